From an optimization exercise on the open Yosys and OpenROAD flow, aimed at small area, a short achievable clock period and few clock cycles per item; shortcuts taken in it are not production practice.
The RTL was checked by simulation tests, not by an equivalence proof against the original design.
Runs are listed by start time; runs that overlapped did not see each other's results, and the first one shown may already differ from the original design.
The series may have gaps, and a smaller design here may also do less where the tests do not look.
No activity file was given, so power comes from the tool's default toggle rates.

<file path="flow/run.sh">
#!/bin/bash
# synth_recipe.tcl (not shown) runs the flow's synth.tcl, then flattens the netlist and writes it again
# the make line also repeats each setting of config.mk as NAME=value (left out here)
make -C /OpenROAD-flow-scripts/flow DESIGN_CONFIG=/design/flow/config.mk WORK_HOME=/design/flow/orfs CLKGATE_MAP_FILE= SYNTH_SCRIPT=/design/flow/synth_recipe.tcl finish
</file>
<file path="flow/config.mk">
export PLATFORM = sky130hd
export DESIGN_NAME = newton_square_root_top
export DESIGN_NICKNAME = newton_square_root_top
export VERILOG_FILES = /design/flow/design.v
export SDC_FILE = /design/flow/constraint.sdc
export NUM_CORES = 4
export LEC_CHECK = 0
export CAP_MARGIN = 20
export CORE_MARGIN = 2
export CORE_UTILIZATION = 30
export SLEW_MARGIN = 20
</file>
<file path="flow/constraint.sdc">
create_clock -name core_clock -period 11.0 [get_ports {clock}]
set_input_delay 2.2000 -clock core_clock [delete_from_list [all_inputs] [get_ports {clock}]]
set_output_delay 2.2000 -clock core_clock [all_outputs]
set_load 0.01 [all_outputs]
</file>
<file path="flow/design.v">
package nsqrt_pkg;
   localparam logic [31:0] NEG_ONE_Q16 = 32'hFFFF_0000;
   localparam logic [31:0] TOL_RESET   = 32'h0001_0000;
endpackage
module newton_square_root_top (
   input  logic               clock,
   input  logic               reset,
   input  logic               req_valid,
   output logic               req_stall,
   input  logic signed [31:0] req_radicand,
   output logic               rsp_valid,
   input  logic               rsp_stall,
   output logic signed [31:0] rsp_root,
   output logic [6:0]         rsp_steps_taken,
   output logic               rsp_negative_input,
   input  logic               csr_write_enable,
   input  logic [31:0]        csr_write_data
);
   typedef enum logic [2:0] {
      S_IDLE, S_INIT, S_CHK0, S_UPD, S_DIV, S_OUT
   } state_type;
   state_type   state_ff;
   logic [31:0] tol_ff;
   logic [31:0] w_ff;       
   logic [4:0]  k_ff;       
   logic [4:0]  cnt_ff;     
   logic [30:0] x_ff;
   logic [23:0] q_ff;
   logic [30:0] p_ff;       
   logic [6:0]  n_ff;
   logic        neg_ff;
   logic        pend_ff;    
   logic [34:0] acc_ff;     
   logic [16:0] sqm_ff;     
   logic [33:0] sqw_ff;     
   always_ff @(posedge clock) begin
      if (reset) tol_ff <= nsqrt_pkg::TOL_RESET;
      else if (csr_write_enable) tol_ff <= csr_write_data;
   end
   assign req_stall          = (state_ff != S_IDLE);
   assign rsp_valid          = (state_ff == S_OUT);
   assign rsp_root           = {neg_ff, {15{neg_ff}} | x_ff[30:16], x_ff[15:0]};
   assign rsp_steps_taken    = n_ff;
   assign rsp_negative_input = neg_ff;
   logic [30:0] a;
   logic        a_ge1;
   logic [4:0]  half_bl;    
   logic [17:0] e0;
   assign a     = w_ff[30:0];
   assign a_ge1 = |a[30:16];
   assign e0    = a[17:0] - 18'h08000;
   always_comb begin
      half_bl = 5'd0;
      for (int i = 0; i < 31; i++)
         if (a[i]) half_bl = 5'((i + 2) / 2);
   end
   logic        sq_done, chk_pass, chk_le0, chk_cyc;
   logic [33:0] acc_mag;
   assign sq_done  = (sqm_ff == 17'd0);
   assign acc_mag  = acc_ff[34] ? ~acc_ff[33:0] : acc_ff[33:0];
   assign chk_pass = acc_ff[34] ? (acc_mag <= {2'b00, tol_ff}) : (acc_mag < {2'b00, tol_ff});
   assign chk_le0  = acc_ff[34];
   assign chk_cyc  = (acc_mag == {2'b00, x_ff, 1'b0});    
   logic        div_bit;
   logic [32:0] trial;
   logic        div_last;
   assign div_bit  = (cnt_ff < 5'd8) ? w_ff[3'd7 - cnt_ff[2:0]] : 1'b0;
   assign trial    = {1'b0, p_ff, div_bit} - {2'b00, x_ff};
   assign div_last = (cnt_ff == k_ff);
   logic [31:0] upd_s;
   logic [30:0] upd_d;
   logic [31:0] upd_r;
   logic [29:0] upd_f;
   logic        upd_big;
   assign upd_s   = {1'b0, x_ff} + {8'd0, q_ff};
   assign upd_d   = x_ff - {7'd0, q_ff};
   assign upd_f   = upd_d[30:1];
   assign upd_big = |upd_f[29:17];
   assign upd_r   = {1'b0, p_ff} + (upd_d[0] ? {8'd0, q_ff} : 32'd0);
   localparam logic [34:0] ACC_BIG = 35'h3_FFFF_FFFF;
   always_ff @(posedge clock) begin
      if (reset) begin
         state_ff <= S_IDLE;
      end else begin
         if (!sq_done) begin
            if (sqm_ff[0]) acc_ff <= acc_ff + {1'b0, sqw_ff};
            sqm_ff <= sqm_ff >> 1;
            sqw_ff <= sqw_ff << 1;
         end
         unique case (state_ff)
            S_IDLE: begin
               w_ff <= req_radicand;
               if (req_valid) state_ff <= S_INIT;
            end
            S_INIT: begin
               n_ff   <= '0;
               neg_ff <= w_ff[31];
               p_ff   <= '0;
               k_ff   <= 5'd8 + half_bl;
               cnt_ff <= 5'd16 - half_bl;
               if (w_ff[31] || a == 31'd0) begin
                  x_ff     <= '0;
                  state_ff <= S_OUT;
               end else begin
                  state_ff <= S_CHK0;
                  if (a_ge1) begin
                     x_ff <= a;
                     q_ff <= 24'h01_0000;
                     acc_ff <= ~35'h0_4000_0000;
                     if (e0[17] || |a[30:18]) begin
                        acc_ff <= ACC_BIG;
                        sqm_ff <= '0;
                     end else begin
                        sqm_ff <= e0[16:0];
                        sqw_ff <= {17'd0, e0[16:0]};
                     end
                  end else begin
                     x_ff   <= 31'h0001_0000;
                     q_ff   <= {8'd0, a[15:0]};
                     acc_ff <= ~{3'd0, a[15:0], 16'd0};
                     sqm_ff <= 17'd1;
                     sqw_ff <= 34'h1_0000_0000;
                  end
               end
            end
            S_CHK0: begin
               if (cnt_ff != 5'd0) begin
                  w_ff   <= w_ff << 1;
                  cnt_ff <= cnt_ff - 5'd1;
               end
               if (sq_done) begin
                  if (chk_pass) state_ff <= S_OUT;
                  else if (cnt_ff == 5'd0) state_ff <= S_UPD;
               end
            end
            S_UPD: begin
               x_ff    <= upd_s[31:1];
               n_ff    <= n_ff + 7'd1;
               p_ff    <= {7'd0, w_ff[31:8]};
               q_ff    <= '0;
               cnt_ff  <= '0;
               pend_ff <= 1'b1;
               if (upd_big) begin
                  acc_ff <= ACC_BIG;
                  sqm_ff <= '0;
               end else begin
                  acc_ff <= ~{3'd0, upd_r};
                  sqm_ff <= upd_f[16:0];
                  sqw_ff <= {17'd0, upd_f[16:0]};
               end
               state_ff <= S_DIV;
            end
            S_DIV: begin
               if (!div_last) begin
                  cnt_ff <= cnt_ff + 5'd1;
                  q_ff   <= {q_ff[22:0], ~trial[32]};
                  if (!trial[32]) p_ff <= trial[30:0];
                  else p_ff <= {p_ff[29:0], div_bit};
               end
               if (pend_ff && sq_done) begin
                  if (chk_pass) begin
                     state_ff <= S_OUT;
                  end else if (chk_le0) begin
                     state_ff <= S_OUT;
                     n_ff     <= 7'd100;
                     if (chk_cyc) begin
                        if (tol_ff != 32'd0) begin
                           x_ff[0] <= 1'b1;
                           n_ff    <= n_ff + 7'd1;
                        end else begin
                           x_ff[0] <= n_ff[0];
                        end
                     end
                  end else begin
                     pend_ff <= 1'b0;
                     if (div_last) state_ff <= S_UPD;
                  end
               end else if (!pend_ff && div_last) begin
                  state_ff <= S_UPD;
               end
            end
            S_OUT: if (!rsp_stall) state_ff <= S_IDLE;
            default: state_ff <= S_IDLE;
         endcase
      end
   end
endmodule
</file>
==> run summary, run 1 <==
Hold-fix buffers, CTS 0; fmax 187 MHz; H-tree depth 2; first-pass GRT wire length 122000 um; vias in the first global route 18703; TritonRoute pass-1 iters 6; number of flops mapped to enable cells by yosys 223; Async S/R FF share, synth 0%; clock buffer count from CTS 34; IO Count 111; clock network fraction of design power 17.9%; setup_tns 0 ns; Seq pwr share 28.5%; power after layout 0.00621 W; Rel. slew slack 26.1%; min Tclk post-route 5.34 ns; post_cts resized 0; crit path buf inv count 3; CP startpoint x_ff[0]; Synth Register Bits 258; max_cap viols 0; sequential cell area 0.00740 mm2; RSZ-0062 raised after global routing no; largest fanout on the critical path 25; yosys warns 1; core box area 0.0716 mm2; All-Layer GR Usage 21.7%; Critical Path AT 5.75 ns; Top FF cell, synth edfxtp_1; global route total overflow 0; CP max stage cell and4_1; Syn Nets 2695; sequential share of the synthesized area 34.0%; largest net degree at the start of global routing 68; Final setup viols 0; worst clock skew 0.0293 ns; worst hold slack 0.538 ns; clk slew on worst S/H paths 0.06 ns; Fill cells 7407; Max IR drop VDD 104 uV; status complete, no violations; postcts setup bufs 0; part of the cycle the worst path needs 48.5%; Skew-Pair Late Insertion Delay 0.57 ns; switching portion of total power 46.3%; area of the multi-input gates 0.0133 mm2; ANT nets after route 0; required time of the critical path 11.41 ns; share of layout cells above drive strength 1 7.32%; pwr/cell area 250 mW/mm2; die area 0.0746 mm2; CTS Root Cell clkbuf_16; R2R Path Start x_ff[0]; fin worst setup slack 5.66 ns; # nets final 2740; routed len/inst 23.7 um; pre-CTS setup slack 5.79 ns; CTS tree built; P_sw 0.00287 W; startpoint types flip-flop; Vias/cell 5.60; cell family with most CP delay simple AND/OR/NAND/NOR gates; delay of the slowest critical-path stage 0.81 ns; Hold WC Path Type reg -> reg; final hold viol count 0; Comb power frac 53.5%; Mapped Avg Cell Area 8.89 um2; maximum clock path buffer count 3; dpl hpwl 62100 um; # DRC 0; count of different cell masters after synthesis 87; fin. max-slew vios 0; antenna diode count 0; internal power 0.00333 W; worst-margin pin slew 1.11 ns; Post-Route WL 82000 um; number of port buffers 110; die height 273 um; Worst Path Class, Setup reg -> reg; via count 19374; Synth Cell Area 0.0217 mm2; number of DRC markers in iteration 0 2133; P_leak 9.69 nW; initial antenna violation count 3; hold wc startpoint tol_ff[13]; row cnt 98; Post-Synthesis Cells 2445; Num Clock Sinks 258; die width 273 um; critical path, cell by cell inv_1 -> ha_1 -> inv_1 -> fa_1 -> a211oi_2 -> o21ai_2 -> a311oi_4 -> o21ai_2 -> or4_1 -> and4_1 -> nor4_4 -> and4_1 -> buf_4 -> a22oi_1 -> nand2_1; Area Overhead vs Synth 14.1%; Crit. End Element flip-flop; RD Place Congestion 0.961; initial core utilization 30.4%
cells by family after synthesis:
kind of cell | after synthesis | synth area share (%)
AOI/OAI and AO/OA | 628 | 19.1
DFF | 258 | 34.0
xor gates and xnor gates | 181 | 7.29
adders and majority gates | 181 | 10.6
and+or+nand+nor | 778 | 17.0
buffers and inverters | 282 | 5.28
muxes | 137 | 6.69
synth_stat cells (15+ instances only):
cell | n | area [um2]
edfxtp_1 | 223 | 6700
nor2_1 | 216 | 811
xnor2_1 | 118 | 1030
nor3_1 | 63 | 315
o21bai_1 | 23 | 173
a21oi_1 | 160 | 801
inv_1 | 155 | 582
o21a_1 | 18 | 135
ha_1 | 175 | 2190
or2_2 | 24 | 150
nand2_1 | 217 | 815
a21o_1 | 59 | 443
o21ai_0 | 128 | 641
nor2b_1 | 21 | 131
o31ai_1 | 17 | 128
nand2b_1 | 29 | 181
or3_1 | 19 | 119
nor4_1 | 27 | 169
mux2i_1 | 89 | 891
a31oi_1 | 28 | 175
nand4_1 | 30 | 188
o211ai_1 | 19 | 143
mux2_2 | 46 | 518
nand3_1 | 64 | 320
a211oi_1 | 31 | 233
xor2_1 | 63 | 552
clkbuf_1 | 89 | 334
a22oi_1 | 15 | 113
buf_4 | 17 | 128
and3_1 | 21 | 131
buf_2 | 15 | 75.1
dfxtp_1 | 35 | 701
flip-flops by register name, summed over array words and instances, names as in the netlist:
signal / flops
neg_ff: 1
cnt_ff: 5
w_ff: 32
sqm_ff: 17
acc_ff: 35
k_ff: 5
p_ff: 31
q_ff: 24
pend_ff: 1
sqw_ff: 34
tol_ff: 32
n_ff: 7
state_ff: 3
x_ff: 31
power groups by stage:
stage	logic (W)	registers, W	clock network, W
final	0.00332	0.00177	0.00111
after detailed placement	0.00324	0.00177	0
after global placement	0.00324	0.00178	0
after floorplan	0.00240	0.00154	0
after global routing	0.00362	0.00178	0.00116
after CTS	0.00326	0.00176	0.00113
per-layer routing:
layer  GRT usage, %  up-vias  share of wire (%)
met3           4.16      150                9.0
met4           7.98        0                3.7
met2           34.0      859                 44
li1               -     9035                  -
met5              0        -                  0
met1           29.5     9330                 43
tightest hold or removal path, cell delays in order (launching register included):
cell     delay [ns]
dfxtp_1        0.35
mux2i_1        0.08
nor2_1         0.07
path summary, 6_finish.rpt:
check	cells past startpoint	slack, ns	to
min	2	0.54	tol_ff[13]
max reg2reg	15	5.66	sqm_ff[2]
max	15	5.66	sqm_ff[2]
min reg2reg	2	0.54	tol_ff[13]
cell type report:
| cell class | count | share of cell area [%] |
|---|---|---|
| multi-input combinational | 1905 | 53.5 |
| sequential | 258 | 29.8 |
| timing repair buffer | 136 | 5.19 |
| tap | 950 | 4.79 |
| clock buffer | 38 | 3.62 |
| inverter | 155 | 2.35 |
| clock inverter | 20 | 0.721 |
layout by cell type, fill, tap and decap left out, types with 29 or more instances in the layout:
cell | synthesis | layout
clkbuf_16 | 0 | 35
edfxtp_1 | 223 | 223
xnor2_1 | 118 | 118
nor2_1 | 216 | 214
mux2_2 | 46 | 46
mux2i_1 | 89 | 89
o21ai_0 | 128 | 127
nand2b_1 | 29 | 29
nand4_1 | 30 | 30
ha_1 | 175 | 175
a21oi_1 | 160 | 159
xor2_1 | 63 | 63
nand2_1 | 217 | 215
inv_1 | 155 | 154
nor3_1 | 63 | 61
a211oi_1 | 31 | 31
clkdlybuf4s50_1 | 0 | 108
nand3_1 | 64 | 64
a21o_1 | 59 | 59
dfxtp_1 | 35 | 35
per-stage QoR:
| step | cell area [um2] | cells | utilization [%] |
|---|---|---|---|
| global placement | 23700 | 3404 | 33.1 |
| CTS | 24800 | 3462 | 34.6 |
| floorplan | 21700 | 2445 | - |
| detailed placement | 23700 | 3404 | 33.1 |
| global route | 24800 | 3462 | 34.6 |
| finish | 24800 | 3462 | 34.6 |
Testbench counts, summed over its fixed seeds: cycles 60,949, items 640.
==> inputs of run 2 (changes only) <==
==> flow/design.v (replaced) <==
package nsqrt_pkg;
   localparam logic [31:0] NEG_ONE_Q16 = 32'hFFFF_0000;
   localparam logic [31:0] TOL_RESET   = 32'h0001_0000;
endpackage
module newton_square_root_top (
   input  logic               clock,
   input  logic               reset,
   input  logic               req_valid,
   output logic               req_stall,
   input  logic signed [31:0] req_radicand,
   output logic               rsp_valid,
   input  logic               rsp_stall,
   output logic signed [31:0] rsp_root,
   output logic [6:0]         rsp_steps_taken,
   output logic               rsp_negative_input,
   input  logic               csr_write_enable,
   input  logic [31:0]        csr_write_data
);
   typedef enum logic [2:0] {
      S_IDLE, S_INIT, S_CHK0, S_UPD, S_DIV, S_OUT, S_OUTP
   } state_type;
   state_type   state_ff;
   logic [31:0] tol_ff;
   logic [31:0] w_ff;       
   logic [4:0]  k_ff;       
   logic [4:0]  cnt_ff;     
   logic [30:0] x_ff;
   logic [23:0] q_ff;
   logic [30:0] p_ff;       
   logic [6:0]  n_ff;
   logic        neg_ff;
   logic        pend_ff;    
   logic        big_ff;     
   logic [34:0] acc_ff;     
   logic [16:0] sqm_ff;     
   logic [33:0] sqw_ff;     
   logic        cdone_ff;   
   logic        cpass_ff, cle0_ff, ccyc_ff;
   always_ff @(posedge clock) begin
      if (reset) tol_ff <= nsqrt_pkg::TOL_RESET;
      else if (csr_write_enable) tol_ff <= csr_write_data;
   end
   assign req_stall          = !(state_ff == S_IDLE || state_ff == S_OUT);
   assign rsp_valid          = (state_ff == S_OUT || state_ff == S_OUTP);
   assign rsp_root           = {neg_ff, {15{neg_ff}} | x_ff[30:16], x_ff[15:0]};
   assign rsp_steps_taken    = n_ff;
   assign rsp_negative_input = neg_ff;
   logic [30:0] a;
   logic        a_ge1;
   logic [4:0]  half_bl;    
   logic [17:0] e0;
   assign a     = w_ff[30:0];
   assign a_ge1 = |a[30:16];
   assign e0    = a[17:0] - 18'h08000;
   always_comb begin
      half_bl = 5'd0;
      for (int i = 0; i < 31; i++)
         if (a[i]) half_bl = 5'((i + 2) / 2);
   end
   logic sq_done, c_pos, c_neg, c_cyc;
   assign sq_done = (sqm_ff == 17'd0);
   assign c_pos   = (acc_ff[33:32] == 2'b00) && (acc_ff[31:0] < tol_ff);
   assign c_neg   = (acc_ff[33:32] == 2'b11) && (acc_ff[31:0] >= ~tol_ff);
   assign c_cyc   = (~acc_ff[33:0] == {2'b00, x_ff, 1'b0});    
   logic        div_bit;
   logic [32:0] trial;
   logic        div_last;
   assign div_bit  = (cnt_ff < 5'd8) ? w_ff[3'd7 - cnt_ff[2:0]] : 1'b0;
   assign trial    = {1'b0, p_ff, div_bit} - {2'b00, x_ff};
   assign div_last = (cnt_ff == k_ff - 5'd1);
   logic [31:0] upd_s;
   logic [30:0] upd_d;
   logic [31:0] upd_r;
   assign upd_s = {1'b0, x_ff} + {8'd0, q_ff};
   assign upd_d = x_ff - {7'd0, q_ff};
   assign upd_r = {1'b0, p_ff} + (upd_d[0] ? {8'd0, q_ff} : 32'd0);
   logic chk_ready, chk_pass, chk_le0;
   assign chk_ready = big_ff || cdone_ff;
   assign chk_pass  = !big_ff && cpass_ff;
   assign chk_le0   = !big_ff && cle0_ff;
   always_ff @(posedge clock) begin
      if (!sq_done) begin
         if (sqm_ff[0]) acc_ff <= acc_ff + {1'b0, sqw_ff};
         sqm_ff <= sqm_ff >> 1;
         sqw_ff <= sqw_ff << 1;
      end
      cdone_ff <= sq_done;
      cpass_ff <= acc_ff[34] ? c_neg : c_pos;
      cle0_ff  <= acc_ff[34];
      ccyc_ff  <= c_cyc;
      if (reset) begin
         state_ff <= S_IDLE;
      end else begin
         unique case (state_ff)
            S_IDLE: begin
               w_ff <= req_radicand;
               if (req_valid) state_ff <= S_INIT;
            end
            S_INIT: begin
               n_ff     <= '0;
               neg_ff   <= w_ff[31];
               p_ff     <= '0;
               k_ff     <= 5'd8 + half_bl;
               cnt_ff   <= 5'd16 - half_bl;
               cdone_ff <= 1'b0;
               if (w_ff[31] || a == 31'd0) begin
                  x_ff     <= '0;
                  state_ff <= S_OUT;
               end else begin
                  state_ff <= S_CHK0;
                  if (a_ge1) begin
                     x_ff   <= a;
                     q_ff   <= 24'h01_0000;
                     acc_ff <= ~35'h0_4000_0000;
                     big_ff <= e0[17] || |a[30:18];
                     sqm_ff <= e0[16:0];
                     sqw_ff <= {17'd0, e0[16:0]};
                  end else begin
                     x_ff   <= 31'h0001_0000;
                     q_ff   <= {8'd0, a[15:0]};
                     acc_ff <= ~{3'd0, a[15:0], 16'd0};
                     big_ff <= 1'b0;
                     sqm_ff <= 17'd1;
                     sqw_ff <= 34'h1_0000_0000;
                  end
               end
            end
            S_CHK0: begin
               if (cnt_ff >= 5'd2) begin
                  w_ff   <= w_ff << 2;
                  cnt_ff <= cnt_ff - 5'd2;
               end else if (cnt_ff == 5'd1) begin
                  w_ff   <= w_ff << 1;
                  cnt_ff <= 5'd0;
               end
               if (chk_ready) begin
                  if (chk_pass) state_ff <= S_OUT;
                  else if (cnt_ff <= 5'd2) state_ff <= S_UPD;
               end
            end
            S_UPD: begin
               x_ff     <= upd_s[31:1];
               n_ff     <= n_ff + 7'd1;
               p_ff     <= {7'd0, w_ff[31:8]};
               q_ff     <= '0;
               cnt_ff   <= '0;
               pend_ff  <= 1'b1;
               cdone_ff <= 1'b0;
               big_ff   <= |upd_d[30:18];
               acc_ff   <= ~{3'd0, upd_r};
               sqm_ff   <= upd_d[17:1];
               sqw_ff   <= {17'd0, upd_d[17:1]};
               state_ff <= S_DIV;
            end
            S_DIV: begin
               cnt_ff <= cnt_ff + 5'd1;
               q_ff   <= {q_ff[22:0], ~trial[32]};
               if (!trial[32]) p_ff <= trial[30:0];
               else p_ff <= {p_ff[29:0], div_bit};
               if (pend_ff && chk_ready) begin
                  if (chk_pass) begin
                     state_ff <= S_OUT;
                  end else if (chk_le0) begin
                     state_ff <= S_OUT;
                     n_ff     <= 7'd100;
                     if (ccyc_ff) begin
                        if (tol_ff != 32'd0) begin
                           x_ff[0] <= 1'b1;
                           n_ff    <= n_ff + 7'd1;
                        end else begin
                           x_ff[0] <= n_ff[0];
                        end
                     end
                  end else begin
                     pend_ff <= 1'b0;
                     if (div_last) state_ff <= S_UPD;
                  end
               end else if (!pend_ff && div_last) begin
                  state_ff <= S_UPD;
               end else if (pend_ff && div_last) begin
                  cnt_ff <= cnt_ff;
                  q_ff   <= q_ff;
                  p_ff   <= p_ff;
                  state_ff <= S_DIV;
               end
            end
            S_OUT: begin
               w_ff <= req_radicand;
               if (req_valid) state_ff <= rsp_stall ? S_OUTP : S_INIT;
               else if (!rsp_stall) state_ff <= S_IDLE;
            end
            S_OUTP: if (!rsp_stall) state_ff <= S_INIT;
            default: state_ff <= S_IDLE;
         endcase
      end
   end
endmodule
==> run summary, run 2 <==
status complete, no violations; postcts setup bufs 0; Critical Path AT 5.47 ns; max reg flops 35; initial core utilization 30.5%; die height 274 um; Post-Route WL 78800 um; dpl hpwl 60600 um; number of DRC markers in iteration 0 2119; Worst Hold Path EP sqm_ff[1]; CTS Root Cell clkbuf_16; FF-to-FF setup slack 5.88 ns; Seq pwr share 30.4%; reg2reg path depth 18; yosys warns 1; maximum clock path buffer count 3; clk slew on worst S/H paths 0.06 ns; post_cts resized 0; reg2reg end p_ff[4]; worst clock skew 0.0163 ns; Area Overhead vs Synth 13.2%; Synth Register Bits 263; hold wc startpoint sqm_ff[2]; IO Count 111; pre-CTS setup slack 5.99 ns; synth top area cells edfxtp_1 (19%), ha_1 (12%), dfxtp_1 (11%); fin. max-slew vios 0; initial antenna violation count 1; worst-margin pin slew 1.01 ns; most common cell after layout, fill and taps aside nand2_1; R2R Path Start w_ff[1]; P_leak 10.2 nW; sequential share of the synthesized area 30.4%; clock network fraction of design power 15.8%; largest fanout on the critical path 29; ANT nets after route 0; share of layout cells above drive strength 1 5.46%; routed len/inst 21.6 um; # DRC 0; Hold-fix buffers, CTS 0; pwr/cell area 265 mW/mm2; final hold viol count 0; setup_tns 0 ns; number of flops mapped to enable cells by yosys 138; Max IR drop VDD 139 uV; core box area 0.0717 mm2; Final setup viols 0; Num Clock Sinks 263; Yosys top cell by area edfxtp_1; via count 20103; internal power 0.00337 W; # nets final 2954; Vias/cell 5.52; area share of the leading cell type in the synthesized netlist 19.0%; global route total overflow 0; Worst Path Class, Setup reg -> reg; fin worst setup slack 5.88 ns; switching portion of total power 48.4%; TritonRoute pass-1 iters 5; part of the cycle the worst path needs 46.6%; Syn Nets 2932; CTS tree built; Post-Synthesis Cells 2648; min Tclk post-route 5.12 ns; RD Place Congestion 0.952; fmax 195 MHz; power after layout 0.00654 W; most frequent cells in the layout nand2_1 (251), nor2_1 (242), a21oi_1 (235); clock buffer count from CTS 31; Synth Cell Area 0.0218 mm2; Async S/R FF share, synth 0%; H-tree depth 1; Skew-Pair Late Insertion Delay 0.60 ns; largest registers acc_ff: 35 flops, sqw_ff: 34 flops; Hold WC Path Type reg -> reg; Synth top cells by count nand2_1 (251), nor2_1 (243), a21oi_1 (235); die area 0.0750 mm2; Top FF cell, synth edfxtp_1; vias in the first global route 18873; max_cap viols 0; count of different cell masters after synthesis 93; Mapped Avg Cell Area 8.25 um2; most common cell in the netlist nand2_1; P_sw 0.00317 W; Crit. End Element flip-flop; die width 274 um; Top reg by flops acc_ff; startpoint types flip-flop; largest net degree at the start of global routing 64; RSZ-0062 raised after global routing no; Rel. slew slack 32.6%; Min-Delay Path Depth 2; row cnt 98; first-pass GRT wire length 118000 um; All-Layer GR Usage 20.5%; required time of the critical path 11.34 ns; number of port buffers 110; Comb power frac 53.8%
## run 2: cell count changes after synthesis, moves of 27 or more
cell      previous run  this run
dfxtp_1             35       125
nand2_1            217       251
edfxtp_1           223       138
mux2_2              46         3
a21oi_1            160       235
nor2_1             216       243
ha_1               175       210
o21ai_0            128       164
## run 2: worst max path at each step
stage,start,endpoint,cells past startpoint
after floorplan,reset,w_ff[0],2
after global placement,w_ff[0],p_ff[4],18
after detailed placement,w_ff[0],p_ff[4],18
after CTS,w_ff[0],p_ff[4],18
after global routing,cnt_ff[0],p_ff[4],18
final,w_ff[1],p_ff[4],18
## run 2: through the flow
stage	instance area (um2)	instances	util [%]	hold WS, ns
2_1_floorplan	21800	2648	-	0.371
3_3_place_gp	23800	3587	33.1	0.431
3_5_place_dp	23800	3587	33.1	0.441
4_1_cts	24700	3643	34.5	0.448
5_1_grt	24700	3643	34.5	0.470
6_report	24700	3645	34.5	0.449
## run 2: area by class of cell
class                   instances  area [um2]
diodes                          2        5.00
multi-input cells            2068       14000
clock inverters                11         108
flip-flops and latches        263        6650
repair buffers                139        1310
inverters                     167         627
fillers                      7544       47000
clock buffers                  45         858
well taps                     950        1190
## run 2: kinds of logic after synthesis
group,Yosys count,synth area share (%)
AO/OA/AOI/OAI,767,22.3
XOR/XNOR,161,6.46
adder cells (fa/ha/maj),215,12.5
buffers and inverters,317,5.90
flip-flops,263,30.4
multiplexers,96,4.54
AND/OR/NAND/NOR,829,17.9
## run 2: power by group through the flow
| stage | registers (W) | logic [W] | clock network, W |
|---|---|---|---|
| after global placement | 0.00198 | 0.00344 | 0 |
| after floorplan | 0.00165 | 0.00261 | 0 |
| after global routing | 0.00201 | 0.00387 | 0.00108 |
| after CTS | 0.00197 | 0.00346 | 0.00104 |
| after detailed placement | 0.00198 | 0.00344 | 0 |
| final | 0.00199 | 0.00352 | 0.00103 |
## run 2: routing by layer
| metal | share of wire (%) | GRT usage [%] | wire length (um) | vias up |
|---|---|---|---|---|
| met5 | 0.013 | 0 | 10 | - |
| met4 | 1.9 | 4.00 | 1500 | 2 |
| met3 | 8.1 | 3.21 | 6390 | 87 |
| met2 | 43 | 31.5 | 33800 | 823 |
| met1 | 47 | 30.0 | 37100 | 9595 |
| li1 | - | - | - | 9596 |
## run 2: worst max-delay path, stage by stage, from the launching register on
cell      delay, ns
edfxtp_1       0.60
mux4_2         0.55
nand2_1        0.09
nand2_1        0.05
nand2_1        0.09
ha_1           0.18
inv_1          0.06
fa_1           0.42
a211oi_1       0.38
o21ai_1        0.19
a22o_1         0.33
a221oi_1       0.38
o311ai_1       0.16
a21oi_1        0.34
o21ai_4        0.19
buf_4          0.29
inv_2          0.30
or4_1          0.17
nand3_1        0.07
Testbench counts for the RTL of run 2, summed over its fixed seeds: cycles 57,797, items 640.
==> inputs of run 3 (changes only) <==
--- a/flow/design.v
+++ b/flow/design.v
@@ -18,4 +18,4 @@
 );
-   typedef enum logic [2:0] {
-      S_IDLE, S_INIT, S_CHK0, S_UPD, S_DIV, S_OUT, S_OUTP
+   typedef enum logic [3:0] {
+      S_IDLE, S_INIT, S_CHK0, S_UPD, S_DIV, S_CYC, S_OUT, S_OUTP
    } state_type;
@@ -28,3 +28,3 @@
    logic [23:0] q_ff;
-   logic [30:0] p_ff;       
+   logic [31:0] p_ff;       
    logic [6:0]  n_ff;
@@ -37,3 +37,3 @@
    logic        cdone_ff;   
-   logic        cpass_ff, cle0_ff, ccyc_ff;
+   logic        cpass_ff, cle0_ff, czero_ff;
    always_ff @(posedge clock) begin
@@ -59,12 +59,12 @@
    end
-   logic sq_done, c_pos, c_neg, c_cyc;
+   logic        sq_done, c_pass;
+   logic [33:0] acc_mag;
    assign sq_done = (sqm_ff == 17'd0);
-   assign c_pos   = (acc_ff[33:32] == 2'b00) && (acc_ff[31:0] < tol_ff);
-   assign c_neg   = (acc_ff[33:32] == 2'b11) && (acc_ff[31:0] >= ~tol_ff);
-   assign c_cyc   = (~acc_ff[33:0] == {2'b00, x_ff, 1'b0});    
-   logic        div_bit;
+   assign acc_mag = acc_ff[33:0] ^ {34{acc_ff[34]}};
+   assign c_pass  = {acc_mag, 1'b0} < {2'b00, tol_ff, acc_ff[34]};
+   logic        div_next;   
    logic [32:0] trial;
    logic        div_last;
-   assign div_bit  = (cnt_ff < 5'd8) ? w_ff[3'd7 - cnt_ff[2:0]] : 1'b0;
-   assign trial    = {1'b0, p_ff, div_bit} - {2'b00, x_ff};
+   assign div_next = (cnt_ff < 5'd7) ? w_ff[3'd6 - cnt_ff[2:0]] : 1'b0;
+   assign trial    = {1'b0, p_ff} - {2'b00, x_ff};
    assign div_last = (cnt_ff == k_ff - 5'd1);
@@ -75,3 +75,3 @@
    assign upd_d = x_ff - {7'd0, q_ff};
-   assign upd_r = {1'b0, p_ff} + (upd_d[0] ? {8'd0, q_ff} : 32'd0);
+   assign upd_r = {1'b0, p_ff[31:1]} + (upd_d[0] ? {8'd0, q_ff} : 32'd0);
    logic chk_ready, chk_pass, chk_le0;
@@ -87,5 +87,5 @@
       cdone_ff <= sq_done;
-      cpass_ff <= acc_ff[34] ? c_neg : c_pos;
+      cpass_ff <= c_pass;
       cle0_ff  <= acc_ff[34];
-      ccyc_ff  <= c_cyc;
+      czero_ff <= (acc_ff == 35'd0);
       if (reset) begin
@@ -143,3 +143,3 @@
                n_ff     <= n_ff + 7'd1;
-               p_ff     <= {7'd0, w_ff[31:8]};
+               p_ff     <= {7'd0, w_ff[31:7]};
                q_ff     <= '0;
@@ -157,4 +157,4 @@
                q_ff   <= {q_ff[22:0], ~trial[32]};
-               if (!trial[32]) p_ff <= trial[30:0];
-               else p_ff <= {p_ff[29:0], div_bit};
+               if (!trial[32]) p_ff <= {trial[30:0], div_next};
+               else p_ff <= {p_ff[30:0], div_next};
                if (pend_ff && chk_ready) begin
@@ -163,12 +163,6 @@
                   end else if (chk_le0) begin
-                     state_ff <= S_OUT;
-                     n_ff     <= 7'd100;
-                     if (ccyc_ff) begin
-                        if (tol_ff != 32'd0) begin
-                           x_ff[0] <= 1'b1;
-                           n_ff    <= n_ff + 7'd1;
-                        end else begin
-                           x_ff[0] <= n_ff[0];
-                        end
-                     end
+                     state_ff <= S_CYC;
+                     cdone_ff <= 1'b0;
+                     sqm_ff   <= 17'd1;
+                     sqw_ff   <= {2'b00, x_ff, 1'b1};
                   end else begin
@@ -186,2 +180,16 @@
             end
+            S_CYC: begin
+               if (cdone_ff) begin
+                  state_ff <= S_OUT;
+                  n_ff     <= 7'd100;
+                  if (czero_ff) begin
+                     if (cpass_ff) begin
+                        x_ff[0] <= 1'b1;
+                        n_ff    <= n_ff + 7'd1;
+                     end else begin
+                        x_ff[0] <= n_ff[0];
+                     end
+                  end
+               end
+            end
             S_OUT: begin
==> run summary, run 3 <==
status complete, no violations; RD Place Congestion 0.959; max_cap viols 0; Max IR drop VDD 124 uV; CTS tree built; FF-to-FF setup slack 6.51 ns; Num Clock Sinks 264; All-Layer GR Usage 19.8%; CTS Root Cell clkbuf_16; final hold viol count 0; setup_tns 0 ns; Worst Path Class, Setup reg -> out; required time of the critical path 8.80 ns; area share of the leading cell type in the synthesized netlist 19.1%; critical path, cell by cell nor2b_1 -> nor3_2 -> buf_4 -> inv_1 -> clkdlybuf4s50_1; sequential cell area 0.00668 mm2; initial antenna violation count 1; most common cell after layout, fill and taps aside nand2_1; adder-cell share of the synthesized area 10.7%; clk slew on worst S/H paths 0.06 ns; die height 274 um; most common cell in the netlist nand2_1; antenna diode count 0; die width 274 um; Mapped Avg Cell Area 8.20 um2; initial core utilization 30.4%; global route total overflow 0; delay of the slowest critical-path stage 0.71 ns; post_cts resized 0; IO Count 111; worst hold slack 0.455 ns; RSZ-0062 raised after global routing no; Seq pwr share 29.2%; ANT nets after route 0; maximum clock path buffer count 3; Top FF cell, synth edfxtp_1; clock buffer count from CTS 35; core box area 0.0717 mm2; Async S/R FF share, synth 0%; count of different cell masters after synthesis 93; H-tree depth 2; Placed Area 0.0237 mm2; Syn Nets 2915; largest registers acc_ff: 35 flops, sqw_ff: 34 flops; dpl hpwl 58300 um; hold wc startpoint sqm_ff[6]; Vias/cell 5.55; worst clock skew 0.0237 ns; power after layout 0.00704 W; switching portion of total power 48.2%; internal power 0.00365 W; number of flops mapped to enable cells by yosys 139; first-pass GRT wire length 115000 um; post-synthesis xor/xnor area fraction 6.34%; Rel. slew slack 29.2%; Area Overhead vs Synth 13.7%; complex-gate fraction of the synthesized area 22.9%; TritonRoute pass-1 iters 5; startpoint types flip-flop; mux cell area share after synthesis 5.33%; Crit. End Element output pin; R2R Path Start x_ff[0]; synth top area cells edfxtp_1 (19%), dfxtp_1 (11%), ha_1 (10%); area of the multi-input gates 0.0139 mm2; reg2reg end acc_ff[25]; Fill cells 7499; vias in the first global route 18757; largest fanout on the critical path 65; # DRC 0; share of layout cells above drive strength 1 6.05%; Synth Register Bits 264; P_leak 10.0 nW; Critical Path AT 2.73 ns; reg2reg path depth 15; fmax 203 MHz; Post-Route WL 76100 um; # nets final 2939; sequential share of the synthesized area 30.6%; pwr/cell area 284 mW/mm2; Top reg by flops acc_ff; part of the cycle the worst path needs 44.8%; yosys warns 1; Final setup viols 0; routed len/inst 20.8 um; Min-Delay Path Depth 1; most frequent cells in the layout nand2_1 (237), nor2_1 (229), a21oi_1 (223); Comb power frac 54.6%; post-route cell area 0.0248 mm2; Skew-Pair Late Insertion Delay 0.55 ns; row cnt 98; final core utilization 34.6%; worst-margin pin slew 1.06 ns; number of DRC markers in iteration 0 2179; Yosys top cell by area edfxtp_1; number of port buffers 110; Synth top cells by count nand2_1 (238), nor2_1 (233), a21oi_1 (224); main combinational cell family by area after synthesis compound AO/OA/AOI/OAI gates; Synth Cell Area 0.0218 mm2; clock network fraction of design power 16.2%; Hold-fix buffers, CTS 0; fin. max-slew vios 0; Post-Synthesis Cells 2663; largest net degree at the start of global routing 66; P_sw 0.00339 W; postcts setup bufs 0; max reg flops 35; Simple-Gate Fraction of Synth Area 18.1%; min Tclk post-route 4.93 ns; Hold WC Path Type reg -> reg; via count 20312; Worst Hold Path EP sqm_ff[5]; die area 0.0749 mm2; CP max stage cell dfxtp_1
==> run 3: cell count changes after synthesis, sizes merged, moves of 10 or more <==
cell    change
ha         -32
nand3      +18
o21a       +18
o21ai      +18
mux2i      +16
xnor2      -15
o21bai     -14
a21oi      -13
xor2       +12
and3       -11
nand2      -10
==> run 3: power groups by stage <==
stage / clock network (W) / registers [W] / logic [W]
floorplan: 0 / 0.00165 / 0.00295
global placement: 0 / 0.00204 / 0.00376
detailed placement: 0 / 0.00205 / 0.00377
CTS: 0.00116 / 0.00203 / 0.00380
global route: 0.00119 / 0.00207 / 0.00424
finish: 0.00114 / 0.00205 / 0.00384
==> run 3: critical path, delay by kind of cell (launching register included) <==
kind | cells | cell delay (ns)
buffers and inverters | 3 | 1.07
and+or+nand+nor | 2 | 0.37
DFF | 1 | 0.71
==> run 3: stage by stage <==
stage               setup WS [ns]  instances
CTS                          6.05       3660
detailed placement           5.81       3600
global placement             5.86       3600
global route                 5.88       3660
finish                       6.07       3660
floorplan                    5.80       2663
==> run 3: cells by family (layout without fill, tap and decap cells) <==
logic type,count (synthesis),after routing
AOI/OAI and AO/OA,783,783
xor gates and xnor gates,158,158
adders and majority gates,183,183
buffers and inverters,325,372
DFF,264,264
muxes,113,113
and+or+nand+nor,837,837
==> run 3: worst max-delay path by stage <==
stage / startpoint / endpoint / depth (start not counted)
floorplan: reset / q_ff[0] / 7
global placement: reset / acc_ff[22] / 11
detailed placement: reset / acc_ff[22] / 11
CTS: state_ff[2] / req_stall / 5
global route: state_ff[2] / req_stall / 5
finish: state_ff[2] / req_stall / 5
==> run 3: layer usage <==
metal	GRT usage, %	vias up	wire length [um]	share of wire [%]
met2	30.7	874	33000	43
met3	2.60	128	6080	8.0
met5	0	-	0	0
met1	28.0	9627	34200	45
li1	-	9683	-	-
met4	7.20	0	2810	3.7
==> run 3: layout make-up <==
type	count	area share [%]
sequential	264	26.9
tap	950	4.79
multi-input combinational	2074	55.9
timing repair buffer	143	5.39
clock buffer	41	3.70
inverter	169	2.56
clock inverter	19	0.781
Testbench counts for the RTL of run 3, summed over its fixed seeds: cycles 58,277, items 640.
==> inputs of run 4 (changes only) <==
==> flow/flow/run.sh (new file) <==
#!/bin/bash
# The standard layout, with timing repair aiming well below the clock period.
set -euo pipefail
echo "export SETUP_SLACK_MARGIN = 7.0" >> config.mk
bash standard.sh > standard.log 2>&1
==> flow/standard.sh (new file) <==
#!/bin/bash
# synth_recipe.tcl (not shown) runs the flow's synth.tcl, then flattens the netlist and writes it again
# the make line also repeats each setting of config.mk as NAME=value (left out here)
make -C /OpenROAD-flow-scripts/flow DESIGN_CONFIG=/design/flow/config.mk WORK_HOME=/design/flow/orfs CLKGATE_MAP_FILE= SYNTH_SCRIPT=/design/flow/synth_recipe.tcl "${@:-finish}"
--- a/flow/config.mk
+++ b/flow/config.mk
@@ -11 +11,2 @@
 export SLEW_MARGIN = 20
+export SETUP_SLACK_MARGIN = 7.0
removed: flow/run.sh
==> run summary, run 4 <==
complex-gate fraction of the synthesized area 22.9%; fmax 248 MHz; via count 20566; die width 274 um; main combinational cell family by area after synthesis compound AO/OA/AOI/OAI gates; worst-margin pin slew 1.05 ns; setup_tns 0 ns; initial core utilization 30.4%; die height 274 um; Vias/cell 5.53; fin worst setup slack 6.97 ns; worst clock skew 0.0226 ns; initial antenna violation count 3; pre-CTS setup slack 5.49 ns; global route total overflow 0; Rel. slew slack 30.1%; row cnt 98; count of different cell masters after synthesis 93; mux cell area share after synthesis 5.33%; Syn Nets 2915; Post-Route WL 79000 um; Hold WC Path Type reg -> reg; Top reg by flops acc_ff; pwr/cell area 286 mW/mm2; Yosys top cell by area edfxtp_1; # nets final 3000; Crit. End Element output pin; Synth top cells by count nand2_1 (238), nor2_1 (233), a21oi_1 (224); adder-cell share of the synthesized area 10.7%; Simple-Gate Fraction of Synth Area 18.1%; reg2reg path depth 16; RSZ-0062 raised after global routing yes; vias in the first global route 18938; largest fanout on the critical path 4; hold wc startpoint sqm_ff[7]; clk slew on worst S/H paths 0.05 ns; Fill cells 7328; required time of the critical path 8.80 ns; yosys warns 1; Mapped Avg Cell Area 8.20 um2; IO Count 111; Critical Path AT 1.83 ns; Worst Hold Path EP sqm_ff[6]; H-tree depth 2; max reg flops 35; largest registers acc_ff: 35 flops, sqw_ff: 34 flops; power after layout 0.00737 W; core box area 0.0717 mm2; die area 0.0749 mm2; dpl hpwl 57200 um; share of layout cells above drive strength 1 8.98%; CTS tree built; cell family with most CP delay buffers and inverters; CTS Root Cell clkbuf_16; clock buffer count from CTS 34; Num Clock Sinks 264; startpoint types flip-flop; Post-Synthesis Cells 2663; RD Place Congestion 0.912; Max IR drop VDD 135 uV; Synth Register Bits 264; most common cell after layout, fill and taps aside nand2_1; TritonRoute pass-1 iters 5; antenna diode count 0; Area Overhead vs Synth 18.1%; Skew-Pair Late Insertion Delay 0.56 ns; Post-Layout Cell Count 3722; delay of the slowest critical-path stage 0.50 ns; Async S/R FF share, synth 0%; Synth Cell Area 0.0218 mm2; status complete, no violations; area share of the leading cell type in the synthesized netlist 19.1%; CP max stage cell clkdlybuf4s50_1; most used cell along the critical path buf_4; min Tclk post-route 4.03 ns; fin. max-slew vios 0; ANT nets after route 0; largest net degree at the start of global routing 47; number of flops mapped to enable cells by yosys 139; part of the cycle the worst path needs 36.6%; All-Layer GR Usage 20.2%; R2R Path Start x_ff[0]; number of DRC markers in iteration 0 2030; # DRC 0; final core utilization 35.9%; routed len/inst 21.2 um; max_cap viols 0; P_leak 10.5 nW; most common cell in the netlist nand2_1; reg2reg end p_ff[15]; FF-to-FF setup slack 7.13 ns; number of port buffers 110; post-synthesis xor/xnor area fraction 6.34%; Top FF cell, synth edfxtp_1; sequential share of the synthesized area 30.6%; Min-Delay Path Depth 2; critical path, cell by cell buf_4 -> buf_4 -> clkdlybuf4s50_1; most frequent cells in the layout nand2_1 (235), nor2_1 (229), a21oi_1 (220); Final setup viols 0; Inst Count DP 3596; maximum clock path buffer count 3; crit path buf inv count 3; first-pass GRT wire length 117000 um; synth top area cells edfxtp_1 (19%), dfxtp_1 (11%), ha_1 (10%); final hold viol count 0; Worst Path Class, Setup reg -> out
-- run 4: cell types whose count changed in the layout (fill, tap and decap cells not counted), moves of 5 or more --
cell,before,now
buf_12,0,7
bufbuf_16,0,5
dlygate4sd2_1,0,15
buf_4,33,75
clkdlybuf4s50_1,108,92
clkbuf_16,35,41
-- run 4: how the worst max path moves through the flow --
| stage | startpoint | end | cells after the start |
|---|---|---|---|
| floorplan | reset | q_ff[0] | 7 |
| global placement | reset | sqw_ff[5] | 15 |
| detailed placement | reset | sqw_ff[5] | 15 |
| CTS | state_ff[1] | req_stall | 6 |
| global route | x_ff[0] | rsp_root[0] | 3 |
| finish | x_ff[0] | rsp_root[0] | 3 |
-- run 4: per-layer routing --
layer	track usage, %	vias to the layer above	part of all wire (%)
li1	-	9811	-
met1	29.1	9796	45
met2	31.2	831	44
met3	2.53	122	7.9
met4	6.43	6	3.4
met5	0	-	0.052
-- run 4: cell type report --
type | count | area (um2) | share of cell area, %
clock inverter | 19 | 230 | 0.893
tap | 950 | 1190 | 4.61
inverter | 169 | 651 | 2.52
sequential | 264 | 6680 | 25.9
timing repair buffer | 204 | 2060 | 7.98
clock buffer | 41 | 941 | 3.65
multi-input combinational | 2075 | 14000 | 54.4
-- run 4: cells by family (layout without fill, tap and decap cells) --
group                      Yosys count  count (layout)
AOI/OAI and AO/OA                  783             783
xor gates and xnor gates           158             158
adders and majority gates          183             183
buffers and inverters              325             433
DFF                                264             264
muxes                              113             113
and+or+nand+nor                    837             838
-- run 4: power breakdown --
group	internal, W	switching [W]
logic	0.00171	0.00242
registers	0.00144	0.000590
clock network	0.000729	0.000468
-- run 4: timing repair --
| action | in CTS | in global routing |
|---|---|---|
| hold buffers | 0 | 0 |
| pin swaps | 6 | 4 |
| cloned | 6 | 5 |
| setup endpoints to repair | 161 | 74 |
| setup buffers | 29 | 25 |
| gates resized for setup | 56 | 20 |
-- run 4: worst reg2reg max path: cells and delay by family (launching register included) --
kind | cells | cell delay, ns
AO/OA/AOI/OAI | 7 | 1.50
flip-flops | 1 | 0.45
adder cells (fa/ha/maj) | 2 | 0.60
AND/OR/NAND/NOR | 3 | 0.44
buffers and inverters | 4 | 0.65
-- run 4: through the flow --
step | hold slack [ns] | instance area (um2)
2_1_floorplan | 0.329 | 21900
3_3_place_gp | 0.449 | 23700
3_5_place_dp | 0.449 | 23700
4_1_cts | 0.460 | 25400
5_1_grt | 0.476 | 25800
6_report | 0.457 | 25800
==> inputs of run 5 (changes only) <==
--- a/flow/design.v
+++ b/flow/design.v
@@ -24,3 +24,3 @@
    logic [31:0] w_ff;       
-   logic [4:0]  k_ff;       
+   logic [3:0]  k_ff;       
    logic [4:0]  cnt_ff;     
@@ -28,3 +28,4 @@
    logic [23:0] q_ff;
-   logic [31:0] p_ff;       
+   logic [32:0] p_ff;       
+   logic [32:0] x3_ff;      
    logic [6:0]  n_ff;
@@ -35,3 +36,4 @@
    logic [16:0] sqm_ff;     
-   logic [33:0] sqw_ff;     
+   logic        sqp_ff;     
+   logic [32:0] sqw_ff;     
    logic        cdone_ff;   
@@ -59,19 +61,44 @@
    end
+   logic [3:0] k_init;
+   assign k_init = 4'(((5'd8 + half_bl) | 5'd1) + 5'd1 >> 1);
    logic        sq_done, c_pass;
    logic [33:0] acc_mag;
-   assign sq_done = (sqm_ff == 17'd0);
+   assign sq_done = (sqm_ff == 17'd0) && !sqp_ff;
+   logic        bd_neg, bd_two, bd_zero;
+   logic [34:0] bd_add;
+   assign bd_neg  = sqm_ff[1] && !(sqm_ff[0] && sqp_ff);
+   assign bd_zero = (sqm_ff[1] == sqm_ff[0]) && (sqm_ff[0] == sqp_ff);
+   assign bd_two  = (sqm_ff[1] != sqm_ff[0]) && (sqm_ff[0] == sqp_ff);
+   assign bd_add  = (bd_two ? {1'b0, sqw_ff, 1'b0} : {2'b00, sqw_ff}) ^ {35{bd_neg}};
    assign acc_mag = acc_ff[33:0] ^ {34{acc_ff[34]}};
    assign c_pass  = {acc_mag, 1'b0} < {2'b00, tol_ff, acc_ff[34]};
-   logic        div_next;   
-   logic [32:0] trial;
-   logic        div_last;
-   assign div_next = (cnt_ff < 5'd7) ? w_ff[3'd6 - cnt_ff[2:0]] : 1'b0;
-   assign trial    = {1'b0, p_ff} - {2'b00, x_ff};
-   assign div_last = (cnt_ff == k_ff - 5'd1);
-   logic [31:0] upd_s;
+   logic [1:0]  div_next;   
+   logic [33:0] t1, t2, t3;
+   logic        d1, d2, d3, div_first, div_last;
+   logic [30:0] p_new;
+   assign div_first = (cnt_ff == 5'd0);
+   assign div_last  = (cnt_ff[3:0] == k_ff - 4'd1);
+   always_comb begin
+      unique case (cnt_ff[2:0])
+         3'd0: div_next = w_ff[7:6];
+         3'd1: div_next = w_ff[5:4];
+         3'd2: div_next = w_ff[3:2];
+         3'd3: div_next = w_ff[1:0];
+         default: div_next = 2'b00;
+      endcase
+      if (cnt_ff[4:3] != 2'b00) div_next = 2'b00;
+   end
+   assign t1 = {1'b0, p_ff} - {3'b000, x_ff};
+   assign t2 = {1'b0, p_ff} - {2'b00, x_ff, 1'b0};
+   assign t3 = {1'b0, p_ff} - {1'b0, x3_ff};
+   assign d1 = !t1[33];
+   assign d2 = !t2[33];
+   assign d3 = !t3[33] && !div_first;
+   assign p_new = d3 ? t3[30:0] : d2 ? t2[30:0] : d1 ? t1[30:0] : p_ff[30:0];
+   logic [32:0] upd_s;
    logic [30:0] upd_d;
    logic [31:0] upd_r;
-   assign upd_s = {1'b0, x_ff} + {8'd0, q_ff};
+   assign upd_s = {2'b00, x_ff} + (state_ff == S_UPD ? {9'd0, q_ff} : {1'b0, x_ff, 1'b0});
    assign upd_d = x_ff - {7'd0, q_ff};
-   assign upd_r = {1'b0, p_ff[31:1]} + (upd_d[0] ? {8'd0, q_ff} : 32'd0);
+   assign upd_r = {1'b0, p_ff[32:2]} + (upd_d[0] ? {8'd0, q_ff} : 32'd0);
    logic chk_ready, chk_pass, chk_le0;
@@ -82,5 +109,6 @@
       if (!sq_done) begin
-         if (sqm_ff[0]) acc_ff <= acc_ff + {1'b0, sqw_ff};
-         sqm_ff <= sqm_ff >> 1;
-         sqw_ff <= sqw_ff << 1;
+         if (!bd_zero) acc_ff <= acc_ff + bd_add + {34'd0, bd_neg};
+         sqp_ff <= sqm_ff[1];
+         sqm_ff <= sqm_ff >> 2;
+         sqw_ff <= sqw_ff << 2;
       end
@@ -102,4 +130,4 @@
                p_ff     <= '0;
-               k_ff     <= 5'd8 + half_bl;
-               cnt_ff   <= 5'd16 - half_bl;
+               k_ff     <= k_init;
+               cnt_ff   <= 5'd26 - {k_init, 1'b0};
                cdone_ff <= 1'b0;
@@ -116,3 +144,4 @@
                      sqm_ff <= e0[16:0];
-                     sqw_ff <= {17'd0, e0[16:0]};
+                     sqw_ff <= {16'd0, e0[16:0]};
+                     sqp_ff <= 1'b0;
                   end else begin
@@ -123,3 +152,4 @@
                      sqm_ff <= 17'd1;
-                     sqw_ff <= 34'h1_0000_0000;
+                     sqw_ff <= 33'h1_0000_0000;
+                     sqp_ff <= 1'b0;
                   end
@@ -128,8 +158,5 @@
             S_CHK0: begin
-               if (cnt_ff >= 5'd2) begin
+               if (cnt_ff != 5'd0) begin
                   w_ff   <= w_ff << 2;
                   cnt_ff <= cnt_ff - 5'd2;
-               end else if (cnt_ff == 5'd1) begin
-                  w_ff   <= w_ff << 1;
-                  cnt_ff <= 5'd0;
                end
@@ -143,3 +170,3 @@
                n_ff     <= n_ff + 7'd1;
-               p_ff     <= {7'd0, w_ff[31:7]};
+               p_ff     <= {9'd0, w_ff[31:8]};
                q_ff     <= '0;
@@ -151,3 +178,4 @@
                sqm_ff   <= upd_d[17:1];
-               sqw_ff   <= {17'd0, upd_d[17:1]};
+               sqw_ff   <= {16'd0, upd_d[17:1]};
+               sqp_ff   <= 1'b0;
                state_ff <= S_DIV;
@@ -156,5 +184,5 @@
                cnt_ff <= cnt_ff + 5'd1;
-               q_ff   <= {q_ff[22:0], ~trial[32]};
-               if (!trial[32]) p_ff <= {trial[30:0], div_next};
-               else p_ff <= {p_ff[30:0], div_next};
+               q_ff   <= {q_ff[21:0], d2, d3 | (d1 & !d2)};
+               p_ff   <= {p_new, div_next};
+               if (div_first) x3_ff <= upd_s;
                if (pend_ff && chk_ready) begin
@@ -166,3 +194,4 @@
                      sqm_ff   <= 17'd1;
-                     sqw_ff   <= {2'b00, x_ff, 1'b1};
+                     sqw_ff   <= {1'b0, x_ff, 1'b1};
+                     sqp_ff   <= 1'b0;
                   end else begin
==> run summary, run 5 <==
clock buffer count from CTS 38; part of the cycle the worst path needs 37.8%; routed len/inst 22.9 um; hold wc startpoint sqm_ff[8]; global route total overflow 0; max_cap viols 0; Synth Register Bits 297; critical path, cell by cell inv_2 -> ha_4 -> nor2b_4 -> buf_12 -> mux2i_4 -> xnor2_2 -> inv_1 -> fa_2 -> nor2b_2 -> o31a_1 -> nor4_2 -> or4_4 -> a311oi_4 -> o21ai_2 -> a211oi_2 -> nor3_1 -> nand3b_1 -> mux2i_1; number of flops mapped to enable cells by yosys 172; initial antenna violation count 6; worst-margin pin slew 1.05 ns; Top FF cell, synth edfxtp_1; most common cell after layout, fill and taps aside nor2_1; status complete, no violations; die width 303 um; Num Clock Sinks 297; worst clock skew 0.0257 ns; H-tree depth 2; die area 0.0920 mm2; maximum clock path buffer count 3; CP startpoint sqm_ff[0]; area share of the leading cell type in the synthesized netlist 19.2%; number of port buffers 110; yosys warns 1; Post-Layout Cell Count 4539; count of different cell masters after synthesis 107; internal power 0.00473 W; largest net degree at the start of global routing 44; Simple-Gate Fraction of Synth Area 15.2%; Final setup viols 0; max reg flops 35; Vias/cell 5.71; IO Count 111; synth top area cells edfxtp_1 (19%), ha_1 (12%), dfxtp_1 (9.3%); min Tclk post-route 4.16 ns; share of layout cells above drive strength 1 12.8%; clock network fraction of design power 14.9%; Inst Count DP 4355; Synth top cells by count nor2_1 (275), a21oi_1 (262), ha_1 (253); R2R Path Start sqm_ff[0]; Async S/R FF share, synth 0%; via count 25940; worst hold slack 0.453 ns; # nets final 3672; power after layout 0.00902 W; P_sw 0.00429 W; largest fanout on the critical path 8; die height 303 um; most frequent cells in the layout nor2_1 (271), a21oi_1 (252), ha_1 (242); Yosys top cell by area edfxtp_1; post-synthesis xor/xnor area fraction 8.02%; # DRC 0; CTS tree built; switching portion of total power 47.6%; dpl hpwl 76000 um; Crit. End Element flip-flop; Worst Path Class, Setup reg -> reg; required time of the critical path 11.46 ns; Critical Path AT 4.62 ns; Hold WC Path Type reg -> reg; row cnt 109; number of DRC markers in iteration 0 2930; Seq pwr share 22.5%; ANT nets after route 0; Hold-fix buffers, CTS 0; Mapped Avg Cell Area 8.45 um2; sequential share of the synthesized area 28.5%; pwr/cell area 279 mW/mm2; vias in the first global route 24066; P_leak 13.1 nW; fmax 240 MHz; fin. max-slew vios 0; Top reg by flops acc_ff; most common cell in the netlist nor2_1; mux cell area share after synthesis 5.37%; Skew-Pair Late Insertion Delay 0.58 ns; Area Overhead vs Synth 20.4%; All-Layer GR Usage 21.7%; initial core utilization 30.3%; Post-Route WL 104000 um; Rel. slew slack 29.7%; RD Place Congestion 0.973; adder-cell share of the synthesized area 12.3%; core box area 0.0886 mm2; final hold viol count 0; Syn Nets 3509; startpoint types flip-flop; main combinational cell family by area after synthesis compound AO/OA/AOI/OAI gates; setup_tns 0 ns; delay of the slowest critical-path stage 0.52 ns; Post-Synthesis Cells 3180; Max IR drop VDD 215 uV; CTS Root Cell clkbuf_16; clk slew on worst S/H paths 0.06 ns; Synth Cell Area 0.0269 mm2; Comb power frac 62.5%; TritonRoute pass-1 iters 6; CP max stage cell or4_4; RSZ-0062 raised after global routing yes; first-pass GRT wire length 151000 um; complex-gate fraction of the synthesized area 25.4%
-- run 5: final cells by class --
cell class | instances | area [um2]
Tap cell | 1165 | 1460
Multi-Input combinational cell | 2537 | 18500
Sequential cell | 297 | 7680
Clock inverter | 19 | 231
Timing Repair Buffer | 264 | 2590
Fill cell | 9113 | 56300
Antenna cell | 1 | 2.50
Inverter | 205 | 782
Clock buffer | 51 | 1070
-- run 5: critical path: cells and delay by family, from the launching register on --
| family | cells | cell delay (ns) |
|---|---|---|
| AO/OA/AOI/OAI | 4 | 1.03 |
| XOR/XNOR | 1 | 0.13 |
| adder cells (fa/ha/maj) | 2 | 0.63 |
| buffers and inverters | 3 | 0.29 |
| flip-flops | 1 | 0.37 |
| multiplexers | 2 | 0.39 |
| AND/OR/NAND/NOR | 6 | 1.21 |
-- run 5: power by group through the flow --
stage / sequential (W) / clock, W / combinational, W
finish: 0.00203 / 0.00135 / 0.00564
CTS: 0.00201 / 0.00136 / 0.00528
floorplan: 0.00176 / 0 / 0.00375
global route: 0.00204 / 0.00140 / 0.00609
global placement: 0.00205 / 0 / 0.00489
detailed placement: 0.00205 / 0 / 0.00491
-- run 5: cells by family (layout without fill, tap and decap cells) --
| logic type | Yosys count | count (layout) |
|---|---|---|
| AOI/OAI and AO/OA | 1027 | 1027 |
| and+or+nand+nor | 863 | 864 |
| buffers and inverters | 347 | 539 |
| DFF | 297 | 297 |
| adders and majority gates | 260 | 260 |
| xor gates and xnor gates | 246 | 246 |
| muxes | 140 | 140 |
| other | 0 | 1 |
-- run 5: worst paths after layout --
| path | slack, ns | to | cells past startpoint |
|---|---|---|---|
| worst max-delay path | 6.84 | acc_ff[34] | 18 |
| worst min-delay path | 0.45 | sqm_ff[6] | 2 |
| worst max register to register | 6.84 | acc_ff[34] | 18 |
| worst min register to register | 0.45 | sqm_ff[6] | 2 |
-- run 5: metal layers --
metal  wire (um)  GRT usage (%)
met2       44100           32.5
met5           0              0
met1       45400           31.2
met3       10800           3.46
met4        3720           7.88
-- run 5: per-stage QoR --
step	util [%]	worst slack, ns	cell area, um2
6_report	36.5	6.84	32400
5_1_grt	36.5	6.70	32400
4_1_cts	35.7	6.79	31600
3_5_place_dp	33.0	5.42	29200
3_3_place_gp	33.0	5.54	29200
2_1_floorplan	-	7.00	27000
-- run 5: timing repair --
item	CTS	global route
pin swaps	28	53
setup buffers	63	41
gates cloned	7	2
endpoints found under the setup margin	212	67
resized for setup	105	88
endpoints found under the hold margin	0	0
Testbench counts for the RTL of run 5, summed over its fixed seeds: cycles 36,725, items 640.
==> inputs of run 6 (changes only) <==
==> flow/flow/run.sh (replaced) <==
#!/bin/bash
# The standard layout, with timing repair aiming well below the clock period.
set -euo pipefail
echo "export SETUP_SLACK_MARGIN = 8.0" >> config.mk
bash standard.sh > standard.log 2>&1
--- a/flow/config.mk
+++ b/flow/config.mk
@@ -11,2 +11,2 @@
 export SLEW_MARGIN = 20
-export SETUP_SLACK_MARGIN = 7.0
+export SETUP_SLACK_MARGIN = 8.0
==> run summary, run 6 <==
status complete, no violations; Top reg by flops acc_ff; Top FF cell, synth edfxtp_1; number of port buffers 110; CP max stage cell or4_4; fin worst setup slack 6.83 ns; most common cell in the netlist nor2_1; Async S/R FF share, synth 0%; die width 303 um; fmax 240 MHz; Yosys top cell by area edfxtp_1; number of DRC markers in iteration 0 3302; die area 0.0920 mm2; global route total overflow 0; Critical Path AT 4.63 ns; RSZ-0062 raised after global routing yes; final hold viol count 0; P_leak 15.1 nW; # DRC 0; Worst Path Class, Setup reg -> reg; Synth top cells by count nor2_1 (275), a21oi_1 (262), ha_1 (253); Syn Nets 3509; largest net degree at the start of global routing 44; Area Overhead vs Synth 38.6%; most common cell after layout, fill and taps aside nor2_1; number of flops mapped to enable cells by yosys 172; count of different cell masters after synthesis 107; maximum clock path buffer count 3; die height 303 um; post-route cell area 0.0372 mm2; vias in the first global route 26139; crit path buf inv count 2; synth top area cells edfxtp_1 (19%), ha_1 (12%), dfxtp_1 (9.3%); TritonRoute pass-1 iters 17; Post-Layout Cell Count 4802; setup_tns 0 ns; Skew-Pair Late Insertion Delay 0.60 ns; yosys warns 1; pwr/cell area 281 mW/mm2; max_cap viols 0; initial antenna violation count 2; delay of the slowest critical-path stage 0.57 ns; Post-Synthesis Cells 3180; min Tclk post-route 4.17 ns; first-pass GRT wire length 169000 um; P_sw 0.00494 W; pre-CTS setup slack 5.83 ns; largest fanout on the critical path 6; Mapped Avg Cell Area 8.45 um2; internal power 0.00552 W; power after layout 0.0105 W; core box area 0.0886 mm2; startpoint types flip-flop; Hold WC Path Type reg -> reg; share of layout cells above drive strength 1 27.2%; fin. max-slew vios 0; cell family with most CP delay simple AND/OR/NAND/NOR gates; Final setup viols 0; # nets final 3938; Comb power frac 68.3%; clock network fraction of design power 12.7%; All-Layer GR Usage 24.4%; most frequent cells in the layout nor2_1 (240), buf_4 (239), ha_1 (225); Placed Area 0.0296 mm2; Synth Register Bits 297; Seq pwr share 19.0%; initial core utilization 30.3%; ANT nets after route 0; clock buffer count from CTS 39; Crit. End Element flip-flop; max reg flops 35; via count 27909; part of the cycle the worst path needs 37.9%; antenna diode count 0; area share of the leading cell type in the synthesized netlist 19.2%; Inst Count DP 4345; Num Clock Sinks 297; CTS tree built; Synth Cell Area 0.0269 mm2; Rel. slew slack 27.2%; dpl hpwl 77200 um; routed len/inst 24.6 um; worst-margin pin slew 1.08 ns; row cnt 109; Post-Route WL 118000 um; sequential share of the synthesized area 28.5%; Max IR drop VDD 192 uV; CTS Root Cell clkbuf_16; critical path, cell by cell inv_2 -> ha_4 -> nor2b_4 -> buf_12 -> mux2i_4 -> xnor2_1 -> ha_2 -> nand2_2 -> or3_4 -> or4_4 -> a311oi_4 -> nor3_2 -> o21a_1 -> and4_1 -> o31ai_1 -> a22oi_1; required time of the critical path 11.46 ns; switching portion of total power 47.2%; H-tree depth 2; RD Place Congestion 0.974; IO Count 111; clk slew on worst S/H paths 0.06 ns; Vias/cell 5.81; worst clock skew 0.0233 ns
==> run 6: final timing paths <==
path | start | endpoint | slack, ns | cells past startpoint
worst max register to register | sqm_ff[0] | acc_ff[26] | 6.83 | 16
worst min register to register | sqm_ff[4] | sqm_ff[2] | 0.47 | 2
worst min-delay path | sqm_ff[4] | sqm_ff[2] | 0.47 | 2
worst max-delay path | sqm_ff[0] | acc_ff[26] | 6.83 | 16
==> run 6: area by class of cell <==
class                      instances  area [um2]
clock buffer                      55        1100
clock inverter                    14         155
fill                            8417       51400
inverter                         205         818
multi-input combinational       2541       20400
sequential                       297        7680
tap                             1165        1460
timing repair buffer             525        5650
==> run 6: power by group through the flow <==
stage / Combinational, W / Clock [W] / Sequential [W]
after CTS: 0.00643 / 0.00134 / 0.00196
final: 0.00715 / 0.00133 / 0.00199
after global placement: 0.00496 / 0 / 0.00210
after floorplan: 0.00392 / 0 / 0.00176
after detailed placement: 0.00498 / 0 / 0.00210
after global routing: 0.00758 / 0.00138 / 0.00200
==> run 6: worst min-delay path: cells and delay by family (launching register included) <==
family / cells / cell delay, ns
AO/OA/AOI/OAI: 1 / 0.06
flip-flops: 1 / 0.31
buffers and inverters: 1 / 0.05
==> run 6: metrics by stage <==
stage	utilization [%]	hold WS (ns)
2_1_floorplan	-	0.350
3_3_place_gp	33.4	0.458
3_5_place_dp	33.4	0.457
4_1_cts	40.0	0.465
5_1_grt	42.0	0.476
6_report	42.0	0.467
==> run 6: cell families (layout without fill, tap and decap cells) <==
kind of cell	Yosys count	after routing	share of synthesized area [%]
AOI/OAI and AO/OA	1027	1028	25.4
xor gates and xnor gates	246	246	8.02
adders and majority gates	260	260	12.3
buffers and inverters	347	799	5.22
DFF	297	297	28.5
muxes	140	140	5.37
and+or+nand+nor	863	867	15.2
==> run 6: repair_timing <==
item	in CTS	in global routing
pin swaps	198	126
setup buffers	275	84
gates cloned	28	1
hold buffers	0	0
resized for setup	565	293
endpoints found under the setup margin	411	332
==> run 6: layer usage <==
metal	track usage, %	part of all wire [%]	up-vias	wire, um
li1	-	-	12572	-
met1	32.1	40	13379	47000
met2	37.7	43	1554	50800
met3	5.22	11	400	12400
met4	12.6	6.6	4	7780
met5	0	0.029	-	34
==> inputs of run 7 (changes only) <==
--- a/flow/design.v
+++ b/flow/design.v
@@ -103,6 +103,23 @@
    assign upd_r = {1'b0, p_ff[32:2]} + (upd_d[0] ? {8'd0, q_ff} : 32'd0);
+   logic [4:0] qf_bf, qf_br, qf_bt;
+   logic [5:0] qf_bmax;
+   logic       qf;
+   always_comb begin
+      qf_bf = 5'd0;
+      qf_br = 5'd0;
+      qf_bt = 5'd0;
+      for (int i = 0; i < 17; i++)
+         if (sqm_ff[i]) qf_bf = 5'(i + 1);
+      for (int i = 0; i < 31; i++) begin
+         if (!acc_ff[i]) qf_br = 5'(i + 1);
+         if (tol_ff[i]) qf_bt = 5'(i + 1);
+      end
+      qf_bmax = {1'b0, (qf_br > qf_bt) ? qf_br : qf_bt};
+      if (!acc_ff[31] || tol_ff[31]) qf_bmax = 6'd32;
+   end
+   assign qf = div_first && ({qf_bf, 1'b0} >= qf_bmax + 6'd3);
    logic chk_ready, chk_pass, chk_le0;
-   assign chk_ready = big_ff || cdone_ff;
-   assign chk_pass  = !big_ff && cpass_ff;
-   assign chk_le0   = !big_ff && cle0_ff;
+   assign chk_ready = big_ff || cdone_ff || qf;
+   assign chk_pass  = !big_ff && !qf && cpass_ff;
+   assign chk_le0   = !big_ff && !qf && cle0_ff;
    always_ff @(posedge clock) begin
@@ -158,5 +175,8 @@
             S_CHK0: begin
-               if (cnt_ff != 5'd0) begin
+               if (cnt_ff >= 5'd4) begin
+                  w_ff   <= w_ff << 4;
+                  cnt_ff <= cnt_ff - 5'd4;
+               end else if (cnt_ff != 5'd0) begin
                   w_ff   <= w_ff << 2;
-                  cnt_ff <= cnt_ff - 5'd2;
+                  cnt_ff <= 5'd0;
                end
@@ -164,3 +184,3 @@
                   if (chk_pass) state_ff <= S_OUT;
-                  else if (cnt_ff <= 5'd2) state_ff <= S_UPD;
+                  else if (cnt_ff <= 5'd4) state_ff <= S_UPD;
                end
==> flow/flow/run.sh (replaced) <==
#!/bin/bash
# The standard layout, with timing repair aiming well below the clock period.
set -euo pipefail
echo "export SETUP_SLACK_MARGIN = 6.0" >> config.mk
bash standard.sh > standard.log 2>&1
--- a/flow/config.mk
+++ b/flow/config.mk
@@ -11,2 +11,2 @@
 export SLEW_MARGIN = 20
-export SETUP_SLACK_MARGIN = 8.0
+export SETUP_SLACK_MARGIN = 6.0
==> run summary, run 7 <==
status complete, no violations; CTS Root Cell clkbuf_16; number of port buffers 110; IO Count 111; Synth Cell Area 0.0279 mm2; max reg flops 35; CTS tree built; Final setup viols 0; Post-Synthesis Cells 3452; core box area 0.0919 mm2; initial antenna violation count 3; clock buffer count from CTS 37; Area Overhead vs Synth 16.7%; synth top area cells edfxtp_1 (19%), ha_1 (12%), dfxtp_1 (9.0%); Synth Register Bits 297; Async S/R FF share, synth 0%; part of the cycle the worst path needs 49.9%; routed len/inst 21.9 um; H-tree depth 2; maximum clock path buffer count 3; P_leak 12.9 nW; # nets final 3874; die area 0.0955 mm2; number of DRC markers in iteration 0 2623; row cnt 111; area share of the leading cell type in the synthesized netlist 18.5%; fin worst setup slack 5.51 ns; count of different cell masters after synthesis 96; Hold WC Path Type reg -> reg; Max IR drop VDD 189 uV; initial core utilization 30.3%; worst-margin pin slew 1.09 ns; RSZ-0062 raised after global routing yes; most common cell after layout, fill and taps aside nand2_1; Synth top cells by count nand2_1 (344), nor2_1 (318), a21oi_1 (309); largest fanout on the critical path 5; antenna diode count 0; vias in the first global route 25282; first-pass GRT wire length 155000 um; # DRC 0; Vias/cell 5.62; Syn Nets 3794; min Tclk post-route 5.49 ns; number of flops mapped to enable cells by yosys 172; most frequent cells in the layout nand2_1 (333), nor2_1 (301), a21oi_1 (290); worst clock skew 0.0258 ns; Post-Route WL 105000 um; Top reg by flops acc_ff; TritonRoute pass-1 iters 6; Top FF cell, synth edfxtp_1; via count 26967; ANT nets after route 0; die height 309 um; Yosys top cell by area edfxtp_1; pre-CTS setup slack 4.66 ns; Critical Path AT 5.98 ns; dpl hpwl 77900 um; pwr/cell area 315 mW/mm2; Rel. slew slack 26.8%; Mapped Avg Cell Area 8.08 um2; setup_tns 0 ns; final hold viol count 0; fmax 182 MHz; clk slew on worst S/H paths 0.06 ns; Skew-Pair Late Insertion Delay 0.56 ns; required time of the critical path 11.49 ns; die width 309 um; RD Place Congestion 0.947; fin. max-slew vios 0; Hold-fix buffers, CTS 0; share of layout cells above drive strength 1 9.09%; startpoint types flip-flop; delay of the slowest critical-path stage 0.41 ns; global route total overflow 0; Num Clock Sinks 297; All-Layer GR Usage 21.0%; max_cap viols 0; CP max stage cell a2111oi_2; most common cell in the netlist nand2_1; Worst Path Class, Setup reg -> reg; Crit. End Element flip-flop; sequential share of the synthesized area 27.5%; largest net degree at the start of global routing 68; yosys warns 1
-- run 7: changes by cell type after synthesis, sizes merged, moves of 13 or more --
cell	change
ha	+13
nor2	+40
o21ai	+55
buf	+21
nand2	+111
xor2	+21
a21o	-25
a22o	-19
mux2	-31
a21oi	+46
mux2i	+27
-- run 7: layer usage --
metal / global-route usage (%) / vias to the layer above / wire length (um)
met5: 0 / - / 0
li1: - / 12678 / -
met2: 32.7 / 1249 / 45000
met4: 5.60 / 0 / 3220
met1: 30.3 / 12869 / 47000
met3: 3.04 / 171 / 9760
-- run 7: what timing repair did --
action | in CTS | in global routing
gates cloned | 8 | 3
pin swaps | 56 | 59
setup endpoints to repair | 156 | 149
setup buffers | 25 | 11
resized for setup | 76 | 96
-- run 7: through the flow --
stage	area (um2)	hold slack, ns	utilization, %	total power, W	instances
3_5_place_dp	30300	0.495	32.9	0.00859	4689
2_1_floorplan	28000	0.350	-	0.00666	3452
3_3_place_gp	30300	0.491	32.9	0.00855	4689
6_report	32600	0.518	35.4	0.0102	4798
5_1_grt	32600	0.529	35.4	0.0109	4798
4_1_cts	32000	0.511	34.8	0.00995	4784
-- run 7: worst max-delay path, delay by kind of cell (launching register included) --
| family | cells | cell delay, ns |
|---|---|---|
| and+or+nand+nor | 6 | 1.00 |
| xor gates and xnor gates | 1 | 0.12 |
| AOI/OAI and AO/OA | 13 | 2.33 |
| muxes | 1 | 0.20 |
| adders and majority gates | 3 | 0.59 |
| DFF | 1 | 0.39 |
| buffers and inverters | 7 | 0.82 |
-- run 7: final cells by class --
cell class / count / area [um2]
Multi-Input combinational cell: 2789 / 19400
Timing Repair Buffer: 198 / 2040
Sequential cell: 297 / 7690
Inverter: 209 / 792
Tap cell: 1243 / 1560
Clock buffer: 52 / 1000
Clock inverter: 10 / 100
Fill cell: 9546 / 59400
-- run 7: worst paths after layout --
path / from / end / slack, ns / cells past startpoint
hold reg to reg: sqm_ff[4] / sqm_ff[2] / 0.52 / 2
hold / removal: sqm_ff[4] / sqm_ff[2] / 0.52 / 2
setup / recovery: tol_ff[4] / sqw_ff[20] / 5.51 / 31
setup reg to reg: tol_ff[4] / sqw_ff[20] / 5.51 / 31
-- run 7: power breakdown --
part | total, W | internal, W | switching (W) | leakage [nW]
registers | 0.00226 | 0.00167 | 0.000593 | 2.64
logic | 0.00679 | 0.00267 | 0.00412 | 9.73
clock network | 0.00120 | 0.000679 | 0.000517 | 0.538
total | 0.0102 | 0.00501 | 0.00523 | 12.9
-- run 7: cells by family (layout without fill, tap and decap cells) --
family          after synthesis  count (layout)  share of synthesized area, %
mux                         136             136                          4.89
flops                       297             297                          27.5
fa+ha+maj                   273             273                          12.4
simple gates               1029            1036                          16.8
compound gates             1084            1084                          24.6
buf+inv                     373             469                          5.59
xor+xnor                    260             260                          8.19
Testbench counts for the RTL of run 7, summed over its fixed seeds: cycles 33,071, items 640.
==> inputs of run 8 (changes only) <==
==> flow/flow/run.sh (replaced) <==
#!/bin/bash
# The standard layout, with timing repair aiming well below the clock period.
set -euo pipefail
echo "export SETUP_SLACK_MARGIN = 7.0" >> config.mk
bash standard.sh > standard.log 2>&1
--- a/flow/config.mk
+++ b/flow/config.mk
@@ -11,2 +11,2 @@
 export SLEW_MARGIN = 20
-export SETUP_SLACK_MARGIN = 6.0
+export SETUP_SLACK_MARGIN = 7.0
==> run summary, run 8 <==
number of flops mapped to enable cells by yosys 172; setup_tns 0 ns; worst-margin pin slew 1.13 ns; All-Layer GR Usage 21.5%; reg2reg end state_ff[1]; Yosys top cell by area edfxtp_1; vias in the first global route 25565; status complete, no violations; delay of the slowest critical-path stage 0.50 ns; Max IR drop VDD 239 uV; Critical Path AT 5.90 ns; most common cell in the netlist nand2_1; startpoint types flip-flop; Vias/cell 5.69; RSZ-0062 raised after global routing yes; part of the cycle the worst path needs 49.3%; maximum clock path buffer count 3; CP max stage cell dfxtp_1; Inst Count DP 4684; via count 28283; Syn Nets 3794; share of layout cells above drive strength 1 17.7%; sequential share of the synthesized area 27.5%; Crit. End Element flip-flop; GRT met1 Usage 30.1%; FF-to-FF setup slack 5.58 ns; area share of the leading cell type in the synthesized netlist 18.5%; CTS tree built; max_cap viols 0; Synth Cell Area 0.0279 mm2; Hold-fix buffers, CTS 0; largest fanout on the critical path 7; yosys warns 1; Num Clock Sinks 297; reg2reg path depth 26; required time of the critical path 11.48 ns; Mapped Avg Cell Area 8.08 um2; # nets final 4043; initial antenna violation count 9; most frequent cells in the layout nand2_1 (324), nor2_1 (290), a21oi_1 (265); Worst Path Class, Setup reg -> reg; routed len/inst 22.3 um; Async S/R FF share, synth 0%; initial core utilization 30.3%; worst clock skew 0.0346 ns; number of port buffers 110; max reg flops 35; Top FF cell, synth edfxtp_1; count of different cell masters after synthesis 96; Area Overhead vs Synth 26.3%; clk slew on worst S/H paths 0.06 ns; most common cell after layout, fill and taps aside nand2_1; Skew-Pair Late Insertion Delay 0.58 ns; Top reg by flops acc_ff; dpl hpwl 76600 um; Post-Synthesis Cells 3452; Most Crowded Layer GR met2; most used cell along the critical path o21ai_1; largest net degree at the start of global routing 80; TritonRoute pass-1 iters 6; RD Place Congestion 0.941; IO Count 111; Hold WC Path Type reg -> reg; crit path buf inv count 0; core box area 0.0919 mm2; Final setup viols 0; ANT nets after route 0; global-route met3 utilization 4.08%; number of DRC markers in iteration 0 3257; die area 0.0955 mm2; Worst Setup EP state_ff[1]; Rel. slew slack 24.8%; Synth top cells by count nand2_1 (344), nor2_1 (318), a21oi_1 (309); critical path depth 26; first-pass GRT wire length 157000 um; GR Util met2 32.1%; die width 309 um; fin. max-slew vios 0; cell family with most CP delay compound AO/OA/AOI/OAI gates; CP startpoint acc_ff[5]; # DRC 0; H-tree depth 2; final hold viol count 0; row cnt 111; die height 309 um; P_leak 14.1 nW; Post-Route WL 111000 um; fmax 184 MHz; global route total overflow 0; synth top area cells edfxtp_1 (19%), ha_1 (12%), dfxtp_1 (9.0%); Synth Register Bits 297; CTS Root Cell clkbuf_16; pwr/cell area 321 mW/mm2; min Tclk post-route 5.42 ns; clock buffer count from CTS 37; R2R Path Start acc_ff[5]; Post-Layout Cell Count 4975
==> run 8: cell counts after synthesis <==
Identical to the previous run, type by type.
==> run 8: worst min-delay path by stage <==
stage                from          to  slack, ns  cells after the start
6_report        sqm_ff[8]   sqm_ff[6]       0.52                      2
5_1_grt        sqm_ff[10]   sqm_ff[8]       0.54                      2
4_1_cts        sqm_ff[10]   sqm_ff[8]       0.51                      2
3_5_place_dp   sqm_ff[13]  sqm_ff[11]       0.50                      2
3_3_place_gp   sqm_ff[13]  sqm_ff[11]       0.49                      2
2_1_floorplan  acc_ff[34]     cle0_ff       0.35                      0
==> run 8: logic make-up (layout without fill, tap and decap cells) <==
logic type,after synthesis,after routing,synth area share [%]
adders and majority gates,273,273,12.4
xor gates and xnor gates,260,260,8.19
DFF,297,297,27.5
and+or+nand+nor,1029,1038,16.8
AOI/OAI and AO/OA,1084,1084,24.6
other,0,3,0
buffers and inverters,373,641,5.59
muxes,136,136,4.89
==> run 8: metal layers <==
metal / routed length (um) / part of all wire [%]
met1: 47200 / 43
met2: 47000 / 42
met3: 11500 / 10
met4: 5190 / 4.7
met5: 39 / 0.035
==> run 8: what timing repair did <==
action | in CTS | in global routing
gates cloned | 13 | 9
setup buffers | 101 | 98
endpoints found under the setup margin | 297 | 245
pin swaps | 123 | 154
resized for setup | 194 | 277
==> run 8: layout make-up <==
class                      instances  area (um2)
multi-input combinational       2791       20300
antenna                            3        7.51
fill                            9300       56700
tap                             1243        1560
sequential                       297        7710
timing repair buffer             365        3630
clock buffer                      51        1040
inverter                         209         811
clock inverter                    16         171
==> run 8: stage by stage <==
step           hold WS, ns  instance area [um2]  power [W]  setup WS [ns]  util (%)
2_1_floorplan        0.350                28100    0.00668           6.04         -
3_3_place_gp         0.492                30300    0.00853           4.48      32.9
3_5_place_dp         0.500                30300    0.00855           4.42      32.9
4_1_cts              0.512                33200     0.0103           5.62      36.1
5_1_grt              0.541                35200     0.0120           5.34      38.3
6_report             0.518                35200     0.0113           5.58      38.3
==> run 8: worst reg2reg max path, cell delays in order, from the launching register on <==
cell	delay [ns]
dfxtp_1	0.50
o221ai_1	0.18
a31oi_1	0.26
o211ai_1	0.16
a41oi_2	0.24
nor2b_1	0.08
ha_1	0.19
nor2b_1	0.11
o21a_1	0.11
o21ai_1	0.06
a21o_2	0.30
mux2i_4	0.22
or2_4	0.28
ha_2	0.21
nor3_2	0.12
xor2_1	0.20
ha_1	0.27
a21o_1	0.17
a21oi_2	0.14
nor2_2	0.06
or2_4	0.28
o32a_1	0.36
o21ai_1	0.10
o21ai_2	0.09
a211oi_2	0.29
o21ai_1	0.14
a221oi_2	0.24
==> run 8: where the power goes <==
group	leakage, nW	internal (W)	switching [W]	total, W
clock	0.584	0.000737	0.000534	0.00127
combinational	10.9	0.00324	0.00456	0.00780
sequential	2.64	0.00167	0.000577	0.00225
==> inputs of run 9 (changes only) <==
--- a/flow/design.v
+++ b/flow/design.v
@@ -35,2 +35,3 @@
    logic [34:0] acc_ff;     
+   logic        accc_ff;    
    logic [16:0] sqm_ff;     
@@ -65,3 +66,5 @@
    logic [33:0] acc_mag;
-   assign sq_done = (sqm_ff == 17'd0) && !sqp_ff;
+   logic        sq_idle;
+   assign sq_idle = (sqm_ff == 17'd0) && !sqp_ff;
+   assign sq_done = sq_idle && !accc_ff;
    logic        bd_neg, bd_two, bd_zero;
@@ -72,2 +75,8 @@
    assign bd_add  = (bd_two ? {1'b0, sqw_ff, 1'b0} : {2'b00, sqw_ff}) ^ {35{bd_neg}};
+   logic [34:0] bd_term;
+   logic [18:0] acc_lo_add;
+   logic [16:0] acc_hi_add;
+   assign bd_term    = (sq_idle || bd_zero) ? 35'd0 : bd_add;
+   assign acc_lo_add = {1'b0, acc_ff[17:0]} + {1'b0, bd_term[17:0]} + {18'd0, bd_neg && !sq_idle && !bd_zero};
+   assign acc_hi_add = acc_ff[34:18] + bd_term[34:18] + {16'd0, accc_ff};
    assign acc_mag = acc_ff[33:0] ^ {34{acc_ff[34]}};
@@ -105,3 +114,2 @@
    logic [5:0] qf_bmax;
-   logic       qf;
    always_comb begin
@@ -119,3 +127,4 @@
    end
-   assign qf = div_first && ({qf_bf, 1'b0} >= qf_bmax + 6'd3);
+   logic qf_ff, qf;
+   assign qf = qf_ff && (cnt_ff == 5'd1);
    logic chk_ready, chk_pass, chk_le0;
@@ -126,3 +135,6 @@
       if (!sq_done) begin
-         if (!bd_zero) acc_ff <= acc_ff + bd_add + {34'd0, bd_neg};
+         acc_ff  <= {acc_hi_add, acc_lo_add[17:0]};
+         accc_ff <= acc_lo_add[18];
+      end
+      if (!sq_idle) begin
          sqp_ff <= sqm_ff[1];
@@ -132,2 +144,3 @@
       cdone_ff <= sq_done;
+      qf_ff    <= div_first && ({qf_bf, 1'b0} >= qf_bmax + 6'd3);
       cpass_ff <= c_pass;
@@ -159,2 +172,3 @@
                      acc_ff <= ~35'h0_4000_0000;
+                     accc_ff <= 1'b0;
                      big_ff <= e0[17] || |a[30:18];
@@ -167,2 +181,3 @@
                      acc_ff <= ~{3'd0, a[15:0], 16'd0};
+                     accc_ff <= 1'b0;
                      big_ff <= 1'b0;
@@ -197,2 +212,3 @@
                acc_ff   <= ~{3'd0, upd_r};
+               accc_ff  <= 1'b0;
                sqm_ff   <= upd_d[17:1];
==> flow/flow/run.sh (replaced) <==
#!/bin/bash
# The standard layout, with timing repair aiming well below the clock period.
set -euo pipefail
echo "export SETUP_SLACK_MARGIN = 7" >> config.mk
bash standard.sh > standard.log 2>&1
--- a/flow/config.mk
+++ b/flow/config.mk
@@ -11,2 +11,2 @@
 export SLEW_MARGIN = 20
-export SETUP_SLACK_MARGIN = 7.0
+export SETUP_SLACK_MARGIN = 7
==> run summary, run 9 <==
status complete, no violations; startpoint types flip-flop; worst clock skew 0.0272 ns; Post-Route WL 108000 um; initial antenna violation count 2; most used cell along the critical path buf_4; sequential cell area 0.00776 mm2; crit path buf inv count 5; required time of the critical path 11.44 ns; CP max stage cell dfxtp_4; vias in the first global route 25998; yosys warns 1; Vias/cell 5.68; sequential share of the synthesized area 27.9%; Final setup viols 0; max_cap viols 0; most frequent cells in the layout nand2_1 (309), nor2_1 (303), a21oi_1 (256), ha_1 (256), o21ai_0 (240); Top reg by flops acc_ff; core box area 0.0915 mm2; final hold viol count 0; Synth Register Bits 299; # DRC 0; All-Layer GR Usage 21.9%; Post-Synthesis Cells 3414; largest fanout on the critical path 7; count of different cell masters after synthesis 102; TritonRoute pass-1 iters 9; first-pass GRT wire length 160000 um; worst-margin pin slew 1.03 ns; max reg flops 35; number of port buffers 110; area of the multi-input gates 0.0199 mm2; IO Count 111; cell family with most CP delay compound AO/OA/AOI/OAI gates; Top FF cell, synth edfxtp_1; delay of the slowest critical-path stage 0.35 ns; setup_tns 0 ns; Crit. End Element flip-flop; area share of the leading cell type in the synthesized netlist 18.7%; Fill cells 9196; H-tree depth 2; Critical Path AT 4.93 ns; RSZ-0062 raised after global routing yes; Mapped Avg Cell Area 8.10 um2; Hold-fix buffers, CTS 0; CTS Root Cell clkbuf_16; fin. max-slew vios 0; number of DRC markers in iteration 0 2936; Syn Nets 3758; CTS tree built; die height 308 um; P_leak 14.1 nW; largest net degree at the start of global routing 49; die area 0.0946 mm2; routed len/inst 22.3 um; dpl hpwl 74800 um; pwr/cell area 329 mW/mm2; initial core utilization 30.2%; die width 308 um; Num Clock Sinks 299; part of the cycle the worst path needs 40.8%; Skew-Pair Late Insertion Delay 0.59 ns; Post-Layout Cell Count 4849; clk slew on worst S/H paths 0.06 ns; Synth Cell Area 0.0276 mm2; ANT nets after route 0; Inst Count DP 4584; Rel. slew slack 31.0%; synth top area cells edfxtp_1 (19%), ha_1 (12%), dfxtp_1 (9.2%); RD Place Congestion 0.915; fmax 223 MHz; Synth top cells by count nor2_1 (324), nand2_1 (319), a21oi_1 (299); share of layout cells above drive strength 1 16.5%; Hold WC Path Type reg -> reg; maximum clock path buffer count 3; Async S/R FF share, synth 0%; Max IR drop VDD 159 uV; clock buffer count from CTS 39; number of flops mapped to enable cells by yosys 172; Area Overhead vs Synth 25.2%; # nets final 3976; Yosys top cell by area edfxtp_1; Worst Path Class, Setup reg -> reg; via count 27525; row cnt 111; min Tclk post-route 4.49 ns; global route total overflow 0; most common cell in the netlist nor2_1; most common cell after layout, fill and taps aside nand2_1
run 9: cell types whose count changed after synthesis, moves of 10 or more:
cell      before  now
a22o_1         9   31
a21oi_1      309  299
o21ai_1       12   34
o21ai_0      289  271
nor3_1        62   77
xnor2_1      147  137
nand2_1      344  319
xor2_1       112  101
o22ai_1       35   13
clkbuf_1      95  122
a21o_1        64   79
a22oi_1       30   18
nand2b_1      44   54
buf_2         24   13
run 9: final timing paths:
| kind | startpoint | cells past startpoint | slack [ns] | endpoint |
|---|---|---|---|---|
| setup / recovery | tol_ff[3] | 25 | 6.51 | qf_ff |
| hold / removal | tol_ff[31] | 2 | 0.49 | tol_ff[31] |
| setup reg to reg | tol_ff[3] | 25 | 6.51 | qf_ff |
| hold reg to reg | tol_ff[31] | 2 | 0.49 | tol_ff[31] |
run 9: layer usage:
metal / vias up / share of wire [%] / global-route usage, %
li1: 12817 / - / -
met5: - / 0 / 0
met2: 1279 / 45 / 35.6
met4: 0 / 5.5 / 9.80
met1: 13177 / 42 / 29.1
met3: 252 / 8.0 / 2.81
run 9: timing repair:
action | 4_1_cts | 5_1_grt
gates cloned | 13 | 2
setup buffers | 124 | 54
hold endpoints to repair | 0 | 0
pin swaps | 110 | 112
gates resized for setup | 238 | 183
setup endpoints to repair | 260 | 163
run 9: layout make-up:
cell class / instances / area share (%)
repair buffers: 339 / 9.85
multi-input cells: 2749 / 57.6
well taps: 1186 / 4.29
clock buffers: 50 / 3.08
flip-flops and latches: 299 / 22.4
repair inverters: 1 / 0.0217
inverters: 203 / 2.27
clock inverters: 21 / 0.466
diodes: 1 / 0.00723
run 9: logic make-up after synthesis:
| logic type | Yosys count | synth area share (%) |
|---|---|---|
| adders and majority gates | 275 | 12.7 |
| xor gates and xnor gates | 238 | 7.54 |
| AOI/OAI and AO/OA | 1049 | 24.0 |
| and+or+nand+nor | 1055 | 17.7 |
| buffers and inverters | 369 | 5.42 |
| muxes | 129 | 4.69 |
| DFF | 299 | 27.9 |
run 9: worst register-to-register path: cells and delay by family (launching register included):
kind,cells,cell delay [ns]
AO/OA/AOI/OAI,13,2.29
buffers and inverters,5,0.65
adder cells (fa/ha/maj),2,0.58
AND/OR/NAND/NOR,5,0.47
flip-flops,1,0.35
run 9: power by group:
part	leakage, nW	internal, W	switching, W
Combinational	10.8	0.00347	0.00432
Clock	0.604	0.000733	0.000544
Sequential	2.67	0.00166	0.000668
Total	14.1	0.00586	0.00553
run 9: stage by stage:
| stage | utilization (%) | worst slack [ns] | hold WS, ns | power [W] | cell area, um2 |
|---|---|---|---|---|---|
| final | 37.8 | 6.51 | 0.492 | 0.0114 | 34600 |
| after global routing | 37.8 | 6.26 | 0.521 | 0.0121 | 34600 |
| after CTS | 36.4 | 6.34 | 0.502 | 0.0107 | 33300 |
| after detailed placement | 32.8 | 5.51 | 0.487 | 0.00853 | 30000 |
| after global placement | 32.8 | 5.53 | 0.480 | 0.00846 | 30000 |
| after floorplan | - | 6.67 | 0.350 | 0.00678 | 27900 |
Testbench counts for the RTL of run 9, summed over its fixed seeds: cycles 33,470, items 640.
==> inputs of run 10 (changes only) <==
==> flow/flow/run.sh (replaced) <==
#!/bin/bash
# The standard layout, with timing repair aiming well below the clock period.
set -euo pipefail
echo "export SETUP_SLACK_MARGIN = 7.5" >> config.mk
bash standard.sh > standard.log 2>&1
--- a/flow/config.mk
+++ b/flow/config.mk
@@ -11,2 +11,2 @@
 export SLEW_MARGIN = 20
-export SETUP_SLACK_MARGIN = 7
+export SETUP_SLACK_MARGIN = 7.5
==> run summary, run 10 <==
P_leak 15.4 nW; CTS Root Cell clkbuf_16; RD Place Congestion 0.907; adder-cell share of the synthesized area 12.7%; fin. max-slew vios 0; global route total overflow 0; required time of the critical path 11.44 ns; largest net degree at the start of global routing 47; pwr/cell area 332 mW/mm2; initial core utilization 30.2%; part of the cycle the worst path needs 40.4%; complex-gate fraction of the synthesized area 24.0%; number of flops mapped to enable cells by yosys 172; most frequent cells in the layout nand2_1 (300), nor2_1 (294), buf_4 (259); Vias/cell 5.69; worst-margin pin slew 1.19 ns; antenna diode count 0; die area 0.0946 mm2; die height 308 um; number of port buffers 110; number of DRC markers in iteration 0 3187; area of the multi-input gates 0.0208 mm2; Async S/R FF share, synth 0%; Critical Path AT 4.88 ns; Post-Layout Cell Count 5012; TritonRoute pass-1 iters 7; Skew-Pair Late Insertion Delay 0.59 ns; fin worst setup slack 6.55 ns; die width 308 um; Rel. slew slack 19.8%; IO Count 111; Max IR drop VDD 169 uV; via count 28500; startpoint types flip-flop; share of layout cells above drive strength 1 23.9%; Synth top cells by count nor2_1 (324), nand2_1 (319), a21oi_1 (299); Simple-Gate Fraction of Synth Area 17.7%; Final setup viols 0; row cnt 111; sequential share of the synthesized area 27.9%; Num Clock Sinks 299; Crit. End Element flip-flop; Area Overhead vs Synth 34.8%; yosys warns 1; Top reg by flops acc_ff; All-Layer GR Usage 22.6%; most common cell after layout, fill and taps aside nand2_1; Mapped Avg Cell Area 8.10 um2; main combinational cell family by area after synthesis compound AO/OA/AOI/OAI gates; Syn Nets 3758; Yosys top cell by area edfxtp_1; most common cell in the netlist nor2_1; worst clock skew 0.0249 ns; Post-Route WL 114000 um; Top FF cell, synth edfxtp_1; setup_tns 0 ns; # DRC 0; pre-CTS setup slack 5.57 ns; CTS tree built; fmax 225 MHz; # nets final 4140; Synth Register Bits 299; Fill cells 8865; Post-Synthesis Cells 3414; count of different cell masters after synthesis 102; maximum clock path buffer count 3; Hold-fix buffers, CTS 0; vias in the first global route 26897; Inst Count DP 4588; routed len/inst 22.8 um; area share of the leading cell type in the synthesized netlist 18.7%; post-synthesis xor/xnor area fraction 7.54%; max_cap viols 0; Synth Cell Area 0.0276 mm2; first-pass GRT wire length 164000 um; dpl hpwl 74400 um; initial antenna violation count 3; RSZ-0062 raised after global routing yes; min Tclk post-route 4.45 ns; core box area 0.0915 mm2; final hold viol count 0; largest fanout on the critical path 7; status complete, no violations; Hold WC Path Type reg -> reg; clock buffer count from CTS 39; mux cell area share after synthesis 4.69%; sequential cell area 0.00775 mm2; H-tree depth 2; ANT nets after route 0; clk slew on worst S/H paths 0.06 ns; max reg flops 35; Worst Path Class, Setup reg -> reg; synth top area cells edfxtp_1 (19%), ha_1 (12%), dfxtp_1 (9.2%)
-- run 10: cell counts after synthesis --
Identical to the previous run, type by type.
-- run 10: layer usage --
layer	global-route usage [%]	part of all wire, %	vias up
li1	-	-	13153
met1	29.7	41	13535
met2	35.8	44	1458
met3	3.25	8.9	354
met4	11.7	6.2	0
met5	0	0	-
-- run 10: cells by family after synthesis --
| group | after synthesis |
|---|---|
| AO/OA/AOI/OAI | 1049 |
| XOR/XNOR | 238 |
| multiplexers | 129 |
| buffers and inverters | 369 |
| adder cells (fa/ha/maj) | 275 |
| flip-flops | 299 |
| AND/OR/NAND/NOR | 1055 |
-- run 10: timing repair --
item | 4_1_cts | 5_1_grt
gates cloned | 23 | 5
setup endpoints to repair | 304 | 191
setup buffers | 212 | 113
gates resized for setup | 501 | 305
endpoints found under the hold margin | 0 | 0
pin swaps | 165 | 211
-- run 10: stage by stage --
stage | total power, W | hold slack (ns) | util [%] | instance area [um2]
3_3_place_gp | 0.00852 | 0.482 | 33.0 | 30200
5_1_grt | 0.0131 | 0.521 | 40.7 | 37300
4_1_cts | 0.0112 | 0.504 | 38.2 | 34900
2_1_floorplan | 0.00684 | 0.350 | - | 28100
6_report | 0.0124 | 0.505 | 40.7 | 37300
3_5_place_dp | 0.00859 | 0.489 | 33.0 | 30200
-- run 10: path summary, 6_finish.rpt --
| kind | endpoint | slack (ns) | from | cells past startpoint |
|---|---|---|---|---|
| worst max-delay path | qf_ff | 6.55 | tol_ff[1] | 24 |
| worst max register to register | qf_ff | 6.55 | tol_ff[1] | 24 |
| worst min register to register | tol_ff[31] | 0.50 | tol_ff[31] | 2 |
| worst min-delay path | tol_ff[31] | 0.50 | tol_ff[31] | 2 |
-- run 10: critical path: stages, from the launching register on --
cell and delay (ns):
dfxtp_2 0.33, nor2_4 0.13, o311ai_4 0.10, a311oi_2 0.31
o311ai_2 0.12, a311oi_2 0.37, o311ai_2 0.16, a31oi_2 0.27
ha_4 0.25, nor2b_4 0.12, o21a_1 0.16, o21ai_1 0.11
nand2b_1 0.08, a21oi_2 0.18, a31oi_4 0.09, nor2b_4 0.17
a21oi_4 0.23, nand2_2 0.09, nand2_1 0.08, xor2_1 0.18
ha_1 0.29, a21oi_2 0.12, o21ai_1 0.07, o2111ai_1 0.18
nand3_1 0.12
-- run 10: area by class of cell --
type	instances	area share [%]
multi-input combinational	2750	55.9
sequential	299	20.8
timing repair buffer	502	13.9
tap	1186	3.98
clock buffer	52	2.83
inverter	203	2.12
clock inverter	19	0.416
timing repair inverter	1	0.0201
-- run 10: power breakdown --
part           leakage (nW)  switching, W  internal, W  total [W]
Sequential             2.67      0.000613      0.00166    0.00227
Clock                 0.582      0.000544     0.000723    0.00127
Combinational          12.1       0.00477      0.00405    0.00883
Total                  15.4       0.00593      0.00644     0.0124
==> inputs of run 11 (changes only) <==
--- a/flow/design.v
+++ b/flow/design.v
@@ -40,2 +40,3 @@
    logic        cdone_ff;   
+   logic        fresh_ff;   
    logic        cpass_ff, cle0_ff, czero_ff;
@@ -53,6 +54,12 @@
    logic [4:0]  half_bl;    
-   logic [17:0] e0;
    assign a     = w_ff[30:0];
    assign a_ge1 = |a[30:16];
-   assign e0    = a[17:0] - 18'h08000;
+   logic [30:0] sa;
+   logic        sa_ge1, sa_pos;
+   logic [17:0] e0;
+   assign sa     = (state_ff == S_INIT) ? w_ff[30:0] : req_radicand[30:0];
+   assign sa_pos = (state_ff == S_INIT) ? !w_ff[31] && (w_ff[30:0] != 31'd0)
+                                        : !req_radicand[31] && (req_radicand[30:0] != 31'd0);
+   assign sa_ge1 = |sa[30:16];
+   assign e0     = sa[17:0] - 18'h08000;
    always_comb begin
@@ -64,2 +71,4 @@
    assign k_init = 4'(((5'd8 + half_bl) | 5'd1) + 5'd1 >> 1);
+   logic [4:0] cnt_cur;     
+   assign cnt_cur = fresh_ff ? 5'd26 - {k_init, 1'b0} : cnt_ff;
    logic        sq_done, c_pass;
@@ -112,19 +121,16 @@
    assign upd_r = {1'b0, p_ff[32:2]} + (upd_d[0] ? {8'd0, q_ff} : 32'd0);
-   logic [4:0] qf_bf, qf_br, qf_bt;
-   logic [5:0] qf_bmax;
+   logic [4:0] qf_bf, qf_bf_ff;
+   logic [5:0] qf_bm, qf_bm_ff;
+   logic [31:0] qf_rt;
+   logic        qf;
+   assign qf_rt = ~acc_ff[31:0] | tol_ff;
    always_comb begin
       qf_bf = 5'd0;
-      qf_br = 5'd0;
-      qf_bt = 5'd0;
+      qf_bm = 6'd0;
       for (int i = 0; i < 17; i++)
          if (sqm_ff[i]) qf_bf = 5'(i + 1);
-      for (int i = 0; i < 31; i++) begin
-         if (!acc_ff[i]) qf_br = 5'(i + 1);
-         if (tol_ff[i]) qf_bt = 5'(i + 1);
-      end
-      qf_bmax = {1'b0, (qf_br > qf_bt) ? qf_br : qf_bt};
-      if (!acc_ff[31] || tol_ff[31]) qf_bmax = 6'd32;
-   end
-   logic qf_ff, qf;
-   assign qf = qf_ff && (cnt_ff == 5'd1);
+      for (int i = 0; i < 32; i++)
+         if (qf_rt[i]) qf_bm = 6'(i + 1);
+   end
+   assign qf = (cnt_ff == 5'd1) && ({qf_bf_ff, 1'b0} >= qf_bm_ff + 6'd3);
    logic chk_ready, chk_pass, chk_le0;
@@ -144,3 +150,4 @@
       cdone_ff <= sq_done;
-      qf_ff    <= div_first && ({qf_bf, 1'b0} >= qf_bmax + 6'd3);
+      qf_bf_ff <= qf_bf;
+      qf_bm_ff <= qf_bm;
       cpass_ff <= c_pass;
@@ -148,2 +155,19 @@
       czero_ff <= (acc_ff == 35'd0);
+      if (((state_ff == S_IDLE || state_ff == S_OUT) && req_valid) || state_ff == S_INIT) begin
+         fresh_ff <= 1'b1;
+         cdone_ff <= 1'b0;
+         accc_ff  <= 1'b0;
+         sqp_ff   <= 1'b0;
+         if (sa_ge1) begin
+            acc_ff <= ~35'h0_4000_0000;
+            big_ff <= e0[17] || |sa[30:18];
+            sqm_ff <= e0[16:0];
+            sqw_ff <= {16'd0, e0[16:0]};
+         end else begin
+            acc_ff <= ~{3'd0, sa[15:0], 16'd0};
+            big_ff <= 1'b0;
+            sqm_ff <= 17'd1;
+            sqw_ff <= 33'h1_0000_0000;
+         end
+      end
       if (reset) begin
@@ -154,43 +178,26 @@
                w_ff <= req_radicand;
-               if (req_valid) state_ff <= S_INIT;
+               if (req_valid) state_ff <= sa_pos ? S_CHK0 : S_INIT;
             end
             S_INIT: begin
+               fresh_ff <= 1'b1;
+               neg_ff   <= w_ff[31];
                n_ff     <= '0;
-               neg_ff   <= w_ff[31];
-               p_ff     <= '0;
-               k_ff     <= k_init;
-               cnt_ff   <= 5'd26 - {k_init, 1'b0};
-               cdone_ff <= 1'b0;
-               if (w_ff[31] || a == 31'd0) begin
-                  x_ff     <= '0;
-                  state_ff <= S_OUT;
+               x_ff     <= '0;
+               state_ff <= sa_pos ? S_CHK0 : S_OUT;
+            end
+            S_CHK0: begin
+               if (fresh_ff) begin
+                  fresh_ff <= 1'b0;
+                  n_ff     <= '0;
+                  neg_ff   <= 1'b0;
+                  p_ff     <= '0;
+                  k_ff     <= k_init;
+                  x_ff     <= a_ge1 ? a : 31'h0001_0000;
+                  q_ff     <= a_ge1 ? 24'h01_0000 : {8'd0, a[15:0]};
+               end
+               if (cnt_cur >= 5'd4) begin
+                  w_ff   <= w_ff << 4;
+                  cnt_ff <= cnt_cur - 5'd4;
                end else begin
-                  state_ff <= S_CHK0;
-                  if (a_ge1) begin
-                     x_ff   <= a;
-                     q_ff   <= 24'h01_0000;
-                     acc_ff <= ~35'h0_4000_0000;
-                     accc_ff <= 1'b0;
-                     big_ff <= e0[17] || |a[30:18];
-                     sqm_ff <= e0[16:0];
-                     sqw_ff <= {16'd0, e0[16:0]};
-                     sqp_ff <= 1'b0;
-                  end else begin
-                     x_ff   <= 31'h0001_0000;
-                     q_ff   <= {8'd0, a[15:0]};
-                     acc_ff <= ~{3'd0, a[15:0], 16'd0};
-                     accc_ff <= 1'b0;
-                     big_ff <= 1'b0;
-                     sqm_ff <= 17'd1;
-                     sqw_ff <= 33'h1_0000_0000;
-                     sqp_ff <= 1'b0;
-                  end
-               end
-            end
-            S_CHK0: begin
-               if (cnt_ff >= 5'd4) begin
-                  w_ff   <= w_ff << 4;
-                  cnt_ff <= cnt_ff - 5'd4;
-               end else if (cnt_ff != 5'd0) begin
-                  w_ff   <= w_ff << 2;
+                  if (cnt_cur != 5'd0) w_ff <= w_ff << 2;
                   cnt_ff <= 5'd0;
@@ -199,3 +206,3 @@
                   if (chk_pass) state_ff <= S_OUT;
-                  else if (cnt_ff <= 5'd4) state_ff <= S_UPD;
+                  else if (cnt_cur <= 5'd4) state_ff <= S_UPD;
                end
@@ -261,3 +268,3 @@
                w_ff <= req_radicand;
-               if (req_valid) state_ff <= rsp_stall ? S_OUTP : S_INIT;
+               if (req_valid) state_ff <= rsp_stall ? S_OUTP : sa_pos ? S_CHK0 : S_INIT;
                else if (!rsp_stall) state_ff <= S_IDLE;
==> flow/flow/run.sh (replaced) <==
#!/bin/bash
# The standard layout, with timing repair aiming well below the clock period.
set -euo pipefail
echo "export SETUP_SLACK_MARGIN = 7.0" >> config.mk
bash standard.sh > standard.log 2>&1
--- a/flow/config.mk
+++ b/flow/config.mk
@@ -11,2 +11,2 @@
 export SLEW_MARGIN = 20
-export SETUP_SLACK_MARGIN = 7.5
+export SETUP_SLACK_MARGIN = 7.0
==> run summary, run 11 <==
H-tree depth 2; Top reg by flops acc_ff; area of the multi-input gates 0.0198 mm2; vias in the first global route 26278; R2R Path Start sqm_ff[3]; # nets final 3952; All-Layer GR Usage 22.7%; CP startpoint sqm_ff[3]; yosys warns 1; synth top area cells edfxtp_1 (18%), ha_1 (11%), dfxtp_1 (9.9%); post-route cell area 0.0342 mm2; Top FF cell, synth edfxtp_1; Critical Path AT 4.97 ns; first-pass GRT wire length 166000 um; part of the cycle the worst path needs 40.6%; Worst Setup EP cdone_ff; Area Overhead vs Synth 21.8%; fin. max-slew vios 0; Mapped Avg Cell Area 8.20 um2; most used cell along the critical path buf_4; Placed Area 0.0305 mm2; max reg flops 35; initial core utilization 30.2%; RD Place Congestion 0.972; min Tclk post-route 4.47 ns; Synth top cells by count nand2_1 (407), nor2_1 (289), ha_1 (258); largest net degree at the start of global routing 58; via count 28003; routed len/inst 23.3 um; Async S/R FF share, synth 0%; most frequent cells in the layout nand2_1 (396), nor2_1 (281), ha_1 (256); sequential share of the synthesized area 28.2%; die area 0.0961 mm2; reg2reg path depth 28; status complete, no violations; P_leak 14.1 nW; Syn Nets 3762; Skew-Pair Late Insertion Delay 0.64 ns; Max IR drop VDD 179 uV; maximum clock path buffer count 3; most common cell after layout, fill and taps aside nand2_1; clk slew on worst S/H paths 0.06 ns; share of layout cells above drive strength 1 13.1%; worst hold slack 0.494 ns; Yosys top cell by area edfxtp_1; worst-margin pin slew 1.11 ns; Rel. slew slack 26.2%; pwr/cell area 352 mW/mm2; Num Clock Sinks 310; sequential cell area 0.00794 mm2; clock buffer count from CTS 40; Vias/cell 5.71; largest fanout on the critical path 2; RSZ-0062 raised after global routing yes; Synth Cell Area 0.0281 mm2; Synth Register Bits 310; number of port buffers 110; final hold viol count 0; Post-Synthesis Cells 3425; FF-to-FF setup slack 6.53 ns; pre-CTS setup slack 5.64 ns; most common cell in the netlist nand2_1; count of different cell masters after synthesis 101; global route total overflow 0; fin worst setup slack 6.53 ns; reg2reg end cdone_ff; ANT nets after route 0; required time of the critical path 11.50 ns; die height 310 um; Fill cells 9565; dpl hpwl 82400 um; startpoint types flip-flop; row cnt 112; fmax 224 MHz; number of flops mapped to enable cells by yosys 171; die width 310 um; number of DRC markers in iteration 0 3049; Hold WC Path Type reg -> reg; CTS tree built; TritonRoute pass-1 iters 9; Final setup viols 0; CP max stage cell or4_4; Post-Route WL 114000 um; delay of the slowest critical-path stage 0.56 ns; Worst Path Class, Setup reg -> reg; IO Count 111; setup_tns 0 ns; initial antenna violation count 5; area share of the leading cell type in the synthesized netlist 18.3%; Crit. End Element flip-flop; # DRC 0; max_cap viols 0; core box area 0.0930 mm2; CTS Root Cell clkbuf_16; worst clock skew 0.0640 ns
-- run 11: power breakdown --
part	internal (W)	leakage (nW)	switching [W]	total, W
Combinational	0.00358	10.7	0.00469	0.00827
Sequential	0.00174	2.76	0.000675	0.00241
Clock	0.000777	0.639	0.000590	0.00137
-- run 11: metrics by stage --
stage          util [%]  cells  power, W
4_1_cts            35.7   4851    0.0116
3_3_place_gp       32.8   4670   0.00947
3_5_place_dp       32.8   4670   0.00952
2_1_floorplan         -   3425   0.00758
5_1_grt            36.8   4898    0.0129
6_report           36.8   4900    0.0120
-- run 11: cells by family (layout without fill, tap and decap cells) --
logic type               after synthesis  after routing  synth area share [%]
other                                  0              2                     0
adder cells (fa/ha/maj)              268            268                  12.2
AND/OR/NAND/NOR                     1131           1132                  18.7
flip-flops                           310            310                  28.2
AO/OA/AOI/OAI                       1007           1009                  23.7
XOR/XNOR                             244            244                  7.61
buffers and inverters                336            552                  4.89
multiplexers                         129            129                  4.64
-- run 11: final cells by class --
| type | instances | share of cell area [%] |
|---|---|---|
| Multi-Input combinational cell | 2782 | 57.8 |
| Sequential cell | 310 | 23.2 |
| Timing Repair Buffer | 296 | 8.59 |
| Tap cell | 1254 | 4.59 |
| Clock buffer | 54 | 3.23 |
| Inverter | 185 | 2.05 |
| Clock inverter | 17 | 0.567 |
| Antenna cell | 2 | 0.0146 |
-- run 11: worst min-delay path by stage --
stage / start / end / slack [ns] / depth (start not counted)
final: tol_ff[19] / tol_ff[19] / 0.49 / 2
after global routing: tol_ff[31] / tol_ff[31] / 0.52 / 2
after CTS: tol_ff[19] / tol_ff[19] / 0.50 / 2
after detailed placement: tol_ff[19] / tol_ff[19] / 0.48 / 2
after global placement: tol_ff[9] / tol_ff[9] / 0.48 / 2
after floorplan: acc_ff[34] / cle0_ff / 0.35 / 0
-- run 11: timing repair --
action / 4_1_cts / 5_1_grt
setup endpoints to repair: 260 / 173
hold buffers: 0 / 0
setup buffers: 101 / 40
cloned: 9 / 7
gates resized for setup: 187 / 110
pin swaps: 34 / 42
-- run 11: routing by layer --
| layer | GRT usage [%] | vias to the layer above | wire, um |
|---|---|---|---|
| met5 | 0 | - | 27 |
| met4 | 9.97 | 4 | 6140 |
| met2 | 35.2 | 1310 | 49200 |
| li1 | - | 12912 | - |
| met1 | 30.9 | 13453 | 48600 |
| met3 | 4.00 | 324 | 10400 |
-- run 11: critical path: cells and delay by family (launching register included) --
kind | cells | cell delay (ns)
DFF | 1 | 0.32
and+or+nand+nor | 4 | 1.04
buffers and inverters | 24 | 3.02
Testbench counts for the RTL of run 11, summed over its fixed seeds: cycles 32,936, items 640.
==> inputs of run 12 (changes only) <==
==> flow/run.sh (new file) <==
#!/bin/bash
# synth_recipe.tcl (not shown) runs the flow's synth.tcl, then flattens the netlist and writes it again
# the make line also repeats each setting of config.mk as NAME=value (left out here)
make -C /OpenROAD-flow-scripts/flow DESIGN_CONFIG=/design/flow/config.mk WORK_HOME=/design/flow/orfs CLKGATE_MAP_FILE= SYNTH_SCRIPT=/design/flow/synth_recipe.tcl finish
--- a/flow/config.mk
+++ b/flow/config.mk
@@ -10,3 +10,3 @@
 export CORE_UTILIZATION = 30
+export SETUP_SLACK_MARGIN = 5
 export SLEW_MARGIN = 20
-export SETUP_SLACK_MARGIN = 7.0
removed: flow/flow/run.sh
removed: flow/standard.sh
==> run summary, run 12 <==
pre-CTS setup slack 5.38 ns; min Tclk post-route 5.66 ns; Crit. End Element flip-flop; worst clock skew 0.0393 ns; part of the cycle the worst path needs 51.5%; RSZ-0062 raised after global routing no; fin worst setup slack 5.34 ns; CTS tree built; reg2reg path depth 16; area share of the leading cell type in the synthesized netlist 18.3%; Synth top cells by count nand2_1 (407), nor2_1 (289), ha_1 (258); max reg flops 35; Yosys top cell by area edfxtp_1; internal power 0.00545 W; number of port buffers 110; Critical Path AT 6.02 ns; Worst Path Class, Setup reg -> reg; worst-margin pin slew 1.05 ns; first-pass GRT wire length 155000 um; number of DRC markers in iteration 0 2706; share of layout cells above drive strength 1 5.00%; All-Layer GR Usage 21.1%; most common cell in the netlist nand2_1; Skew-Pair Late Insertion Delay 0.60 ns; worst hold slack 0.497 ns; fmax 177 MHz; initial antenna violation count 1; Worst Setup EP x_ff[28]; reg2reg end x_ff[28]; die area 0.0961 mm2; Async S/R FF share, synth 0%; Post-Layout Cell Count 4737; global route total overflow 0; P_leak 12.9 nW; most common cell after layout, fill and taps aside nand2_1; RD Place Congestion 0.949; Syn Nets 3762; startpoint types flip-flop; # DRC 0; Seq pwr share 22.7%; IO Count 111; Mapped Avg Cell Area 8.20 um2; Post-Synthesis Cells 3425; TritonRoute pass-1 iters 6; Comb power frac 65.8%; clk slew on worst S/H paths 0.06 ns; P_sw 0.00537 W; pwr/cell area 343 mW/mm2; row cnt 112; CP startpoint state_ff[1]; switching portion of total power 49.6%; yosys warns 1; Final setup viols 0; power after layout 0.0108 W; most frequent cells in the layout nand2_1 (406), nor2_1 (286), ha_1 (258); Vias/cell 5.60; synth top area cells edfxtp_1 (18%), ha_1 (11%), dfxtp_1 (9.9%); die height 310 um; CTS Root Cell clkbuf_16; initial core utilization 30.2%; clock buffer count from CTS 38; final hold viol count 0; dpl hpwl 81100 um; Num Clock Sinks 310; Synth Cell Area 0.0281 mm2; die width 310 um; sequential share of the synthesized area 28.2%; number of flops mapped to enable cells by yosys 171; count of different cell masters after synthesis 101; fin. max-slew vios 0; largest net degree at the start of global routing 63; FF-to-FF setup slack 5.34 ns; status complete, no violations; Top FF cell, synth edfxtp_1; Rel. slew slack 30.1%; Synth Register Bits 310; required time of the critical path 11.35 ns; Hold WC Path Type reg -> reg; setup_tns 0 ns; Top reg by flops acc_ff; largest fanout on the critical path 53; ANT nets after route 0; Max IR drop VDD 177 uV; max_cap viols 0; routed len/inst 22.0 um; clock network fraction of design power 11.5%; Post-Route WL 104000 um; Inst Count DP 4670; # nets final 3793; via count 26538; Area Overhead vs Synth 12.4%; maximum clock path buffer count 3; core box area 0.0930 mm2; vias in the first global route 24884; R2R Path Start state_ff[1]; H-tree depth 2; Hold-fix buffers, CTS 0
## run 12: cell families after synthesis
family | Yosys count | synth area share (%)
muxes | 129 | 4.64
xor gates and xnor gates | 244 | 7.61
and+or+nand+nor | 1131 | 18.7
buffers and inverters | 336 | 4.89
adders and majority gates | 268 | 12.2
DFF | 310 | 28.2
AOI/OAI and AO/OA | 1007 | 23.7
## run 12: power by group through the flow
stage | Sequential [W] | Combinational, W | Clock, W
floorplan | 0.00203 | 0.00548 | 0
global placement | 0.00245 | 0.00692 | 0
detailed placement | 0.00244 | 0.00697 | 0
CTS | 0.00242 | 0.00703 | 0.00125
global route | 0.00248 | 0.00789 | 0.00130
finish | 0.00246 | 0.00712 | 0.00124
## run 12: how the worst min path moves through the flow
stage	start	end	slack (ns)	cells after the start
floorplan	acc_ff[34]	cle0_ff	0.35	0
global placement	tol_ff[10]	tol_ff[10]	0.48	2
detailed placement	tol_ff[13]	tol_ff[13]	0.48	2
CTS	tol_ff[13]	tol_ff[13]	0.50	2
global route	tol_ff[10]	tol_ff[10]	0.52	2
finish	tol_ff[13]	tol_ff[13]	0.50	2
## run 12: area by class of cell
type | instances | area [um2]
inverter | 185 | 694
multi-input combinational | 2779 | 18900
antenna | 1 | 2.50
clock buffer | 56 | 1070
timing repair buffer | 142 | 1330
fill | 9879 | 61500
tap | 1254 | 1570
sequential | 310 | 7920
clock inverter | 10 | 98.8
## run 12: through the flow
| stage | cell area, um2 | utilization (%) |
|---|---|---|
| global placement | 30400 | 32.7 |
| floorplan | 28100 | - |
| finish | 31600 | 33.9 |
| CTS | 31600 | 33.9 |
| global route | 31600 | 33.9 |
| detailed placement | 30400 | 32.7 |
## run 12: critical path, cell delays in order, from the launching register on
cell and delay (ns):
dfxtp_1 0.65, nand2_1 0.20, nor2_4 0.62, buf_4 0.56, buf_4 0.53, o21ai_0 0.16, ha_1 0.37, a21o_1 0.18
a21o_1 0.17, a21o_1 0.20, a211oi_1 0.24, nor2_1 0.10, or4b_1 0.47, o221ai_1 0.29, a21oi_1 0.23, xor2_1 0.20
a22o_1 0.25
## run 12: per-layer routing
layer  vias to the layer above  GRT usage, %  routed length, um
li1                      12580             -                  -
met1                     12653          29.3              46900
met2                      1104          32.2              44100
met3                       199          4.28               9370
met4                         2          8.03               4020
met5                         -             0                 12
## run 12: what timing repair did
action,in CTS,in global routing
gates resized for setup,0,1
setup buffers,0,0
endpoints found under the setup margin,0,4
==> inputs of run 13 (changes only) <==
--- a/flow/design.v
+++ b/flow/design.v
@@ -39,5 +39,3 @@
    logic [32:0] sqw_ff;     
-   logic        cdone_ff;   
    logic        fresh_ff;   
-   logic        cpass_ff, cle0_ff, czero_ff;
    always_ff @(posedge clock) begin
@@ -136,5 +134,5 @@
    logic chk_ready, chk_pass, chk_le0;
-   assign chk_ready = big_ff || cdone_ff || qf;
-   assign chk_pass  = !big_ff && !qf && cpass_ff;
-   assign chk_le0   = !big_ff && !qf && cle0_ff;
+   assign chk_ready = big_ff || sq_done || qf;
+   assign chk_pass  = !big_ff && !qf && c_pass;
+   assign chk_le0   = !big_ff && !qf && acc_ff[34];
    always_ff @(posedge clock) begin
@@ -149,11 +147,6 @@
       end
-      cdone_ff <= sq_done;
       qf_bf_ff <= qf_bf;
       qf_bm_ff <= qf_bm;
-      cpass_ff <= c_pass;
-      cle0_ff  <= acc_ff[34];
-      czero_ff <= (acc_ff == 35'd0);
       if (((state_ff == S_IDLE || state_ff == S_OUT) && req_valid) || state_ff == S_INIT) begin
          fresh_ff <= 1'b1;
-         cdone_ff <= 1'b0;
          accc_ff  <= 1'b0;
@@ -216,3 +209,2 @@
                pend_ff  <= 1'b1;
-               cdone_ff <= 1'b0;
                big_ff   <= |upd_d[30:18];
@@ -235,3 +227,2 @@
                      state_ff <= S_CYC;
-                     cdone_ff <= 1'b0;
                      sqm_ff   <= 17'd1;
@@ -253,7 +244,7 @@
             S_CYC: begin
-               if (cdone_ff) begin
+               if (sq_done) begin
                   state_ff <= S_OUT;
                   n_ff     <= 7'd100;
-                  if (czero_ff) begin
-                     if (cpass_ff) begin
+                  if (acc_ff == 35'd0) begin
+                     if (c_pass) begin
                         x_ff[0] <= 1'b1;
==> flow/flow/run.sh (new file) <==
#!/bin/bash
# The standard layout, with timing repair aiming well below the clock period.
set -euo pipefail
echo "export SETUP_SLACK_MARGIN = 7.0" >> config.mk
bash standard.sh > standard.log 2>&1
==> flow/standard.sh (new file) <==
#!/bin/bash
# synth_recipe.tcl (not shown) runs the flow's synth.tcl, then flattens the netlist and writes it again
# the make line also repeats each setting of config.mk as NAME=value (left out here)
make -C /OpenROAD-flow-scripts/flow DESIGN_CONFIG=/design/flow/config.mk WORK_HOME=/design/flow/orfs CLKGATE_MAP_FILE= SYNTH_SCRIPT=/design/flow/synth_recipe.tcl "${@:-finish}"
--- a/flow/config.mk
+++ b/flow/config.mk
@@ -10,3 +10,3 @@
 export CORE_UTILIZATION = 30
-export SETUP_SLACK_MARGIN = 5
 export SLEW_MARGIN = 20
+export SETUP_SLACK_MARGIN = 7.0
removed: flow/run.sh
==> run summary, run 13 <==
core box area 0.0903 mm2; largest net degree at the start of global routing 56; H-tree depth 2; fin worst setup slack 6.62 ns; area of the multi-input gates 0.0194 mm2; Mapped Avg Cell Area 8.14 um2; number of port buffers 110; Num Clock Sinks 306; Top reg by flops acc_ff; number of DRC markers in iteration 0 3434; setup_tns 0 ns; clk slew on worst S/H paths 0.06 ns; # DRC 0; RSZ-0062 raised after global routing yes; Hold-fix buffers, CTS 0; # nets final 3945; routed len/inst 22.6 um; Skew-Pair Late Insertion Delay 0.59 ns; GRT met1 Usage 30.3%; TritonRoute pass-1 iters 8; most common cell in the netlist nand2_1; die width 306 um; first-pass GRT wire length 158000 um; min Tclk post-route 4.38 ns; All-Layer GR Usage 21.9%; Final setup viols 0; most frequent cells in the layout nand2_1 (364), nor2_1 (340), ha_1 (250); global-route met3 utilization 4.61%; Post-Route WL 109000 um; fin. max-slew vios 0; fmax 229 MHz; status complete, no violations; die height 306 um; Hold WC Path Type reg -> reg; count of different cell masters after synthesis 98; RD Place Congestion 0.962; Yosys top cell by area edfxtp_1; sequential cell area 0.00786 mm2; CTS tree built; dpl hpwl 76500 um; Critical Path AT 4.82 ns; yosys warns 1; via count 27619; largest fanout on the critical path 3; pwr/cell area 380 mW/mm2; most common cell after layout, fill and taps aside nand2_1; CTS Root Cell clkbuf_16; Crit. End Element flip-flop; number of flops mapped to enable cells by yosys 171; global route total overflow 0; initial antenna violation count 9; initial core utilization 30.4%; part of the cycle the worst path needs 39.8%; Syn Nets 3704; area share of the leading cell type in the synthesized netlist 18.7%; Synth top cells by count nand2_1 (372), nor2_1 (357), ha_1 (259); share of layout cells above drive strength 1 14.5%; Area Overhead vs Synth 24.0%; worst hold slack 0.498 ns; ANT nets after route 0; Post-Synthesis Cells 3366; required time of the critical path 11.44 ns; Max IR drop VDD 201 uV; sequential share of the synthesized area 28.6%; synth top area cells edfxtp_1 (19%), ha_1 (12%), dfxtp_1 (9.9%); Most Crowded Layer GR met2; Synth Register Bits 306; final hold viol count 0; die area 0.0938 mm2; worst-margin pin slew 0.934 ns; P_leak 14.0 nW; GR Util met2 33.3%; Fill cells 9205; max reg flops 35; pre-CTS setup slack 5.55 ns; Vias/cell 5.74; Synth Cell Area 0.0274 mm2; Async S/R FF share, synth 0%; max_cap viols 0; IO Count 111; Top FF cell, synth edfxtp_1; maximum clock path buffer count 3; Rel. slew slack 37.8%; worst clock skew 0.0316 ns; row cnt 110; Worst Path Class, Setup reg -> reg; clock buffer count from CTS 38; vias in the first global route 25588; startpoint types flip-flop
## run 13: layout make-up
type | count | area share, %
inverter | 197 | 2.25
timing repair inverter | 1 | 0.0258
tap | 1176 | 4.33
sequential | 306 | 23.1
multi-input combinational | 2726 | 57.0
antenna | 2 | 0.0147
clock inverter | 16 | 0.372
timing repair buffer | 337 | 9.67
clock buffer | 54 | 3.18
## run 13: path summary, 6_finish.rpt
kind / from / to / slack (ns) / depth (start not counted)
worst min register to register: tol_ff[13] / tol_ff[13] / 0.50 / 2
worst max register to register: sqm_ff[1] / acc_ff[34] / 6.62 / 21
worst min-delay path: tol_ff[13] / tol_ff[13] / 0.50 / 2
worst max-delay path: sqm_ff[1] / acc_ff[34] / 6.62 / 21
## run 13: layer usage
| metal | vias up | routed length (um) |
|---|---|---|
| met5 | - | 69 |
| met4 | 10 | 4450 |
| met3 | 266 | 11300 |
| met2 | 1346 | 46700 |
| met1 | 13286 | 46300 |
| li1 | 12711 | - |
## run 13: report_power, final
group / switching [W] / internal, W
clock network: 0.000565 / 0.000712
registers: 0.000586 / 0.00175
logic: 0.00519 / 0.00412
## run 13: per-stage QoR
step	area, um2	util [%]	instances	total power [W]
6_report	34000	37.6	4815	0.0129
3_5_place_dp	29700	32.8	4534	0.00961
3_3_place_gp	29700	32.8	4534	0.00954
4_1_cts	32600	36.1	4723	0.0119
2_1_floorplan	27500	-	3366	0.00773
5_1_grt	34000	37.6	4813	0.0138
## run 13: logic make-up after synthesis
kind of cell    count (synthesis)  share of synthesized area (%)
simple gates                 1114                           18.6
fa+ha+maj                     269                           12.6
flops                         306                           28.6
compound gates               1000                           24.1
mux                            91                           3.32
xor+xnor                      247                           7.89
buf+inv                       339                           4.99
## run 13: worst max-delay path, stage by stage (launching register included)
cell     delay, ns
dfxtp_4       0.36
inv_4         0.06
ha_4          0.15
or3b_4        0.37
or4_4         0.55
o21ai_4       0.10
buf_12        0.13
nor2_4        0.03
fa_2          0.37
fa_2          0.35
a21o_1        0.18
a21oi_2       0.15
o21ai_1       0.07
a31o_2        0.27
nand3_2       0.09
a21oi_2       0.07
nor4_2        0.24
buf_4         0.17
o41ai_4       0.08
mux2i_1       0.22
xor2_1        0.16
nand2_1       0.06
## run 13: repair_timing
item | CTS | global route
gates resized for setup | 179 | 137
setup buffers | 105 | 87
cloned | 14 | 3
pin swaps | 61 | 97
endpoints found under the setup margin | 325 | 204
Testbench counts for the RTL of run 13, summed over its fixed seeds: cycles 32,034, items 640.
==> inputs of run 14 (changes only) <==
--- a/flow/design.v
+++ b/flow/design.v
@@ -57,5 +57,4 @@
    logic [17:0] e0;
-   assign sa     = (state_ff == S_INIT) ? w_ff[30:0] : req_radicand[30:0];
-   assign sa_pos = (state_ff == S_INIT) ? !w_ff[31] && (w_ff[30:0] != 31'd0)
-                                        : !req_radicand[31] && (req_radicand[30:0] != 31'd0);
+   assign sa     = w_ff[30:0];
+   assign sa_pos = !w_ff[31] && (w_ff[30:0] != 31'd0);
    assign sa_ge1 = |sa[30:16];
@@ -149,3 +148,3 @@
       qf_bm_ff <= qf_bm;
-      if (((state_ff == S_IDLE || state_ff == S_OUT) && req_valid) || state_ff == S_INIT) begin
+      if (state_ff == S_INIT) begin
          fresh_ff <= 1'b1;
@@ -171,3 +170,3 @@
                w_ff <= req_radicand;
-               if (req_valid) state_ff <= sa_pos ? S_CHK0 : S_INIT;
+               if (req_valid) state_ff <= S_INIT;
             end
@@ -259,3 +258,3 @@
                w_ff <= req_radicand;
-               if (req_valid) state_ff <= rsp_stall ? S_OUTP : sa_pos ? S_CHK0 : S_INIT;
+               if (req_valid) state_ff <= rsp_stall ? S_OUTP : S_INIT;
                else if (!rsp_stall) state_ff <= S_IDLE;
==> run summary, run 14 <==
# nets final 3812; worst clock skew 0.0584 ns; Min-Delay Path Depth 1; hold wc startpoint sqm_ff[16]; status complete, no violations; Top reg by flops acc_ff; Post-Route WL 102000 um; Num Clock Sinks 306; vias in the first global route 24114; Rel. slew slack 27.8%; number of port buffers 110; Synth top cells by count nor2_1 (309), nand2_1 (283), ha_1 (259); largest net degree at the start of global routing 61; Syn Nets 3642; routed len/inst 21.8 um; clk slew on worst S/H paths 0.06 ns; min Tclk post-route 4.01 ns; largest fanout on the critical path 8; die area 0.0938 mm2; core box area 0.0903 mm2; Hold WC Path Type reg -> reg; Worst Path Class, Setup reg -> reg; IO Count 111; yosys warns 1; Area Overhead vs Synth 20.4%; Synth Register Bits 306; dpl hpwl 73700 um; ANT nets after route 0; Top FF cell, synth edfxtp_1; global route total overflow 0; die width 306 um; fmax 249 MHz; Skew-Pair Late Insertion Delay 0.61 ns; post-route cell area 0.0330 mm2; initial core utilization 30.3%; most frequent cells in the layout nor2_1 (293), nand2_1 (278), ha_1 (254); Post-Synthesis Cells 3304; most common cell after layout, fill and taps aside nor2_1; clock buffer count from CTS 39; via count 26262; Max IR drop VDD 168 uV; startpoint types flip-flop; required time of the critical path 11.32 ns; part of the cycle the worst path needs 36.5%; setup_tns 0 ns; Hold-fix buffers, CTS 0; TritonRoute pass-1 iters 6; count of different cell masters after synthesis 95; RD Place Congestion 0.961; Crit. End Element flip-flop; row cnt 110; reg2reg end w_ff[30]; synth top area cells edfxtp_1 (19%), ha_1 (12%), dfxtp_1 (9.9%); R2R Path Start w_ff[22]; max_cap viols 0; pwr/cell area 388 mW/mm2; Worst Hold Path EP qf_bf_ff[0]; P_leak 13.5 nW; fin. max-slew vios 0; Async S/R FF share, synth 0%; most common cell in the netlist nor2_1; All-Layer GR Usage 20.7%; number of flops mapped to enable cells by yosys 171; Mapped Avg Cell Area 8.29 um2; Synth Cell Area 0.0274 mm2; reg2reg path depth 18; maximum clock path buffer count 3; die height 306 um; H-tree depth 2; CTS Root Cell clkbuf_16; Yosys top cell by area edfxtp_1; CTS tree built; first-pass GRT wire length 149000 um; share of layout cells above drive strength 1 12.0%; FF-to-FF setup slack 6.99 ns; Vias/cell 5.61; Placed Area 0.0296 mm2; sequential share of the synthesized area 28.6%; # DRC 0; Critical Path AT 4.33 ns; initial antenna violation count 1; area share of the leading cell type in the synthesized netlist 18.7%; worst-margin pin slew 1.07 ns; max reg flops 35; Final setup viols 0; number of DRC markers in iteration 0 2744; RSZ-0062 raised after global routing yes; final hold viol count 0
-- run 14: changes by cell type after synthesis, sizes merged, moves of 10 or more --
cell,before,now
clkbuf,91,101
a311o,13,2
a31oi,63,33
a21oi,233,259
nand2,373,283
nor3,66,44
nand3,59,77
o21ai,227,286
and3,21,32
nor4,34,24
nor2,361,310
o31ai,30,13
mux2i,91,133
-- run 14: power breakdown --
| group | switching [W] | internal [W] |
|---|---|---|
| logic | 0.00503 | 0.00396 |
| registers | 0.000600 | 0.00177 |
| clock network | 0.000568 | 0.000881 |
-- run 14: metrics by stage --
step	power, W	std cells	hold WS (ns)	util (%)	setup WS (ns)
final	0.0128	4682	0.484	36.6	6.99
after global routing	0.0137	4681	0.508	36.6	6.86
after CTS	0.0121	4628	0.475	35.6	6.92
after detailed placement	0.00995	4469	0.473	32.8	6.05
after global placement	0.00991	4469	0.477	32.8	6.05
after floorplan	0.00800	3304	0.439	-	6.91
-- run 14: cell type report --
| cell class | count | area (um2) |
|---|---|---|
| inverter | 195 | 739 |
| clock buffer | 49 | 1060 |
| antenna | 1 | 2.50 |
| sequential | 306 | 7860 |
| multi-input combinational | 2653 | 18900 |
| timing repair buffer | 279 | 2650 |
| fill | 9187 | 57300 |
| clock inverter | 23 | 364 |
| tap | 1176 | 1470 |
-- run 14: how the worst max path moves through the flow --
stage	start	endpoint	slack [ns]
2_1_floorplan	reset	x3_ff[0]	6.91
3_3_place_gp	w_ff[26]	w_ff[13]	6.05
3_5_place_dp	w_ff[26]	w_ff[15]	6.05
4_1_cts	state_ff[1]	req_stall	6.92
5_1_grt	sqm_ff[0]	acc_ff[34]	6.86
6_report	w_ff[22]	w_ff[30]	6.99
-- run 14: repair_timing --
| action | in CTS | in global routing |
|---|---|---|
| cloned | 6 | 5 |
| pin swaps | 28 | 45 |
| setup buffers | 81 | 48 |
| endpoints found under the setup margin | 303 | 237 |
| gates resized for setup | 113 | 83 |
-- run 14: kinds of logic after synthesis --
family / after synthesis / share of synthesized area [%]
and+or+nand+nor: 965 / 16.3
buffers and inverters: 349 / 5.24
muxes: 142 / 5.23
adders and majority gates: 269 / 12.6
DFF: 306 / 28.6
AOI/OAI and AO/OA: 1030 / 24.3
xor gates and xnor gates: 243 / 7.77
-- run 14: worst max-delay path: stages (launching register included) --
cell and delay, ns:
edfxtp_1 0.40, buf_4 0.19, nor4_1 0.53, nand2_1 0.19, a21oi_1 0.16, nor2_1 0.09
ha_4 0.20, xnor2_2 0.14, ha_1 0.31, nand2_1 0.07, o21ai_2 0.13, ha_2 0.20
o211ai_1 0.12, and3b_4 0.26, o2111ai_2 0.09, a21oi_2 0.09, buf_6 0.14, nor2_4 0.21
clkbuf_16 0.20
-- run 14: routing by layer --
metal | up-vias | track usage (%) | routed length [um]
met4 | 2 | 7.74 | 4440
li1 | 12388 | - | -
met1 | 12498 | 29.0 | 45300
met3 | 198 | 2.71 | 8690
met2 | 1176 | 32.2 | 43700
met5 | - | 0 | 11
Testbench counts for the RTL of run 14, summed over its fixed seeds: cycles 32,568, items 640.
==> inputs of run 15 (changes only) <==
--- a/flow/design.v
+++ b/flow/design.v
@@ -75,8 +75,17 @@
    assign sq_done = sq_idle && !accc_ff;
-   logic        bd_neg, bd_two, bd_zero;
+   logic        bd_act_ff, bd_neg_ff, bd_two_ff;
+   logic [2:0]  bd_step, bd_upd, bd_init;
+   logic [2:0]  bd_one;    
+   always_comb begin
+      bd_step = {!(sqm_ff[3] == sqm_ff[2] && sqm_ff[2] == sqm_ff[1]),
+                 sqm_ff[3] && !(sqm_ff[2] && sqm_ff[1]),
+                 (sqm_ff[3] != sqm_ff[2]) && (sqm_ff[2] == sqm_ff[1])};
+      bd_upd  = {upd_d[2] || upd_d[1], upd_d[2], upd_d[2] && !upd_d[1]};
+      bd_init = {e0[1] || e0[0], e0[1], e0[1] && !e0[0]};
+      bd_one  = 3'b100;
+   end
+   logic        bd_neg;
    logic [34:0] bd_add;
-   assign bd_neg  = sqm_ff[1] && !(sqm_ff[0] && sqp_ff);
-   assign bd_zero = (sqm_ff[1] == sqm_ff[0]) && (sqm_ff[0] == sqp_ff);
-   assign bd_two  = (sqm_ff[1] != sqm_ff[0]) && (sqm_ff[0] == sqp_ff);
-   assign bd_add  = (bd_two ? {1'b0, sqw_ff, 1'b0} : {2'b00, sqw_ff}) ^ {35{bd_neg}};
+   assign bd_neg  = bd_neg_ff;
+   assign bd_add  = (bd_two_ff ? {1'b0, sqw_ff, 1'b0} : {2'b00, sqw_ff}) ^ {35{bd_neg_ff}};
    logic [34:0] bd_term;
@@ -84,4 +93,4 @@
    logic [16:0] acc_hi_add;
-   assign bd_term    = (sq_idle || bd_zero) ? 35'd0 : bd_add;
-   assign acc_lo_add = {1'b0, acc_ff[17:0]} + {1'b0, bd_term[17:0]} + {18'd0, bd_neg && !sq_idle && !bd_zero};
+   assign bd_term    = bd_act_ff ? bd_add : 35'd0;
+   assign acc_lo_add = {1'b0, acc_ff[17:0]} + {1'b0, bd_term[17:0]} + {18'd0, bd_act_ff && bd_neg_ff};
    assign acc_hi_add = acc_ff[34:18] + bd_term[34:18] + {16'd0, accc_ff};
@@ -144,2 +153,3 @@
          sqm_ff <= sqm_ff >> 2;
+         {bd_act_ff, bd_neg_ff, bd_two_ff} <= bd_step;
          sqw_ff <= sqw_ff << 2;
@@ -156,2 +166,3 @@
             sqm_ff <= e0[16:0];
+            {bd_act_ff, bd_neg_ff, bd_two_ff} <= bd_init;
             sqw_ff <= {16'd0, e0[16:0]};
@@ -161,2 +172,3 @@
             sqm_ff <= 17'd1;
+            {bd_act_ff, bd_neg_ff, bd_two_ff} <= bd_one;
             sqw_ff <= 33'h1_0000_0000;
@@ -212,2 +224,3 @@
                sqm_ff   <= upd_d[17:1];
+               {bd_act_ff, bd_neg_ff, bd_two_ff} <= bd_upd;
                sqw_ff   <= {16'd0, upd_d[17:1]};
@@ -227,2 +240,3 @@
                      sqm_ff   <= 17'd1;
+                     {bd_act_ff, bd_neg_ff, bd_two_ff} <= bd_one;
                      sqw_ff   <= {1'b0, x_ff, 1'b1};
==> run summary, run 15 <==
status complete, no violations; internal power 0.00543 W; worst-margin pin slew 1.11 ns; # nets final 3969; All-Layer GR Usage 21.4%; die width 310 um; worst hold slack 0.495 ns; Synth Register Bits 309; switching portion of total power 48.3%; Mapped Avg Cell Area 8.09 um2; first-pass GRT wire length 157000 um; routed length on met3 10300 um; via count 27829; vias in the first global route 25234; pwr/cell area 311 mW/mm2; Top FF cell, synth edfxtp_1; core box area 0.0930 mm2; TritonRoute pass-1 iters 6; largest fanout on the critical path 5; number of port buffers 110; part of the cycle the worst path needs 36.5%; Skew-Pair Late Insertion Delay 0.59 ns; M1 wire length 48300 um; complex-gate fraction of the synthesized area 25.2%; required time of the critical path 11.33 ns; number of flops mapped to enable cells by yosys 171; Hold-fix buffers, CTS 0; Synth Cell Area 0.0281 mm2; Max Used Layer met5; Synth top cells by count nand2_1 (345), a21oi_1 (300), nor2_1 (282); clock buffer count from CTS 38; global route total overflow 0; Post-Route WL 110000 um; adder-cell share of the synthesized area 12.3%; fmax 249 MHz; Post-Synthesis Cells 3470; area share of the leading cell type in the synthesized netlist 18.3%; yosys warns 1; clk slew on worst S/H paths 0.06 ns; row cnt 112; Worst Path Class, Setup reg -> reg; Top reg by flops acc_ff; Syn Nets 3808; fin. max-slew vios 0; RSZ-0062 raised after global routing yes; CTS Root Cell clkbuf_16; worst clock skew 0.0362 ns; Crit. End Element flip-flop; post-synthesis xor/xnor area fraction 7.86%; Yosys top cell by area edfxtp_1; Simple-Gate Fraction of Synth Area 17.3%; share of layout cells above drive strength 1 10.6%; Vias/cell 5.67; pre-CTS setup slack 5.49 ns; max reg flops 35; Num Clock Sinks 309; maximum clock path buffer count 3; most common cell in the netlist nand2_1; Rel. slew slack 25.7%; P_sw 0.00507 W; Final setup viols 0; setup_tns 0 ns; max_cap viols 0; final hold viol count 0; H-tree depth 2; IO Count 111; clock network fraction of design power 12.3%; antenna diode count 0; # DRC 0; Critical Path AT 4.35 ns; synth top area cells edfxtp_1 (18%), ha_1 (12%), dfxtp_1 (9.8%); dpl hpwl 77800 um; Comb power frac 66.0%; die height 310 um; initial antenna violation count 2; RD Place Congestion 0.944; Async S/R FF share, synth 0%; routed len/inst 22.4 um; min Tclk post-route 4.02 ns; Area Overhead vs Synth 20.2%; startpoint types flip-flop; Max IR drop VDD 160 uV; Hold WC Path Type reg -> reg; sequential share of the synthesized area 28.1%; count of different cell masters after synthesis 88; largest net degree at the start of global routing 76; ANT nets after route 0; main combinational cell family by area after synthesis compound AO/OA/AOI/OAI gates; fin worst setup slack 6.98 ns; P_leak 13.7 nW; final core utilization 36.3%; Seq pwr share 21.6%; CTS tree built; initial core utilization 30.2%; most frequent cells in the layout nand2_1 (343), a21oi_1 (287), nor2_1 (270); die area 0.0961 mm2; Routed met2 length 47900 um; number of DRC markers in iteration 0 3478; mux cell area share after synthesis 3.86%; most common cell after layout, fill and taps aside nand2_1
[run 15: cell count changes after synthesis, sizes merged, moves of 25 or more]
cell    previous run  this run
nand2            283       345
mux2i            133       105
nor2             310       283
a21oi            259       301
and2              15        49
clkbuf           101       126
[run 15: timing repair]
item | 4_1_cts | 5_1_grt
pin swaps | 9 | 40
gates resized for setup | 102 | 87
setup buffers | 76 | 54
cloned | 5 | 13
setup endpoints to repair | 302 | 159
[run 15: worst max-delay path, cell delays in order (launching register included)]
cell       delay [ns]
edfxtp_1         0.47
or4_4            0.59
a21oi_4          0.16
o21ai_4          0.09
a21oi_4          0.20
nor2_4           0.06
ha_4             0.19
xnor2_2          0.14
ha_2             0.20
buf_4            0.13
nand2_1          0.09
nor2_1           0.06
a211oi_2         0.32
nand4_1          0.29
buf_4            0.24
clkbuf_16        0.16
mux2i_2          0.28
o21ai_1          0.09
[run 15: logic make-up (layout without fill, tap and decap cells)]
logic type	Yosys count	in the layout
xor gates and xnor gates	252	252
adders and majority gates	269	269
muxes	108	108
and+or+nand+nor	1039	1042
buffers and inverters	377	559
AOI/OAI and AO/OA	1116	1119
DFF	309	309
[run 15: layout make-up]
cell class                 instances  area, um2
inverter                         200        778
clock buffer                      57       1100
clock inverter                    10        121
sequential                       309       7920
tap                             1254       1570
fill                            9593      59300
multi-input combinational       2790      19400
timing repair buffer             292       2880
[run 15: path summary, 6_finish.rpt]
kind / startpoint / end / slack, ns / cells after the start
setup / recovery: w_ff[2] / w_ff[11] / 6.98 / 17
hold / removal: tol_ff[17] / tol_ff[17] / 0.50 / 2
setup reg to reg: w_ff[2] / w_ff[11] / 6.98 / 17
hold reg to reg: tol_ff[17] / tol_ff[17] / 0.50 / 2
[run 15: metal layers]
metal	vias to the layer above	track usage [%]
met1	13358	30.7
met3	173	2.85
met4	2	6.28
li1	12957	-
met2	1339	33.1
met5	-	0
[run 15: power by group through the flow]
| stage | Clock, W | Sequential, W | Combinational (W) |
|---|---|---|---|
| after global placement | 0 | 0.00241 | 0.00582 |
| after floorplan | 0 | 0.00199 | 0.00465 |
| after global routing | 0.00134 | 0.00230 | 0.00756 |
| after CTS | 0.00130 | 0.00224 | 0.00640 |
| final | 0.00129 | 0.00227 | 0.00693 |
| after detailed placement | 0 | 0.00241 | 0.00588 |
[run 15: per-stage QoR]
stage                     instances  total power (W)  cell area [um2]
after floorplan                3470          0.00664            28200
after global placement         4696          0.00823            30400
after detailed placement       4697          0.00829            30400
after CTS                      4845          0.00994            32700
after global routing           4912           0.0112            33800
final                          4912           0.0105            33800
Testbench counts for the RTL of run 15, summed over its fixed seeds: cycles 32,568, items 640.
==> inputs of run 16 (changes only) <==
--- a/flow/config.mk
+++ b/flow/config.mk
@@ -9,3 +9,3 @@
 export CORE_MARGIN = 2
-export CORE_UTILIZATION = 30
+export CORE_UTILIZATION = 45
 export SLEW_MARGIN = 20
==> run summary, run 16 <==
TritonRoute pass-1 iters 6; Post-Route WL 109000 um; Rel. slew slack 24.6%; maximum clock path buffer count 3; Post-Synthesis Cells 3470; largest net degree at the start of global routing 74; sequential share of the synthesized area 28.1%; yosys warns 1; Mapped Avg Cell Area 8.09 um2; Top FF cell, synth edfxtp_1; clock buffer count from CTS 41; routed len/inst 24.4 um; most common cell in the netlist nand2_1; RSZ-0062 raised after global routing yes; P_leak 13.6 nW; worst-margin pin slew 1.12 ns; die area 0.0644 mm2; routed length on met3 7800 um; Top reg by flops acc_ff; post-route cell area 0.0333 mm2; Skew-Pair Late Insertion Delay 0.59 ns; Synth top cells by count nand2_1 (345), a21oi_1 (300), nor2_1 (282); M1 wire length 46300 um; part of the cycle the worst path needs 37.1%; reg2reg path depth 18; Fill cells 5825; ANT nets after route 0; pwr/cell area 322 mW/mm2; Final setup viols 0; RD Place Congestion 0.948; min Tclk post-route 4.08 ns; row cnt 91; Worst Path Class, Setup reg -> reg; Max IR drop VDD 134 uV; Placed Area 0.0299 mm2; via count 27366; All-Layer GR Usage 32.9%; synth top area cells edfxtp_1 (18%), ha_1 (12%), dfxtp_1 (9.8%); number of flops mapped to enable cells by yosys 171; fmax 245 MHz; max reg flops 35; most frequent cells in the layout nand2_1 (344), a21oi_1 (284), nor2_1 (269); setup_tns 0 ns; Vias/cell 6.10; area share of the leading cell type in the synthesized netlist 18.3%; clk slew on worst S/H paths 0.06 ns; status complete, no violations; initial antenna violation count 6; Hold-fix buffers, CTS 0; die height 254 um; largest fanout on the critical path 5; share of layout cells above drive strength 1 11.0%; Synth Cell Area 0.0281 mm2; Post-Layout Cell Count 4485; first-pass GRT wire length 160000 um; Num Clock Sinks 309; Syn Nets 3808; Crit. End Element flip-flop; Area Overhead vs Synth 18.5%; CTS Root Cell clkbuf_16; IO Count 111; initial core utilization 45.5%; Critical Path AT 4.38 ns; vias in the first global route 26151; die width 254 um; Min-Delay Path Depth 1; Async S/R FF share, synth 0%; Yosys top cell by area edfxtp_1; final hold viol count 0; Routed met2 length 50500 um; Inst Count DP 4279; Max Used Layer met5; worst clock skew 0.0247 ns; global route total overflow 0; Hold WC Path Type reg -> reg; max_cap viols 0; H-tree depth 2; startpoint types flip-flop; core box area 0.0617 mm2; most common cell after layout, fill and taps aside nand2_1; # nets final 3955; dpl hpwl 79900 um; fin. max-slew vios 0; number of port buffers 110; required time of the critical path 11.30 ns; count of different cell masters after synthesis 88; CTS tree built; # DRC 0; number of DRC markers in iteration 0 2454; Synth Register Bits 309
## run 16: repair_timing
item / in CTS / in global routing
setup buffers: 81 / 43
endpoints found under the setup margin: 228 / 201
gates cloned: 5 / 3
pin swaps: 19 / 45
resized for setup: 123 / 93
## run 16: cells by family after synthesis
group	count (synthesis)	synth area share, %
compound gates	1116	25.2
flops	309	28.1
fa+ha+maj	269	12.3
simple gates	1039	17.3
xor+xnor	252	7.86
buf+inv	377	5.35
mux	108	3.86
## run 16: final timing paths
| kind | start | to | slack, ns |
|---|---|---|---|
| worst max-delay path | w_ff[11] | w_ff[23] | 6.92 |
| worst min-delay path | sqm_ff[15] | qf_bf_ff[0] | 0.48 |
| worst max register to register | w_ff[11] | w_ff[23] | 6.92 |
| worst min register to register | sqm_ff[15] | qf_bf_ff[0] | 0.48 |
## run 16: metrics by stage
step           hold WS (ns)  utilization, %  setup WS, ns  total power, W
6_report              0.476            53.9          6.92          0.0107
4_1_cts               0.476            52.6          6.89          0.0103
5_1_grt               0.508            53.9          6.84          0.0115
3_5_place_dp          0.468            48.5          5.45         0.00837
2_1_floorplan         0.432               -          6.88         0.00664
3_3_place_gp          0.464            48.4          5.47         0.00825
## run 16: report_power, final
group / switching, W / total, W / internal, W
sequential: 0.000537 / 0.00226 / 0.00172
combinational: 0.00406 / 0.00707 / 0.00301
clock: 0.000571 / 0.00140 / 0.000831
## run 16: layout make-up
cell class	count	area, um2	area share (%)
Multi-Input combinational cell	2786	19500	58.5
Antenna cell	1	2.50	0.00752
Tap cell	837	1050	3.15
Clock buffer	47	1060	3.18
Inverter	200	767	2.30
Sequential cell	309	7910	23.8
Timing Repair Buffer	279	2740	8.22
Clock inverter	26	289	0.868
## run 16: routing by layer
layer	vias up	track usage [%]
li1	12915	-
met1	13148	43.3
met2	1109	54.3
met3	192	4.40
met4	2	13.4
met5	-	0
## run 16: worst max-delay path: stages, from the launching register on
cell and delay (ns):
edfxtp_1 0.46, or4_4 0.61, a21oi_4 0.16, o21ai_4 0.09
a21oi_4 0.20, nor2_2 0.07, ha_2 0.22, xnor2_2 0.16
ha_4 0.29, nor2_2 0.04, a21oi_2 0.15, ha_2 0.21
o311ai_2 0.12, nand4_1 0.15, buf_4 0.14, buf_12 0.11
o21ai_4 0.09, a21oi_4 0.33, clkbuf_16 0.21
==> inputs of run 17 (changes only) <==
--- a/flow/design.v
+++ b/flow/design.v
@@ -69,3 +69,3 @@
    logic [4:0] cnt_cur;     
-   assign cnt_cur = fresh_ff ? 5'd26 - {k_init, 1'b0} : cnt_ff;
+   assign cnt_cur = cnt_ff;
    logic        sq_done, c_pass;
@@ -186,2 +186,4 @@
                fresh_ff <= 1'b1;
+               k_ff     <= k_init;
+               cnt_ff   <= 5'd26 - {k_init, 1'b0};
                neg_ff   <= w_ff[31];
@@ -197,3 +199,2 @@
                   p_ff     <= '0;
-                  k_ff     <= k_init;
                   x_ff     <= a_ge1 ? a : 31'h0001_0000;
==> flow/flow/run.sh (replaced) <==
#!/bin/bash
# The standard layout, with timing repair aiming well below the clock period.
set -euo pipefail
echo "export SETUP_SLACK_MARGIN = 7" >> config.mk
bash standard.sh > standard.log 2>&1
--- a/flow/config.mk
+++ b/flow/config.mk
@@ -9,4 +9,4 @@
 export CORE_MARGIN = 2
-export CORE_UTILIZATION = 45
+export CORE_UTILIZATION = 30
 export SLEW_MARGIN = 20
-export SETUP_SLACK_MARGIN = 7.0
+export SETUP_SLACK_MARGIN = 7
==> run summary, run 17 <==
worst-margin pin slew 1.02 ns; Mapped Avg Cell Area 8.09 um2; Top FF cell, synth edfxtp_1; yosys warns 1; pwr/cell area 345 mW/mm2; # DRC 0; Crit. End Element output pin; Max IR drop VDD 138 uV; Critical Path AT 1.79 ns; Worst Path Class, Setup reg -> out; Syn Nets 3817; internal power 0.00573 W; share of layout cells above drive strength 1 9.17%; routed len/inst 22.1 um; Synth Register Bits 309; RD Place Congestion 0.961; RSZ-0062 raised after global routing yes; Area Overhead vs Synth 17.7%; largest fanout on the critical path 2; number of flops mapped to enable cells by yosys 171; clock buffer count from CTS 38; clk slew on worst S/H paths 0.06 ns; die area 0.0963 mm2; worst clock skew 0.0261 ns; Async S/R FF share, synth 0%; die width 310 um; Seq pwr share 22.5%; number of DRC markers in iteration 0 3125; Skew-Pair Late Insertion Delay 0.58 ns; area share of the leading cell type in the synthesized netlist 18.2%; final core utilization 35.5%; H-tree depth 2; vias in the first global route 24930; P_leak 13.5 nW; delay of the slowest critical-path stage 0.43 ns; max reg flops 35; CTS Root Cell clkbuf_16; Synth Cell Area 0.0281 mm2; IO Count 111; required time of the critical path 8.80 ns; synth top area cells edfxtp_1 (18%), ha_1 (12%), dfxtp_1 (9.8%); Yosys top cell by area edfxtp_1; power after layout 0.0114 W; number of port buffers 110; part of the cycle the worst path needs 36.3%; via count 27516; most common cell in the netlist nand2_1; min Tclk post-route 3.99 ns; global route total overflow 0; antenna diode count 0; Post-Route WL 108000 um; largest net degree at the start of global routing 58; row cnt 112; initial antenna violation count 8; final hold viol count 0; max_cap viols 0; Final setup viols 0; Num Clock Sinks 309; startpoint types flip-flop; most common cell after layout, fill and taps aside nand2_1; fin. max-slew vios 0; critical path, cell by cell buf_4 -> or2_2 -> dlygate4sd2_1; Rel. slew slack 31.9%; dpl hpwl 77900 um; # nets final 3956; Post-Synthesis Cells 3478; fmax 251 MHz; Hold WC Path Type reg -> reg; maximum clock path buffer count 3; die height 310 um; TritonRoute pass-1 iters 7; switching portion of total power 49.8%; sequential share of the synthesized area 28.1%; initial core utilization 30.2%; setup_tns 0 ns; count of different cell masters after synthesis 95; CTS tree built; Synth top cells by count nand2_1 (382), nor2_1 (286), a21oi_1 (276); core box area 0.0932 mm2; clock network fraction of design power 10.8%; All-Layer GR Usage 21.5%; CP max stage cell edfxtp_1; Top reg by flops acc_ff; P_sw 0.00569 W; ANT nets after route 0; status complete, no violations; Comb power frac 66.8%; first-pass GRT wire length 157000 um; Vias/cell 5.62; most frequent cells in the layout nand2_1 (373), nor2_1 (276), a21oi_1 (270)
[run 17: changes by cell type after synthesis, moves of 12 or more]
cell,change
o21ai_1,-21
a22oi_1,-25
a21o_1,-16
a211oi_1,+18
and3_1,+20
a21oi_1,-24
o21ai_0,+13
clkbuf_1,-13
nand2_1,+37
nand3_1,+12
nor2b_1,-12
[run 17: what timing repair did]
action                     CTS  global route
cloned                       4             4
hold endpoints to repair     0             0
hold buffers                 0             0
setup buffers               61            44
resized for setup           59            77
pin swaps                    7            30
setup endpoints to repair  209           137
[run 17: cell families after synthesis]
logic type / share of synthesized area, %
AND/OR/NAND/NOR: 18.6
multiplexers: 4.03
flip-flops: 28.1
adder cells (fa/ha/maj): 12.3
AO/OA/AOI/OAI: 24.3
XOR/XNOR: 7.56
buffers and inverters: 5.17
[run 17: per-layer routing]
layer	vias up	part of all wire, %	GRT usage [%]
met2	1332	42	31.6
met5	-	0.025	0
met1	13047	44	30.9
li1	12953	-	-
met3	180	11	4.41
met4	4	3.5	7.65
[run 17: critical path: cells and delay by family, from the launching register on]
family	cells	cell delay [ns]
buf+inv	2	0.49
flops	1	0.43
simple gates	1	0.30
[run 17: path summary, 6_finish.rpt]
path                  start           end  slack (ns)  depth (start not counted)
setup reg to reg   w_ff[26]     sqm_ff[0]        7.07                          8
setup / recovery   x_ff[17]  rsp_root[17]        7.01                          3
hold reg to reg   tol_ff[7]     tol_ff[7]        0.50                          2
hold / removal    tol_ff[7]     tol_ff[7]        0.50                          2
[run 17: layout make-up]
class / instances / area, um2
fillers: 9695 / 60100
clock buffers: 49 / 1030
inverters: 194 / 743
flip-flops and latches: 309 / 7910
clock inverters: 15 / 128
well taps: 1254 / 1570
multi-input cells: 2811 / 19200
repair buffers: 263 / 2530
[run 17: power by group through the flow]
stage | sequential, W | combinational [W] | clock [W]
floorplan | 0.00212 | 0.00530 | 0
global placement | 0.00265 | 0.00675 | 0
detailed placement | 0.00265 | 0.00680 | 0
CTS | 0.00254 | 0.00721 | 0.00124
global route | 0.00258 | 0.00841 | 0.00128
finish | 0.00257 | 0.00763 | 0.00123
[run 17: through the flow]
step	std cells	worst slack [ns]	area, um2	hold WS [ns]
CTS	4846	6.89	32400	0.502
global route	4895	6.96	33100	0.516
global placement	4717	6.23	30500	0.477
floorplan	3478	6.94	28200	0.432
detailed placement	4717	6.17	30500	0.486
finish	4895	7.01	33100	0.497
Testbench counts for the RTL of run 17, summed over its fixed seeds: cycles 32,568, items 640.
==> inputs of run 18 (changes only) <==
==> flow/flow/run.sh (replaced) <==
#!/bin/bash
# The standard layout, with timing repair aiming well below the clock period.
set -euo pipefail
echo "export SETUP_SLACK_MARGIN = 7.5" >> config.mk
bash standard.sh > standard.log 2>&1
--- a/flow/config.mk
+++ b/flow/config.mk
@@ -11,2 +11,2 @@
 export SLEW_MARGIN = 20
-export SETUP_SLACK_MARGIN = 7
+export SETUP_SLACK_MARGIN = 7.5
==> run summary, run 18 <==
Yosys top cell by area edfxtp_1; number of DRC markers in iteration 0 3132; Hold-fix buffers, CTS 0; largest net degree at the start of global routing 58; Top FF cell, synth edfxtp_1; Hold WC Path Type reg -> reg; Syn Nets 3817; synth top area cells edfxtp_1 (18%), ha_1 (12%), dfxtp_1 (9.8%); Async S/R FF share, synth 0%; count of different cell masters after synthesis 95; routed len/inst 23.0 um; most frequent cells in the layout nand2_1 (364), nor2_1 (266), a21oi_1 (253); sequential share of the synthesized area 28.1%; core box area 0.0932 mm2; RD Place Congestion 0.950; area share of the leading cell type in the synthesized netlist 18.2%; Crit. End Element output pin; H-tree depth 2; clk slew on worst S/H paths 0.06 ns; final hold viol count 0; die width 310 um; worst clock skew 0.0249 ns; RSZ-0062 raised after global routing yes; delay of the slowest critical-path stage 0.36 ns; most common cell after layout, fill and taps aside nand2_1; Final setup viols 0; # nets final 4089; die area 0.0963 mm2; Placed Area 0.0305 mm2; Seq pwr share 20.7%; internal power 0.00638 W; number of flops mapped to enable cells by yosys 171; max reg flops 35; Worst Path Class, Setup reg -> out; TritonRoute pass-1 iters 7; startpoint types flip-flop; fmax 256 MHz; required time of the critical path 8.80 ns; status complete, no violations; most common cell in the netlist nand2_1; die height 310 um; P_sw 0.00620 W; CP startpoint state_ff[1]; number of port buffers 110; Area Overhead vs Synth 27.2%; max_cap viols 0; Fill cells 9362; area of the multi-input gates 0.0206 mm2; pwr/cell area 352 mW/mm2; Skew-Pair Late Insertion Delay 0.58 ns; CTS Root Cell clkbuf_16; largest fanout on the critical path 4; clock buffer count from CTS 39; P_leak 14.6 nW; Top reg by flops acc_ff; via count 28627; min Tclk post-route 3.91 ns; Max IR drop VDD 148 uV; setup_tns 0 ns; # DRC 0; share of layout cells above drive strength 1 18.2%; Num Clock Sinks 309; dpl hpwl 78500 um; Comb power frac 69.1%; initial antenna violation count 1; part of the cycle the worst path needs 35.5%; ANT nets after route 0; Vias/cell 5.69; sequential cell area 0.00792 mm2; critical path, cell by cell nor2b_4 -> buf_4 -> nor3_4 -> buf_12 -> inv_2 -> buf_2; first-pass GRT wire length 166000 um; vias in the first global route 26503; Synth top cells by count nand2_1 (382), nor2_1 (286), a21oi_1 (276); row cnt 112; Synth Cell Area 0.0281 mm2; clock network fraction of design power 10.2%; fin. max-slew vios 0; antenna diode count 0; worst-margin pin slew 1.12 ns; Rel. slew slack 24.6%; switching portion of total power 49.3%; Mapped Avg Cell Area 8.09 um2; Synth Register Bits 309; initial core utilization 30.2%; maximum clock path buffer count 3; All-Layer GR Usage 22.8%; post-route cell area 0.0358 mm2; Post-Route WL 116000 um; CTS tree built; hold wc startpoint tol_ff[19]; yosys warns 1; CP max stage cell dfxtp_4; Critical Path AT 1.71 ns; Post-Synthesis Cells 3478; global route total overflow 0; R2R Path Start state_ff[1]; IO Count 111
run 18: cells by family (layout without fill, tap and decap cells):
kind of cell | after synthesis | count (layout) | share of synthesized area, %
buffers and inverters | 359 | 647 | 5.17
AND/OR/NAND/NOR | 1122 | 1130 | 18.6
adder cells (fa/ha/maj) | 270 | 270 | 12.3
flip-flops | 309 | 309 | 28.1
AO/OA/AOI/OAI | 1062 | 1064 | 24.3
multiplexers | 113 | 113 | 4.03
XOR/XNOR | 243 | 243 | 7.56
run 18: worst paths after layout:
check,endpoint,slack (ns),cells past startpoint
max reg2reg,x_ff[28],7.14,17
min reg2reg,tol_ff[19],0.49,2
min,tol_ff[19],0.49,2
max,req_stall,7.09,6
run 18: per-layer routing:
metal  wire length, um  up-vias  global-route usage [%]
li1                  -    13255                       -
met1             48300    13680                    31.2
met2             49500     1454                    34.6
met3             12500      236                    4.66
met4              5330        2                    9.56
met5                13        -                       0
run 18: final cells by class:
class	instances	share of cell area (%)
Clock inverter	16	0.378
Timing Repair Buffer	386	10.5
Sequential cell	309	22.1
Inverter	194	2.15
Multi-Input combinational cell	2820	57.5
Tap cell	1254	4.38
Clock buffer	51	2.99
run 18: power groups by stage:
stage,clock [W],sequential (W),combinational (W)
after floorplan,0,0.00212,0.00535
after global placement,0,0.00270,0.00675
after detailed placement,0,0.00270,0.00679
after CTS,0.00129,0.00256,0.00787
after global routing,0.00133,0.00261,0.00944
final,0.00128,0.00261,0.00869
run 18: repair_timing:
action                                  CTS  global route
gates resized for setup                 405           225
setup buffers                           156            76
cloned                                   15             5
pin swaps                                71           115
endpoints found under the setup margin  323           201
run 18: critical path: cells and delay by family, from the launching register on:
kind,cells,cell delay (ns)
simple gates,2,0.31
buf+inv,4,0.46
flops,1,0.36
run 18: metrics by stage:
step,total power [W],instances,util (%),hold WS [ns],setup WS (ns)
finish,0.0126,5030,38.4,0.493,7.09
global route,0.0134,5030,38.4,0.539,7.04
CTS,0.0117,4948,36.6,0.499,7.12
detailed placement,0.00949,4710,32.7,0.484,5.90
global placement,0.00945,4709,32.7,0.475,5.96
floorplan,0.00746,3478,-,0.432,7.25
==> inputs of run 19 (changes only) <==
--- a/flow/design.v
+++ b/flow/design.v
@@ -104,2 +104,4 @@
    assign div_last  = (cnt_ff[3:0] == k_ff - 4'd1);
+   logic div_done;
+   assign div_done  = (cnt_ff == {1'b0, k_ff});
    always_comb begin
@@ -231,5 +233,7 @@
             S_DIV: begin
-               cnt_ff <= cnt_ff + 5'd1;
-               q_ff   <= {q_ff[21:0], d2, d3 | (d1 & !d2)};
-               p_ff   <= {p_new, div_next};
+               if (!div_done) begin
+                  cnt_ff <= cnt_ff + 5'd1;
+                  q_ff   <= {q_ff[21:0], d2, d3 | (d1 & !d2)};
+                  p_ff   <= {p_new, div_next};
+               end
                if (div_first) x3_ff <= upd_s;
@@ -240,17 +244,9 @@
                      state_ff <= S_CYC;
-                     sqm_ff   <= 17'd1;
-                     {bd_act_ff, bd_neg_ff, bd_two_ff} <= bd_one;
-                     sqw_ff   <= {1'b0, x_ff, 1'b1};
-                     sqp_ff   <= 1'b0;
+                     fresh_ff <= 1'b1;
                   end else begin
                      pend_ff <= 1'b0;
-                     if (div_last) state_ff <= S_UPD;
+                     if (div_last || div_done) state_ff <= S_UPD;
                   end
-               end else if (!pend_ff && div_last) begin
+               end else if (!pend_ff && (div_last || div_done)) begin
                   state_ff <= S_UPD;
-               end else if (pend_ff && div_last) begin
-                  cnt_ff <= cnt_ff;
-                  q_ff   <= q_ff;
-                  p_ff   <= p_ff;
-                  state_ff <= S_DIV;
                end
@@ -258,3 +254,9 @@
             S_CYC: begin
-               if (sq_done) begin
+               if (fresh_ff) begin
+                  fresh_ff <= 1'b0;
+                  sqm_ff   <= 17'd1;
+                  {bd_act_ff, bd_neg_ff, bd_two_ff} <= bd_one;
+                  sqw_ff   <= {1'b0, x_ff, 1'b1};
+                  sqp_ff   <= 1'b0;
+               end else if (sq_done) begin
                   state_ff <= S_OUT;
==> flow/flow/run.sh (replaced) <==
#!/bin/bash
# The standard layout, with timing repair aiming well below the clock period.
set -euo pipefail
echo "export SETUP_SLACK_MARGIN = 7.0" >> config.mk
bash standard.sh > standard.log 2>&1
--- a/flow/config.mk
+++ b/flow/config.mk
@@ -11,2 +11,2 @@
 export SLEW_MARGIN = 20
-export SETUP_SLACK_MARGIN = 7.5
+export SETUP_SLACK_MARGIN = 7.0
==> run summary, run 19 <==
FF-to-FF setup slack 6.98 ns; hold wc startpoint tol_ff[20]; Post-Synthesis Cells 3292; Top reg by flops acc_ff; fmax 249 MHz; Post-Route WL 104000 um; internal power 0.00589 W; min Tclk post-route 4.02 ns; main combinational cell family by area after synthesis compound AO/OA/AOI/OAI gates; Top FF cell, synth edfxtp_1; routed len/inst 22.2 um; row cnt 111; # DRC 0; largest net degree at the start of global routing 42; CP startpoint x_ff[0]; H-tree depth 2; ANT nets after route 0; R2R Path Start x_ff[0]; reg2reg path depth 16; initial antenna violation count 5; setup_tns 0 ns; Worst Path Class, Setup reg -> reg; Max Used Layer met5; Final setup viols 0; Comb power frac 66.3%; RD Place Congestion 0.935; Skew-Pair Late Insertion Delay 0.58 ns; count of different cell masters after synthesis 95; most frequent cells in the layout nand2_1 (294), ha_1 (257), nor2_1 (253); IO Count 111; most common cell in the netlist nand2_1; number of flops mapped to enable cells by yosys 171; number of DRC markers in iteration 0 2473; critical path, cell by cell buf_6 -> ha_4 -> inv_2 -> fa_2 -> a211oi_4 -> o21ai_2 -> a32o_2 -> a32o_2 -> a311o_1 -> a21oi_4 -> buf_12 -> a21oi_4 -> buf_12 -> nand3_2 -> o211ai_1 -> a32o_2; share of layout cells above drive strength 1 11.3%; Num Clock Sinks 309; via count 26270; first-pass GRT wire length 153000 um; pre-CTS setup slack 5.74 ns; Mapped Avg Cell Area 8.35 um2; Hold WC Path Type reg -> reg; most used cell along the critical path a32o_2; maximum clock path buffer count 3; startpoint types flip-flop; core box area 0.0912 mm2; required time of the critical path 11.33 ns; fin worst setup slack 6.98 ns; initial core utilization 30.1%; TritonRoute pass-1 iters 7; # nets final 3793; Hold-fix buffers, CTS 0; mux cell area share after synthesis 5.39%; Syn Nets 3631; Worst Hold Path EP tol_ff[20]; P_sw 0.00537 W; die width 307 um; status complete, no violations; Area Overhead vs Synth 19.9%; Min-Delay Path Depth 2; vias in the first global route 24504; post-synthesis xor/xnor area fraction 7.80%; CTS Root Cell clkbuf_16; delay of the slowest critical-path stage 0.57 ns; CTS tree built; fin. max-slew vios 0; die height 307 um; max_cap viols 0; All-Layer GR Usage 21.1%; routed length on met3 10100 um; global route total overflow 0; final hold viol count 0; Vias/cell 5.62; largest fanout on the critical path 7; M1 wire length 44500 um; switching portion of total power 47.7%; dpl hpwl 73700 um; reg2reg end p_ff[23]; adder-cell share of the synthesized area 12.6%; die area 0.0941 mm2; pwr/cell area 342 mW/mm2; area share of the leading cell type in the synthesized netlist 18.7%; Crit. End Element flip-flop; part of the cycle the worst path needs 36.5%; CP max stage cell edfxtp_1; complex-gate fraction of the synthesized area 23.2%; clk slew on worst S/H paths 0.06 ns; Seq pwr share 20.9%; synth top area cells edfxtp_1 (19%), ha_1 (12%), dfxtp_1 (10%); worst clock skew 0.0244 ns; most common cell after layout, fill and taps aside nand2_1; Rel. slew slack 14.7%; max reg flops 35; Synth Cell Area 0.0275 mm2; Max IR drop VDD 169 uV; worst-margin pin slew 1.26 ns; clock network fraction of design power 12.8%; Synth top cells by count nand2_1 (296), ha_1 (260), nor2_1 (260); number of port buffers 110; Async S/R FF share, synth 0%; yosys warns 1; RSZ-0062 raised after global routing yes; Critical Path AT 4.35 ns; clock buffer count from CTS 39; P_leak 13.6 nW; Yosys top cell by area edfxtp_1; sequential share of the synthesized area 28.7%; Synth Register Bits 309; Routed met2 length 45000 um; Simple-Gate Fraction of Synth Area 17.3%
run 19: changes by cell type in the layout (fill, tap and decap cells not counted), moves of 16 or more:
cell             change
ha_4                -17
nor2b_1             +25
buf_6               -55
mux2i_1             +21
buf_4               -64
clkdlybuf4s50_1     +23
or2_2               +18
ha_1                +30
nand2_1             -70
o21ai_1             -16
o211ai_1            -18
a21o_1              +20
run 19: kinds of logic (layout without fill, tap and decap cells):
kind of cell             count (synthesis)  in the layout
buffers and inverters                  337            524
flip-flops                             309            309
multiplexers                           146            146
XOR/XNOR                               245            245
AO/OA/AOI/OAI                          985            989
adder cells (fa/ha/maj)                270            270
other                                    0              2
AND/OR/NAND/NOR                       1000           1001
run 19: worst max path at each step:
stage	end	slack, ns	cells past startpoint
after floorplan	p_ff[0]	6.99	3
after global placement	x_ff[30]	5.72	16
after detailed placement	x_ff[30]	5.74	16
after CTS	x_ff[30]	6.99	19
after global routing	x_ff[30]	6.89	18
final	p_ff[23]	6.98	16
run 19: worst max-delay path: cells and delay by family, from the launching register on:
family | cells | cell delay (ns)
flops | 1 | 0.57
compound gates | 9 | 1.97
simple gates | 1 | 0.06
fa+ha+maj | 2 | 0.55
buf+inv | 4 | 0.59
run 19: layout make-up:
| class | instances | area (um2) |
|---|---|---|
| Sequential cell | 309 | 7910 |
| Multi-Input combinational cell | 2651 | 18900 |
| Inverter | 182 | 698 |
| Antenna cell | 2 | 5.00 |
| Tap cell | 1186 | 1480 |
| Clock inverter | 17 | 240 |
| Clock buffer | 54 | 1150 |
| Timing Repair Buffer | 271 | 2600 |
| Fill cell | 9294 | 58300 |
run 19: routing by layer:
layer	vias to the layer above	track usage (%)
li1	12330	-
met1	12493	29.2
met2	1216	32.9
met3	227	3.82
met4	4	7.18
met5	-	0
run 19: power by group through the flow:
stage | Combinational [W] | Sequential, W | Clock, W
after CTS | 0.00699 | 0.00234 | 0.00145
after global routing | 0.00817 | 0.00239 | 0.00149
final | 0.00747 | 0.00236 | 0.00144
after global placement | 0.00645 | 0.00241 | 0
after floorplan | 0.00505 | 0.00205 | 0
after detailed placement | 0.00650 | 0.00240 | 0
run 19: per-stage QoR:
stage | instance area, um2 | power, W | hold WS (ns) | instances | util [%]
floorplan | 27600 | 0.00711 | 0.431 | 3292 | -
global placement | 29800 | 0.00885 | 0.479 | 4478 | 32.7
detailed placement | 29800 | 0.00891 | 0.487 | 4478 | 32.7
CTS | 32200 | 0.0108 | 0.503 | 4619 | 35.3
global route | 33000 | 0.0121 | 0.524 | 4670 | 36.1
finish | 33000 | 0.0113 | 0.497 | 4672 | 36.1
run 19: what timing repair did:
item,4_1_cts,5_1_grt
setup endpoints to repair,122,65
gates cloned,9,4
setup buffers,61,47
resized for setup,101,86
pin swaps,22,53
Testbench counts for the RTL of run 19, summed over its fixed seeds: cycles 32,728, items 640.
==> inputs of run 20 (changes only) <==
==> flow/flow/run.sh (replaced) <==
#!/bin/bash
# The standard layout, with timing repair aiming well below the clock period.
set -euo pipefail
echo "export SETUP_SLACK_MARGIN = 6.5" >> config.mk
bash standard.sh > standard.log 2>&1
--- a/flow/config.mk
+++ b/flow/config.mk
@@ -11,2 +11,2 @@
 export SLEW_MARGIN = 20
-export SETUP_SLACK_MARGIN = 7.0
+export SETUP_SLACK_MARGIN = 6.5
==> run summary, run 20 <==
status complete, no violations; routed len/inst 21.8 um; Placed Area 0.0298 mm2; CTS Root Cell clkbuf_16; first-pass GRT wire length 149000 um; reg2reg end p_ff[11]; dpl hpwl 73800 um; largest net degree at the start of global routing 68; vias in the first global route 24264; P_leak 12.9 nW; critical path depth 11; Vias/cell 5.59; maximum clock path buffer count 3; hold wc startpoint sqm_ff[15]; number of port buffers 110; core box area 0.0912 mm2; clock network fraction of design power 13.5%; FF-to-FF setup slack 6.65 ns; min Tclk post-route 4.46 ns; most frequent cells in the layout nand2_1 (295), ha_1 (259), nor2_1 (254); die height 307 um; Min-Delay Path Depth 1; P_sw 0.00515 W; Skew-Pair Late Insertion Delay 0.59 ns; Yosys top cell by area edfxtp_1; Seq pwr share 23.1%; Post-Route WL 99500 um; required time of the critical path 11.44 ns; crit path buf inv count 3; cell family with most CP delay compound AO/OA/AOI/OAI gates; synth top area cells edfxtp_1 (19%), ha_1 (12%), dfxtp_1 (10%); delay of the slowest critical-path stage 0.49 ns; sequential cell area 0.00791 mm2; Top reg by flops acc_ff; clock buffer count from CTS 40; Post-Synthesis Cells 3292; Num Clock Sinks 309; Critical Path AT 4.90 ns; initial core utilization 30.1%; CP max stage cell a2111oi_0; Comb power frac 63.4%; Worst Path Class, Setup in -> reg; sequential share of the synthesized area 28.7%; clk slew on worst S/H paths 0.06 ns; pwr/cell area 339 mW/mm2; Worst Hold Path EP qf_bf_ff[0]; setup_tns 0 ns; CTS tree built; Synth top cells by count nand2_1 (296), ha_1 (260), nor2_1 (260); final core utilization 34.6%; Area Overhead vs Synth 14.6%; share of layout cells above drive strength 1 6.69%; area share of the leading cell type in the synthesized netlist 18.7%; startpoint types input port; # DRC 0; part of the cycle the worst path needs 40.6%; antenna diode count 0; Rel. slew slack 28.6%; die area 0.0941 mm2; switching portion of total power 48.2%; TritonRoute pass-1 iters 8; fin. max-slew vios 0; row cnt 111; RD Place Congestion 0.964; Hold WC Path Type reg -> reg; worst-margin pin slew 1.06 ns; reg2reg path depth 14; Hold-fix buffers, CTS 0; R2R Path Start x_ff[12]; die width 307 um; largest fanout on the critical path 34; count of different cell masters after synthesis 95; most used cell along the critical path o311ai_0; number of flops mapped to enable cells by yosys 171; Max IR drop VDD 166 uV; Final setup viols 0; most common cell after layout, fill and taps aside nand2_1; internal power 0.00553 W; via count 25507; yosys warns 1; fmax 224 MHz; max reg flops 35; # nets final 3687; number of DRC markers in iteration 0 2503; All-Layer GR Usage 20.5%; RSZ-0062 raised after global routing no; IO Count 111; Syn Nets 3631; most common cell in the netlist nand2_1; Mapped Avg Cell Area 8.35 um2; worst clock skew 0.0309 ns; H-tree depth 2; Synth Cell Area 0.0275 mm2; ANT nets after route 0; Crit. End Element flip-flop; fin worst setup slack 6.54 ns; Top FF cell, synth edfxtp_1; global route total overflow 0; final hold viol count 0; Async S/R FF share, synth 0%; post-route cell area 0.0315 mm2; critical path, cell by cell buf_2 -> clkinvlp_4 -> nand2_1 -> buf_4 -> nor2_1 -> o311ai_0 -> a2111oi_0 -> o311ai_0 -> a2111oi_1 -> o2111a_1 -> a31oi_1; Fill cells 9425; pre-CTS setup slack 5.04 ns; Synth Register Bits 309; max_cap viols 0; area of the multi-input gates 0.0185 mm2; initial antenna violation count 2; worst hold slack 0.489 ns
==> run 20: kinds of logic after synthesis <==
family	share of synthesized area [%]
XOR/XNOR	7.80
AO/OA/AOI/OAI	23.2
buffers and inverters	5.04
flip-flops	28.7
AND/OR/NAND/NOR	17.3
multiplexers	5.39
adder cells (fa/ha/maj)	12.6
==> run 20: what timing repair did <==
item	4_1_cts	5_1_grt
gates cloned	4	0
setup buffers	3	14
endpoints found under the setup margin	84	45
pin swaps	3	4
hold endpoints to repair	0	0
resized for setup	32	21
==> run 20: per-stage QoR <==
step / total power (W) / std cells
global placement: 0.00884 / 4471
finish: 0.0107 / 4562
global route: 0.0115 / 4562
CTS: 0.0105 / 4548
detailed placement: 0.00890 / 4471
floorplan: 0.00709 / 3292
==> run 20: power groups by stage <==
stage          Sequential [W]  Combinational [W]  Clock, W
4_1_cts               0.00244            0.00662   0.00146
3_5_place_dp          0.00245            0.00645         0
6_report              0.00247            0.00677   0.00144
2_1_floorplan         0.00205            0.00504         0
5_1_grt               0.00249            0.00748   0.00149
3_3_place_gp          0.00245            0.00638         0
==> run 20: per-layer routing <==
metal | global-route usage (%) | part of all wire (%) | vias to the layer above
li1 | - | - | 12102
met1 | 28.8 | 44 | 12109
met4 | 7.10 | 3.4 | 0
met2 | 31.7 | 44 | 1124
met3 | 3.07 | 8.9 | 172
met5 | 0 | 0 | -
==> run 20: layout make-up <==
class                      instances  area share (%)
inverter                         182            2.20
clock inverter                    17           0.806
multi-input combinational       2649            58.5
sequential                       309            25.1
tap                             1186            4.71
clock buffer                      53            3.59
timing repair buffer             166            5.07
==> run 20: how the worst max path moves through the flow <==
stage | start | to
2_1_floorplan | reset | w_ff[0]
3_3_place_gp | state_ff[0] | x_ff[30]
3_5_place_dp | state_ff[0] | x_ff[30]
4_1_cts | p_ff[1] | p_ff[29]
5_1_grt | p_ff[1] | p_ff[29]
6_report | reset | big_ff
==> inputs of run 21 (changes only) <==
--- a/flow/design.v
+++ b/flow/design.v
@@ -104,4 +104,2 @@
    assign div_last  = (cnt_ff[3:0] == k_ff - 4'd1);
-   logic div_done;
-   assign div_done  = (cnt_ff == {1'b0, k_ff});
    always_comb begin
@@ -233,7 +231,5 @@
             S_DIV: begin
-               if (!div_done) begin
-                  cnt_ff <= cnt_ff + 5'd1;
-                  q_ff   <= {q_ff[21:0], d2, d3 | (d1 & !d2)};
-                  p_ff   <= {p_new, div_next};
-               end
+               cnt_ff <= cnt_ff + 5'd1;
+               q_ff   <= {q_ff[21:0], d2, d3 | (d1 & !d2)};
+               p_ff   <= {p_new, div_next};
                if (div_first) x3_ff <= upd_s;
@@ -244,9 +240,17 @@
                      state_ff <= S_CYC;
-                     fresh_ff <= 1'b1;
+                     sqm_ff   <= 17'd1;
+                     {bd_act_ff, bd_neg_ff, bd_two_ff} <= bd_one;
+                     sqw_ff   <= {1'b0, x_ff, 1'b1};
+                     sqp_ff   <= 1'b0;
                   end else begin
                      pend_ff <= 1'b0;
-                     if (div_last || div_done) state_ff <= S_UPD;
+                     if (div_last) state_ff <= S_UPD;
                   end
-               end else if (!pend_ff && (div_last || div_done)) begin
+               end else if (!pend_ff && div_last) begin
                   state_ff <= S_UPD;
+               end else if (pend_ff && div_last) begin
+                  cnt_ff <= cnt_ff;
+                  q_ff   <= q_ff;
+                  p_ff   <= p_ff;
+                  state_ff <= S_DIV;
                end
@@ -254,9 +258,3 @@
             S_CYC: begin
-               if (fresh_ff) begin
-                  fresh_ff <= 1'b0;
-                  sqm_ff   <= 17'd1;
-                  {bd_act_ff, bd_neg_ff, bd_two_ff} <= bd_one;
-                  sqw_ff   <= {1'b0, x_ff, 1'b1};
-                  sqp_ff   <= 1'b0;
-               end else if (sq_done) begin
+               if (sq_done) begin
                   state_ff <= S_OUT;
==> flow/flow/run.sh (replaced) <==
#!/bin/bash
# The standard layout, with timing repair aiming well below the clock period.
set -euo pipefail
echo "export SETUP_SLACK_MARGIN = 7.0" >> config.mk
bash standard.sh > standard.log 2>&1
--- a/flow/config.mk
+++ b/flow/config.mk
@@ -9,4 +9,5 @@
 export CORE_MARGIN = 2
-export CORE_UTILIZATION = 30
+export CORE_UTILIZATION = 50
+export PLACE_DENSITY = 0.65
 export SLEW_MARGIN = 20
-export SETUP_SLACK_MARGIN = 6.5
+export SETUP_SLACK_MARGIN = 7.0
==> run summary, run 21 <==
Synth Register Bits 309; Critical Path AT 1.77 ns; most frequent cells in the layout nand2_1 (378), nor2_1 (277), a21oi_1 (269); largest net degree at the start of global routing 58; Comb power frac 65.9%; core box area 0.0554 mm2; Yosys top cell by area edfxtp_1; pwr/cell area 358 mW/mm2; Most Crowded Layer GR met2; first-pass GRT wire length 162000 um; Post-Route WL 110000 um; number of port buffers 110; Hold WC Path Type reg -> reg; worst-margin pin slew 1.26 ns; status complete, no violations; RD Place Congestion 0.974; ANT nets after route 0; Worst Path Class, Setup reg -> out; P_sw 0.00581 W; H-tree depth 2; most common cell after layout, fill and taps aside nand2_1; max reg flops 35; GR Util met2 59.0%; cell family with most CP delay buffers and inverters; die width 241 um; sequential share of the synthesized area 28.1%; area share of the leading cell type in the synthesized netlist 18.2%; P_leak 13.5 nW; routed len/inst 25.2 um; worst clock skew 0.0349 ns; CP max stage cell edfxtp_1; Post-Layout Cell Count 4376; max_cap viols 0; Seq pwr share 22.1%; initial antenna violation count 2; Syn Nets 3817; final hold viol count 0; Post-Synthesis Cells 3478; clock buffer count from CTS 40; Area Overhead vs Synth 15.2%; min Tclk post-route 3.97 ns; internal power 0.00579 W; sequential cell area 0.00791 mm2; synth top area cells edfxtp_1 (18%), ha_1 (12%), dfxtp_1 (9.8%); Top FF cell, synth edfxtp_1; Crit. End Element output pin; CTS Root Cell clkbuf_16; most common cell in the netlist nand2_1; clk slew on worst S/H paths 0.06 ns; critical path, cell by cell buf_12 -> or2_2 -> dlygate4sd2_1; vias in the first global route 26386; Placed Area 0.0299 mm2; Final setup viols 0; via count 27933; post-route cell area 0.0324 mm2; switching portion of total power 50.1%; die area 0.0582 mm2; Top reg by flops acc_ff; CTS tree built; initial core utilization 50.8%; fin. max-slew vios 0; row cnt 86; # DRC 0; Skew-Pair Late Insertion Delay 0.59 ns; Inst Count DP 4214; global route total overflow 0; Mapped Avg Cell Area 8.09 um2; number of flops mapped to enable cells by yosys 171; fin worst setup slack 7.03 ns; Synth Cell Area 0.0281 mm2; Fill cells 5131; Num Clock Sinks 309; RSZ-0062 raised after global routing yes; GRT met1 Usage 48.2%; fmax 252 MHz; die height 241 um; count of different cell masters after synthesis 95; Vias/cell 6.38; dpl hpwl 81700 um; share of layout cells above drive strength 1 8.80%; # nets final 3934; TritonRoute pass-1 iters 6; Max IR drop VDD 179 uV; required time of the critical path 8.80 ns; area of the multi-input gates 0.0192 mm2; power after layout 0.0116 W; Synth top cells by count nand2_1 (382), nor2_1 (286), a21oi_1 (276); clock network fraction of design power 12.0%; All-Layer GR Usage 37.0%; maximum clock path buffer count 3; startpoint types flip-flop; crit path buf inv count 2; global-route met3 utilization 5.30%; number of DRC markers in iteration 0 2704; delay of the slowest critical-path stage 0.43 ns; largest fanout on the critical path 17; yosys warns 1; setup_tns 0 ns; IO Count 111; Rel. slew slack 15.5%; Async S/R FF share, synth 0%; part of the cycle the worst path needs 36.1%; pre-CTS setup slack 6.12 ns
==> run 21: worst paths after layout <==
check              startpoint           end  slack, ns  cells after the start
hold / removal     tol_ff[20]    tol_ff[20]       0.49                      2
setup / recovery       neg_ff  rsp_root[26]       7.03                      3
hold reg to reg    tol_ff[20]    tol_ff[20]       0.49                      2
setup reg to reg  state_ff[2]      x_ff[28]       7.05                     17
==> run 21: layer usage <==
metal	vias to the layer above	routed length, um
met4	0	6990
met5	-	0
met1	13419	44700
met2	1332	49200
met3	264	9270
li1	12918	-
==> run 21: cells by family after synthesis <==
kind of cell             Yosys count  synth area share (%)
AO/OA/AOI/OAI                   1062                  24.3
AND/OR/NAND/NOR                 1122                  18.6
multiplexers                     113                  4.03
flip-flops                       309                  28.1
buffers and inverters            359                  5.17
adder cells (fa/ha/maj)          270                  12.3
XOR/XNOR                         243                  7.56
==> run 21: what timing repair did <==
action                                  CTS  global route
cloned                                    3             4
resized for setup                        61            66
endpoints found under the setup margin  223           143
pin swaps                                 9            16
setup buffers                            52            28
hold buffers                              0             0
==> run 21: final cells by class <==
type                            instances  share of cell area, %
Clock inverter                         24                  0.652
Timing Repair Buffer                  238                   7.10
Multi-Input combinational cell       2812                   59.1
Tap cell                              748                   2.89
Clock buffer                           50                   3.59
Inverter                              194                   2.26
Antenna cell                            1                0.00772
Sequential cell                       309                   24.4
==> run 21: worst register-to-register path, stage by stage, from the launching register on <==
cell and delay, ns:
dfxtp_4 0.38, clkinvlp_4 0.14, buf_8 0.17, nand2_4 0.14, nor2_4 0.05, buf_12 0.17, a21o_1 0.21, ha_1 0.29
a211oi_1 0.09, o21ai_1 0.25, a21oi_2 0.13, o21ai_2 0.25, a21oi_2 0.14, or4_4 0.46, a311o_1 0.35, o21ai_2 0.15
xnor2_1 0.10, a22o_1 0.24
==> run 21: power groups by stage <==
stage	sequential (W)	combinational (W)	clock (W)
floorplan	0.00212	0.00530	0
global placement	0.00263	0.00681	0
detailed placement	0.00263	0.00694	0
CTS	0.00252	0.00733	0.00140
global route	0.00256	0.00834	0.00145
finish	0.00256	0.00765	0.00140
==> run 21: stage by stage <==
stage	util [%]	hold WS, ns
3_5_place_dp	53.9	0.482
2_1_floorplan	-	0.432
5_1_grt	58.5	0.515
6_report	58.5	0.495
3_3_place_gp	53.9	0.477
4_1_cts	57.6	0.497
Testbench counts for the RTL of run 21, summed over its fixed seeds: cycles 32,568, items 640.
==> inputs of run 22 (changes only) <==
--- a/flow/design.v
+++ b/flow/design.v
@@ -104,2 +104,4 @@
    assign div_last  = (cnt_ff[3:0] == k_ff - 4'd1);
+   logic div_done;
+   assign div_done  = (cnt_ff == {1'b0, k_ff});
    always_comb begin
@@ -231,5 +233,7 @@
             S_DIV: begin
-               cnt_ff <= cnt_ff + 5'd1;
-               q_ff   <= {q_ff[21:0], d2, d3 | (d1 & !d2)};
-               p_ff   <= {p_new, div_next};
+               if (!div_done) begin
+                  cnt_ff <= cnt_ff + 5'd1;
+                  q_ff   <= {q_ff[21:0], d2, d3 | (d1 & !d2)};
+                  p_ff   <= {p_new, div_next};
+               end
                if (div_first) x3_ff <= upd_s;
@@ -240,17 +244,9 @@
                      state_ff <= S_CYC;
-                     sqm_ff   <= 17'd1;
-                     {bd_act_ff, bd_neg_ff, bd_two_ff} <= bd_one;
-                     sqw_ff   <= {1'b0, x_ff, 1'b1};
-                     sqp_ff   <= 1'b0;
+                     fresh_ff <= 1'b1;
                   end else begin
                      pend_ff <= 1'b0;
-                     if (div_last) state_ff <= S_UPD;
+                     if (div_last || div_done) state_ff <= S_UPD;
                   end
-               end else if (!pend_ff && div_last) begin
+               end else if (!pend_ff && (div_last || div_done)) begin
                   state_ff <= S_UPD;
-               end else if (pend_ff && div_last) begin
-                  cnt_ff <= cnt_ff;
-                  q_ff   <= q_ff;
-                  p_ff   <= p_ff;
-                  state_ff <= S_DIV;
                end
@@ -258,3 +254,9 @@
             S_CYC: begin
-               if (sq_done) begin
+               if (fresh_ff) begin
+                  fresh_ff <= 1'b0;
+                  sqm_ff   <= 17'd1;
+                  {bd_act_ff, bd_neg_ff, bd_two_ff} <= bd_one;
+                  sqw_ff   <= {1'b0, x_ff, 1'b1};
+                  sqp_ff   <= 1'b0;
+               end else if (sq_done) begin
                   state_ff <= S_OUT;
==> run summary, run 22 <==
status complete, no violations; vias in the first global route 25867; # nets final 3783; Post-Route WL 105000 um; Rel. slew slack 8.49%; Vias/cell 6.40; P_leak 13.5 nW; max reg flops 35; area share of the leading cell type in the synthesized netlist 18.7%; largest fanout on the critical path 6; worst clock skew 0.0233 ns; # DRC 0; max_cap viols 0; critical path, cell by cell buf_4 -> clkdlybuf4s50_1; H-tree depth 2; synth top area cells edfxtp_1 (19%), ha_1 (12%), dfxtp_1 (10%); FF-to-FF setup slack 7.04 ns; Inst Count DP 3976; clock buffer count from CTS 39; hold wc startpoint tol_ff[10]; die height 239 um; R2R Path Start bd_neg_ff; Final setup viols 0; Worst Path Class, Setup reg -> out; initial core utilization 50.8%; All-Layer GR Usage 35.6%; min Tclk post-route 3.97 ns; main combinational cell family by area after synthesis compound AO/OA/AOI/OAI gates; Synth Cell Area 0.0275 mm2; number of DRC markers in iteration 0 2853; die width 239 um; post-route cell area 0.0321 mm2; part of the cycle the worst path needs 36.1%; Mapped Avg Cell Area 8.35 um2; setup_tns 0 ns; CTS tree built; CP max stage cell clkdlybuf4s50_1; die area 0.0569 mm2; Area Overhead vs Synth 16.8%; startpoint types flip-flop; mux cell area share after synthesis 5.39%; dpl hpwl 74600 um; required time of the critical path 8.80 ns; Post-Synthesis Cells 3292; initial antenna violation count 1; Placed Area 0.0291 mm2; Routed met2 length 48400 um; Max Used Layer met4; Post-Layout Cell Count 4169; delay of the slowest critical-path stage 0.59 ns; IO Count 111; Num Clock Sinks 309; most frequent cells in the layout nand2_1 (293), ha_1 (257), nor2_1 (251); complex-gate fraction of the synthesized area 23.2%; CP startpoint x_ff[1]; Max IR drop VDD 149 uV; RD Place Congestion 0.955; row cnt 85; Top FF cell, synth edfxtp_1; reg2reg path depth 16; maximum clock path buffer count 3; final core utilization 59.3%; count of different cell masters after synthesis 95; CTS Root Cell clkbuf_16; Yosys top cell by area edfxtp_1; Syn Nets 3631; worst-margin pin slew 1.35 ns; fmax 252 MHz; largest net degree at the start of global routing 58; yosys warns 1; ANT nets after route 0; post-synthesis xor/xnor area fraction 7.80%; share of layout cells above drive strength 1 11.0%; worst hold slack 0.502 ns; number of port buffers 110; clk slew on worst S/H paths 0.06 ns; core box area 0.0541 mm2; global route total overflow 0; Simple-Gate Fraction of Synth Area 17.3%; pwr/cell area 348 mW/mm2; Top reg by flops acc_ff; Synth Register Bits 309; reg2reg end acc_ff[34]; Min-Delay Path Depth 2; M1 wire length 42700 um; Skew-Pair Late Insertion Delay 0.58 ns; TritonRoute pass-1 iters 6; Synth top cells by count nand2_1 (296), ha_1 (260), nor2_1 (260); final hold viol count 0; Worst Hold Path EP tol_ff[10]; Critical Path AT 1.77 ns; adder-cell share of the synthesized area 12.6%; fin. max-slew vios 0; routed len/inst 25.2 um; Async S/R FF share, synth 0%; number of flops mapped to enable cells by yosys 171; sequential share of the synthesized area 28.7%; Crit. End Element output pin; most common cell in the netlist nand2_1; first-pass GRT wire length 155000 um; routed length on met3 8940 um; Fill cells 4821; Hold WC Path Type reg -> reg; most common cell after layout, fill and taps aside nand2_1; RSZ-0062 raised after global routing yes; via count 26662
## run 22: critical path, delay by kind of cell (launching register included)
family | cells | cell delay [ns]
buffers and inverters | 2 | 0.80
flip-flops | 1 | 0.39
## run 22: report_power, final
group / switching [W] / internal [W]
clock network: 0.000551 / 0.000757
registers: 0.000693 / 0.00175
logic: 0.00416 / 0.00325
## run 22: per-stage QoR
stage | worst slack (ns) | power (W)
final | 7.03 | 0.0112
after global routing | 6.82 | 0.0119
after CTS | 7.00 | 0.0107
after detailed placement | 5.61 | 0.00889
after global placement | 5.73 | 0.00877
after floorplan | 6.99 | 0.00711
## run 22: cell type report
| class | count | area (um2) | area share, % |
|---|---|---|---|
| Antenna cell | 1 | 2.50 | 0.00779 |
| Clock buffer | 49 | 1060 | 3.32 |
| Clock inverter | 20 | 188 | 0.584 |
| Inverter | 182 | 702 | 2.19 |
| Multi-Input combinational cell | 2651 | 18800 | 58.6 |
| Sequential cell | 309 | 7920 | 24.7 |
| Tap cell | 696 | 871 | 2.71 |
| Timing Repair Buffer | 261 | 2560 | 7.98 |
## run 22: cell families (layout without fill, tap and decap cells)
kind of cell / count (synthesis) / after routing
AOI/OAI and AO/OA: 985 / 990
muxes: 146 / 146
xor gates and xnor gates: 245 / 245
adders and majority gates: 270 / 270
buffers and inverters: 337 / 512
other: 0 / 1
DFF: 309 / 309
and+or+nand+nor: 1000 / 1000
## run 22: worst max-delay path by stage
stage	slack (ns)	to	depth (start not counted)
finish	7.03	rsp_root[1]	2
global route	6.82	acc_ff[34]	17
CTS	7.00	rsp_root[6]	1
detailed placement	5.61	x_ff[29]	18
global placement	5.73	x_ff[27]	18
floorplan	6.99	p_ff[0]	3
## run 22: repair_timing
item / in CTS / in global routing
hold buffers: 0 / 0
gates resized for setup: 108 / 68
pin swaps: 29 / 48
hold endpoints to repair: 0 / 0
gates cloned: 10 / 5
setup endpoints to repair: 119 / 78
setup buffers: 68 / 40
## run 22: layer usage
| layer | GRT usage [%] | vias to the layer above |
|---|---|---|
| met4 | 15.6 | 0 |
| met1 | 46.4 | 12821 |
| met2 | 58.3 | 1290 |
| met5 | 0 | - |
| li1 | - | 12313 |
| met3 | 5.67 | 238 |
Testbench counts for the RTL of run 22, summed over its fixed seeds: cycles 32,728, items 640.

[port drivers added, routing unchanged]
The results above use ideal ports. As a check the final layouts listed here were re-extracted and re-timed, cells and wires unchanged.
Step 1: set_driving_cell puts a clkbuf_16 on clock and a buf_2 on each other input, an assumption about the parent block.
Step 2 times the ports against the registers' clock, not the clock port: input delays grow and output delays shrink by t, the midpoint of the rising clock arrivals with the driver on.
a / b / c = ideal / step 1 / step 2; a / b = the first two.
run	shift t [ns]	setup slack, ns	hold WS [ns]	clock arrival spread, ns	worst data-port slew with drivers (ns)
run 1	0.613	5.661 / 5.661 / 5.661	0.538 / 0.538 / 0.538	0.029 / 0.029	0.07
run 2	0.661	5.875 / 5.875 / 5.875	0.449 / 0.449 / 0.449	0.016 / 0.016	0.06
run 3	0.591	6.071 / 6.016 / 5.833	0.455 / 0.455 / 0.455	0.024 / 0.024	0.08
run 4	0.603	6.974 / 6.919 / 6.517	0.457 / 0.457 / 0.457	0.023 / 0.023	0.08
run 5	0.633	6.839 / 6.839 / 6.472	0.453 / 0.453 / 0.453	0.027 / 0.027	0.04
run 6	0.657	6.833 / 6.833 / 6.833	0.467 / 0.467 / 0.467	0.025 / 0.025	0.06
run 7	0.619	5.506 / 5.506 / 5.055	0.518 / 0.518 / 0.518	0.026 / 0.026	0.05
run 8	0.625	5.578 / 5.578 / 5.578	0.518 / 0.518 / 0.518	0.035 / 0.035	0.05
run 9	0.641	6.512 / 6.512 / 6.397	0.492 / 0.492 / 0.492	0.027 / 0.028	0.07
run 10	0.639	6.554 / 6.554 / 6.554	0.505 / 0.505 / 0.505	0.025 / 0.025	0.08
run 11	0.672	6.531 / 6.532 / 6.412	0.494 / 0.494 / 0.494	0.066 / 0.066	0.14
run 12	0.649	5.336 / 5.336 / 5.336	0.497 / 0.497 / 0.497	0.041 / 0.042	0.10
run 13	0.641	6.625 / 6.625 / 6.251	0.498 / 0.498 / 0.498	0.033 / 0.033	0.15
run 14	0.644	6.990 / 6.969 / 6.556	0.484 / 0.484 / 0.484	0.059 / 0.058	0.06
run 15	0.631	6.981 / 6.927 / 6.524	0.495 / 0.495 / 0.495	0.036 / 0.037	0.05
run 16	0.631	6.923 / 6.923 / 6.494	0.476 / 0.476 / 0.476	0.026 / 0.027	0.07
run 17	0.635	7.012 / 6.945 / 6.451	0.497 / 0.497 / 0.497	0.029 / 0.029	0.07
run 18	0.627	7.095 / 7.032 / 6.902	0.493 / 0.493 / 0.493	0.025 / 0.026	0.06
run 19	0.630	6.983 / 6.945 / 6.478	0.497 / 0.497 / 0.497	0.028 / 0.028	0.06
run 20	0.645	6.537 / 6.528 / 5.937	0.489 / 0.489 / 0.489	0.031 / 0.031	0.06
run 21	0.639	7.029 / 6.965 / 6.551	0.495 / 0.495 / 0.495	0.035 / 0.035	0.05
run 22	0.629	7.028 / 6.964 / 6.545	0.502 / 0.502 / 0.502	0.024 / 0.024	0.05
After both steps setup and hold are still met in every run listed. The setup slack of run 20, which loses most, moves by -0.009 ns with the drivers and by -0.600 ns with both steps.
